Context: an optimization exercise on an open-source flow, tuned for small area, a short achievable clock period and few clock cycles per item. The choices shown serve that exercise and are no tape-out recipe.
Where RTL was checked, it was by simulation tests only, not by an equivalence proof against the original.
The runs stand in the order in which they began. Some may have run side by side, so a run need not build on the results above it, and the first need not be the original design.
The series may have gaps, and a smaller design here may also do less where the tests do not look.
The RTL of runs 1 to 6, 9 to 11, 15 and 20 was laid out without a check of its function.
Power and IR drop assume default switching activity.

[flow/run.sh]
#!/bin/bash
# synth_recipe.tcl (not shown) runs the flow's synth.tcl, then flattens the netlist and writes it again
# the make line also repeats each setting of config.mk as NAME=value (left out here)
make -C /OpenROAD-flow-scripts/flow DESIGN_CONFIG=/design/flow/config.mk WORK_HOME=/design/flow/orfs CLKGATE_MAP_FILE= SYNTH_SCRIPT=/design/flow/synth_recipe.tcl finish
[flow/config.mk]
export PLATFORM = sky130hd
export DESIGN_NAME = dual_mode_word_queue
export DESIGN_NICKNAME = dual_mode_word_queue
export VERILOG_FILES = /design/flow/design.v
export SDC_FILE = /design/flow/constraint.sdc
export NUM_CORES = 4
export LEC_CHECK = 0
export CAP_MARGIN = 20
export CORE_MARGIN = 2
export CORE_UTILIZATION = 40
export SLEW_MARGIN = 20
[flow/constraint.sdc]
create_clock -name core_clock -period 5.0 [get_ports {clk}]
set_input_delay 1.0000 -clock core_clock [delete_from_list [all_inputs] [get_ports {clk}]]
set_output_delay 1.0000 -clock core_clock [all_outputs]
set_load 0.01 [all_outputs]
[flow/design.v]
`timescale 1ns / 1ps
package dmwq_pkg;
  localparam int CAP_W = 5;
  localparam int CFG_IDX_W = 2;
  localparam logic [CFG_IDX_W-1:0] CFG_MODE     = 2'd0;
  localparam logic [CFG_IDX_W-1:0] CFG_CAPACITY = 2'd1;
  localparam logic             MODE_LINEAR   = 1'b0;
  localparam logic             MODE_CIRCULAR = 1'b1;
  localparam logic [CAP_W-1:0] CAP_RESET     = 5'd16;
  localparam logic [1:0] KIND_ENQUEUE = 2'd0;
  localparam logic [1:0] KIND_DEQUEUE = 2'd1;
  localparam logic [1:0] KIND_LOOKUP  = 2'd2;
  typedef enum logic [2:0] {
    ST_OK    = 3'd0,
    ST_FULL  = 3'd1,
    ST_NONE  = 3'd2,
    ST_RANGE = 3'd3,
    ST_UNSUP = 3'd4
  } status_t;
  function automatic logic [CAP_W-1:0] eff_cap(input logic [CAP_W-1:0] raw,
                                               input logic [CAP_W-1:0] cap_max);
    eff_cap = raw;
    if (raw == '0) begin
      eff_cap = CAP_W'(1);
    end else if (raw > cap_max) begin
      eff_cap = cap_max;
    end
  endfunction
endpackage
`timescale 1ns / 1ps
module dmwq_ram #(
  parameter int WIDTH = 32,
  parameter int DEPTH = 16,
  localparam int AW = (DEPTH > 1) ? $clog2(DEPTH) : 1
) (
  input  logic             clk,
  input  logic             we,
  input  logic [AW-1:0]    waddr,
  input  logic [WIDTH-1:0] wdata,
  input  logic             re,
  input  logic [AW-1:0]    raddr,
  output logic [WIDTH-1:0] rdata
);
  logic [WIDTH-1:0] mem [DEPTH];
  always_ff @(posedge clk) begin
    if (we) begin
      mem[waddr] <= wdata;
    end
    if (re) begin
      rdata <= mem[raddr];
    end
  end
endmodule
`timescale 1ns / 1ps
module dual_mode_word_queue #(
  parameter int DEPTH      = 16,
  parameter int WORD_WIDTH = 32
) (
  input  logic                           clk,
  input  logic                           rst,
  input  logic                           cfg_we,
  input  logic [dmwq_pkg::CFG_IDX_W-1:0] cfg_index,
  input  logic [dmwq_pkg::CAP_W-1:0]     cfg_data,
  input  logic                           in_valid,
  output logic                           in_ready,
  input  logic [1:0]                     kind,
  input  logic [WORD_WIDTH-1:0]          data_word,
  input  logic [3:0]                     position,
  output logic                           out_valid,
  input  logic                           out_ready,
  output logic [2:0]                     status,
  output logic [WORD_WIDTH-1:0]          read_word,
  output logic [dmwq_pkg::CAP_W-1:0]     count,
  output logic                           full_res,
  output logic                           empty_res
);
  localparam int CW      = dmwq_pkg::CAP_W;
  localparam int AW      = $clog2(DEPTH);
  localparam int CAP_MAX = (DEPTH < (2 ** CW) - 1) ? DEPTH : (2 ** CW) - 1;
  typedef enum logic [1:0] {
    S_CLEAR,
    S_IDLE,
    S_READ
  } state_t;
  state_t state;
  logic          mode;
  logic [CW-1:0] capacity;
  logic [CW-1:0] front;
  logic [CW-1:0] rear;
  logic [CW-1:0] elem_count;
  logic [AW-1:0] clr_addr;
  dmwq_pkg::status_t out_status;
  logic [CW-1:0] cap;
  logic          accept;
  dmwq_pkg::status_t step_status;
  logic [CW-1:0]     front_next;
  logic [CW-1:0]     rear_next;
  logic [CW-1:0]     count_next;
  logic              step_we;
  logic [CW-1:0]     wr_ptr;
  logic              step_re;
  logic [CW-1:0]     rd_ptr;
  logic          mode_next;
  logic [CW-1:0] capacity_next;
  logic          cfg_hit;
  logic                  ram_we;
  logic [AW-1:0]         ram_waddr;
  logic [WORD_WIDTH-1:0] ram_wdata;
  logic                  ram_re;
  logic [WORD_WIDTH-1:0] ram_rdata;
  assign cap      = dmwq_pkg::eff_cap(capacity, CW'(CAP_MAX));
  assign in_ready = (state == S_IDLE) && (!out_valid || out_ready);
  assign accept   = in_valid && in_ready;
  assign status   = out_status;
  always_comb begin
    step_status = dmwq_pkg::ST_OK;
    front_next  = front;
    rear_next   = rear;
    count_next  = elem_count;
    step_we     = 1'b0;
    wr_ptr      = rear;
    step_re     = 1'b0;
    rd_ptr      = front;
    case (kind)
      dmwq_pkg::KIND_ENQUEUE: begin
        if (elem_count >= cap) begin
          step_status = dmwq_pkg::ST_FULL;
        end else if (mode == dmwq_pkg::MODE_LINEAR) begin
          step_we    = 1'b1;
          wr_ptr     = rear;
          rear_next  = rear + CW'(1);
          count_next = elem_count + CW'(1);
        end else begin
          rear_next  = (rear + CW'(1) == cap) ? '0 : rear + CW'(1);
          step_we    = 1'b1;
          wr_ptr     = rear_next;
          count_next = elem_count + CW'(1);
        end
      end
      dmwq_pkg::KIND_DEQUEUE: begin
        if (mode == dmwq_pkg::MODE_LINEAR) begin
          if (front == cap) begin
            front_next  = '0;
            rear_next   = '0;
            count_next  = '0;
            step_status = dmwq_pkg::ST_NONE;
          end else if (front >= rear) begin
            step_status = dmwq_pkg::ST_NONE;
          end else begin
            step_re    = 1'b1;
            rd_ptr     = front;
            front_next = front + CW'(1);
          end
        end else begin
          if (elem_count == '0) begin
            step_status = dmwq_pkg::ST_NONE;
          end else begin
            step_re    = 1'b1;
            rd_ptr     = front;
            front_next = (front + CW'(1) == cap) ? '0 : front + CW'(1);
            count_next = elem_count - CW'(1);
          end
        end
      end
      dmwq_pkg::KIND_LOOKUP: begin
        if (mode != dmwq_pkg::MODE_LINEAR) begin
          step_status = dmwq_pkg::ST_UNSUP;
        end else if (elem_count == '0) begin
          step_status = dmwq_pkg::ST_NONE;
        end else if (CW'(position) >= cap) begin
          step_status = dmwq_pkg::ST_RANGE;
        end else begin
          step_re = 1'b1;
          rd_ptr  = CW'(position);
        end
      end
      default: begin
        step_status = dmwq_pkg::ST_UNSUP;
      end
    endcase
  end
  always_comb begin
    mode_next     = mode;
    capacity_next = capacity;
    cfg_hit       = 1'b0;
    if (cfg_we) begin
      case (cfg_index)
        dmwq_pkg::CFG_MODE: begin
          mode_next = cfg_data[0];
          cfg_hit   = 1'b1;
        end
        dmwq_pkg::CFG_CAPACITY: begin
          capacity_next = cfg_data;
          cfg_hit       = 1'b1;
        end
        default: begin
          cfg_hit = 1'b0;
        end
      endcase
    end
  end
  always_comb begin
    if (state == S_CLEAR) begin
      ram_we    = 1'b1;
      ram_waddr = clr_addr;
      ram_wdata = '0;
    end else begin
      ram_we    = accept && step_we;
      ram_waddr = AW'(wr_ptr);
      ram_wdata = data_word;
    end
    ram_re = accept && step_re;
  end
  dmwq_ram #(
    .WIDTH(WORD_WIDTH),
    .DEPTH(DEPTH)
  ) u_store (
    .clk  (clk),
    .we   (ram_we),
    .waddr(ram_waddr),
    .wdata(ram_wdata),
    .re   (ram_re),
    .raddr(AW'(rd_ptr)),
    .rdata(ram_rdata)
  );
  always_ff @(posedge clk) begin
    if (rst) begin
      state      <= S_CLEAR;
      clr_addr   <= '0;
      out_valid  <= 1'b0;
      mode       <= dmwq_pkg::MODE_CIRCULAR;
      capacity   <= dmwq_pkg::CAP_RESET;
      front      <= '0;
      rear       <= dmwq_pkg::eff_cap(dmwq_pkg::CAP_RESET, CW'(CAP_MAX)) - CW'(1);
      elem_count <= '0;
    end else begin
      case (state)
        S_CLEAR: begin
          clr_addr <= clr_addr + AW'(1);
          if (clr_addr == AW'(DEPTH - 1)) begin
            state <= S_IDLE;
          end
        end
        S_IDLE: begin
          if (accept) begin
            out_status <= step_status;
            read_word  <= '0;
            count      <= count_next;
            full_res   <= (count_next >= cap);
            empty_res  <= (count_next == '0);
            out_valid  <= !step_re;
            state      <= step_re ? S_READ : S_IDLE;
          end else if (out_valid && out_ready) begin
            out_valid <= 1'b0;
          end
        end
        S_READ: begin
          read_word <= ram_rdata;
          out_valid <= 1'b1;
          state     <= S_IDLE;
        end
        default: begin
          state <= S_IDLE;
        end
      endcase
      if (cfg_hit) begin
        mode       <= mode_next;
        capacity   <= capacity_next;
        front      <= '0;
        elem_count <= '0;
        rear       <= (mode_next == dmwq_pkg::MODE_CIRCULAR)
                      ? dmwq_pkg::eff_cap(capacity_next, CW'(CAP_MAX)) - CW'(1)
                      : '0;
      end else if (accept) begin
        front      <= front_next;
        rear       <= rear_next;
        elem_count <= count_next;
      end
    end
  end
endmodule
==> summary.txt, run 1 <==
Inserted Clock Buffers: 66
Synth Cell Area: 25200 um^2
Kind of critical path: flip-flop to flip-flop
Horiz. Die Dim: 255 um
Final Setup Violations: 0
Leakage: 11.9 nW
Placed instance area: 27700 um^2
Starting Density: 0.402
Post-place setup slack: 0.150 ns
Yosys reg bits: 614
P_int: 8.98 mW
Gr usage total: 0.180
RePlAce Congestion: 0.848
TritonCTS clock tree: built
Die area: 65100 um^2
Final ANT Viol Nets: 0
Global-route wire length before repair: 86900 um
CP max FO: 13
Design area: 29800 um^2
Synth async-reset ratio: 0
Switching Fraction: 0.219
Initial antenna violation count: 0
Worst setup startpoint: capacity[1]
DR vias/cell: 5.37
Largest net degree at the start of global routing: 41
Post-CTS setup buffers: 0
Residual DRC count: 0
FP Rows: 92
Critical path data arrival time: 4.80 ns
Largest family of logic cells by synthesized area: multiplexers
CP endpoint kind: flip-flop
Logic pwr share: 0.065
Clock share of power: 0.412
Status: complete, no violations
Core area: 62700 um^2
Max Fclk: 0.221 GHz
Placed insts: 2497
Hold-fix buffers at CTS: 0
Clock skew: 0.0187 ns
Routed wire length: 58300 um
Slew headroom: 0.231
Hpwl dp: 33700 um
Tightest Hold Check Type: flip-flop to flip-flop
CP required: 5.27 ns
Worst r2r src: capacity[1]
Post-synthesis mux area share: 0.110
Total number of vias: 14.1k
Reg power frac: 0.522
Post-Syn Instances: 1568
Most frequent cells in the layout: 586 x edfxtp_1, 269 x mux2i_1, 131 x o22ai_1
IO Pins: 94
Clock Latency Late Sink: 0.61 ns
CTS root buf: clkbuf_16
Critical path startpoint category: flip-flop
Peak VDD IR: 0.258 mV
Simple-Gate Fraction of Synth Area: 0.0643
Adder and majority cell fraction of the synthesized area: 0.0158
Wirelength per Cell: 22.3 um
Synth unique cells: 68
Clock sink count: 614
Clock transition at the registers of the reported paths: 0.06 ns
Tcrit/Tclk final: 0.906
Layout cell share with drive strength beyond 1: 0.112
Number of nets in the layout: 1801
Non-Filler Instances: 2617
Setup WS post-layout: 0.472 ns
Max Slew Vio Count: 0
Chip height: 255 um
Final min period: 4.53 ns
Syn Nets: 1649
Post-cts sizing count: 0
Post-synthesis compound-gate area fraction: 0.0639
Post-Syn Area per Cell: 16.1 um^2
Final Hold Fails: 0
Power density over the cells: 386 nW/um^2
RSZ-0062 raised after global routing: false
Number of global-route vias before repair: 13.8k
Worst hold start: clr_addr[0]
Total power: 11.5 mW
Post-synth EDFFs: 586
Fillers: 5284
XOR/XNOR share of the synthesized area: 0.00560
Max_cap viols: 0
Antenna diodes: 0
Initial DRC count: 1108
Yosys warning count: 2
Final Util: 0.475
H-tree depth: 3
Register area share after synthesis: 0.719
Ys flop type: edfxtp_1
Sw Pwr: 2.52 mW
First-pass detailed-route iteration total: 5
IO Port Bufs: 93
Most common cell after layout, fill and taps aside: edfxtp_1
Slew @ Worst Pin: 1.15 ns
Maximum root-to-sink buffer count: 3
Gr ovfl total: 0
Synthesis-to-layout area growth: 18.1%
## registers in the layout (all words and copies together) (netlist names), 2 cells and up
signal / cells
u_store.rdata: 32
out_status: 3
count: 5
front: 5
read_word: 32
rear: 5
u_store.mem: 512
elem_count: 5
clr_addr: 4
state: 2
capacity: 5
## cell usage after synthesis, types with 3 or more instances
library cell | instances | area share
nand3_1 | 16 | 0.0032
nor2_1 | 30 | 0.0045
dfxtp_1 | 28 | 0.022
nand2b_1 | 23 | 0.0057
a21oi_1 | 31 | 0.0061
or4_1 | 33 | 0.0098
clkbuf_1 | 31 | 0.0046
buf_6 | 8 | 0.0036
nand3b_1 | 5 | 0.0015
buf_2 | 20 | 0.0040
o211ai_1 | 7 | 0.0021
nor3_1 | 21 | 0.0042
nand2_4 | 3 | 0.0013
a22oi_1 | 4 | 0.0012
a211oi_1 | 7 | 0.0021
nor2b_1 | 42 | 0.010
xnor2_1 | 8 | 0.0028
edfxtp_1 | 586 | 0.70
mux2i_1 | 269 | 0.11
buf_4 | 16 | 0.0048
o31a_1 | 3 | 0.0010
nand2_1 | 40 | 0.0059
o22ai_1 | 131 | 0.032
a21o_1 | 8 | 0.0024
a211o_1 | 3 | 0.0010
xor2_1 | 3 | 0.0010
and3_1 | 12 | 0.0030
and2_1 | 38 | 0.0094
a31oi_1 | 6 | 0.0015
ha_1 | 31 | 0.015
o31ai_1 | 3 | 0.00089
o21ai_0 | 22 | 0.0044
inv_1 | 28 | 0.0042
a221o_1 | 3 | 0.0012
mux2_2 | 4 | 0.0018
## worst paths after layout
| path | end | slack [ns] | depth (start not counted) |
|---|---|---|---|
| max | u_store.mem[14][23] | 0.47 | 13 |
| min | clr_addr[0] | 0.52 | 2 |
| max reg2reg | u_store.mem[14][23] | 0.47 | 13 |
| min reg2reg | clr_addr[0] | 0.52 | 2 |
## critical path: stages, from the launching register on
cell and delay (ns):
dfxtp_1 0.46, nor3_1 0.09, o21ai_0 0.56, inv_1 0.16, buf_4 0.19, ha_1 0.27
nor2b_1 0.21, o211a_1 0.25, o21ai_0 0.15, or4b_2 0.63, o211ai_1 0.14, a21boi_0 0.45
and3_2 0.31, buf_4 0.29
## per-stage QoR
| stage | TNS, ns | hold slack [ns] |
|---|---|---|
| floorplan | -66.44 | 0.481 |
| global placement | 0 | 0.497 |
| detailed placement | 0 | 0.511 |
| CTS | 0 | 0.521 |
| global route | 0 | 0.553 |
| finish | 0 | 0.516 |
## final cells by class
class | count | area (um^2) | area share
sequential | 614 | 18200 | 0.609
multi-input combinational | 849 | 6660 | 0.223
clock buffer | 82 | 1750 | 0.0588
timing repair buffer | 161 | 1740 | 0.0583
tap | 846 | 1060 | 0.0355
clock inverter | 37 | 343 | 0.0115
inverter | 28 | 105 | 0.00353
## cells by family after synthesis
kind of cell	count (synthesis)
multiplexers	275
AND/OR/NAND/NOR	279
adder cells (fa/ha/maj)	32
flip-flops	614
XOR/XNOR	13
AO/OA/AOI/OAI	250
buffers and inverters	105
## power by group through the flow
stage	logic (mW)	registers [mW]	clock network [mW]
final	0.751	6.00	4.74
after global routing	0.827	6.02	5.04
after detailed placement	0.761	6.11	0
after floorplan	0.428	6.10	0
after CTS	0.763	6.01	4.85
after global placement	0.746	6.10	0
## metal layers
metal	GRT usage	vias up	routed length (um)
met5	0	-	0
met2	0.295	349	27900
met3	0.0305	99	2670
met1	0.250	7088	26400
li1	-	6524	-
met4	0.0501	0	1350
==> run 2, diff against run 1 <==
==> flow/design.v (replaced) <==
`timescale 1ns / 1ps
package dmwq_pkg;
  localparam int CAP_W = 5;
  localparam int CFG_IDX_W = 2;
  localparam logic [CFG_IDX_W-1:0] CFG_MODE     = 2'd0;
  localparam logic [CFG_IDX_W-1:0] CFG_CAPACITY = 2'd1;
  localparam logic             MODE_LINEAR   = 1'b0;
  localparam logic             MODE_CIRCULAR = 1'b1;
  localparam logic [CAP_W-1:0] CAP_RESET     = 5'd16;
  localparam logic [1:0] KIND_ENQUEUE = 2'd0;
  localparam logic [1:0] KIND_DEQUEUE = 2'd1;
  localparam logic [1:0] KIND_LOOKUP  = 2'd2;
  typedef enum logic [2:0] {
    ST_OK    = 3'd0,
    ST_FULL  = 3'd1,
    ST_NONE  = 3'd2,
    ST_RANGE = 3'd3,
    ST_UNSUP = 3'd4
  } status_t;
  function automatic logic [CAP_W-1:0] eff_cap(input logic [CAP_W-1:0] raw,
                                               input logic [CAP_W-1:0] cap_max);
    eff_cap = raw;
    if (raw == '0) begin
      eff_cap = CAP_W'(1);
    end else if (raw > cap_max) begin
      eff_cap = cap_max;
    end
  endfunction
endpackage
`timescale 1ns / 1ps
module dmwq_ram #(
  parameter int WIDTH = 32,
  parameter int DEPTH = 16,
  localparam int AW = (DEPTH > 1) ? $clog2(DEPTH) : 1
) (
  input  logic             clk,
  input  logic             clr,
  input  logic [DEPTH-1:0] we_row,
  input  logic [WIDTH-1:0] wdata,
  input  logic             re,
  input  logic [AW-1:0]    raddr,
  output logic [WIDTH-1:0] rdata
);
  logic [WIDTH-1:0] mem [DEPTH];
  logic [WIDTH-1:0] wdata_c;
  assign wdata_c = wdata & {WIDTH{!clr}};
  always_ff @(posedge clk) begin
    for (int i = 0; i < DEPTH; i++) begin
      if (clr || we_row[i]) begin
        mem[i] <= wdata_c;
      end
    end
  end
  logic [DEPTH-1:0] rsel;
  always_comb begin
    for (int i = 0; i < DEPTH; i++) begin
      rsel[i] = re && (raddr == AW'(i));
    end
    rdata = '0;
    for (int i = 0; i < DEPTH; i++) begin
      rdata = rdata | (mem[i] & {WIDTH{rsel[i]}});
    end
  end
endmodule
`timescale 1ns / 1ps
module dual_mode_word_queue #(
  parameter int DEPTH      = 16,
  parameter int WORD_WIDTH = 32
) (
  input  logic                           clk,
  input  logic                           rst,
  input  logic                           cfg_we,
  input  logic [dmwq_pkg::CFG_IDX_W-1:0] cfg_index,
  input  logic [dmwq_pkg::CAP_W-1:0]     cfg_data,
  input  logic                           in_valid,
  output logic                           in_ready,
  input  logic [1:0]                     kind,
  input  logic [WORD_WIDTH-1:0]          data_word,
  input  logic [3:0]                     position,
  output logic                           out_valid,
  input  logic                           out_ready,
  output logic [2:0]                     status,
  output logic [WORD_WIDTH-1:0]          read_word,
  output logic [dmwq_pkg::CAP_W-1:0]     count,
  output logic                           full_res,
  output logic                           empty_res
);
  localparam int CW      = dmwq_pkg::CAP_W;
  localparam int AW      = $clog2(DEPTH);
  localparam int CAP_MAX = (DEPTH < (2 ** CW) - 1) ? DEPTH : (2 ** CW) - 1;
  logic          mode;
  logic [CW-1:0] cap;
  logic [CW-1:0] front;
  logic [CW-1:0] wptr;
  logic [CW-1:0] elem_count;
  logic          clr;
  logic                  s1_v;
  logic [1:0]            s1_kind;
  logic [3:0]            s1_pos;
  logic [WORD_WIDTH-1:0] s1_data;
  logic          sk_v;
  logic [2:0]    sk_status;
  logic [CW-1:0] sk_count;
  logic          sk_full;
  logic          sk_empty;
  logic          sk_re;
  logic [AW-1:0] sk_addr;
  logic [2:0]    step_status;
  logic [CW-1:0] front_next;
  logic [CW-1:0] wptr_next;
  logic [CW-1:0] count_next;
  logic          step_we;
  logic          step_re;
  logic [AW-1:0] rd_addr;
  logic          step_full;
  logic          step_empty;
  logic          proc;
  logic          s2_free;
  logic          in_ready_r;
  logic          s1_v_next;
  logic          sk_v_next;
  logic [DEPTH-1:0]      we_row;
  logic                  ram_re;
  logic [AW-1:0]         ram_raddr;
  logic [WORD_WIDTH-1:0] ram_rdata;
  assign in_ready = in_ready_r;
  assign proc     = s1_v && !sk_v;
  assign s2_free  = !out_valid || out_ready;
  assign s1_v_next = in_ready_r ? in_valid : (s1_v && !proc);
  assign sk_v_next = sk_v ? !out_ready : (proc && !s2_free);
  always_comb begin
    step_status = dmwq_pkg::ST_OK;
    front_next  = front;
    wptr_next   = wptr;
    count_next  = elem_count;
    step_we     = 1'b0;
    step_re     = 1'b0;
    rd_addr     = front[AW-1:0];
    case (s1_kind)
      dmwq_pkg::KIND_ENQUEUE: begin
        if (elem_count >= cap) begin
          step_status = dmwq_pkg::ST_FULL;
        end else begin
          step_we    = 1'b1;
          count_next = elem_count + CW'(1);
          if (mode == dmwq_pkg::MODE_LINEAR) begin
            wptr_next = wptr + CW'(1);
          end else begin
            wptr_next = (wptr + CW'(1) == cap) ? '0 : wptr + CW'(1);
          end
        end
      end
      dmwq_pkg::KIND_DEQUEUE: begin
        if (mode == dmwq_pkg::MODE_LINEAR) begin
          if (front == cap) begin
            front_next  = '0;
            wptr_next   = '0;
            count_next  = '0;
            step_status = dmwq_pkg::ST_NONE;
          end else if (front >= wptr) begin
            step_status = dmwq_pkg::ST_NONE;
          end else begin
            step_re    = 1'b1;
            front_next = front + CW'(1);
          end
        end else begin
          if (elem_count == '0) begin
            step_status = dmwq_pkg::ST_NONE;
          end else begin
            step_re    = 1'b1;
            front_next = (front + CW'(1) == cap) ? '0 : front + CW'(1);
            count_next = elem_count - CW'(1);
          end
        end
      end
      dmwq_pkg::KIND_LOOKUP: begin
        rd_addr = s1_pos;
        if (mode != dmwq_pkg::MODE_LINEAR) begin
          step_status = dmwq_pkg::ST_UNSUP;
        end else if (elem_count == '0) begin
          step_status = dmwq_pkg::ST_NONE;
        end else if (CW'(s1_pos) >= cap) begin
          step_status = dmwq_pkg::ST_RANGE;
        end else begin
          step_re = 1'b1;
        end
      end
      default: begin
        step_status = dmwq_pkg::ST_UNSUP;
      end
    endcase
    step_full  = (count_next >= cap);
    step_empty = (count_next == '0);
  end
  always_comb begin
    for (int i = 0; i < DEPTH; i++) begin
      we_row[i] = proc && step_we && (wptr[AW-1:0] == AW'(i));
    end
    ram_re    = sk_v ? sk_re : step_re;
    ram_raddr = sk_v ? sk_addr : rd_addr;
  end
  dmwq_ram #(
    .WIDTH(WORD_WIDTH),
    .DEPTH(DEPTH)
  ) u_store (
    .clk   (clk),
    .clr   (clr),
    .we_row(we_row),
    .wdata (s1_data),
    .re    (ram_re),
    .raddr (ram_raddr),
    .rdata (ram_rdata)
  );
  always_ff @(posedge clk) begin
    if (in_ready_r) begin
      s1_kind <= kind;
      s1_pos  <= position;
      s1_data <= data_word;
    end
  end
  always_ff @(posedge clk) begin
    if (rst) begin
      clr        <= 1'b1;
      s1_v       <= 1'b0;
      sk_v       <= 1'b0;
      out_valid  <= 1'b0;
      in_ready_r <= 1'b1;
      mode       <= dmwq_pkg::MODE_CIRCULAR;
      cap        <= dmwq_pkg::eff_cap(dmwq_pkg::CAP_RESET, CW'(CAP_MAX));
      front      <= '0;
      wptr       <= '0;
      elem_count <= '0;
    end else begin
      clr <= 1'b0;
      if (sk_v) begin
        if (out_ready) begin
          status    <= sk_status;
          read_word <= ram_rdata;
          count     <= sk_count;
          full_res  <= sk_full;
          empty_res <= sk_empty;
          sk_v      <= 1'b0;
        end
      end else if (proc) begin
        if (s2_free) begin
          status    <= step_status;
          read_word <= ram_rdata;
          count     <= count_next;
          full_res  <= step_full;
          empty_res <= step_empty;
          out_valid <= 1'b1;
        end else begin
          sk_status <= step_status;
          sk_count  <= count_next;
          sk_full   <= step_full;
          sk_empty  <= step_empty;
          sk_re     <= step_re;
          sk_addr   <= rd_addr;
          sk_v      <= 1'b1;
        end
      end else if (out_ready) begin
        out_valid <= 1'b0;
      end
      s1_v       <= s1_v_next;
      in_ready_r <= !(s1_v_next && sk_v_next);
      if (cfg_we && (cfg_index == dmwq_pkg::CFG_MODE || cfg_index == dmwq_pkg::CFG_CAPACITY)) begin
        if (cfg_index == dmwq_pkg::CFG_MODE) begin
          mode <= cfg_data[0];
        end else begin
          cap <= dmwq_pkg::eff_cap(cfg_data, CW'(CAP_MAX));
        end
        front      <= '0;
        wptr       <= '0;
        elem_count <= '0;
      end else if (proc) begin
        front      <= front_next;
        wptr       <= wptr_next;
        elem_count <= count_next;
      end
    end
  end
endmodule
==> summary.txt, run 2 <==
Largest net degree at the start of global routing: 52 (was 41)
Synth Cell Area: 25000 um^2 (was 25200 um^2)
Most frequent CP cell: nor2_1
FP Rows: 91 (was 92)
Post-CTS setup buffers: 0 (unchanged)
Multi-input combinational cell area: 5960 um^2 (was 6660 um^2)
Largest area contributor in the netlist: edfxtp_1 (unchanged)
Register area share after synthesis: 0.749 (was 0.719)
Number of nets in the layout: 1913 (was 1801)
TritonCTS clock tree: built (unchanged)
Clock skew: 0.0220 ns (was 0.0187 ns)
Yosys reg bits: 633 (was 614)
Ys flop type: edfxtp_1 (unchanged)
Max Fclk: 0.237 GHz (was 0.221 GHz)
IO Port Bufs: 93 (unchanged)
Most common cell in the netlist: edfxtp_1 (unchanged)
Horiz. Die Dim: 254 um (was 255 um)
Status: complete, no violations (unchanged)
Power density over the cells: 399 nW/um^2 (was 386 nW/um^2)
Total number of vias: 15.2k (was 14.1k)
First-pass detailed-route iteration total: 5 (unchanged)
Fin Setup TNS: 0 ns (unchanged)
Largest regs: u_store.mem: 512 flops, read_word: 32 flops, s1_data: 32 flops (was u_store.mem: 512 flops, read_word: 32 flops, u_store.rdata: 32 flops)
Final Setup Violations: 0 (unchanged)
Starting Density: 0.405 (was 0.402)
Tcrit/Tclk final: 0.843 (was 0.906)
Synth unique cells: 60 (was 68)
Post-Syn Area per Cell: 14.5 um^2 (was 16.1 um^2)
Slowest-stage cell, CP: o21bai_4 (was or4b_2)
Gr ovfl total: 0 (unchanged)
Final Util: 0.475 (about the same)
Hpwl dp: 36800 um (was 33700 um)
Most frequent cells in the layout: 607 x edfxtp_1, 321 x nand2_1, 149 x a22oi_1 (was 586 x edfxtp_1, 269 x mux2i_1, 131 x o22ai_1)
Global-route wire length before repair: 96400 um (was 86900 um)
Chip height: 254 um (was 255 um)
Final Hold Fails: 0 (unchanged)
CTS root buf: clkbuf_16 (unchanged)
Min Hold Slack: 0.513 ns (was 0.516 ns)
Leakage: 10.2 nW (was 11.9 nW)
IO Pins: 94 (unchanged)
Maximum root-to-sink buffer count: 3 (unchanged)
Initial antenna violation count: 0 (unchanged)
Most common cell after layout, fill and taps aside: edfxtp_1 (unchanged)
Max_cap viols: 0 (unchanged)
Die area: 64600 um^2 (was 65100 um^2)
Tightest Hold Check Type: flip-flop to flip-flop (unchanged)
Clock Latency Late Sink: 0.60 ns (was 0.61 ns)
Initial DRC count: 1628 (was 1108)
Gr usage total: 0.204 (was 0.180)
Slew headroom: 0.248 (was 0.231)
H-tree depth: 3 (unchanged)
Peak VDD IR: 0.186 mV (was 0.258 mV)
Yosys top cell area share: 0.728 (was 0.697)
CP endpoint kind: flip-flop (unchanged)
CP max FO: 18 (was 13)
Synth top area cells: edfxtp_1 73%, nand2_1 4.8%, a22oi_1 4.5% (was edfxtp_1 70%, mux2i_1 11%, o22ai_1 3.2%)
Crit path largest cell delay: 0.70 ns (was 0.63 ns)
Cells along the critical path: inv_1, ha_1, or2_2, a211oi_1, nor2_1, nor2_1, nand2_1, o21bai_4, buf_12 (was nor3_1, o21ai_0, inv_1, buf_4, ha_1, nor2b_1, o211a_1, o21ai_0, or4b_2, o211ai_1, a21boi_0, and3_2, buf_4)
Wirelength per Cell: 24.1 um (was 22.3 um)
Inserted Clock Buffers: 69 (was 66)
Synthesis-to-layout area growth: 17.2% (was 18.1%)
Hold-fix buffers at CTS: 0 (unchanged)
Final ANT Viol Nets: 0 (unchanged)
Reg2Reg Setup Slack: 0.78 ns (was 0.47 ns)
Clock sink count: 633 (was 614)
Post-synth EDFFs: 607 (was 586)
Routed wire length: 65600 um (was 58300 um)
Slew @ Worst Pin: 1.13 ns (was 1.15 ns)
Final min period: 4.22 ns (was 4.53 ns)
Post-cts sizing count: 0 (unchanged)
Antenna diodes: 0 (unchanged)
DR vias/cell: 5.59 (was 5.37)
Kind of critical path: flip-flop to flip-flop (unchanged)
Critical path startpoint category: flip-flop (unchanged)
Max reg flops: 512 (unchanged)
CP required: 5.28 ns (was 5.27 ns)
Reg area: 18800 um^2 (was 18200 um^2)
Fillers: 5283 (was 5284)
RSZ-0062 raised after global routing: false (unchanged)
Synth async-reset ratio: 0 (unchanged)
Yosys warning count: 3 (was 2)
Syn Nets: 1807 (was 1649)
RePlAce Congestion: 0.810 (was 0.848)
Post-synth top cells: 607 x edfxtp_1, 321 x nand2_1, 149 x a22oi_1, 94 x a21oi_1, 71 x clkbuf_1 (was 586 x edfxtp_1, 269 x mux2i_1, 131 x o22ai_1, 42 x nor2b_1, 40 x nand2_1)
Post-Syn Instances: 1726 (was 1568)
Layout cell share with drive strength beyond 1: 0.107 (was 0.112)
Residual DRC count: 0 (unchanged)
Critical path data arrival time: 4.50 ns (was 4.80 ns)
Number of global-route vias before repair: 15.0k (was 13.8k)
Core area: 61800 um^2 (was 62700 um^2)
Clock transition at the registers of the reported paths: 0.06 ns (about the same)
Most flops, register: u_store.mem (unchanged)
Max Slew Vio Count: 0 (unchanged)
[run 2: cell count changes in the layout (fill, tap and decap cells not counted), sizes merged, moves of 15 or more]
cell	previous run	this run
a21oi	31	96
buf	68	44
nand2b	23	8
or4	33	0
nor2	30	52
mux2i	270	9
edfxtp	586	607
o22ai	131	1
o211ai	8	33
a31oi	6	34
and2	38	3
a221oi	2	33
nand2	43	321
a22oi	4	149
[run 2: final timing paths]
| check | from | to | depth (start not counted) |
|---|---|---|---|
| max | cap[3] | u_store.mem[13][0] | 9 |
| min | out_valid | out_valid | 2 |
| max reg2reg | cap[3] | u_store.mem[13][0] | 9 |
| min reg2reg | out_valid | out_valid | 2 |
[run 2: logic make-up (layout without fill, tap and decap cells)]
group,Yosys count,in the layout,share of synthesized area
muxes,23,23,0.00990
DFF,633,633,0.749
xor gates and xnor gates,18,18,0.00660
and+or+nand+nor,471,471,0.0810
buffers and inverters,133,288,0.0221
adders and majority gates,31,31,0.0155
AOI/OAI and AO/OA,417,417,0.116
[run 2: cell type report]
type | instances | area share
clock buffer | 89 | 0.0650
clock inverter | 31 | 0.00657
inverter | 31 | 0.00397
multi-input combinational | 960 | 0.203
sequential | 633 | 0.639
tap | 837 | 0.0357
timing repair buffer | 137 | 0.0467
[run 2: worst max-delay path: cells and delay by family, from the launching register on]
kind	cells	cell delay [ns]
AND/OR/NAND/NOR	4	1.43
AO/OA/AOI/OAI	2	1.29
buffers and inverters	2	0.44
flip-flops	1	0.41
adder cells (fa/ha/maj)	1	0.33
[run 2: stage by stage]
| step | instances | worst slack (ns) | instance area, um^2 | power [mW] |
|---|---|---|---|---|
| detailed placement | 2598 | 0.911 | 27200 | 7.04 |
| finish | 2718 | 0.784 | 29300 | 11.7 |
| global placement | 2597 | 0.929 | 27200 | 7.01 |
| CTS | 2718 | 0.868 | 29300 | 11.8 |
| global route | 2718 | 0.572 | 29300 | 12.1 |
| floorplan | 1726 | 0.236 | 25000 | 6.70 |
[run 2: where the power goes]
part           internal, mW  switching (mW)  total, mW
combinational         0.215           0.468      0.683
clock                  2.78            1.98       4.76
sequential             6.15          0.0957       6.25
[run 2: layer usage]
| layer | track usage | part of all wire | up-vias |
|---|---|---|---|
| met3 | 0.0363 | 0.073 | 137 |
| met2 | 0.330 | 0.48 | 616 |
| met5 | 0 | 0 | - |
| li1 | - | - | 6818 |
| met1 | 0.276 | 0.42 | 7629 |
| met4 | 0.0775 | 0.030 | 0 |
==> run 3, diff against run 2 <==
--- a/flow/design.v
+++ b/flow/design.v
@@ -95,8 +95,4 @@
   logic [CW-1:0] elem_count;
   logic          clr;
-  logic                  s1_v;
-  logic [1:0]            s1_kind;
-  logic [3:0]            s1_pos;
-  logic [WORD_WIDTH-1:0] s1_data;
   logic          sk_v;
   logic [2:0]    sk_status;
@@ -115,8 +111,7 @@
   logic          step_full;
   logic          step_empty;
-  logic          proc;
+  logic          accept;
   logic          s2_free;
   logic          in_ready_r;
-  logic          s1_v_next;
   logic          sk_v_next;
   logic [DEPTH-1:0]      we_row;
@@ -124,9 +119,8 @@
   logic [AW-1:0]         ram_raddr;
   logic [WORD_WIDTH-1:0] ram_rdata;
-  assign in_ready = in_ready_r;
-  assign proc     = s1_v && !sk_v;
-  assign s2_free  = !out_valid || out_ready;
-  assign s1_v_next = in_ready_r ? in_valid : (s1_v && !proc);
-  assign sk_v_next = sk_v ? !out_ready : (proc && !s2_free);
+  assign in_ready  = in_ready_r;
+  assign accept    = in_valid && in_ready_r;
+  assign s2_free   = !out_valid || out_ready;
+  assign sk_v_next = sk_v ? !out_ready : (accept && !s2_free);
   always_comb begin
     step_status = dmwq_pkg::ST_OK;
@@ -137,5 +131,5 @@
     step_re     = 1'b0;
     rd_addr     = front[AW-1:0];
-    case (s1_kind)
+    case (kind)
       dmwq_pkg::KIND_ENQUEUE: begin
         if (elem_count >= cap) begin
@@ -175,10 +169,10 @@
       end
       dmwq_pkg::KIND_LOOKUP: begin
-        rd_addr = s1_pos;
+        rd_addr = position;
         if (mode != dmwq_pkg::MODE_LINEAR) begin
           step_status = dmwq_pkg::ST_UNSUP;
         end else if (elem_count == '0) begin
           step_status = dmwq_pkg::ST_NONE;
-        end else if (CW'(s1_pos) >= cap) begin
+        end else if (CW'(position) >= cap) begin
           step_status = dmwq_pkg::ST_RANGE;
         end else begin
@@ -195,5 +189,5 @@
   always_comb begin
     for (int i = 0; i < DEPTH; i++) begin
-      we_row[i] = proc && step_we && (wptr[AW-1:0] == AW'(i));
+      we_row[i] = accept && step_we && (wptr[AW-1:0] == AW'(i));
     end
     ram_re    = sk_v ? sk_re : step_re;
@@ -207,5 +201,5 @@
     .clr   (clr),
     .we_row(we_row),
-    .wdata (s1_data),
+    .wdata (data_word),
     .re    (ram_re),
     .raddr (ram_raddr),
@@ -213,17 +207,9 @@
   );
   always_ff @(posedge clk) begin
-    if (in_ready_r) begin
-      s1_kind <= kind;
-      s1_pos  <= position;
-      s1_data <= data_word;
-    end
-  end
-  always_ff @(posedge clk) begin
     if (rst) begin
       clr        <= 1'b1;
-      s1_v       <= 1'b0;
       sk_v       <= 1'b0;
       out_valid  <= 1'b0;
-      in_ready_r <= 1'b1;
+      in_ready_r <= 1'b0;
       mode       <= dmwq_pkg::MODE_CIRCULAR;
       cap        <= dmwq_pkg::eff_cap(dmwq_pkg::CAP_RESET, CW'(CAP_MAX));
@@ -240,7 +226,6 @@
           full_res  <= sk_full;
           empty_res <= sk_empty;
-          sk_v      <= 1'b0;
-        end
-      end else if (proc) begin
+        end
+      end else if (accept) begin
         if (s2_free) begin
           status    <= step_status;
@@ -257,11 +242,10 @@
           sk_re     <= step_re;
           sk_addr   <= rd_addr;
-          sk_v      <= 1'b1;
         end
       end else if (out_ready) begin
         out_valid <= 1'b0;
       end
-      s1_v       <= s1_v_next;
-      in_ready_r <= !(s1_v_next && sk_v_next);
+      sk_v       <= sk_v_next;
+      in_ready_r <= !sk_v_next;
       if (cfg_we && (cfg_index == dmwq_pkg::CFG_MODE || cfg_index == dmwq_pkg::CFG_CAPACITY)) begin
         if (cfg_index == dmwq_pkg::CFG_MODE) begin
@@ -273,5 +257,5 @@
         wptr       <= '0;
         elem_count <= '0;
-      end else if (proc) begin
+      end else if (accept) begin
         front      <= front_next;
         wptr       <= wptr_next;
==> summary.txt, run 3 <==
Residual DRC count: 0 (unchanged)
P_int: 8.51 mW (was 9.15 mW)
Largest area contributor in the netlist: edfxtp_1 (unchanged)
Post-Syn Instances: 1577 (was 1726)
IO Pins: 94 (unchanged)
Synth async-reset ratio: 0 (unchanged)
Routed wire length: 62900 um (was 65600 um)
IO Port Bufs: 93 (unchanged)
Horiz. Die Dim: 247 um (was 254 um)
CP endpoint kind: flip-flop (unchanged)
Peak VDD IR: 0.302 mV (was 0.186 mV)
Post-synth EDFFs: 569 (was 607)
Final Util: 0.478 (was 0.475)
Yosys warning count: 3 (unchanged)
Chip height: 247 um (was 254 um)
Gr usage total: 0.206 (was 0.204)
Total power: 10.9 mW (was 11.7 mW)
FP Rows: 88 (was 91)
Max Fclk: 0.262 GHz (was 0.237 GHz)
Yosys reg bits: 594 (was 633)
CTS root buf: clkbuf_16 (unchanged)
Critical path startpoint category: input pin (was flip-flop)
Total number of vias: 14.6k (was 15.2k)
Post-CTS setup buffers: 0 (unchanged)
Most frequent cells in the layout: 569 x edfxtp_1, 158 x nand2_1, 122 x a21oi_1 (was 607 x edfxtp_1, 321 x nand2_1, 149 x a22oi_1)
Power density over the cells: 395 nW/um^2 (was 399 nW/um^2)
Most common cell after layout, fill and taps aside: edfxtp_1 (unchanged)
Tightest Hold Check Type: flip-flop to flip-flop (unchanged)
Syn Nets: 1658 (was 1807)
Sw Pwr: 2.43 mW (was 2.55 mW)
Number of global-route vias before repair: 14.5k (was 15.0k)
Logic pwr share: 0.062 (was 0.058)
TritonCTS clock tree: built (unchanged)
Final ANT Viol Nets: 0 (unchanged)
Reg power frac: 0.533 (was 0.534)
Clock transition at the registers of the reported paths: 0.06 ns (about the same)
Antenna diodes: 0 (unchanged)
Register area share after synthesis: 0.746 (was 0.749)
Max reg flops: 512 (unchanged)
Maximum root-to-sink buffer count: 3 (unchanged)
Core area: 58000 um^2 (was 61800 um^2)
Most flops, register: u_store.mem (unchanged)
Wirelength per Cell: 25.0 um (was 24.1 um)
Hpwl dp: 36800 um (about the same)
Initial DRC count: 1579 (was 1628)
Clock skew: 0.0409 ns (was 0.0220 ns)
Status: complete, no violations (unchanged)
Number of nets in the layout: 1783 (was 1913)
Hold-fix buffers at CTS: 0 (unchanged)
Final min period: 3.81 ns (was 4.22 ns)
Gr ovfl total: 0 (unchanged)
Switching Fraction: 0.222 (was 0.218)
Kind of critical path: input pin to flip-flop (was flip-flop to flip-flop)
Die area: 60900 um^2 (was 64600 um^2)
Slew headroom: 0.253 (was 0.248)
Synthesis-to-layout area growth: 17.6% (was 17.2%)
Initial antenna violation count: 0 (unchanged)
H-tree depth: 2 (was 3)
DR vias/cell: 5.80 (was 5.59)
Global-route wire length before repair: 92600 um (was 96400 um)
Synth Cell Area: 23600 um^2 (was 25000 um^2)
Clock Latency Late Sink: 0.64 ns (was 0.60 ns)
CP max FO: 23 (was 18)
Post-cts sizing count: 0 (unchanged)
Yosys top cell area share: 0.725 (was 0.728)
Final Setup Violations: 0 (unchanged)
Leakage: 9.60 nW (was 10.2 nW)
CP required: 5.38 ns (was 5.28 ns)
Multi-input combinational cell area: 5600 um^2 (was 5960 um^2)
Slew @ Worst Pin: 1.12 ns (was 1.13 ns)
Fin Setup TNS: 0 ns (unchanged)
RePlAce Congestion: 0.840 (was 0.810)
Starting Density: 0.406 (was 0.405)
Clock share of power: 0.405 (was 0.407)
Final Hold Fails: 0 (unchanged)
Post-synth top cells: 569 x edfxtp_1, 158 x nand2_1, 122 x a21oi_1, 81 x nor2_1, 63 x a22oi_1 (was 607 x edfxtp_1, 321 x nand2_1, 149 x a22oi_1, 94 x a21oi_1, 71 x clkbuf_1)
Ys flop type: edfxtp_1 (unchanged)
Synth unique cells: 66 (was 60)
Max_cap viols: 0 (unchanged)
Tcrit/Tclk final: 0.762 (was 0.843)
Post-Syn Area per Cell: 14.9 um^2 (was 14.5 um^2)
Clock sink count: 594 (was 633)
Synth top area cells: edfxtp_1 72%, a21oi_1 2.6%, nand2_1 2.5% (was edfxtp_1 73%, nand2_1 4.8%, a22oi_1 4.5%)
Max Slew Vio Count: 0 (unchanged)
Critical path data arrival time: 4.19 ns (was 4.50 ns)
Largest regs: u_store.mem: 512 flops, read_word: 32 flops (was u_store.mem: 512 flops, read_word: 32 flops, s1_data: 32 flops)
Inserted Clock Buffers: 58 (was 69)
Largest net degree at the start of global routing: 54 (was 52)
First-pass detailed-route iteration total: 6 (was 5)
Most common cell in the netlist: edfxtp_1 (unchanged)
Fillers: 4894 (was 5283)
RSZ-0062 raised after global routing: false (unchanged)
Reg area: 17600 um^2 (was 18800 um^2)
Layout cell share with drive strength beyond 1: 0.122 (was 0.107)
[run 3: changes by cell type in the layout (fill, tap and decap cells not counted), moves of 28 or more]
cell,previous run,this run
nand2_1,321,158
a22oi_1,149,63
edfxtp_1,607,569
nor2_1,47,78
a211oi_1,10,39
o211ai_1,33,4
a21oi_1,94,122
a222oi_1,0,28
a31oi_1,34,6
nand3_1,13,41
[run 3: path summary, 6_finish.rpt]
path	start	cells past startpoint	to	slack, ns
max	kind[0]	10	read_word[14]	1.19
min	wptr[4]	2	wptr[4]	0.51
max reg2reg	cap[3]	12	full_res	1.48
min reg2reg	wptr[4]	2	wptr[4]	0.51
[run 3: metal layers]
| metal | GRT usage | share of wire | vias up |
|---|---|---|---|
| li1 | - | - | 6464 |
| met1 | 0.284 | 0.43 | 7370 |
| met2 | 0.332 | 0.47 | 624 |
| met3 | 0.0371 | 0.077 | 129 |
| met4 | 0.0673 | 0.029 | 0 |
| met5 | 0 | 0 | - |
[run 3: power by group through the flow]
| stage | registers (mW) | clock network (mW) | logic [mW] |
|---|---|---|---|
| 2_1_floorplan | 5.91 | 0 | 0.361 |
| 3_3_place_gp | 5.92 | 0 | 0.662 |
| 3_5_place_dp | 5.93 | 0 | 0.676 |
| 4_1_cts | 5.83 | 4.50 | 0.678 |
| 5_1_grt | 5.85 | 4.68 | 0.735 |
| 6_report | 5.83 | 4.43 | 0.679 |
[run 3: layout make-up]
type	instances	area share
well taps	765	0.0345
clock buffers	70	0.0547
clock inverters	38	0.0154
multi-input cells	868	0.202
repair buffers	157	0.0559
flip-flops and latches	594	0.634
inverters	23	0.00311
[run 3: stage by stage]
stage | cell area (um^2) | hold WS [ns] | worst slack (ns) | std cells
2_1_floorplan | 23600 | 0.474 | 1.31 | 1577
3_3_place_gp | 25800 | 0.484 | 0.614 | 2407
3_5_place_dp | 25800 | 0.499 | 0.589 | 2407
4_1_cts | 27700 | 0.506 | 1.26 | 2515
5_1_grt | 27700 | 0.549 | 0.952 | 2515
6_report | 27700 | 0.514 | 1.19 | 2515
[run 3: cell families (layout without fill, tap and decap cells)]
group / Yosys count / count (layout) / synth area share
DFF: 594 / 594 / 0.746
AOI/OAI and AO/OA: 420 / 420 / 0.126
and+or+nand+nor: 380 / 380 / 0.0750
buffers and inverters: 115 / 288 / 0.0207
adders and majority gates: 31 / 31 / 0.0165
xor gates and xnor gates: 20 / 20 / 0.00743
muxes: 17 / 17 / 0.00860
[run 3: critical path: stages]
cell             delay, ns
clkdlybuf4s50_1       0.51
inv_1                 0.08
ha_1                  0.31
mux2_2                0.33
o21a_2                0.59
nor2_1                0.37
a211oi_1              0.31
a211oi_1              0.08
a2111oi_0             0.45
nand4b_1              0.13
==> run 4, diff against run 3 <==
--- a/flow/config.mk
+++ b/flow/config.mk
@@ -6,6 +6,8 @@
 export NUM_CORES = 4
 export LEC_CHECK = 0
+export ABC_CLOCK_PERIOD_IN_PS = 2000
 export CAP_MARGIN = 20
 export CORE_MARGIN = 2
 export CORE_UTILIZATION = 40
+export SETUP_SLACK_MARGIN = 3.0
 export SLEW_MARGIN = 20
==> summary.txt, run 4 <==
Post-Syn Area per Cell: 14.9 um^2 (unchanged)
Fillers: 4324 (was 4894)
RePlAce Congestion: 0.821 (was 0.840)
Kind of critical path: input pin to flip-flop (unchanged)
Yosys top cell area share: 0.725 (unchanged)
Number of global-route vias before repair: 15.8k (was 14.5k)
Most common cell after layout, fill and taps aside: edfxtp_1 (unchanged)
Leakage: 11.7 nW (was 9.60 nW)
Clock share of power: 0.398 (was 0.405)
Register area share after synthesis: 0.746 (unchanged)
IO Port Bufs: 93 (unchanged)
Worst r2r src: cap[1] (was cap[3])
Reg power frac: 0.506 (was 0.533)
Chip height: 247 um (unchanged)
Final min period: 3.10 ns (was 3.81 ns)
Yosys warning count: 3 (unchanged)
Post-Syn Instances: 1577 (unchanged)
Switching Fraction: 0.232 (was 0.222)
Core area: 58000 um^2 (unchanged)
CTS root buf: clkbuf_16 (unchanged)
Post-synth top cells: 569 x edfxtp_1, 158 x nand2_1, 122 x a21oi_1, 81 x nor2_1, 63 x a22oi_1 (unchanged)
Synth async-reset ratio: 0 (unchanged)
Number of nets in the layout: 2014 (was 1783)
Synth Cell Area: 23600 um^2 (unchanged)
Post-synth EDFFs: 569 (unchanged)
Wirelength per Cell: 28.6 um (was 25.0 um)
Ys flop type: edfxtp_1 (unchanged)
Clock transition at the registers of the reported paths: 0.06 ns (about the same)
Crit path largest cell delay: 0.42 ns (was 0.59 ns)
Slowest-stage cell, CP: a221oi_1 (was o21a_2)
Gr ovfl total: 0 (unchanged)
Die area: 60900 um^2 (unchanged)
Final Hold Fails: 0 (unchanged)
FP Rows: 88 (unchanged)
Worst hold start: wptr[3] (was wptr[4])
Most frequent CP cell: buf_12 (was a211oi_1)
Peak VDD IR: 0.305 mV (was 0.302 mV)
Largest net degree at the start of global routing: 45 (was 54)
CP required: 5.36 ns (was 5.38 ns)
Total number of vias: 16.5k (was 14.6k)
Largest area contributor in the netlist: edfxtp_1 (unchanged)
TritonCTS clock tree: built (unchanged)
Clock sink count: 594 (unchanged)
Worst Reg-to-Reg Cells: 12 (unchanged)
Most common cell in the netlist: edfxtp_1 (unchanged)
Largest regs: u_store.mem: 512 flops, read_word: 32 flops (unchanged)
Max_cap viols: 0 (unchanged)
Synthesis-to-layout area growth: 38.2% (was 17.6%)
Residual DRC count: 0 (unchanged)
Final Util: 0.561 (was 0.478)
Critical path data arrival time: 3.46 ns (was 4.19 ns)
Routed wire length: 78400 um (was 62900 um)
Slew @ Worst Pin: 1.06 ns (was 1.12 ns)
Fin Setup TNS: 0 ns (unchanged)
Gr usage total: 0.233 (was 0.206)
First-pass detailed-route iteration total: 6 (unchanged)
Synth top area cells: edfxtp_1 72%, a21oi_1 2.6%, nand2_1 2.5% (unchanged)
Min-Delay Endpoint: wptr[3] (was wptr[4])
IO Pins: 94 (unchanged)
Syn Nets: 1658 (unchanged)
Critical path startpoint category: input pin (unchanged)
Status: complete, no violations (unchanged)
H-tree depth: 2 (unchanged)
Yosys reg bits: 594 (unchanged)
Maximum root-to-sink buffer count: 3 (unchanged)
Max Fclk: 0.323 GHz (was 0.262 GHz)
R2r endpoint: read_word[31] (was full_res)
Initial antenna violation count: 1 (was 0)
Global-route wire length before repair: 103000 um (was 92600 um)
Tcrit/Tclk final: 0.620 (was 0.762)
Starting Density: 0.406 (unchanged)
Reg2Reg Setup Slack: 1.94 ns (was 1.48 ns)
Slew headroom: 0.291 (was 0.253)
Cells along the critical path: buf_4, inv_12, ha_4, mux2_4, o21a_4, buf_12, nor3_4, buf_12, bufbuf_16, a221oi_1, nor2_1, a211oi_2, nand3_1 (was clkdlybuf4s50_1, inv_1, ha_1, mux2_2, o21a_2, nor2_1, a211oi_1, a211oi_1, a2111oi_0, nand4b_1)
Placed instance area: 26000 um^2 (was 25800 um^2)
Synth unique cells: 66 (unchanged)
Hpwl dp: 34200 um (was 36800 um)
Max Slew Vio Count: 0 (unchanged)
Logic pwr share: 0.096 (was 0.062)
RSZ-0062 raised after global routing: true (was false)
Sw Pwr: 2.68 mW (was 2.43 mW)
Tightest Hold Check Type: flip-flop to flip-flop (unchanged)
CP max FO: 28 (was 23)
Power density over the cells: 354 nW/um^2 (was 395 nW/um^2)
P_int: 8.86 mW (was 8.51 mW)
Inserted Clock Buffers: 59 (was 58)
Antenna diodes: 0 (unchanged)
DR vias/cell: 6.00 (was 5.80)
Initial DRC count: 2315 (was 1579)
Horiz. Die Dim: 247 um (unchanged)
Most frequent cells in the layout: 569 x edfxtp_1, 152 x nand2_1, 110 x a21oi_1 (was 569 x edfxtp_1, 158 x nand2_1, 122 x a21oi_1)
Most flops, register: u_store.mem (unchanged)
Clock skew: 0.0524 ns (was 0.0409 ns)
Design area: 32600 um^2 (was 27700 um^2)
Hold path cells: 2 (unchanged)
Layout cell share with drive strength beyond 1: 0.344 (was 0.122)
Final ANT Viol Nets: 0 (unchanged)
Clock Latency Late Sink: 0.66 ns (was 0.64 ns)
Max reg flops: 512 (unchanged)
Final Setup Violations: 0 (unchanged)
CP endpoint kind: flip-flop (unchanged)
run 4: changes by cell type in the layout (fill, tap and decap cells not counted), moves of 21 or more:
cell             before  now
buf_12               11   91
buf_6                 0   68
clkdlybuf4s50_1      93   42
buf_2                 0   42
buf_4                53   88
a22oi_1              63   36
a22oi_2               0   27
a211oi_1             39   15
a31o_4                0   24
a211oi_2              0   22
dfxtp_1              24    3
run 4: worst max-delay path by stage:
stage,start,end,cells past startpoint
after detailed placement,kind[1],read_word[8],10
after floorplan,kind[0],full_res,15
after global routing,cap[1],full_res,15
after global placement,kind[1],read_word[5],10
final,kind[0],read_word[10],13
after CTS,cap[1],read_word[13],13
run 4: area by class of cell:
class | instances | area (um^2) | area share
multi-input cells | 884 | 7070 | 0.217
inverters | 23 | 145 | 0.00446
well taps | 765 | 957 | 0.0294
clock inverters | 41 | 439 | 0.0135
clock buffers | 68 | 1530 | 0.0470
repair buffers | 371 | 4770 | 0.146
flip-flops and latches | 594 | 17700 | 0.542
run 4: kinds of logic (layout without fill, tap and decap cells):
family	Yosys count	in the layout	share of synthesized area
simple gates	380	380	0.0750
mux	17	17	0.00860
fa+ha+maj	31	31	0.0165
flops	594	594	0.746
buf+inv	115	503	0.0207
compound gates	420	436	0.126
xor+xnor	20	20	0.00743
run 4: timing repair:
item	in CTS	in global routing
endpoints found under the setup margin	920	967
hold buffers	0	0
gates cloned	28	14
pin swaps	41	73
gates resized for setup	400	158
setup buffers	133	77
run 4: routing by layer:
metal / vias up / global-route usage / wire [um]
li1: 7003 / - / -
met1: 8214 / 0.299 / 29500
met2: 1022 / 0.380 / 37300
met3: 226 / 0.0609 / 8240
met4: 2 / 0.0856 / 3440
met5: - / 0 / 16
run 4: through the flow:
step | setup slack [ns] | power, mW | instances | hold WS, ns
2_1_floorplan | 1.77 | 6.32 | 1577 | 0.477
3_3_place_gp | 0.588 | 6.58 | 2384 | 0.498
3_5_place_dp | 0.536 | 6.61 | 2384 | 0.504
4_1_cts | 2.02 | 11.3 | 2654 | 0.511
5_1_grt | 1.82 | 11.8 | 2746 | 0.531
6_report | 1.90 | 11.5 | 2746 | 0.510
run 4: worst max-delay path, delay by kind of cell:
| family | cells | cell delay [ns] |
|---|---|---|
| fa+ha+maj | 1 | 0.18 |
| compound gates | 3 | 0.89 |
| buf+inv | 5 | 0.81 |
| mux | 1 | 0.24 |
| simple gates | 3 | 0.29 |
run 4: power groups by stage:
| stage | clock network (mW) | logic, mW | registers (mW) |
|---|---|---|---|
| global placement | 0 | 0.655 | 5.93 |
| finish | 4.59 | 1.11 | 5.84 |
| global route | 4.80 | 1.16 | 5.86 |
| CTS | 4.58 | 0.930 | 5.83 |
| floorplan | 0 | 0.405 | 5.91 |
| detailed placement | 0 | 0.667 | 5.94 |
==> run 5, diff against run 4 <==
--- a/flow/design.v
+++ b/flow/design.v
@@ -95,4 +95,7 @@
   logic [CW-1:0] elem_count;
   logic          clr;
+  logic          full_f;
+  logic          deq_f;
+  logic          rearm_f;
   logic          sk_v;
   logic [2:0]    sk_status;
@@ -102,9 +105,22 @@
   logic          sk_re;
   logic [AW-1:0] sk_addr;
+  logic          is_enq;
+  logic          is_deq;
+  logic          is_lkp;
+  logic          lkp_ok;
+  logic          enq_ok;
+  logic          deq_ok;
+  logic          deq_rearm;
+  logic          cnt_zero;
+  logic [CW-1:0] cnt_inc;
+  logic [CW-1:0] cnt_dec;
+  logic [CW-1:0] wptr_inc;
+  logic [CW-1:0] front_inc;
+  logic          enq_full;
+  logic          deqc_empty;
+  logic          deq_deq;
+  logic          deq_rearm_n;
   logic [2:0]    step_status;
-  logic [CW-1:0] front_next;
-  logic [CW-1:0] wptr_next;
   logic [CW-1:0] count_next;
-  logic          step_we;
   logic          step_re;
   logic [AW-1:0] rd_addr;
@@ -115,4 +131,5 @@
   logic          in_ready_r;
   logic          sk_v_next;
+  logic          cfg_hit;
   logic [DEPTH-1:0]      we_row;
   logic                  ram_re;
@@ -123,46 +140,63 @@
   assign s2_free   = !out_valid || out_ready;
   assign sk_v_next = sk_v ? !out_ready : (accept && !s2_free);
+  assign cfg_hit   = cfg_we && (cfg_index == dmwq_pkg::CFG_MODE ||
+                                cfg_index == dmwq_pkg::CFG_CAPACITY);
+  assign cnt_zero = (elem_count == '0);
+  assign is_enq   = (kind == dmwq_pkg::KIND_ENQUEUE);
+  assign is_deq   = (kind == dmwq_pkg::KIND_DEQUEUE);
+  assign is_lkp   = (kind == dmwq_pkg::KIND_LOOKUP);
+  assign enq_ok   = is_enq && !full_f;
+  assign deq_ok   = is_deq && deq_f;
+  assign deq_rearm = is_deq && rearm_f;
+  assign lkp_ok   = is_lkp && (mode == dmwq_pkg::MODE_LINEAR) && !cnt_zero &&
+                    ({1'b0, position} < cap);
+  always_comb begin
+    cnt_inc   = elem_count + CW'(1);
+    cnt_dec   = elem_count - CW'(1);
+    wptr_inc  = wptr + CW'(1);
+    front_inc = front + CW'(1);
+    if (mode == dmwq_pkg::MODE_CIRCULAR && wptr_inc == cap) begin
+      wptr_inc = '0;
+    end
+    if (mode == dmwq_pkg::MODE_CIRCULAR && front_inc == cap) begin
+      front_inc = '0;
+    end
+    enq_full    = (cnt_inc == cap);
+    deqc_empty  = (elem_count == CW'(1));
+    deq_deq     = (mode == dmwq_pkg::MODE_CIRCULAR) ? (elem_count != CW'(1))
+                                                    : ((front + CW'(1)) < wptr);
+    deq_rearm_n = (mode == dmwq_pkg::MODE_LINEAR) && ((front + CW'(1)) == cap);
+  end
   always_comb begin
     step_status = dmwq_pkg::ST_OK;
-    front_next  = front;
-    wptr_next   = wptr;
-    count_next  = elem_count;
-    step_we     = 1'b0;
     step_re     = 1'b0;
     rd_addr     = front[AW-1:0];
+    count_next  = elem_count;
+    step_full   = full_f;
+    step_empty  = cnt_zero;
     case (kind)
       dmwq_pkg::KIND_ENQUEUE: begin
-        if (elem_count >= cap) begin
+        if (full_f) begin
           step_status = dmwq_pkg::ST_FULL;
         end else begin
-          step_we    = 1'b1;
-          count_next = elem_count + CW'(1);
-          if (mode == dmwq_pkg::MODE_LINEAR) begin
-            wptr_next = wptr + CW'(1);
-          end else begin
-            wptr_next = (wptr + CW'(1) == cap) ? '0 : wptr + CW'(1);
-          end
+          count_next = cnt_inc;
+          step_full  = enq_full;
+          step_empty = 1'b0;
         end
       end
       dmwq_pkg::KIND_DEQUEUE: begin
-        if (mode == dmwq_pkg::MODE_LINEAR) begin
-          if (front == cap) begin
-            front_next  = '0;
-            wptr_next   = '0;
-            count_next  = '0;
-            step_status = dmwq_pkg::ST_NONE;
-          end else if (front >= wptr) begin
-            step_status = dmwq_pkg::ST_NONE;
-          end else begin
-            step_re    = 1'b1;
-            front_next = front + CW'(1);
-          end
-        end else begin
-          if (elem_count == '0) begin
-            step_status = dmwq_pkg::ST_NONE;
-          end else begin
-            step_re    = 1'b1;
-            front_next = (front + CW'(1) == cap) ? '0 : front + CW'(1);
-            count_next = elem_count - CW'(1);
+        if (rearm_f) begin
+          step_status = dmwq_pkg::ST_NONE;
+          count_next  = '0;
+          step_full   = 1'b0;
+          step_empty  = 1'b1;
+        end else if (!deq_f) begin
+          step_status = dmwq_pkg::ST_NONE;
+        end else begin
+          step_re = 1'b1;
+          if (mode == dmwq_pkg::MODE_CIRCULAR) begin
+            count_next = cnt_dec;
+            step_full  = 1'b0;
+            step_empty = deqc_empty;
           end
         end
@@ -172,7 +206,7 @@
         if (mode != dmwq_pkg::MODE_LINEAR) begin
           step_status = dmwq_pkg::ST_UNSUP;
-        end else if (elem_count == '0) begin
+        end else if (cnt_zero) begin
           step_status = dmwq_pkg::ST_NONE;
-        end else if (CW'(position) >= cap) begin
+        end else if ({1'b0, position} >= cap) begin
           step_status = dmwq_pkg::ST_RANGE;
         end else begin
@@ -184,10 +218,8 @@
       end
     endcase
-    step_full  = (count_next >= cap);
-    step_empty = (count_next == '0);
   end
   always_comb begin
     for (int i = 0; i < DEPTH; i++) begin
-      we_row[i] = accept && step_we && (wptr[AW-1:0] == AW'(i));
+      we_row[i] = accept && enq_ok && (wptr[AW-1:0] == AW'(i));
     end
     ram_re    = sk_v ? sk_re : step_re;
@@ -217,4 +249,7 @@
       wptr       <= '0;
       elem_count <= '0;
+      full_f     <= 1'b0;
+      deq_f      <= 1'b0;
+      rearm_f    <= 1'b0;
     end else begin
       clr <= 1'b0;
@@ -248,5 +283,5 @@
       sk_v       <= sk_v_next;
       in_ready_r <= !sk_v_next;
-      if (cfg_we && (cfg_index == dmwq_pkg::CFG_MODE || cfg_index == dmwq_pkg::CFG_CAPACITY)) begin
+      if (cfg_hit) begin
         if (cfg_index == dmwq_pkg::CFG_MODE) begin
           mode <= cfg_data[0];
@@ -257,8 +292,29 @@
         wptr       <= '0;
         elem_count <= '0;
+        full_f     <= 1'b0;
+        deq_f      <= 1'b0;
+        rearm_f    <= 1'b0;
       end else if (accept) begin
-        front      <= front_next;
-        wptr       <= wptr_next;
-        elem_count <= count_next;
+        if (enq_ok) begin
+          wptr       <= wptr_inc;
+          elem_count <= cnt_inc;
+          full_f     <= enq_full;
+          deq_f      <= 1'b1;
+        end else if (deq_rearm) begin
+          front      <= '0;
+          wptr       <= '0;
+          elem_count <= '0;
+          full_f     <= 1'b0;
+          deq_f      <= 1'b0;
+          rearm_f    <= 1'b0;
+        end else if (deq_ok) begin
+          front      <= front_inc;
+          deq_f      <= deq_deq;
+          rearm_f    <= deq_rearm_n;
+          if (mode == dmwq_pkg::MODE_CIRCULAR) begin
+            elem_count <= cnt_dec;
+            full_f     <= 1'b0;
+          end
+        end
       end
     end
==> summary.txt, run 5 <==
Most common cell after layout, fill and taps aside: edfxtp_1 (unchanged)
Slew headroom: 0.378 (was 0.291)
Horiz. Die Dim: 250 um (was 247 um)
Leakage: 11.7 nW (about the same)
Final Hold Fails: 0 (unchanged)
Fin Setup TNS: 0 ns (unchanged)
Initial DRC count: 1941 (was 2315)
Max_cap viols: 0 (unchanged)
Number of global-route vias before repair: 15.8k (about the same)
Yosys top cell area share: 0.707 (was 0.725)
Min Hold Slack: 0.545 ns (was 0.510 ns)
IO Port Bufs: 93 (unchanged)
Worst hold start: sk_status[0] (was wptr[3])
Synth top area cells: edfxtp_1 71%, nand2_1 2.7%, a22o_1 2.3% (was edfxtp_1 72%, a21oi_1 2.6%, nand2_1 2.5%)
Total number of vias: 16.3k (was 16.5k)
Residual DRC count: 0 (unchanged)
Hold-fix buffers at CTS: 0 (unchanged)
Total power: 11.4 mW (was 11.5 mW)
Clock skew: 0.0430 ns (was 0.0524 ns)
Chip height: 250 um (was 247 um)
Clock Latency Late Sink: 0.65 ns (was 0.66 ns)
Synth async-reset ratio: 0 (unchanged)
IO Pins: 94 (unchanged)
CP max FO: 13 (was 28)
Max Fclk: 0.357 GHz (was 0.323 GHz)
Slew @ Worst Pin: 0.931 ns (was 1.06 ns)
Largest net degree at the start of global routing: 66 (was 45)
Clock transition at the registers of the reported paths: 0.06 ns (about the same)
Most flops, register: u_store.mem (unchanged)
Post-Syn Area per Cell: 15.6 um^2 (was 14.9 um^2)
Yosys warning count: 3 (unchanged)
First-pass detailed-route iteration total: 5 (was 6)
Final min period: 2.80 ns (was 3.10 ns)
RSZ-0062 raised after global routing: true (unchanged)
Critical path startpoint category: input pin (unchanged)
Wirelength per Cell: 28.0 um (was 28.6 um)
Die area: 62400 um^2 (was 60900 um^2)
Synth unique cells: 72 (was 66)
Synth Cell Area: 24200 um^2 (was 23600 um^2)
CP required: 5.45 ns (was 5.36 ns)
Post-synth EDFFs: 569 (unchanged)
Critical path data arrival time: 3.25 ns (was 3.46 ns)
CTS root buf: clkbuf_16 (unchanged)
Starting Density: 0.403 (was 0.406)
RePlAce Congestion: 0.791 (was 0.821)
Gr usage total: 0.234 (was 0.233)
Peak VDD IR: 0.302 mV (was 0.305 mV)
FP Rows: 90 (was 88)
Antenna diodes: 0 (unchanged)
Ys flop type: edfxtp_1 (unchanged)
Non-Filler Instances: 2758 (was 2746)
Post-Syn Instances: 1549 (was 1577)
Hold path cells: 1 (was 2)
Reg2Reg Setup Slack: 2.34 ns (was 1.94 ns)
Power density over the cells: 346 nW/um^2 (was 354 nW/um^2)
Final Setup Violations: 0 (unchanged)
Register area share after synthesis: 0.730 (was 0.746)
Global-route wire length before repair: 107000 um (was 103000 um)
Worst r2r src: sk_v (was cap[1])
Most common cell in the netlist: edfxtp_1 (unchanged)
Core area: 60000 um^2 (was 58000 um^2)
Number of nets in the layout: 2002 (was 2014)
Max reg flops: 512 (unchanged)
Placed insts: 2381 (was 2384)
DR vias/cell: 5.91 (was 6.00)
H-tree depth: 2 (unchanged)
Final ANT Viol Nets: 0 (unchanged)
Final Util: 0.550 (was 0.561)
Tightest Hold Check Type: flip-flop to flip-flop (unchanged)
Maximum root-to-sink buffer count: 3 (unchanged)
Clock sink count: 597 (was 594)
Post-synth top cells: 569 x edfxtp_1, 176 x nand2_1, 99 x a21oi_1, 64 x a22o_1, 49 x a22oi_1 (was 569 x edfxtp_1, 158 x nand2_1, 122 x a21oi_1, 81 x nor2_1, 63 x a22oi_1)
Hpwl dp: 36000 um (was 34200 um)
Fillers: 4522 (was 4324)
R2r endpoint: read_word[0] (was read_word[31])
Min-Delay Endpoint: status[0] (was wptr[3])
Gr ovfl total: 0 (unchanged)
Yosys reg bits: 597 (was 594)
Status: complete, no violations (unchanged)
Most frequent cells in the layout: 569 x edfxtp_1, 166 x nand2_1, 101 x buf_12 (was 569 x edfxtp_1, 152 x nand2_1, 110 x a21oi_1)
Tcrit/Tclk final: 0.560 (was 0.620)
Inserted Clock Buffers: 61 (was 59)
Routed wire length: 77200 um (was 78400 um)
Syn Nets: 1620 (was 1658)
TritonCTS clock tree: built (unchanged)
Max Slew Vio Count: 0 (unchanged)
Largest regs: u_store.mem: 512 flops, read_word: 32 flops (unchanged)
Worst Reg-to-Reg Cells: 8 (was 12)
Largest area contributor in the netlist: edfxtp_1 (unchanged)
Layout cell share with drive strength beyond 1: 0.358 (was 0.344)
Initial antenna violation count: 3 (was 1)
Kind of critical path: input pin to flip-flop (unchanged)
CP endpoint kind: flip-flop (unchanged)
Worst setup startpoint: kind[0] (unchanged)
Synthesis-to-layout area growth: 36.6% (was 38.2%)
==> run 5: cell count changes in the layout (fill, tap and decap cells not counted), sizes merged, moves of 25 or more <==
cell    previous run  this run
a21o               5        35
a22o              28        64
a222oi            28         0
mux2i              3        48
a31o              25         0
a211oi            39         4
nor2              81        49
a31oi              6        34
==> run 5: cells by family (layout without fill, tap and decap cells) <==
group	after synthesis	after routing	synth area share
AND/OR/NAND/NOR	328	329	0.0644
adder cells (fa/ha/maj)	21	21	0.0109
XOR/XNOR	24	24	0.00927
AO/OA/AOI/OAI	405	422	0.127
multiplexers	72	74	0.0363
buffers and inverters	102	509	0.0221
flip-flops	597	597	0.730
==> run 5: worst max path at each step <==
stage                    endpoint  slack, ns  depth (start not counted)
global placement     read_word[0]       0.26                          9
CTS                 read_word[28]       2.29                         12
global route        read_word[14]       2.12                         12
detailed placement   read_word[0]       0.27                          9
finish              read_word[14]       2.20                         12
floorplan            read_word[0]       2.02                         10
==> run 5: routing by layer <==
layer	up-vias	share of wire	track usage
li1	6917	-	-
met2	949	0.48	0.381
met3	211	0.10	0.0517
met1	8221	0.38	0.309
met4	2	0.039	0.0866
met5	-	0.00017	0
==> run 5: worst max-delay path: stages <==
cell and delay [ns]:
buf_12 0.11, inv_12 0.04, ha_4 0.18, mux2_4 0.34, mux2i_4 0.25, buf_6 0.15
buf_4 0.12, nand2_4 0.09, nor3_4 0.32, buf_4 0.29, a221oi_1 0.13, a31oi_1 0.21
==> run 5: final cells by class <==
class,count,area (um^2),share of cell area
Timing Repair Buffer,385,4740,0.144
Multi-Input combinational cell,870,7580,0.230
Tap cell,782,978,0.0296
Inverter,16,80.1,0.00243
Clock buffer,74,1600,0.0484
Clock inverter,34,348,0.0105
Sequential cell,597,17700,0.536
==> run 5: what timing repair did <==
item	in CTS	in global routing
setup buffers	188	49
cloned	29	3
resized for setup	441	127
setup endpoints to repair	802	904
pin swaps	58	70
hold endpoints to repair	0	0
==> run 5: power breakdown <==
| group | switching, mW | internal (mW) |
|---|---|---|
| sequential | 0.0901 | 5.76 |
| clock | 1.94 | 2.57 |
| combinational | 0.593 | 0.466 |
| total | 2.62 | 8.80 |
==> run 5: per-stage QoR <==
stage	instance area (um^2)	setup WS [ns]
after floorplan	24700	2.02
after global placement	26400	0.261
after detailed placement	26400	0.272
after CTS	31900	2.29
after global routing	33000	2.12
final	33000	2.20
==> run 6, diff against run 5 <==
--- a/flow/design.v
+++ b/flow/design.v
@@ -31,6 +31,5 @@
 module dmwq_ram #(
   parameter int WIDTH = 32,
-  parameter int DEPTH = 16,
-  localparam int AW = (DEPTH > 1) ? $clog2(DEPTH) : 1
+  parameter int DEPTH = 16
 ) (
   input  logic             clk,
@@ -38,6 +37,5 @@
   input  logic [DEPTH-1:0] we_row,
   input  logic [WIDTH-1:0] wdata,
-  input  logic             re,
-  input  logic [AW-1:0]    raddr,
+  input  logic [DEPTH-1:0] rsel,
   output logic [WIDTH-1:0] rdata
 );
@@ -52,9 +50,5 @@
     end
   end
-  logic [DEPTH-1:0] rsel;
   always_comb begin
-    for (int i = 0; i < DEPTH; i++) begin
-      rsel[i] = re && (raddr == AW'(i));
-    end
     rdata = '0;
     for (int i = 0; i < DEPTH; i++) begin
@@ -133,6 +127,5 @@
   logic          cfg_hit;
   logic [DEPTH-1:0]      we_row;
-  logic                  ram_re;
-  logic [AW-1:0]         ram_raddr;
+  logic [DEPTH-1:0]      rsel;
   logic [WORD_WIDTH-1:0] ram_rdata;
   assign in_ready  = in_ready_r;
@@ -219,10 +212,19 @@
     endcase
   end
+  logic [DEPTH-1:0] sk_row;
+  logic [DEPTH-1:0] deq_row;
+  logic [DEPTH-1:0] lkp_row;
+  logic [DEPTH-1:0] pos_row;
+  logic             lkp_base;
+  assign lkp_base = (mode == dmwq_pkg::MODE_LINEAR) && !cnt_zero;
   always_comb begin
     for (int i = 0; i < DEPTH; i++) begin
-      we_row[i] = accept && enq_ok && (wptr[AW-1:0] == AW'(i));
+      we_row[i]  = in_valid && is_enq && in_ready_r && !full_f && (wptr[AW-1:0] == AW'(i));
+      sk_row[i]  = sk_v && sk_re && (sk_addr == AW'(i));
+      deq_row[i] = !sk_v && deq_f && (front[AW-1:0] == AW'(i));
+      lkp_row[i] = !sk_v && lkp_base && (CW'(i) < cap);
+      pos_row[i] = (position == AW'(i));
+      rsel[i]    = sk_row[i] || (is_deq && deq_row[i]) || (is_lkp && pos_row[i] && lkp_row[i]);
     end
-    ram_re    = sk_v ? sk_re : step_re;
-    ram_raddr = sk_v ? sk_addr : rd_addr;
   end
   dmwq_ram #(
@@ -234,6 +236,5 @@
     .we_row(we_row),
     .wdata (data_word),
-    .re    (ram_re),
-    .raddr (ram_raddr),
+    .rsel  (rsel),
     .rdata (ram_rdata)
   );
--- a/flow/config.mk
+++ b/flow/config.mk
@@ -10,4 +10,6 @@
 export CORE_MARGIN = 2
 export CORE_UTILIZATION = 40
-export SETUP_SLACK_MARGIN = 3.0
+export SETUP_SLACK_MARGIN = 2.7
 export SLEW_MARGIN = 20
+export SYNTH_HIERARCHICAL = 1
+export SYNTH_MINIMUM_KEEP_SIZE = 0
==> summary.txt, run 6 <==
Status: complete, no violations (unchanged)
Antenna diodes: 0 (unchanged)
R2r endpoint: read_word[10] (was read_word[0])
Total number of vias: 14.8k (was 16.3k)
CP required: 5.40 ns (was 5.45 ns)
Chip height: 246 um (was 250 um)
Adder and majority cell fraction of the synthesized area: 0.0128 (was 0.0109)
Most common cell after layout, fill and taps aside: edfxtp_1 (unchanged)
Simple-Gate Fraction of Synth Area: 0.0642 (was 0.0644)
Delay-heaviest family, CP: buffers and inverters (unchanged)
Die area: 60600 um^2 (was 62400 um^2)
Clock skew: 0.0567 ns (was 0.0430 ns)
Global-route wire length before repair: 100000 um (was 107000 um)
Slowest-stage cell, CP: dfxtp_4 (was mux2_4)
Register area share after synthesis: 0.752 (was 0.730)
Min-Delay Endpoint: front[4] (was status[0])
Routed wire length: 69600 um (was 77200 um)
Worst r2r src: elem_count[1] (was sk_v)
Most frequent cells in the layout: 569 x edfxtp_1, 127 x a22o_1, 98 x a221oi_2 (was 569 x edfxtp_1, 166 x nand2_1, 101 x buf_12)
Peak VDD IR: 0.294 mV (was 0.302 mV)
Largest regs: u_store.mem: 512 flops, read_word: 32 flops (unchanged)
CP max FO: 8 (was 13)
Gr ovfl total: 0 (unchanged)
Most frequent CP cell: buf_6 (was buf_4)
Kind of critical path: flip-flop to flip-flop (was input pin to flip-flop)
Largest family of logic cells by synthesized area: compound AO/OA/AOI/OAI gates (unchanged)
WL met2: 33100 um (was 36700 um)
Worst Reg-to-Reg Cells: 14 (was 8)
TritonCTS clock tree: built (unchanged)
Final Setup Violations: 0 (unchanged)
Final ANT Viol Nets: 0 (unchanged)
Ys flop type: edfxtp_1 (unchanged)
CTS root buf: clkbuf_16 (unchanged)
Largest area contributor in the netlist: edfxtp_1 (unchanged)
Hold path cells: 2 (was 1)
Post-synthesis compound-gate area fraction: 0.131 (was 0.127)
Yosys top cell area share: 0.728 (was 0.707)
Post-synth top cells: 569 x edfxtp_1, 128 x a22o_1, 127 x a221oi_1, 58 x nor2_1, 52 x nand2_1 (was 569 x edfxtp_1, 176 x nand2_1, 99 x a21oi_1, 64 x a22o_1, 49 x a22oi_1)
Hold-fix buffers at CTS: 0 (unchanged)
Worst hold start: front[4] (was sk_status[0])
Max Fclk: 0.379 GHz (was 0.357 GHz)
Inserted Clock Buffers: 61 (unchanged)
Number of nets in the layout: 1755 (was 2002)
Reg2Reg Setup Slack: 2.36 ns (was 2.34 ns)
Synth unique cells: 67 (was 72)
CP endpoint kind: flip-flop (unchanged)
H-tree depth: 2 (unchanged)
Cells along the critical path: inv_4, ha_4, nor4b_4, buf_4, nor4_4, buf_6, nand2_8, o41ai_4, buf_6, buf_12, buf_16, a22o_4, a221oi_2, nand4_1 (was buf_12, inv_12, ha_4, mux2_4, mux2i_4, buf_6, buf_4, nand2_4, nor3_4, buf_4, a221oi_1, a31oi_1)
Initial antenna violation count: 1 (was 3)
Critical path data arrival time: 3.04 ns (was 3.25 ns)
IO Pins: 94 (unchanged)
Max Slew Vio Count: 0 (unchanged)
Setup WS post-layout: 2.36 ns (was 2.20 ns)
Residual DRC count: 0 (unchanged)
Tcrit/Tclk final: 0.527 (was 0.560)
Number of global-route vias before repair: 14.6k (was 15.8k)
Max_cap viols: 0 (unchanged)
Synthesis-to-layout area growth: 30.5% (was 36.6%)
Yosys warning count: 9 (was 3)
Yosys reg bits: 597 (unchanged)
Horiz. Die Dim: 246 um (was 250 um)
Critical path startpoint category: flip-flop (was input pin)
Final Hold Fails: 0 (unchanged)
Highest Signal Layer: met4 (was met5)
Fillers: 4543 (was 4522)
Largest net degree at the start of global routing: 48 (was 66)
IO Port Bufs: 93 (unchanged)
Final min period: 2.64 ns (was 2.80 ns)
Syn Nets: 1498 (was 1620)
Power density over the cells: 355 nW/um^2 (was 346 nW/um^2)
Slew headroom: 0.248 (was 0.378)
Synth Cell Area: 23500 um^2 (was 24200 um^2)
Wirelength per Cell: 27.9 um (was 28.0 um)
Initial DRC count: 1507 (was 1941)
Synth top area cells: edfxtp_1 73%, a22o_1 4.8%, a221oi_1 4.7% (was edfxtp_1 71%, nand2_1 2.7%, a22o_1 2.3%)
Crit path largest cell delay: 0.35 ns (was 0.34 ns)
Post-Syn Area per Cell: 16.5 um^2 (was 15.6 um^2)
DR WL met3: 5350 um (was 7710 um)
Clock transition at the registers of the reported paths: 0.07 ns (was 0.06 ns)
Most common cell in the netlist: edfxtp_1 (unchanged)
Gr usage total: 0.229 (was 0.234)
Layout cell share with drive strength beyond 1: 0.302 (was 0.358)
Met1 Wirelength: 28900 um (was 29700 um)
Hpwl dp: 33100 um (was 36000 um)
Leakage: 10.8 nW (was 11.7 nW)
Most flops, register: u_store.mem (unchanged)
Clock Latency Late Sink: 0.67 ns (was 0.65 ns)
Post-place setup slack: 0.691 ns (was 0.272 ns)
Core area: 57800 um^2 (was 60000 um^2)
Min Hold Slack: 0.474 ns (was 0.545 ns)
Max reg flops: 512 (unchanged)
Tightest Hold Check Type: flip-flop to flip-flop (unchanged)
DR vias/cell: 5.92 (was 5.91)
Clock sink count: 597 (unchanged)
Slew @ Worst Pin: 1.13 ns (was 0.931 ns)
Maximum root-to-sink buffer count: 3 (unchanged)
RePlAce Congestion: 0.837 (was 0.791)
RSZ-0062 raised after global routing: true (unchanged)
Post-Syn Instances: 1424 (was 1549)
Post-synthesis mux area share: 0.00432 (was 0.0363)
First-pass detailed-route iteration total: 5 (unchanged)
Final Util: 0.530 (was 0.550)
FP Rows: 88 (was 90)
Post-synth EDFFs: 569 (unchanged)
Fin Setup TNS: 0 ns (unchanged)
Buf/Inv on CP: 6 (was 5)
Starting Density: 0.406 (was 0.403)
XOR/XNOR share of the synthesized area: 0.00938 (was 0.00927)
Total power: 10.9 mW (was 11.4 mW)
Synth async-reset ratio: 0 (unchanged)
==> run 6: through the flow <==
step / instance area, um^2 / std cells
2_1_floorplan: 24400 / 1424
3_3_place_gp: 26100 / 2227
3_5_place_dp: 26100 / 2227
4_1_cts: 30400 / 2488
5_1_grt: 30600 / 2494
6_report: 30600 / 2494
==> run 6: kinds of logic (layout without fill, tap and decap cells) <==
kind of cell | count (synthesis) | count (layout)
fa+ha+maj | 24 | 24
simple gates | 284 | 300
flops | 597 | 597
compound gates | 379 | 380
mux | 9 | 9
xor+xnor | 23 | 23
buf+inv | 108 | 396
==> run 6: worst max path at each step <==
stage                             start            end  slack [ns]  cells after the start
after CTS                 elem_count[1]  read_word[29]        2.38                     13
final                     elem_count[1]  read_word[10]        2.36                     14
after global routing      elem_count[0]  read_word[23]        2.23                     12
after global placement          kind[1]  read_word[24]        0.74                     11
after detailed placement        kind[1]  read_word[19]        0.69                     11
after floorplan                 kind[1]   read_word[1]        2.31                     11
==> run 6: timing repair <==
item,in CTS,in global routing
setup buffers,124,5
cloned,26,1
pin swaps,61,13
setup endpoints to repair,644,174
gates resized for setup,286,31
endpoints found under the hold margin,0,0
==> run 6: power by group <==
part           total [mW]  leakage (nW)  switching (mW)  internal (mW)
clock                4.44         0.931            1.90           2.54
combinational       0.564          3.89           0.339          0.226
sequential           5.87          6.01           0.102           5.77
==> run 6: worst reg2reg max path: cells and delay by family (launching register included) <==
family / cells / cell delay (ns)
AND/OR/NAND/NOR: 4 / 0.52
adder cells (fa/ha/maj): 1 / 0.11
flip-flops: 1 / 0.35
buffers and inverters: 6 / 0.85
AO/OA/AOI/OAI: 3 / 0.59
==> run 6: cell type report <==
cell class	count	area, um^2	area share
flip-flops and latches	597	17700	0.577
clock inverters	26	293	0.00956
well taps	765	957	0.0312
multi-input cells	736	6740	0.220
repair buffers	260	3210	0.105
inverters	25	121	0.00396
clock buffers	85	1640	0.0535
==> run 6: layer usage <==
layer | global-route usage | vias to the layer above
met4 | 0.0790 | 0
met2 | 0.370 | 633
met5 | 0 | -
met3 | 0.0471 | 143
met1 | 0.309 | 7592
li1 | - | 6394
==> run 7, diff against run 6 <==
--- a/flow/design.v
+++ b/flow/design.v
@@ -57,4 +57,32 @@
   end
 endmodule
+module dmwq_rowsel #(
+  parameter int DEPTH = 16,
+  localparam int AW = (DEPTH > 1) ? $clog2(DEPTH) : 1
+) (
+  input  logic             in_valid,
+  input  logic [1:0]       kind,
+  input  logic [AW-1:0]    position,
+  input  logic [DEPTH-1:0] wr_row,
+  input  logic [DEPTH-1:0] sk_row,
+  input  logic [DEPTH-1:0] deq_row,
+  input  logic [DEPTH-1:0] lkp_row,
+  output logic [DEPTH-1:0] we_row,
+  output logic [DEPTH-1:0] rsel
+);
+  logic is_enq;
+  logic is_deq;
+  logic is_lkp;
+  assign is_enq = (kind == dmwq_pkg::KIND_ENQUEUE);
+  assign is_deq = (kind == dmwq_pkg::KIND_DEQUEUE);
+  assign is_lkp = (kind == dmwq_pkg::KIND_LOOKUP);
+  always_comb begin
+    for (int i = 0; i < DEPTH; i++) begin
+      we_row[i] = in_valid && is_enq && wr_row[i];
+      rsel[i]   = sk_row[i] || (is_deq && deq_row[i]) ||
+                  (is_lkp && lkp_row[i] && (position == AW'(i)));
+    end
+  end
+endmodule
 `timescale 1ns / 1ps
 module dual_mode_word_queue #(
@@ -92,4 +120,5 @@
   logic          deq_f;
   logic          rearm_f;
+  logic          cz_f;
   logic          sk_v;
   logic [2:0]    sk_status;
@@ -102,9 +131,8 @@
   logic          is_deq;
   logic          is_lkp;
-  logic          lkp_ok;
   logic          enq_ok;
   logic          deq_ok;
   logic          deq_rearm;
-  logic          cnt_zero;
+  logic          pos_in;
   logic [CW-1:0] cnt_inc;
   logic [CW-1:0] cnt_dec;
@@ -112,5 +140,5 @@
   logic [CW-1:0] front_inc;
   logic          enq_full;
-  logic          deqc_empty;
+  logic          cnt_one;
   logic          deq_deq;
   logic          deq_rearm_n;
@@ -126,4 +154,8 @@
   logic          sk_v_next;
   logic          cfg_hit;
+  logic [DEPTH-1:0]      wr_row;
+  logic [DEPTH-1:0]      sk_row;
+  logic [DEPTH-1:0]      deq_row;
+  logic [DEPTH-1:0]      lkp_row;
   logic [DEPTH-1:0]      we_row;
   logic [DEPTH-1:0]      rsel;
@@ -135,13 +167,11 @@
   assign cfg_hit   = cfg_we && (cfg_index == dmwq_pkg::CFG_MODE ||
                                 cfg_index == dmwq_pkg::CFG_CAPACITY);
-  assign cnt_zero = (elem_count == '0);
-  assign is_enq   = (kind == dmwq_pkg::KIND_ENQUEUE);
-  assign is_deq   = (kind == dmwq_pkg::KIND_DEQUEUE);
-  assign is_lkp   = (kind == dmwq_pkg::KIND_LOOKUP);
-  assign enq_ok   = is_enq && !full_f;
-  assign deq_ok   = is_deq && deq_f;
+  assign is_enq    = (kind == dmwq_pkg::KIND_ENQUEUE);
+  assign is_deq    = (kind == dmwq_pkg::KIND_DEQUEUE);
+  assign is_lkp    = (kind == dmwq_pkg::KIND_LOOKUP);
+  assign enq_ok    = is_enq && !full_f;
+  assign deq_ok    = is_deq && deq_f;
   assign deq_rearm = is_deq && rearm_f;
-  assign lkp_ok   = is_lkp && (mode == dmwq_pkg::MODE_LINEAR) && !cnt_zero &&
-                    ({1'b0, position} < cap);
+  assign pos_in    = ({1'b0, position} < cap);
   always_comb begin
     cnt_inc   = elem_count + CW'(1);
@@ -156,6 +186,6 @@
     end
     enq_full    = (cnt_inc == cap);
-    deqc_empty  = (elem_count == CW'(1));
-    deq_deq     = (mode == dmwq_pkg::MODE_CIRCULAR) ? (elem_count != CW'(1))
+    cnt_one     = (elem_count == CW'(1));
+    deq_deq     = (mode == dmwq_pkg::MODE_CIRCULAR) ? !cnt_one
                                                     : ((front + CW'(1)) < wptr);
     deq_rearm_n = (mode == dmwq_pkg::MODE_LINEAR) && ((front + CW'(1)) == cap);
@@ -167,5 +197,5 @@
     count_next  = elem_count;
     step_full   = full_f;
-    step_empty  = cnt_zero;
+    step_empty  = cz_f;
     case (kind)
       dmwq_pkg::KIND_ENQUEUE: begin
@@ -191,5 +221,5 @@
             count_next = cnt_dec;
             step_full  = 1'b0;
-            step_empty = deqc_empty;
+            step_empty = cnt_one;
           end
         end
@@ -199,7 +229,7 @@
         if (mode != dmwq_pkg::MODE_LINEAR) begin
           step_status = dmwq_pkg::ST_UNSUP;
-        end else if (cnt_zero) begin
+        end else if (cz_f) begin
           step_status = dmwq_pkg::ST_NONE;
-        end else if ({1'b0, position} >= cap) begin
+        end else if (!pos_in) begin
           step_status = dmwq_pkg::ST_RANGE;
         end else begin
@@ -212,20 +242,25 @@
     endcase
   end
-  logic [DEPTH-1:0] sk_row;
-  logic [DEPTH-1:0] deq_row;
-  logic [DEPTH-1:0] lkp_row;
-  logic [DEPTH-1:0] pos_row;
-  logic             lkp_base;
-  assign lkp_base = (mode == dmwq_pkg::MODE_LINEAR) && !cnt_zero;
   always_comb begin
     for (int i = 0; i < DEPTH; i++) begin
-      we_row[i]  = in_valid && is_enq && in_ready_r && !full_f && (wptr[AW-1:0] == AW'(i));
+      wr_row[i]  = in_ready_r && !full_f && (wptr[AW-1:0] == AW'(i));
       sk_row[i]  = sk_v && sk_re && (sk_addr == AW'(i));
       deq_row[i] = !sk_v && deq_f && (front[AW-1:0] == AW'(i));
-      lkp_row[i] = !sk_v && lkp_base && (CW'(i) < cap);
-      pos_row[i] = (position == AW'(i));
-      rsel[i]    = sk_row[i] || (is_deq && deq_row[i]) || (is_lkp && pos_row[i] && lkp_row[i]);
+      lkp_row[i] = !sk_v && (mode == dmwq_pkg::MODE_LINEAR) && !cz_f && (CW'(i) < cap);
     end
   end
+  dmwq_rowsel #(
+    .DEPTH(DEPTH)
+  ) u_rowsel (
+    .in_valid(in_valid),
+    .kind    (kind),
+    .position(position),
+    .wr_row  (wr_row),
+    .sk_row  (sk_row),
+    .deq_row (deq_row),
+    .lkp_row (lkp_row),
+    .we_row  (we_row),
+    .rsel    (rsel)
+  );
   dmwq_ram #(
     .WIDTH(WORD_WIDTH),
@@ -253,4 +288,5 @@
       deq_f      <= 1'b0;
       rearm_f    <= 1'b0;
+      cz_f       <= 1'b1;
     end else begin
       clr <= 1'b0;
@@ -296,4 +332,5 @@
         deq_f      <= 1'b0;
         rearm_f    <= 1'b0;
+        cz_f       <= 1'b1;
       end else if (accept) begin
         if (enq_ok) begin
@@ -302,4 +339,5 @@
           full_f     <= enq_full;
           deq_f      <= 1'b1;
+          cz_f       <= 1'b0;
         end else if (deq_rearm) begin
           front      <= '0;
@@ -309,4 +347,5 @@
           deq_f      <= 1'b0;
           rearm_f    <= 1'b0;
+          cz_f       <= 1'b1;
         end else if (deq_ok) begin
           front      <= front_inc;
@@ -316,4 +355,5 @@
             elem_count <= cnt_dec;
             full_f     <= 1'b0;
+            cz_f       <= cnt_one;
           end
         end
==> summary.txt, run 7 <==
DR vias/cell: 6.28 (was 5.92)
IO Port Bufs: 93 (unchanged)
Placed instance area: 26300 um^2 (was 26100 um^2)
Final Setup Violations: 0 (unchanged)
Delay-heaviest family, CP: compound AO/OA/AOI/OAI gates (was buffers and inverters)
Max Slew Vio Count: 0 (unchanged)
Fillers: 4645 (was 4543)
Synth Cell Area: 23900 um^2 (was 23500 um^2)
Crit path largest cell delay: 0.52 ns (was 0.35 ns)
Max_cap viols: 0 (unchanged)
Fin Setup TNS: 0 ns (unchanged)
Ys flop type: edfxtp_1 (unchanged)
Post-Syn Area per Cell: 16.3 um^2 (was 16.5 um^2)
Buf/Inv on CP: 3 (was 6)
Starting Density: 0.405 (was 0.406)
Most frequent CP cell: buf_4 (was buf_6)
Power density over the cells: 357 nW/um^2 (was 355 nW/um^2)
Status: complete, no violations (unchanged)
Initial antenna violation count: 1 (unchanged)
Post-synth top cells: 569 x edfxtp_1, 129 x a221oi_1, 129 x a22o_1, 58 x nor2_1, 51 x and2_1 (was 569 x edfxtp_1, 128 x a22o_1, 127 x a221oi_1, 58 x nor2_1, 52 x nand2_1)
Post-synthesis mux area share: 0.00487 (was 0.00432)
Most flops, register: u_store.mem (unchanged)
FP Rows: 89 (was 88)
Hold path cells: 1 (was 2)
Largest net degree at the start of global routing: 43 (was 48)
Gr ovfl total: 0 (unchanged)
Max reg flops: 512 (unchanged)
Reg area: 17700 um^2 (about the same)
Hold-fix buffers at CTS: 0 (unchanged)
Hpwl dp: 33900 um (was 33100 um)
Most common cell in the netlist: edfxtp_1 (unchanged)
Yosys reg bits: 598 (was 597)
Cells along the critical path: buf_8, nor4b_4, buf_4, buf_4, a221o_4, a22o_1, a221oi_2, nand4_1 (was inv_4, ha_4, nor4b_4, buf_4, nor4_4, buf_6, nand2_8, o41ai_4, buf_6, buf_12, buf_16, a22o_4, a221oi_2, nand4_1)
H-tree depth: 2 (unchanged)
Peak VDD IR: 0.254 mV (was 0.294 mV)
Antenna diodes: 0 (unchanged)
Final Hold Fails: 0 (unchanged)
CP endpoint kind: flip-flop (unchanged)
Slowest-stage cell, CP: a221o_4 (was dfxtp_4)
Largest regs: u_store.mem: 512 flops, read_word: 32 flops (unchanged)
Most frequent cells in the layout: 569 x edfxtp_1, 128 x a22o_1, 123 x a221oi_2 (was 569 x edfxtp_1, 127 x a22o_1, 98 x a221oi_2)
Maximum root-to-sink buffer count: 3 (unchanged)
Synth async-reset ratio: 0 (unchanged)
Post-synthesis compound-gate area fraction: 0.129 (was 0.131)
IO Pins: 94 (unchanged)
Max Fclk: 0.397 GHz (was 0.379 GHz)
Slew @ Worst Pin: 1.14 ns (was 1.13 ns)
Number of nets in the layout: 1785 (was 1755)
Most common cell after layout, fill and taps aside: edfxtp_1 (unchanged)
Clock transition at the registers of the reported paths: 0.06 ns (was 0.07 ns)
CTS root buf: clkbuf_16 (unchanged)
Multi-input combinational cell area: 7710 um^2 (was 6740 um^2)
Critical path data arrival time: 2.88 ns (was 3.04 ns)
Final min period: 2.52 ns (was 2.64 ns)
RSZ-0062 raised after global routing: true (unchanged)
Register area share after synthesis: 0.739 (was 0.752)
Clock skew: 0.0252 ns (was 0.0567 ns)
Final Util: 0.527 (was 0.530)
Synth top area cells: edfxtp_1 72%, a221oi_1 4.7%, a22o_1 4.7% (was edfxtp_1 73%, a22o_1 4.8%, a221oi_1 4.7%)
Wirelength per Cell: 31.9 um (was 27.9 um)
Total number of vias: 15.9k (was 14.8k)
Crit path depth: 8 (was 14)
RePlAce Congestion: 0.860 (was 0.837)
Simple-Gate Fraction of Synth Area: 0.0787 (was 0.0642)
XOR/XNOR share of the synthesized area: 0.00922 (was 0.00938)
Residual DRC count: 0 (unchanged)
Adder and majority cell fraction of the synthesized area: 0.0115 (was 0.0128)
CP required: 5.36 ns (was 5.40 ns)
Largest family of logic cells by synthesized area: compound AO/OA/AOI/OAI gates (unchanged)
Core area: 59000 um^2 (was 57800 um^2)
First-pass detailed-route iteration total: 6 (was 5)
Synthesis-to-layout area growth: 30.1% (was 30.5%)
Initial DRC count: 2151 (was 1507)
Layout cell share with drive strength beyond 1: 0.326 (was 0.302)
Clock Latency Late Sink: 0.64 ns (was 0.67 ns)
Inserted Clock Buffers: 60 (was 61)
Syn Nets: 1540 (was 1498)
Yosys warning count: 10 (was 9)
Clock sink count: 598 (was 597)
Tightest Hold Check Type: flip-flop to flip-flop (unchanged)
Chip height: 248 um (was 246 um)
Final ANT Viol Nets: 0 (unchanged)
Post-Syn Instances: 1468 (was 1424)
Largest area contributor in the netlist: edfxtp_1 (unchanged)
Global-route wire length before repair: 115000 um (was 100000 um)
Number of global-route vias before repair: 15.6k (was 14.6k)
Critical path startpoint category: input pin (was flip-flop)
Design area: 31100 um^2 (was 30600 um^2)
Die area: 61700 um^2 (was 60600 um^2)
Slew headroom: 0.242 (was 0.248)
CP max FO: 11 (was 8)
Horiz. Die Dim: 248 um (was 246 um)
TritonCTS clock tree: built (unchanged)
Tcrit/Tclk final: 0.504 (was 0.527)
Gr usage total: 0.258 (was 0.229)
Routed wire length: 81000 um (was 69600 um)
Kind of critical path: input pin to flip-flop (was flip-flop to flip-flop)
Yosys top cell area share: 0.715 (was 0.728)
Leakage: 11.2 nW (was 10.8 nW)
Synth unique cells: 71 (was 67)
Worst Reg-to-Reg Cells: 8 (was 14)
Post-synth EDFFs: 569 (unchanged)
-- run 7: cell count changes after synthesis, sizes merged, moves of 6 or more --
cell and delta:
a31oi -6, nand3 -10, a21oi +7, and3b +9, a221o +17, nand2 -7, nor3b +6, a32oi -6
inv -6, xnor2 -6, and2 +48, o221ai -6
-- run 7: repair_timing --
item,in CTS,in global routing
setup endpoints to repair,670,400
resized for setup,331,33
cloned,44,1
setup buffers,102,10
pin swaps,58,15
-- run 7: final timing paths --
| check | startpoint | slack, ns | endpoint |
|---|---|---|---|
| max | kind[1] | 2.48 | read_word[31] |
| min | front[4] | 0.52 | front[4] |
| max reg2reg | cap[2] | 2.51 | read_word[12] |
| min reg2reg | front[4] | 0.52 | front[4] |
-- run 7: kinds of logic after synthesis --
| family | count (synthesis) |
|---|---|
| flip-flops | 598 |
| AO/OA/AOI/OAI | 375 |
| AND/OR/NAND/NOR | 332 |
| buffers and inverters | 109 |
| XOR/XNOR | 22 |
| adder cells (fa/ha/maj) | 22 |
| multiplexers | 10 |
-- run 7: power breakdown --
part           leakage (nW)  total (mW)  internal, mW  switching (mW)
Combinational          4.14       0.543         0.194           0.348
Clock                  1.00        4.69          2.76            1.93
Sequential             6.07        5.87          5.77           0.105
Total                  11.2        11.1          8.72            2.38
-- run 7: stage by stage --
stage / power [mW] / setup slack [ns] / hold slack (ns) / instances
global placement: 6.36 / 0.860 / 0.497 / 2265
finish: 11.1 / 2.48 / 0.523 / 2536
CTS: 11.1 / 2.56 / 0.522 / 2523
floorplan: 6.15 / 2.36 / 0.483 / 1468
detailed placement: 6.37 / 0.868 / 0.508 / 2265
global route: 11.4 / 2.42 / 0.552 / 2536
-- run 7: layer usage --
layer | wire, um | track usage
met3 | 9270 | 0.0786
met5 | 13 | 0
met2 | 36700 | 0.397
met4 | 4040 | 0.112
met1 | 31000 | 0.338
-- run 7: layout make-up --
cell class	count	share of cell area
Clock buffer	71	0.0503
Clock inverter	41	0.0155
Inverter	19	0.00310
Multi-Input combinational cell	804	0.248
Sequential cell	598	0.570
Tap cell	773	0.0311
Timing Repair Buffer	230	0.0819
Testbench counts for the RTL of run 7, summed over its fixed seeds: cycles 10,851, items 10,787.
==> run 8, diff against run 7 <==
--- a/flow/config.mk
+++ b/flow/config.mk
@@ -10,5 +10,5 @@
 export CORE_MARGIN = 2
 export CORE_UTILIZATION = 40
-export SETUP_SLACK_MARGIN = 2.7
+export SETUP_SLACK_MARGIN = 2.9
 export SLEW_MARGIN = 20
 export SYNTH_HIERARCHICAL = 1
==> summary.txt, run 8 <==
Max reg flops: 512 (unchanged)
Global-route wire length before repair: 116000 um (was 115000 um)
R2r endpoint: read_word[7] (was read_word[12])
Initial DRC count: 2395 (was 2151)
IO Pins: 94 (unchanged)
FP Rows: 89 (unchanged)
Post-synthesis compound-gate area fraction: 0.129 (unchanged)
Chip height: 248 um (unchanged)
Synth async-reset ratio: 0 (unchanged)
Reg2Reg Setup Slack: 2.41 ns (was 2.51 ns)
Fin Setup TNS: 0 ns (unchanged)
Syn Nets: 1540 (unchanged)
CTS root buf: clkbuf_16 (unchanged)
Final Util: 0.535 (was 0.527)
Clock sink count: 598 (unchanged)
Maximum root-to-sink buffer count: 3 (unchanged)
Power density over the cells: 344 nW/um^2 (was 357 nW/um^2)
Critical path startpoint category: flip-flop (was input pin)
Starting Density: 0.405 (unchanged)
DR vias/cell: 6.36 (was 6.28)
Synth Cell Area: 23900 um^2 (unchanged)
Initial antenna violation count: 2 (was 1)
Max Slew Vio Count: 0 (unchanged)
Gr usage total: 0.263 (was 0.258)
Post-synthesis mux area share: 0.00487 (unchanged)
Largest net degree at the start of global routing: 47 (was 43)
Most frequent cells in the layout: 569 x edfxtp_1, 127 x a22o_1, 118 x a221oi_2 (was 569 x edfxtp_1, 128 x a22o_1, 123 x a221oi_2)
First-pass detailed-route iteration total: 8 (was 6)
Largest area contributor in the netlist: edfxtp_1 (unchanged)
Crit path largest cell delay: 0.60 ns (was 0.52 ns)
Final min period: 2.59 ns (was 2.52 ns)
Clock transition at the registers of the reported paths: 0.06 ns (about the same)
Synth top area cells: edfxtp_1 72%, a221oi_1 4.7%, a22o_1 4.7% (unchanged)
Synthesis-to-layout area growth: 32.1% (was 30.1%)
Residual DRC count: 0 (unchanged)
Status: complete, no violations (unchanged)
CP endpoint kind: flip-flop (unchanged)
Yosys warning count: 10 (unchanged)
Final Setup Violations: 0 (unchanged)
Largest family of logic cells by synthesized area: compound AO/OA/AOI/OAI gates (unchanged)
Die area: 61700 um^2 (unchanged)
RSZ-0062 raised after global routing: true (unchanged)
Clock Latency Late Sink: 0.65 ns (was 0.64 ns)
H-tree depth: 2 (unchanged)
Post-synth top cells: 569 x edfxtp_1, 129 x a221oi_1, 129 x a22o_1, 58 x nor2_1, 51 x and2_1 (unchanged)
Slowest-stage cell, CP: nor3b_4 (was a221o_4)
Most common cell in the netlist: edfxtp_1 (unchanged)
Layout cell share with drive strength beyond 1: 0.373 (was 0.326)
Max Fclk: 0.386 GHz (was 0.397 GHz)
Synth unique cells: 71 (unchanged)
Kind of critical path: flip-flop to flip-flop (was input pin to flip-flop)
Most flops, register: u_store.mem (unchanged)
Simple-Gate Fraction of Synth Area: 0.0787 (unchanged)
Inserted Clock Buffers: 59 (was 60)
Largest regs: u_store.mem: 512 flops, read_word: 32 flops (unchanged)
Cells along the critical path: or3_4, a21oi_2, nor3b_4, a221o_4, a22o_1, a221oi_4, nand4_1 (was buf_8, nor4b_4, buf_4, buf_4, a221o_4, a22o_1, a221oi_2, nand4_1)
Worst r2r src: sk_v (was cap[2])
Post-Syn Area per Cell: 16.3 um^2 (unchanged)
Yosys reg bits: 598 (unchanged)
RePlAce Congestion: 0.841 (was 0.860)
Number of nets in the layout: 1804 (was 1785)
Wirelength per Cell: 32.8 um (was 31.9 um)
Routed wire length: 83800 um (was 81000 um)
CP required: 5.50 ns (was 5.36 ns)
Adder and majority cell fraction of the synthesized area: 0.0115 (unchanged)
Worst hold start: front[4] (unchanged)
Worst Reg-to-Reg Cells: 7 (was 8)
Most common cell after layout, fill and taps aside: edfxtp_1 (unchanged)
Leakage: 11.4 nW (was 11.2 nW)
Total power: 10.8 mW (was 11.1 mW)
Highest Signal Layer: met5 (unchanged)
Post-synth EDFFs: 569 (unchanged)
TritonCTS clock tree: built (unchanged)
IO Port Bufs: 93 (unchanged)
Tightest Hold Check Type: flip-flop to flip-flop (unchanged)
Ys flop type: edfxtp_1 (unchanged)
Post-Syn Instances: 1468 (unchanged)
Gr ovfl total: 0 (unchanged)
Clock skew: 0.0249 ns (was 0.0252 ns)
Max_cap viols: 0 (unchanged)
Peak VDD IR: 0.293 mV (was 0.254 mV)
Number of global-route vias before repair: 15.6k (about the same)
Slew headroom: 0.249 (was 0.242)
CP max FO: 8 (was 11)
Register area share after synthesis: 0.739 (unchanged)
Critical path data arrival time: 3.08 ns (was 2.88 ns)
Core area: 59000 um^2 (unchanged)
XOR/XNOR share of the synthesized area: 0.00922 (unchanged)
Final Hold Fails: 0 (unchanged)
WL met2: 37100 um (was 36700 um)
Yosys top cell area share: 0.715 (unchanged)
Met1 Wirelength: 31500 um (was 31000 um)
Hpwl dp: 34300 um (was 33900 um)
Min-Delay Endpoint: front[4] (unchanged)
Total number of vias: 16.3k (was 15.9k)
DR WL met3: 10400 um (was 9270 um)
Final ANT Viol Nets: 0 (unchanged)
Slew @ Worst Pin: 1.12 ns (was 1.14 ns)
Horiz. Die Dim: 248 um (unchanged)
Hold path cells: 1 (unchanged)
Tcrit/Tclk final: 0.518 (was 0.504)
==> run 8: cell counts after synthesis <==
No cell type changed its count.
==> run 8: worst max-delay path by stage <==
| stage | from | end | slack, ns | depth (start not counted) |
|---|---|---|---|---|
| floorplan | kind[0] | read_word[0] | 2.36 | 8 |
| global placement | kind[0] | read_word[25] | 1.03 | 6 |
| detailed placement | kind[0] | read_word[29] | 0.98 | 6 |
| CTS | sk_v | read_word[7] | 2.51 | 8 |
| global route | sk_v | read_word[10] | 2.40 | 9 |
| finish | sk_v | read_word[7] | 2.41 | 7 |
==> run 8: what timing repair did <==
| item | 4_1_cts | 5_1_grt |
|---|---|---|
| hold endpoints to repair | 0 | 0 |
| endpoints found under the setup margin | 718 | 756 |
| pin swaps | 63 | 45 |
| hold buffers | 0 | 0 |
| setup buffers | 117 | 21 |
| gates resized for setup | 392 | 79 |
| cloned | 48 | 0 |
==> run 8: per-layer routing <==
| layer | GRT usage | vias to the layer above |
|---|---|---|
| met5 | 0 | - |
| met4 | 0.130 | 2 |
| met3 | 0.0891 | 274 |
| met2 | 0.395 | 1119 |
| met1 | 0.342 | 8217 |
| li1 | - | 6662 |
==> run 8: final cells by class <==
| class | instances | area, um^2 |
|---|---|---|
| clock buffer | 75 | 1540 |
| timing repair buffer | 245 | 2880 |
| clock inverter | 37 | 344 |
| inverter | 19 | 101 |
| fill | 4568 | 27500 |
| tap | 773 | 967 |
| sequential | 598 | 17700 |
| multi-input combinational | 809 | 8020 |
| antenna | 1 | 2.50 |
==> run 8: report_power, final <==
part           total, mW  switching (mW)  leakage, nW  internal (mW)
registers           5.87           0.109         6.07           5.77
logic              0.610           0.371         4.41          0.238
clock network       4.36            1.93        0.907           2.44
total               10.8            2.41         11.4           8.44
==> run 8: cell families (layout without fill, tap and decap cells) <==
family | Yosys count | count (layout)
compound gates | 375 | 402
simple gates | 332 | 353
mux | 10 | 10
other cells | 0 | 1
xor+xnor | 22 | 22
buf+inv | 109 | 376
fa+ha+maj | 22 | 22
flops | 598 | 598
==> run 8: metrics by stage <==
step	area (um^2)	hold slack, ns	std cells	setup slack (ns)
6_report	31600	0.536	2557	2.41
5_1_grt	31600	0.557	2556	2.40
4_1_cts	31000	0.523	2535	2.51
3_5_place_dp	26300	0.520	2258	0.978
3_3_place_gp	26300	0.494	2258	1.03
2_1_floorplan	24900	0.483	1468	2.36
==> run 8: worst max-delay path, delay by kind of cell (launching register included) <==
family | cells | cell delay (ns)
and+or+nand+nor | 3 | 1.13
DFF | 1 | 0.39
AOI/OAI and AO/OA | 4 | 0.91
==> run 9, diff against run 8 <==
--- a/flow/design.v
+++ b/flow/design.v
@@ -65,6 +65,6 @@
   input  logic [AW-1:0]    position,
   input  logic [DEPTH-1:0] wr_row,
-  input  logic [DEPTH-1:0] sk_row,
-  input  logic [DEPTH-1:0] deq_row,
+  input  logic             sk_v,
+  input  logic [DEPTH-1:0] reg_row,
   input  logic [DEPTH-1:0] lkp_row,
   output logic [DEPTH-1:0] we_row,
@@ -80,5 +80,5 @@
     for (int i = 0; i < DEPTH; i++) begin
       we_row[i] = in_valid && is_enq && wr_row[i];
-      rsel[i]   = sk_row[i] || (is_deq && deq_row[i]) ||
+      rsel[i]   = ((sk_v || is_deq) && reg_row[i]) ||
                   (is_lkp && lkp_row[i] && (position == AW'(i)));
     end
@@ -112,5 +112,5 @@
   localparam int CAP_MAX = (DEPTH < (2 ** CW) - 1) ? DEPTH : (2 ** CW) - 1;
   logic          mode;
-  logic [CW-1:0] cap;
+  logic [AW-1:0] capm1;
   logic [CW-1:0] front;
   logic [CW-1:0] wptr;
@@ -123,7 +123,4 @@
   logic          sk_v;
   logic [2:0]    sk_status;
-  logic [CW-1:0] sk_count;
-  logic          sk_full;
-  logic          sk_empty;
   logic          sk_re;
   logic [AW-1:0] sk_addr;
@@ -155,6 +152,7 @@
   logic          cfg_hit;
   logic [DEPTH-1:0]      wr_row;
-  logic [DEPTH-1:0]      sk_row;
-  logic [DEPTH-1:0]      deq_row;
+  logic [DEPTH-1:0]      reg_row;
+  logic                  reg_re;
+  logic [AW-1:0]         reg_addr;
   logic [DEPTH-1:0]      lkp_row;
   logic [DEPTH-1:0]      we_row;
@@ -173,5 +171,5 @@
   assign deq_ok    = is_deq && deq_f;
   assign deq_rearm = is_deq && rearm_f;
-  assign pos_in    = ({1'b0, position} < cap);
+  assign pos_in    = (position <= capm1);
   always_comb begin
     cnt_inc   = elem_count + CW'(1);
@@ -179,15 +177,15 @@
     wptr_inc  = wptr + CW'(1);
     front_inc = front + CW'(1);
-    if (mode == dmwq_pkg::MODE_CIRCULAR && wptr_inc == cap) begin
+    if (mode == dmwq_pkg::MODE_CIRCULAR && wptr == CW'(capm1)) begin
       wptr_inc = '0;
     end
-    if (mode == dmwq_pkg::MODE_CIRCULAR && front_inc == cap) begin
+    if (mode == dmwq_pkg::MODE_CIRCULAR && front == CW'(capm1)) begin
       front_inc = '0;
     end
-    enq_full    = (cnt_inc == cap);
+    enq_full    = (elem_count == CW'(capm1));
     cnt_one     = (elem_count == CW'(1));
     deq_deq     = (mode == dmwq_pkg::MODE_CIRCULAR) ? !cnt_one
                                                     : ((front + CW'(1)) < wptr);
-    deq_rearm_n = (mode == dmwq_pkg::MODE_LINEAR) && ((front + CW'(1)) == cap);
+    deq_rearm_n = (mode == dmwq_pkg::MODE_LINEAR) && (front == CW'(capm1));
   end
   always_comb begin
@@ -242,10 +240,11 @@
     endcase
   end
+  assign reg_re   = sk_v ? sk_re : deq_f;
+  assign reg_addr = sk_v ? sk_addr : front[AW-1:0];
   always_comb begin
     for (int i = 0; i < DEPTH; i++) begin
       wr_row[i]  = in_ready_r && !full_f && (wptr[AW-1:0] == AW'(i));
-      sk_row[i]  = sk_v && sk_re && (sk_addr == AW'(i));
-      deq_row[i] = !sk_v && deq_f && (front[AW-1:0] == AW'(i));
-      lkp_row[i] = !sk_v && (mode == dmwq_pkg::MODE_LINEAR) && !cz_f && (CW'(i) < cap);
+      reg_row[i] = reg_re && (reg_addr == AW'(i));
+      lkp_row[i] = !sk_v && (mode == dmwq_pkg::MODE_LINEAR) && !cz_f && (AW'(i) <= capm1);
     end
   end
@@ -257,6 +256,6 @@
     .position(position),
     .wr_row  (wr_row),
-    .sk_row  (sk_row),
-    .deq_row (deq_row),
+    .sk_v    (sk_v),
+    .reg_row (reg_row),
     .lkp_row (lkp_row),
     .we_row  (we_row),
@@ -281,5 +280,5 @@
       in_ready_r <= 1'b0;
       mode       <= dmwq_pkg::MODE_CIRCULAR;
-      cap        <= dmwq_pkg::eff_cap(dmwq_pkg::CAP_RESET, CW'(CAP_MAX));
+      capm1      <= AW'(dmwq_pkg::eff_cap(dmwq_pkg::CAP_RESET, CW'(CAP_MAX)) - CW'(1));
       front      <= '0;
       wptr       <= '0;
@@ -295,7 +294,7 @@
           status    <= sk_status;
           read_word <= ram_rdata;
-          count     <= sk_count;
-          full_res  <= sk_full;
-          empty_res <= sk_empty;
+          count     <= elem_count;
+          full_res  <= full_f;
+          empty_res <= cz_f;
         end
       end else if (accept) begin
@@ -309,7 +308,4 @@
         end else begin
           sk_status <= step_status;
-          sk_count  <= count_next;
-          sk_full   <= step_full;
-          sk_empty  <= step_empty;
           sk_re     <= step_re;
           sk_addr   <= rd_addr;
@@ -324,5 +320,5 @@
           mode <= cfg_data[0];
         end else begin
-          cap <= dmwq_pkg::eff_cap(cfg_data, CW'(CAP_MAX));
+          capm1 <= AW'(dmwq_pkg::eff_cap(cfg_data, CW'(CAP_MAX)) - CW'(1));
         end
         front      <= '0;
--- a/flow/config.mk
+++ b/flow/config.mk
@@ -10,5 +10,5 @@
 export CORE_MARGIN = 2
 export CORE_UTILIZATION = 40
-export SETUP_SLACK_MARGIN = 2.9
+export SETUP_SLACK_MARGIN = 2.7
 export SLEW_MARGIN = 20
 export SYNTH_HIERARCHICAL = 1
==> summary.txt, run 9 <==
Status: complete, no violations (unchanged)
Most common cell in the netlist: edfxtp_1 (unchanged)
Kind of critical path: flip-flop to flip-flop (unchanged)
TritonCTS clock tree: built (unchanged)
H-tree depth: 2 (unchanged)
Yosys reg bits: 590 (was 598)
Adder and majority cell fraction of the synthesized area: 0.0113 (was 0.0115)
Starting Density: 0.404 (was 0.405)
Slew @ Worst Pin: 1.23 ns (was 1.12 ns)
Leakage: 10.6 nW (was 11.4 nW)
DR vias/cell: 6.03 (was 6.36)
Most common cell after layout, fill and taps aside: edfxtp_1 (unchanged)
Synth top area cells: edfxtp_1 72%, a22o_1 4.8%, a221oi_1 4.8% (was edfxtp_1 72%, a221oi_1 4.7%, a22o_1 4.7%)
RePlAce Congestion: 0.832 (was 0.841)
Clock sink count: 590 (was 598)
Largest family of logic cells by synthesized area: compound AO/OA/AOI/OAI gates (unchanged)
WL met2: 33300 um (was 37100 um)
IO Pins: 94 (unchanged)
Multi-input combinational cell area: 6750 um^2 (was 8020 um^2)
Clock transition at the registers of the reported paths: 0.06 ns (about the same)
Peak VDD IR: 0.261 mV (was 0.293 mV)
Ys flop type: edfxtp_1 (unchanged)
Clock Latency Late Sink: 0.64 ns (was 0.65 ns)
Core area: 57600 um^2 (was 59000 um^2)
Initial antenna violation count: 0 (was 2)
Synth Cell Area: 23300 um^2 (was 23900 um^2)
Synth async-reset ratio: 0 (unchanged)
Cells along the critical path: buf_12, clkinvlp_4, buf_6, nor3b_2, a31oi_2, nor2_2, a32o_4, clkbuf_16, a22o_1, a221oi_2, nand4_1 (was or3_4, a21oi_2, nor3b_4, a221o_4, a22o_1, a221oi_4, nand4_1)
CP max FO: 8 (unchanged)
Most flops, register: u_store.mem (unchanged)
Largest net degree at the start of global routing: 34 (was 47)
Gr usage total: 0.229 (was 0.263)
Critical path data arrival time: 3.00 ns (was 3.08 ns)
Fin Setup TNS: 0 ns (unchanged)
Delay-heaviest family, CP: compound AO/OA/AOI/OAI gates (was simple AND/OR/NAND/NOR gates)
CP required: 5.34 ns (was 5.50 ns)
Buf/Inv on CP: 4 (was 0)
Slew headroom: 0.177 (was 0.249)
First-pass detailed-route iteration total: 5 (was 8)
Switching Fraction: 0.219 (was 0.222)
Highest Signal Layer: met4 (was met5)
Syn Nets: 1491 (was 1540)
Largest area contributor in the netlist: edfxtp_1 (unchanged)
Residual DRC count: 0 (unchanged)
Horiz. Die Dim: 245 um (was 248 um)
Register area share after synthesis: 0.749 (was 0.739)
Gr ovfl total: 0 (unchanged)
Non-Filler Instances: 2457 (was 2557)
Inserted Clock Buffers: 60 (was 59)
Max_cap viols: 0 (unchanged)
Hpwl dp: 34100 um (was 34300 um)
Final Hold Fails: 0 (unchanged)
Final Setup Violations: 0 (unchanged)
Global-route wire length before repair: 99700 um (was 116000 um)
Antenna diodes: 0 (was 1)
FP Rows: 88 (was 89)
XOR/XNOR share of the synthesized area: 0.00715 (was 0.00922)
Placed insts: 2223 (was 2258)
Number of global-route vias before repair: 14.4k (was 15.6k)
Reg area: 17400 um^2 (was 17700 um^2)
Wirelength per Cell: 28.7 um (was 32.8 um)
Final ANT Viol Nets: 0 (unchanged)
Post-synth top cells: 562 x edfxtp_1, 128 x a22o_1, 127 x a221oi_1, 78 x nor2_1, 42 x nor2b_1 (was 569 x edfxtp_1, 129 x a221oi_1, 129 x a22o_1, 58 x nor2_1, 51 x and2_1)
Post-synthesis compound-gate area fraction: 0.134 (was 0.129)
Post-synthesis mux area share: 0.00328 (was 0.00487)
Total power: 10.6 mW (was 10.8 mW)
Fillers: 4601 (was 4568)
CP endpoint kind: flip-flop (unchanged)
Crit path largest cell delay: 0.38 ns (was 0.60 ns)
Max reg flops: 512 (unchanged)
Clock share of power: 0.401 (was 0.402)
Chip height: 245 um (was 248 um)
Met1 Wirelength: 28000 um (was 31500 um)
Logic pwr share: 0.052 (was 0.056)
Post-Syn Instances: 1420 (was 1468)
Max Fclk: 0.376 GHz (was 0.386 GHz)
Clock skew: 0.0268 ns (was 0.0249 ns)
Maximum root-to-sink buffer count: 3 (unchanged)
Max Slew Vio Count: 0 (unchanged)
Layout cell share with drive strength beyond 1: 0.295 (was 0.373)
Most frequent cells in the layout: 562 x edfxtp_1, 126 x a22o_1, 122 x a221oi_2 (was 569 x edfxtp_1, 127 x a22o_1, 118 x a221oi_2)
Simple-Gate Fraction of Synth Area: 0.0684 (was 0.0787)
Yosys warning count: 10 (unchanged)
P_int: 8.29 mW (was 8.44 mW)
Routed wire length: 70500 um (was 83800 um)
CTS root buf: clkbuf_16 (unchanged)
IO Port Bufs: 93 (unchanged)
Yosys top cell area share: 0.725 (was 0.715)
Synthesis-to-layout area growth: 28.4% (was 32.1%)
Largest regs: u_store.mem: 512 flops, read_word: 32 flops (unchanged)
Post-Syn Area per Cell: 16.4 um^2 (was 16.3 um^2)
Reg power frac: 0.547 (was 0.542)
Critical path startpoint category: flip-flop (unchanged)
Tcrit/Tclk final: 0.532 (was 0.518)
DR WL met3: 7220 um (was 10400 um)
Number of nets in the layout: 1718 (was 1804)
Sw Pwr: 2.33 mW (was 2.41 mW)
Initial DRC count: 1729 (was 2395)
Die area: 60200 um^2 (was 61700 um^2)
Slowest-stage cell, CP: a32o_4 (was nor3b_4)
Power density over the cells: 355 nW/um^2 (was 344 nW/um^2)
Post-synth EDFFs: 562 (was 569)
RSZ-0062 raised after global routing: true (unchanged)
Final min period: 2.66 ns (was 2.59 ns)
Total number of vias: 14.8k (was 16.3k)
Synth unique cells: 67 (was 71)
Tightest Hold Check Type: flip-flop to flip-flop (unchanged)
[run 9: final timing paths]
path         depth (start not counted)  startpoint       endpoint  slack, ns
max                                 11        sk_v  read_word[29]       2.34
max reg2reg                         11        sk_v  read_word[29]       2.34
min                                  2     wptr[4]        wptr[4]       0.48
min reg2reg                          2     wptr[4]        wptr[4]       0.48
[run 9: cell families after synthesis]
logic type	Yosys count
AND/OR/NAND/NOR	294
AO/OA/AOI/OAI	382
buffers and inverters	107
flip-flops	590
XOR/XNOR	19
multiplexers	7
adder cells (fa/ha/maj)	21
[run 9: power by group through the flow]
stage | Sequential (mW) | Combinational (mW) | Clock, mW
3_5_place_dp | 5.90 | 0.405 | 0
5_1_grt | 5.82 | 0.583 | 4.51
6_report | 5.80 | 0.554 | 4.26
2_1_floorplan | 5.87 | 0.219 | 0
4_1_cts | 5.80 | 0.508 | 4.31
3_3_place_gp | 5.89 | 0.395 | 0
[run 9: area by class of cell]
| class | instances | area share |
|---|---|---|
| sequential | 590 | 0.583 |
| multi-input combinational | 741 | 0.226 |
| timing repair buffer | 232 | 0.0949 |
| clock buffer | 78 | 0.0532 |
| tap | 765 | 0.0320 |
| clock inverter | 29 | 0.00770 |
| inverter | 22 | 0.00330 |
[run 9: per-stage QoR]
stage	utilization	instance area, um^2	hold slack [ns]	setup WS, ns
6_report	0.519	29900	0.485	2.34
5_1_grt	0.519	29900	0.513	2.34
4_1_cts	0.509	29300	0.482	2.46
3_5_place_dp	0.447	25800	0.471	1.07
3_3_place_gp	0.447	25800	0.456	1.14
2_1_floorplan	-	24100	0.450	2.48
[run 9: metal layers]
metal  vias to the layer above  track usage
met4                         0       0.0777
met3                       148       0.0645
met2                       796        0.362
met5                         -            0
met1                      7525        0.305
li1                       6355            -
[run 9: worst reg2reg max path: cells and delay by family (launching register included)]
family | cells | cell delay, ns
AO/OA/AOI/OAI | 4 | 1.08
buffers and inverters | 4 | 0.67
flip-flops | 1 | 0.33
AND/OR/NAND/NOR | 3 | 0.30
[run 9: what timing repair did]
item                                   CTS  global route
setup endpoints to repair              618           367
hold buffers                             0             0
pin swaps                               26            47
setup buffers                           81            23
endpoints found under the hold margin    0             0
gates resized for setup                269            34
cloned                                  19             4
==> run 10, diff against run 9 <==
--- a/flow/config.mk
+++ b/flow/config.mk
@@ -10,5 +10,5 @@
 export CORE_MARGIN = 2
 export CORE_UTILIZATION = 40
-export SETUP_SLACK_MARGIN = 2.7
+export SETUP_SLACK_MARGIN = 2.5
 export SLEW_MARGIN = 20
 export SYNTH_HIERARCHICAL = 1
==> summary.txt, run 10 <==
Yosys warning count: 10 (unchanged)
Starting Density: 0.404 (unchanged)
Residual DRC count: 0 (unchanged)
Largest area contributor in the netlist: edfxtp_1 (unchanged)
Reg2Reg Setup Slack: 2.35 ns (was 2.34 ns)
Critical path startpoint category: flip-flop (unchanged)
First-pass detailed-route iteration total: 5 (unchanged)
Total number of vias: 14.3k (was 14.8k)
Post-synthesis mux area share: 0.00328 (unchanged)
Maximum root-to-sink buffer count: 3 (unchanged)
Global-route wire length before repair: 95200 um (was 99700 um)
XOR/XNOR share of the synthesized area: 0.00715 (unchanged)
Largest net degree at the start of global routing: 49 (was 34)
Final ANT Viol Nets: 0 (unchanged)
DR vias/cell: 5.90 (was 6.03)
CP required: 5.37 ns (was 5.34 ns)
RePlAce Congestion: 0.865 (was 0.832)
Post-synth EDFFs: 562 (unchanged)
Worst setup startpoint: sk_v (unchanged)
Most common cell in the netlist: edfxtp_1 (unchanged)
Initial DRC count: 1512 (was 1729)
Max Fclk: 0.377 GHz (was 0.376 GHz)
Post-synthesis compound-gate area fraction: 0.134 (unchanged)
Gr ovfl total: 0 (unchanged)
Worst Reg-to-Reg Cells: 12 (was 11)
CP endpoint kind: flip-flop (unchanged)
Slew headroom: 0.240 (was 0.177)
Hpwl dp: 35500 um (was 34100 um)
Min Hold Slack: 0.480 ns (was 0.485 ns)
Max reg flops: 512 (unchanged)
Layout cell share with drive strength beyond 1: 0.261 (was 0.295)
Peak VDD IR: 0.317 mV (was 0.261 mV)
Final min period: 2.65 ns (was 2.66 ns)
Clock Latency Late Sink: 0.63 ns (was 0.64 ns)
P_int: 8.49 mW (was 8.29 mW)
Clock sink count: 590 (unchanged)
Cells along the critical path: buf_12, clkinvlp_4, buf_6, and3_4, o21ai_4, nor2_2, a32o_4, buf_12, buf_16, a22o_1, a221oi_2, nand4_1 (was buf_12, clkinvlp_4, buf_6, nor3b_2, a31oi_2, nor2_2, a32o_4, clkbuf_16, a22o_1, a221oi_2, nand4_1)
Fin Setup TNS: 0 ns (unchanged)
Adder and majority cell fraction of the synthesized area: 0.0113 (unchanged)
Critical path data arrival time: 3.02 ns (was 3.00 ns)
Max Slew Vio Count: 0 (unchanged)
Clock share of power: 0.420 (was 0.401)
Antenna diodes: 0 (unchanged)
Crit path depth: 12 (was 11)
Synth async-reset ratio: 0 (unchanged)
Post-Syn Area per Cell: 16.4 um^2 (unchanged)
Register area share after synthesis: 0.749 (unchanged)
Status: complete, no violations (unchanged)
Synthesis-to-layout area growth: 26.4% (was 28.4%)
Final Util: 0.511 (was 0.519)
Horiz. Die Dim: 245 um (unchanged)
Wirelength per Cell: 27.5 um (was 28.7 um)
Routed wire length: 66800 um (was 70500 um)
Post-Syn Instances: 1420 (unchanged)
Inserted Clock Buffers: 60 (unchanged)
Placed instance area: 25800 um^2 (about the same)
Initial antenna violation count: 2 (was 0)
Delay-heaviest family, CP: compound AO/OA/AOI/OAI gates (unchanged)
Crit path largest cell delay: 0.34 ns (was 0.38 ns)
Die area: 60200 um^2 (unchanged)
Fillers: 4664 (was 4601)
R2r endpoint: read_word[18] (was read_word[29])
Yosys top cell area share: 0.725 (unchanged)
Sw Pwr: 2.28 mW (was 2.33 mW)
Reg area: 17400 um^2 (about the same)
Setup crit end: read_word[18] (was read_word[29])
IO Port Bufs: 93 (unchanged)
Yosys reg bits: 590 (unchanged)
IO Pins: 94 (unchanged)
Buf/Inv on CP: 5 (was 4)
Largest family of logic cells by synthesized area: compound AO/OA/AOI/OAI gates (unchanged)
Leakage: 10.5 nW (was 10.6 nW)
Number of global-route vias before repair: 14.2k (was 14.4k)
Placed insts: 2235 (was 2223)
Design area: 29400 um^2 (was 29900 um^2)
Number of nets in the layout: 1683 (was 1718)
Most flops, register: u_store.mem (unchanged)
RSZ-0062 raised after global routing: true (unchanged)
Synth top area cells: edfxtp_1 72%, a22o_1 4.8%, a221oi_1 4.8% (unchanged)
CTS root buf: clkbuf_16 (unchanged)
Post-synth top cells: 562 x edfxtp_1, 128 x a22o_1, 127 x a221oi_1, 78 x nor2_1, 42 x nor2b_1 (unchanged)
Gr usage total: 0.215 (was 0.229)
Max_cap viols: 0 (unchanged)
H-tree depth: 2 (unchanged)
Logic pwr share: 0.042 (was 0.052)
Non-Filler Instances: 2428 (was 2457)
Chip height: 245 um (unchanged)
TritonCTS clock tree: built (unchanged)
Slowest-stage cell, CP: dfxtp_2 (was a32o_4)
Tightest Hold Check Type: flip-flop to flip-flop (unchanged)
Synth unique cells: 67 (unchanged)
Largest regs: u_store.mem: 512 flops, read_word: 32 flops (unchanged)
Synth Cell Area: 23300 um^2 (unchanged)
Final Hold Fails: 0 (unchanged)
Multi-input combinational cell area: 6640 um^2 (was 6750 um^2)
Reg power frac: 0.539 (was 0.547)
Switching Fraction: 0.211 (was 0.219)
Most frequent CP cell: buf_12
Most frequent cells in the layout: 562 x edfxtp_1, 127 x a22o_1, 114 x a221oi_2 (was 562 x edfxtp_1, 126 x a22o_1, 122 x a221oi_2)
Clock skew: 0.0225 ns (was 0.0268 ns)
Most common cell after layout, fill and taps aside: edfxtp_1 (unchanged)
Clock transition at the registers of the reported paths: 0.06 ns (about the same)
CP max FO: 8 (unchanged)
Tcrit/Tclk final: 0.530 (was 0.532)
Power density over the cells: 366 nW/um^2 (was 355 nW/um^2)
Slew @ Worst Pin: 1.14 ns (was 1.23 ns)
Kind of critical path: flip-flop to flip-flop (unchanged)
Syn Nets: 1491 (unchanged)
Final Setup Violations: 0 (unchanged)
Ys flop type: edfxtp_1 (unchanged)
Core area: 57600 um^2 (unchanged)
Simple-Gate Fraction of Synth Area: 0.0684 (unchanged)
Worst r2r src: sk_v (unchanged)
FP Rows: 88 (unchanged)
run 10: cell counts after synthesis:
No cell type changed its count.
run 10: cell families after synthesis:
group	count (synthesis)
AOI/OAI and AO/OA	382
xor gates and xnor gates	19
adders and majority gates	21
buffers and inverters	107
DFF	590
muxes	7
and+or+nand+nor	294
run 10: power groups by stage:
stage          registers [mW]  logic, mW  clock network, mW
2_1_floorplan            5.87      0.213                  0
6_report                 5.80      0.447               4.52
5_1_grt                  5.82      0.477               4.79
3_5_place_dp             5.90      0.411                  0
3_3_place_gp             5.89      0.402                  0
4_1_cts                  5.80      0.436               4.60
run 10: area by class of cell:
type,instances,area share
clock buffer,72,0.0525
clock inverter,41,0.0151
inverter,22,0.00336
multi-input combinational,729,0.226
sequential,590,0.593
tap,765,0.0325
timing repair buffer,209,0.0781
run 10: stage by stage:
step,power (mW),worst slack (ns)
floorplan,6.08,2.46
global placement,6.29,1.12
detailed placement,6.31,1.07
CTS,10.8,2.36
global route,11.1,2.27
finish,10.8,2.35
run 10: worst min path at each step:
stage,endpoint,depth (start not counted),from
detailed placement,wptr[4],2,wptr[4]
global placement,wptr[4],2,wptr[4]
floorplan,wptr[4],2,wptr[4]
finish,wptr[4],2,wptr[4]
global route,wptr[4],2,wptr[4]
CTS,wptr[4],2,wptr[4]
run 10: worst reg2reg max path, cell delays in order (launching register included):
cell	delay (ns)
dfxtp_2	0.34
buf_12	0.11
clkinvlp_4	0.17
buf_6	0.17
and3_4	0.19
o21ai_4	0.18
nor2_2	0.06
a32o_4	0.33
buf_12	0.17
buf_16	0.16
a22o_1	0.20
a221oi_2	0.21
nand4_1	0.12
run 10: per-layer routing:
metal | global-route usage | wire length (um) | up-vias
met5 | 0 | 0 | -
met4 | 0.0585 | 1670 | 0
met3 | 0.0369 | 4440 | 109
met2 | 0.361 | 32400 | 560
met1 | 0.290 | 28200 | 7382
li1 | - | - | 6270
run 10: timing repair:
| item | 4_1_cts | 5_1_grt |
|---|---|---|
| hold buffers | 0 | 0 |
| cloned | 9 | 5 |
| setup buffers | 54 | 12 |
| pin swaps | 75 | 46 |
| hold endpoints to repair | 0 | 0 |
| endpoints found under the setup margin | 638 | 205 |
| gates resized for setup | 161 | 47 |
==> run 11, diff against run 10 <==
--- a/flow/design.v
+++ b/flow/design.v
@@ -37,5 +37,6 @@
   input  logic [DEPTH-1:0] we_row,
   input  logic [WIDTH-1:0] wdata,
-  input  logic [DEPTH-1:0] rsel,
+  input  logic [DEPTH-1:0] rsel_lo,
+  input  logic [DEPTH-1:0] rsel_hi,
   output logic [WIDTH-1:0] rdata
 );
@@ -53,5 +54,5 @@
     rdata = '0;
     for (int i = 0; i < DEPTH; i++) begin
-      rdata = rdata | (mem[i] & {WIDTH{rsel[i]}});
+      rdata = rdata | (mem[i] & {{(WIDTH - WIDTH / 2){rsel_hi[i]}}, {(WIDTH / 2){rsel_lo[i]}}});
     end
   end
@@ -157,5 +158,6 @@
   logic [DEPTH-1:0]      lkp_row;
   logic [DEPTH-1:0]      we_row;
-  logic [DEPTH-1:0]      rsel;
+  logic [DEPTH-1:0]      rsel_lo;
+  logic [DEPTH-1:0]      rsel_hi;
   logic [WORD_WIDTH-1:0] ram_rdata;
   assign in_ready  = in_ready_r;
@@ -251,5 +253,5 @@
   dmwq_rowsel #(
     .DEPTH(DEPTH)
-  ) u_rowsel (
+  ) u_rowsel_lo (
     .in_valid(in_valid),
     .kind    (kind),
@@ -260,5 +262,18 @@
     .lkp_row (lkp_row),
     .we_row  (we_row),
-    .rsel    (rsel)
+    .rsel    (rsel_lo)
+  );
+  dmwq_rowsel #(
+    .DEPTH(DEPTH)
+  ) u_rowsel_hi (
+    .in_valid(in_valid),
+    .kind    (kind),
+    .position(position),
+    .wr_row  (wr_row),
+    .sk_v    (sk_v),
+    .reg_row (reg_row),
+    .lkp_row (lkp_row),
+    .we_row  (),
+    .rsel    (rsel_hi)
   );
   dmwq_ram #(
@@ -270,5 +285,6 @@
     .we_row(we_row),
     .wdata (data_word),
-    .rsel  (rsel),
+    .rsel_lo(rsel_lo),
+    .rsel_hi(rsel_hi),
     .rdata (ram_rdata)
   );
--- a/flow/config.mk
+++ b/flow/config.mk
@@ -10,5 +10,5 @@
 export CORE_MARGIN = 2
 export CORE_UTILIZATION = 40
-export SETUP_SLACK_MARGIN = 2.5
+export SETUP_SLACK_MARGIN = 2.7
 export SLEW_MARGIN = 20
 export SYNTH_HIERARCHICAL = 1
==> summary.txt, run 11 <==
Status: complete, no violations (unchanged)
CP required: 5.34 ns (was 5.37 ns)
P_int: 8.41 mW (was 8.49 mW)
DR vias/cell: 5.95 (was 5.90)
RSZ-0062 raised after global routing: true (unchanged)
Logic pwr share: 0.052 (was 0.042)
Maximum root-to-sink buffer count: 3 (unchanged)
Worst setup startpoint: sk_v (unchanged)
H-tree depth: 2 (unchanged)
Critical path data arrival time: 2.88 ns (was 3.02 ns)
Worst r2r src: sk_v (unchanged)
Clock skew: 0.0420 ns (was 0.0225 ns)
Residual DRC count: 0 (unchanged)
Clock share of power: 0.410 (was 0.420)
Max Slew Vio Count: 0 (unchanged)
Clock Latency Late Sink: 0.64 ns (was 0.63 ns)
Most common cell after layout, fill and taps aside: edfxtp_1 (unchanged)
Tightest Hold Check Type: flip-flop to flip-flop (unchanged)
Clock transition at the registers of the reported paths: 0.06 ns (about the same)
Max Fclk: 0.394 GHz (was 0.377 GHz)
Initial antenna violation count: 0 (was 2)
TritonCTS clock tree: built (unchanged)
Final ANT Viol Nets: 0 (unchanged)
Final min period: 2.54 ns (was 2.65 ns)
Antenna diodes: 0 (unchanged)
Reg power frac: 0.538 (was 0.539)
Critical path startpoint category: flip-flop (unchanged)
CP max FO: 8 (unchanged)
Slew @ Worst Pin: 1.13 ns (was 1.14 ns)
Leakage: 10.7 nW (was 10.5 nW)
DR WL met3: 5360 um (was 4440 um)
Slew headroom: 0.246 (was 0.240)
Reg area: 17500 um^2 (was 17400 um^2)
Largest net degree at the start of global routing: 54 (was 49)
Starting Density: 0.404 (about the same)
Fin Setup TNS: 0 ns (unchanged)
RePlAce Congestion: 0.876 (was 0.865)
Die area: 61300 um^2 (was 60200 um^2)
Global-route wire length before repair: 101000 um (was 95200 um)
Core area: 58800 um^2 (was 57600 um^2)
Highest Signal Layer: met4 (unchanged)
Total number of vias: 14.8k (was 14.3k)
Met1 Wirelength: 30500 um (was 28200 um)
Clock sink count: 590 (unchanged)
Hold-fix buffers at CTS: 0 (unchanged)
WL met2: 33000 um (was 32400 um)
Yosys warning count: 10 (unchanged)
Most frequent cells in the layout: 562 x edfxtp_1, 128 x a22o_1, 113 x a221oi_2 (was 562 x edfxtp_1, 127 x a22o_1, 114 x a221oi_2)
Sw Pwr: 2.38 mW (was 2.28 mW)
Design area: 30300 um^2 (was 29400 um^2)
Wirelength per Cell: 28.5 um (was 27.5 um)
Number of global-route vias before repair: 14.5k (was 14.2k)
Post-Syn Instances: 1464 (was 1420)
Inserted Clock Buffers: 60 (unchanged)
Horiz. Die Dim: 248 um (was 245 um)
Gr usage total: 0.230 (was 0.215)
Kind of critical path: flip-flop to flip-flop (unchanged)
IO Pins: 94 (unchanged)
Hpwl dp: 37400 um (was 35500 um)
Power density over the cells: 357 nW/um^2 (was 366 nW/um^2)
Largest regs: u_store.mem: 512 flops, read_word: 32 flops (unchanged)
Syn Nets: 1535 (was 1491)
Routed wire length: 70900 um (was 66800 um)
Switching Fraction: 0.221 (was 0.211)
Worst hold start: wptr[4] (unchanged)
Post-Syn Area per Cell: 16.2 um^2 (was 16.4 um^2)
Number of nets in the layout: 1737 (was 1683)
Multi-input combinational cell area: 7140 um^2 (was 6640 um^2)
First-pass detailed-route iteration total: 6 (was 5)
Fillers: 4820 (was 4664)
Synthesis-to-layout area growth: 27.5% (was 26.4%)
CTS root buf: clkbuf_16 (unchanged)
FP Rows: 89 (was 88)
Chip height: 248 um (was 245 um)
Layout cell share with drive strength beyond 1: 0.306 (was 0.261)
Synth Cell Area: 23700 um^2 (was 23300 um^2)
Tcrit/Tclk final: 0.508 (was 0.530)
Max_cap viols: 0 (unchanged)
Placed instance area: 25900 um^2 (was 25800 um^2)
Most flops, register: u_store.mem (unchanged)
Final Hold Fails: 0 (unchanged)
IO Port Bufs: 93 (unchanged)
Gr ovfl total: 0 (unchanged)
Initial DRC count: 1802 (was 1512)
Peak VDD IR: 0.315 mV (was 0.317 mV)
Max reg flops: 512 (unchanged)
CP endpoint kind: flip-flop (unchanged)
Final Setup Violations: 0 (unchanged)
## run 11: metal layers
layer	up-vias	GRT usage
met1	7589	0.331
met2	666	0.363
met4	0	0.0789
met5	-	0
li1	6456	-
met3	115	0.0280
## run 11: worst max-delay path, stage by stage (launching register included)
cell and delay [ns]:
dfxtp_4 0.38, clkinvlp_4 0.15, buf_6 0.16, and3_4 0.18, o21ai_4 0.20, nor2_4 0.09, buf_4 0.14, a32o_4 0.34
a22o_1 0.25, a221oi_2 0.23, nand4_1 0.14
## run 11: cell type report
cell class / instances / share of cell area
well taps: 773 / 0.0320
clock inverters: 45 / 0.0135
multi-input cells: 766 / 0.236
repair buffers: 225 / 0.0872
inverters: 23 / 0.00393
clock buffers: 68 / 0.0506
flip-flops and latches: 590 / 0.577
## run 11: power groups by stage
| stage | logic [mW] | registers (mW) | clock network, mW |
|---|---|---|---|
| floorplan | 0.230 | 5.86 | 0 |
| global placement | 0.418 | 5.89 | 0 |
| detailed placement | 0.427 | 5.90 | 0 |
| CTS | 0.518 | 5.80 | 4.49 |
| global route | 0.591 | 5.83 | 4.67 |
| finish | 0.560 | 5.81 | 4.43 |
## run 11: final timing paths
path              slack, ns            end  cells after the start
setup / recovery       2.46  read_word[23]                     10
hold / removal         0.50        wptr[4]                      2
setup reg to reg       2.46  read_word[23]                     10
hold reg to reg        0.50        wptr[4]                      2
## run 11: repair_timing
action / in CTS / in global routing
cloned: 21 / 2
setup endpoints to repair: 652 / 287
pin swaps: 78 / 48
gates resized for setup: 347 / 48
setup buffers: 71 / 21
## run 11: stage by stage
| step | hold slack, ns | utilization | std cells | power, mW | setup WS [ns] |
|---|---|---|---|---|---|
| final | 0.497 | 0.515 | 2490 | 10.8 | 2.46 |
| after CTS | 0.501 | 0.505 | 2467 | 10.8 | 2.55 |
| after global routing | 0.556 | 0.515 | 2490 | 11.1 | 2.42 |
| after detailed placement | 0.472 | 0.440 | 2262 | 6.33 | 0.873 |
| after global placement | 0.459 | 0.440 | 2262 | 6.30 | 0.888 |
| after floorplan | 0.450 | - | 1464 | 6.09 | 2.42 |
==> run 12, diff against run 11 <==
--- a/flow/design.v
+++ b/flow/design.v
@@ -37,6 +37,5 @@
   input  logic [DEPTH-1:0] we_row,
   input  logic [WIDTH-1:0] wdata,
-  input  logic [DEPTH-1:0] rsel_lo,
-  input  logic [DEPTH-1:0] rsel_hi,
+  input  logic [DEPTH-1:0] rsel,
   output logic [WIDTH-1:0] rdata
 );
@@ -54,5 +53,5 @@
     rdata = '0;
     for (int i = 0; i < DEPTH; i++) begin
-      rdata = rdata | (mem[i] & {{(WIDTH - WIDTH / 2){rsel_hi[i]}}, {(WIDTH / 2){rsel_lo[i]}}});
+      rdata = rdata | (mem[i] & {WIDTH{rsel[i]}});
     end
   end
@@ -66,6 +65,5 @@
   input  logic [AW-1:0]    position,
   input  logic [DEPTH-1:0] wr_row,
-  input  logic             sk_v,
-  input  logic [DEPTH-1:0] reg_row,
+  input  logic [DEPTH-1:0] deq_row,
   input  logic [DEPTH-1:0] lkp_row,
   output logic [DEPTH-1:0] we_row,
@@ -81,5 +79,5 @@
     for (int i = 0; i < DEPTH; i++) begin
       we_row[i] = in_valid && is_enq && wr_row[i];
-      rsel[i]   = ((sk_v || is_deq) && reg_row[i]) ||
+      rsel[i]   = (is_deq && deq_row[i]) ||
                   (is_lkp && lkp_row[i] && (position == AW'(i)));
     end
@@ -122,11 +120,15 @@
   logic          rearm_f;
   logic          cz_f;
-  logic          sk_v;
-  logic [2:0]    sk_status;
-  logic          sk_re;
-  logic [AW-1:0] sk_addr;
+  logic             p1_v;
+  logic [2:0]       p1_status;
+  logic [DEPTH-1:0] p1_rsel;
+  logic                  sk_v;
+  logic [2:0]            sk_status;
+  logic [WORD_WIDTH-1:0] sk_word;
+  logic [CW-1:0]         sk_count;
+  logic                  sk_full;
+  logic                  sk_empty;
   logic          is_enq;
   logic          is_deq;
-  logic          is_lkp;
   logic          enq_ok;
   logic          deq_ok;
@@ -142,32 +144,26 @@
   logic          deq_rearm_n;
   logic [2:0]    step_status;
-  logic [CW-1:0] count_next;
-  logic          step_re;
-  logic [AW-1:0] rd_addr;
-  logic          step_full;
-  logic          step_empty;
   logic          accept;
-  logic          s2_free;
-  logic          in_ready_r;
+  logic          p1_adv;
+  logic          p1_v_next;
   logic          sk_v_next;
+  logic          in_ready_r;
   logic          cfg_hit;
   logic [DEPTH-1:0]      wr_row;
-  logic [DEPTH-1:0]      reg_row;
-  logic                  reg_re;
-  logic [AW-1:0]         reg_addr;
+  logic [DEPTH-1:0]      deq_row;
   logic [DEPTH-1:0]      lkp_row;
   logic [DEPTH-1:0]      we_row;
-  logic [DEPTH-1:0]      rsel_lo;
-  logic [DEPTH-1:0]      rsel_hi;
+  logic [DEPTH-1:0]      rsel;
   logic [WORD_WIDTH-1:0] ram_rdata;
-  assign in_ready  = in_ready_r;
-  assign accept    = in_valid && in_ready_r;
-  assign s2_free   = !out_valid || out_ready;
-  assign sk_v_next = sk_v ? !out_ready : (accept && !s2_free);
-  assign cfg_hit   = cfg_we && (cfg_index == dmwq_pkg::CFG_MODE ||
-                                cfg_index == dmwq_pkg::CFG_CAPACITY);
+  assign in_ready = in_ready_r;
+  assign accept   = in_valid && in_ready_r;
+  assign cfg_hit  = cfg_we && (cfg_index == dmwq_pkg::CFG_MODE ||
+                               cfg_index == dmwq_pkg::CFG_CAPACITY);
+  assign p1_adv    = p1_v && (!sk_v || out_ready);
+  assign p1_v_next = in_ready_r ? in_valid : (p1_v && !p1_adv);
+  assign sk_v_next = sk_v ? (!out_ready || p1_v) :
+                            (p1_v && out_valid && !out_ready);
   assign is_enq    = (kind == dmwq_pkg::KIND_ENQUEUE);
   assign is_deq    = (kind == dmwq_pkg::KIND_DEQUEUE);
-  assign is_lkp    = (kind == dmwq_pkg::KIND_LOOKUP);
   assign enq_ok    = is_enq && !full_f;
   assign deq_ok    = is_deq && deq_f;
@@ -193,38 +189,16 @@
   always_comb begin
     step_status = dmwq_pkg::ST_OK;
-    step_re     = 1'b0;
-    rd_addr     = front[AW-1:0];
-    count_next  = elem_count;
-    step_full   = full_f;
-    step_empty  = cz_f;
     case (kind)
       dmwq_pkg::KIND_ENQUEUE: begin
         if (full_f) begin
           step_status = dmwq_pkg::ST_FULL;
-        end else begin
-          count_next = cnt_inc;
-          step_full  = enq_full;
-          step_empty = 1'b0;
         end
       end
       dmwq_pkg::KIND_DEQUEUE: begin
-        if (rearm_f) begin
-          step_status = dmwq_pkg::ST_NONE;
-          count_next  = '0;
-          step_full   = 1'b0;
-          step_empty  = 1'b1;
-        end else if (!deq_f) begin
+        if (!deq_f) begin
           step_status = dmwq_pkg::ST_NONE;
-        end else begin
-          step_re = 1'b1;
-          if (mode == dmwq_pkg::MODE_CIRCULAR) begin
-            count_next = cnt_dec;
-            step_full  = 1'b0;
-            step_empty = cnt_one;
-          end
         end
       end
       dmwq_pkg::KIND_LOOKUP: begin
-        rd_addr = position;
         if (mode != dmwq_pkg::MODE_LINEAR) begin
           step_status = dmwq_pkg::ST_UNSUP;
@@ -233,6 +207,4 @@
         end else if (!pos_in) begin
           step_status = dmwq_pkg::ST_RANGE;
-        end else begin
-          step_re = 1'b1;
         end
       end
@@ -242,38 +214,22 @@
     endcase
   end
-  assign reg_re   = sk_v ? sk_re : deq_f;
-  assign reg_addr = sk_v ? sk_addr : front[AW-1:0];
   always_comb begin
     for (int i = 0; i < DEPTH; i++) begin
       wr_row[i]  = in_ready_r && !full_f && (wptr[AW-1:0] == AW'(i));
-      reg_row[i] = reg_re && (reg_addr == AW'(i));
-      lkp_row[i] = !sk_v && (mode == dmwq_pkg::MODE_LINEAR) && !cz_f && (AW'(i) <= capm1);
+      deq_row[i] = deq_f && (front[AW-1:0] == AW'(i));
+      lkp_row[i] = (mode == dmwq_pkg::MODE_LINEAR) && !cz_f && (AW'(i) <= capm1);
     end
   end
   dmwq_rowsel #(
     .DEPTH(DEPTH)
-  ) u_rowsel_lo (
+  ) u_rowsel (
     .in_valid(in_valid),
     .kind    (kind),
     .position(position),
     .wr_row  (wr_row),
-    .sk_v    (sk_v),
-    .reg_row (reg_row),
+    .deq_row (deq_row),
     .lkp_row (lkp_row),
     .we_row  (we_row),
-    .rsel    (rsel_lo)
-  );
-  dmwq_rowsel #(
-    .DEPTH(DEPTH)
-  ) u_rowsel_hi (
-    .in_valid(in_valid),
-    .kind    (kind),
-    .position(position),
-    .wr_row  (wr_row),
-    .sk_v    (sk_v),
-    .reg_row (reg_row),
-    .lkp_row (lkp_row),
-    .we_row  (),
-    .rsel    (rsel_hi)
+    .rsel    (rsel)
   );
   dmwq_ram #(
@@ -285,11 +241,17 @@
     .we_row(we_row),
     .wdata (data_word),
-    .rsel_lo(rsel_lo),
-    .rsel_hi(rsel_hi),
+    .rsel  (p1_rsel),
     .rdata (ram_rdata)
   );
   always_ff @(posedge clk) begin
+    if (in_ready_r) begin
+      p1_status <= step_status;
+      p1_rsel   <= rsel;
+    end
+  end
+  always_ff @(posedge clk) begin
     if (rst) begin
       clr        <= 1'b1;
+      p1_v       <= 1'b0;
       sk_v       <= 1'b0;
       out_valid  <= 1'b0;
@@ -306,30 +268,28 @@
     end else begin
       clr <= 1'b0;
-      if (sk_v) begin
-        if (out_ready) begin
-          status    <= sk_status;
-          read_word <= ram_rdata;
-          count     <= elem_count;
-          full_res  <= full_f;
-          empty_res <= cz_f;
-        end
-      end else if (accept) begin
-        if (s2_free) begin
-          status    <= step_status;
-          read_word <= ram_rdata;
-          count     <= count_next;
-          full_res  <= step_full;
-          empty_res <= step_empty;
-          out_valid <= 1'b1;
-        end else begin
-          sk_status <= step_status;
-          sk_re     <= step_re;
-          sk_addr   <= rd_addr;
-        end
-      end else if (out_ready) begin
-        out_valid <= 1'b0;
+      if (sk_v && out_ready) begin
+        status    <= sk_status;
+        read_word <= sk_word;
+        count     <= sk_count;
+        full_res  <= sk_full;
+        empty_res <= sk_empty;
+      end else if (p1_adv && (!out_valid || out_ready)) begin
+        status    <= p1_status;
+        read_word <= ram_rdata;
+        count     <= elem_count;
+        full_res  <= full_f;
+        empty_res <= cz_f;
+      end
+      if (p1_adv && (sk_v || (out_valid && !out_ready))) begin
+        sk_status <= p1_status;
+        sk_word   <= ram_rdata;
+        sk_count  <= elem_count;
+        sk_full   <= full_f;
+        sk_empty  <= cz_f;
       end
+      out_valid  <= sk_v || p1_v || (out_valid && !out_ready);
       sk_v       <= sk_v_next;
-      in_ready_r <= !sk_v_next;
+      p1_v       <= p1_v_next;
+      in_ready_r <= !(p1_v_next && sk_v_next);
       if (cfg_hit) begin
         if (cfg_index == dmwq_pkg::CFG_MODE) begin
--- a/flow/config.mk
+++ b/flow/config.mk
@@ -10,5 +10,5 @@
 export CORE_MARGIN = 2
 export CORE_UTILIZATION = 40
-export SETUP_SLACK_MARGIN = 2.7
+export SETUP_SLACK_MARGIN = 2.6
 export SLEW_MARGIN = 20
 export SYNTH_HIERARCHICAL = 1
==> summary.txt, run 12 <==
Status: complete, no violations (unchanged)
Max_cap viols: 0 (unchanged)
Post-synth top cells: 615 x edfxtp_1, 129 x a22o_1, 127 x a221oi_1, 50 x and2_1
Horiz. Die Dim: 253 um (was 248 um)
Synthesis-to-layout area growth: 16.7% (was 27.5%)
Largest net degree at the start of global routing: 50 (was 54)
IO Pins: 94 (unchanged)
TritonCTS clock tree: built (unchanged)
Delay-heaviest family, CP: simple AND/OR/NAND/NOR gates (was compound AO/OA/AOI/OAI gates)
Largest area contributor in the netlist: edfxtp_1
Synth top area cells: edfxtp_1 74%, a22o_1 4.5%, a221oi_1 4.5%
Fin Setup TNS: 0 ns (unchanged)
DR vias/cell: 5.78 (was 5.95)
Post-synth EDFFs: 615
Slew @ Worst Pin: 0.957 ns (was 1.13 ns)
Final min period: 2.41 ns (was 2.54 ns)
FP Rows: 91 (was 89)
Maximum root-to-sink buffer count: 3 (unchanged)
Yosys top cell area share: 0.743
Gr ovfl total: 0 (unchanged)
Crit path largest cell delay: 0.51 ns (was 0.38 ns)
Tcrit/Tclk final: 0.482 (was 0.508)
Synth async-reset ratio: 0
Power density over the cells: 403 nW/um^2 (was 357 nW/um^2)
Starting Density: 0.404 (about the same)
Multi-input combinational cell area: 5540 um^2 (was 7140 um^2)
Clock transition at the registers of the reported paths: 0.06 ns (about the same)
CP required: 5.25 ns (was 5.34 ns)
CP endpoint kind: flip-flop (unchanged)
Slew headroom: 0.359 (was 0.246)
Clock skew: 0.0209 ns (was 0.0420 ns)
Clock sink count: 644 (was 590)
Largest regs: u_store.mem: 512 flops, read_word: 32 flops, sk_word: 32 flops (was u_store.mem: 512 flops, read_word: 32 flops)
Inserted Clock Buffers: 66 (was 60)
Final Hold Fails: 0 (unchanged)
CP max FO: 10 (was 8)
Kind of critical path: input pin to flip-flop (was flip-flop to flip-flop)
Design area: 29000 um^2 (was 30300 um^2)
Tightest Hold Check Type: flip-flop to flip-flop (unchanged)
Clock Latency Late Sink: 0.59 ns (was 0.64 ns)
Met2 usage: 0.279 (was 0.363)
Global-route wire length before repair: 90100 um (was 101000 um)
Initial antenna violation count: 2 (was 0)
Most frequent cells in the layout: 615 x edfxtp_1, 129 x a22o_1, 115 x a221oi_1 (was 562 x edfxtp_1, 128 x a22o_1, 113 x a221oi_2)
Buf/Inv on CP: 1 (was 3)
Die area: 64200 um^2 (was 61300 um^2)
Final ANT Viol Nets: 0 (unchanged)
Slowest-stage cell, CP: and3b_4 (was dfxtp_4)
Number of global-route vias before repair: 13.4k (was 14.5k)
RePlAce Congestion: 0.835 (was 0.876)
Layout cell share with drive strength beyond 1: 0.159 (was 0.306)
Hpwl dp: 38400 um (was 37400 um)
Most common cell in the netlist: edfxtp_1
CTS root buf: clkbuf_16 (unchanged)
Total number of vias: 14.1k (was 14.8k)
Chip height: 253 um (was 248 um)
Met1 Usage GRT: 0.289 (was 0.331)
Placed instance area: 26700 um^2 (was 25900 um^2)
Register area share after synthesis: 0.766
Max reg flops: 512 (unchanged)
Most common cell after layout, fill and taps aside: edfxtp_1 (unchanged)
Synth Cell Area: 24900 um^2 (was 23700 um^2)
Gr busiest metal: met1 (was met2)
Peak VDD IR: 0.217 mV (was 0.315 mV)
Yosys warning count: 10 (unchanged)
Post-place setup slack: 1.38 ns (was 0.873 ns)
Number of nets in the layout: 1621 (was 1737)
Cells along the critical path: clkdlybuf4s50_1, nand2b_1, o21ai_4, and3b_4 (was clkinvlp_4, buf_6, and3_4, o21ai_4, nor2_4, buf_4, a32o_4, a22o_1, a221oi_2, nand4_1)
Reg2Reg Setup Slack: 2.63 ns (was 2.46 ns)
Post-Syn Instances: 1410 (was 1464)
Routed wire length: 63800 um (was 70900 um)
Final Setup Violations: 0 (unchanged)
Syn Nets: 1480 (was 1535)
Fillers: 5205 (was 4820)
Setup WS post-layout: 2.59 ns (was 2.46 ns)
Ys flop type: edfxtp_1
Gr usage total: 0.194 (was 0.230)
Initial DRC count: 1805 (was 1802)
Total power: 11.7 mW (was 10.8 mW)
Residual DRC count: 0 (unchanged)
RSZ-0062 raised after global routing: true (unchanged)
Critical path data arrival time: 2.66 ns (was 2.88 ns)
Core area: 61600 um^2 (was 58800 um^2)
Wirelength per Cell: 26.2 um (was 28.5 um)
Post-Syn Area per Cell: 17.6 um^2 (was 16.2 um^2)
IO Port Bufs: 93 (unchanged)
Critical path startpoint category: input pin (was flip-flop)
Yosys reg bits: 644
First-pass detailed-route iteration total: 5 (was 6)
Most flops, register: u_store.mem (unchanged)
Met3 Track Usage GR: 0.0554 (was 0.0280)
Max Slew Vio Count: 0 (unchanged)
Reg area: 19100 um^2 (was 17500 um^2)
Leakage: 9.98 nW (was 10.7 nW)
Synth unique cells: 65
H-tree depth: 3 (was 2)
Max Fclk: 0.415 GHz (was 0.394 GHz)
==> run 12: layout make-up <==
class,count,share of cell area
Inverter,17,0.00220
Antenna cell,1,0.0000862
Clock buffer,77,0.0590
Multi-Input combinational cell,682,0.191
Tap cell,837,0.0361
Timing Repair Buffer,140,0.0440
Sequential cell,644,0.656
Clock inverter,38,0.0117
==> run 12: where the power goes <==
group	switching [mW]	internal (mW)
clock network	1.98	2.76
logic	0.440	0.216
registers	0.0837	6.21
total	2.51	9.18
==> run 12: path summary, 6_finish.rpt <==
path,to,start,cells past startpoint
hold / removal,sk_status[1],p1_status[1],0
setup reg to reg,read_word[5],p1_rsel[0],5
hold reg to reg,sk_status[1],p1_status[1],0
setup / recovery,sk_word[1],out_ready,4
==> run 12: cell families (layout without fill, tap and decap cells) <==
kind of cell,after synthesis,count (layout),synth area share
AOI/OAI and AO/OA,332,332,0.114
xor gates and xnor gates,20,20,0.00704
adders and majority gates,20,20,0.0101
buffers and inverters,90,272,0.0222
DFF,644,644,0.766
muxes,42,42,0.0190
other,0,1,0
and+or+nand+nor,262,268,0.0620
==> run 12: metal layers <==
metal / vias up / share of wire / wire length (um)
li1: 6125 / - / -
met1: 7254 / 0.45 / 28400
met2: 638 / 0.44 / 28100
met4: 0 / 0.015 / 926
met5: - / 0 / 0
met3: 64 / 0.10 / 6350
==> run 12: stage by stage <==
stage,cells,hold WS [ns],util
floorplan,1410,0.406,-
global placement,2311,0.430,0.434
detailed placement,2311,0.438,0.434
CTS,2431,0.452,0.469
global route,2435,0.467,0.471
finish,2436,0.449,0.471
==> run 12: what timing repair did <==
item / 4_1_cts / 5_1_grt
gates resized for setup: 83 / 26
setup buffers: 1 / 1
cloned: 4 / 3
endpoints found under the setup margin: 619 / 585
pin swaps: 2 / 0
hold buffers: 0 / 0
==> run 12: worst reg2reg max path: stages, from the launching register on <==
cell and delay (ns):
edfxtp_1 0.37, buf_4 0.26, a22o_1 0.31, a221oi_1 0.63, nand4_1 0.25, mux2_2 0.32
Testbench counts for the RTL of run 12, summed over its fixed seeds: cycles 10,915, items 10,787.
==> run 13, diff against run 12 <==
--- a/flow/config.mk
+++ b/flow/config.mk
@@ -10,5 +10,5 @@
 export CORE_MARGIN = 2
 export CORE_UTILIZATION = 40
-export SETUP_SLACK_MARGIN = 2.6
+export SETUP_SLACK_MARGIN = 2.7
 export SLEW_MARGIN = 20
 export SYNTH_HIERARCHICAL = 1
==> summary.txt, run 13 <==
Status: complete, no violations (unchanged)
Yosys reg bits: 644 (unchanged)
Post-synth top cells: 615 x edfxtp_1, 129 x a22o_1, 127 x a221oi_1, 50 x and2_1 (unchanged)
Max reg flops: 512 (unchanged)
Peak VDD IR: 0.220 mV (was 0.217 mV)
Max Slew Vio Count: 0 (unchanged)
Synth top area cells: edfxtp_1 74%, a22o_1 4.5%, a221oi_1 4.5% (unchanged)
Tcrit/Tclk final: 0.452 (was 0.482)
Delay-heaviest family, CP: simple AND/OR/NAND/NOR gates (unchanged)
Final Hold Fails: 0 (unchanged)
XOR/XNOR share of the synthesized area: 0.00704 (unchanged)
Power density over the cells: 393 nW/um^2 (was 403 nW/um^2)
DR vias/cell: 5.66 (was 5.78)
Post-synthesis compound-gate area fraction: 0.114 (unchanged)
IO Port Bufs: 93 (unchanged)
Wirelength per Cell: 25.3 um (was 26.2 um)
Number of nets in the layout: 1659 (was 1621)
Final Util: 0.481 (was 0.471)
Gr usage total: 0.189 (was 0.194)
Initial DRC count: 1332 (was 1805)
Synth async-reset ratio: 0 (unchanged)
Ys flop type: edfxtp_1 (unchanged)
Final min period: 2.26 ns (was 2.41 ns)
Layout cell share with drive strength beyond 1: 0.180 (was 0.159)
Slew headroom: 0.247 (was 0.359)
Yosys top cell area share: 0.743 (unchanged)
Antenna diodes: 0 (was 1)
Synthesis-to-layout area growth: 19.1% (was 16.7%)
Critical path data arrival time: 2.51 ns (was 2.66 ns)
Most common cell in the netlist: edfxtp_1 (unchanged)
Critical path startpoint category: input pin (unchanged)
First-pass detailed-route iteration total: 6 (was 5)
Most common cell after layout, fill and taps aside: edfxtp_1 (unchanged)
Horiz. Die Dim: 253 um (unchanged)
Largest regs: u_store.mem: 512 flops, read_word: 32 flops, sk_word: 32 flops (unchanged)
Post-Syn Instances: 1410 (unchanged)
Synth unique cells: 65 (unchanged)
Crit path largest cell delay: 0.51 ns (about the same)
Max Fclk: 0.442 GHz (was 0.415 GHz)
Clock skew: 0.0235 ns (was 0.0209 ns)
Syn Nets: 1480 (unchanged)
Starting Density: 0.404 (unchanged)
CTS root buf: clkbuf_16 (unchanged)
Final Setup Violations: 0 (unchanged)
Synth Cell Area: 24900 um^2 (unchanged)
Adder and majority cell fraction of the synthesized area: 0.0101 (unchanged)
Clock transition at the registers of the reported paths: 0.06 ns (about the same)
Non-Filler Instances: 2466 (was 2436)
Die area: 64200 um^2 (unchanged)
Max_cap viols: 0 (unchanged)
Cells along the critical path: clkdlybuf4s50_1, nand2b_1, o21ai_4, and3b_4 (unchanged)
Hold-fix buffers at CTS: 0 (unchanged)
Kind of critical path: input pin to flip-flop (unchanged)
RePlAce Congestion: 0.809 (was 0.835)
H-tree depth: 3 (unchanged)
Global-route wire length before repair: 89200 um (was 90100 um)
Buf/Inv on CP: 1 (unchanged)
Largest family of logic cells by synthesized area: compound AO/OA/AOI/OAI gates (unchanged)
CP endpoint kind: flip-flop (unchanged)
Initial antenna violation count: 1 (was 2)
Largest net degree at the start of global routing: 43 (was 50)
Tightest Hold Check Type: flip-flop to flip-flop (unchanged)
Largest area contributor in the netlist: edfxtp_1 (unchanged)
Register area share after synthesis: 0.766 (unchanged)
FP Rows: 91 (unchanged)
Clock Latency Late Sink: 0.59 ns (about the same)
Slowest-stage cell, CP: clkdlybuf4s50_1 (was and3b_4)
Gr ovfl total: 0 (unchanged)
Post-synthesis mux area share: 0.0190 (unchanged)
Yosys warning count: 10 (unchanged)
Post-Syn Area per Cell: 17.6 um^2 (unchanged)
Post-place setup slack: 1.33 ns (was 1.38 ns)
Leakage: 10.2 nW (was 9.98 nW)
Fin Setup TNS: 0 ns (unchanged)
CP max FO: 10 (unchanged)
Setup WS post-layout: 2.74 ns (was 2.59 ns)
Core area: 61600 um^2 (unchanged)
Clock sink count: 644 (unchanged)
Residual DRC count: 0 (unchanged)
Total number of vias: 14.0k (was 14.1k)
Placed insts: 2292 (was 2311)
Chip height: 253 um (unchanged)
Final ANT Viol Nets: 0 (unchanged)
Inserted Clock Buffers: 67 (was 66)
Most frequent cells in the layout: 615 x edfxtp_1, 129 x a22o_1, 126 x a221oi_1 (was 615 x edfxtp_1, 129 x a22o_1, 115 x a221oi_1)
Post-synth EDFFs: 615 (unchanged)
IO Pins: 94 (unchanged)
Number of global-route vias before repair: 13.9k (was 13.4k)
Routed wire length: 62300 um (was 63800 um)
RSZ-0062 raised after global routing: false (was true)
Fillers: 5080 (was 5205)
TritonCTS clock tree: built (unchanged)
CP required: 5.25 ns (about the same)
Simple-Gate Fraction of Synth Area: 0.0620 (unchanged)
Slew @ Worst Pin: 1.13 ns (was 0.957 ns)
Hpwl dp: 32200 um (was 38400 um)
Most flops, register: u_store.mem (unchanged)
Maximum root-to-sink buffer count: 3 (unchanged)
-- run 13: changes by cell type in the layout (fill, tap and decap cells not counted), sizes merged, moves of 4 or more --
cell,previous run,this run
buf,46,77
clkbuf,79,87
clkdlybuf4s15,2,6
clkinv,26,17
dlygate4sd2,44,36
or2,22,31
-- run 13: path summary, 6_finish.rpt --
check,startpoint,endpoint,slack (ns),cells past startpoint
max,out_ready,sk_word[5],2.74,4
min reg2reg,p1_status[2],sk_status[2],0.45,0
min,p1_status[2],sk_status[2],0.45,0
max reg2reg,p1_rsel[4],read_word[0],2.77,5
-- run 13: through the flow --
step                area (um^2)  total power [mW]  hold WS (ns)
finish                    29600              11.6         0.452
global route              29600              12.0         0.471
CTS                       29300              11.7         0.454
global placement          26600              6.97         0.428
detailed placement        26600              6.99         0.437
floorplan                 24900              6.73         0.406
-- run 13: repair_timing --
item / 4_1_cts / 5_1_grt
gates resized for setup: 97 / 29
setup buffers: 39 / 11
setup endpoints to repair: 655 / 526
pin swaps: 1 / 2
cloned: 12 / 3
-- run 13: layout make-up --
class | instances | area (um^2) | area share
tap | 837 | 1050 | 0.0354
multi-input combinational | 691 | 5590 | 0.189
clock inverter | 25 | 238 | 0.00803
clock buffer | 84 | 1760 | 0.0595
timing repair buffer | 168 | 1860 | 0.0629
inverter | 17 | 63.8 | 0.00215
sequential | 644 | 19100 | 0.644
-- run 13: kinds of logic (layout without fill, tap and decap cells) --
logic type	after synthesis	after routing
adder cells (fa/ha/maj)	20	20
AO/OA/AOI/OAI	332	332
XOR/XNOR	20	20
AND/OR/NAND/NOR	262	277
buffers and inverters	90	294
multiplexers	42	42
flip-flops	644	644
-- run 13: report_power, final --
group	switching (mW)	total (mW)	internal, mW	leakage [nW]
logic	0.417	0.678	0.261	2.83
clock network	1.97	4.66	2.69	0.971
registers	0.0874	6.29	6.21	6.44
total	2.47	11.6	9.16	10.2
-- run 13: layer usage --
metal | global-route usage | vias up | routed length (um)
met1 | 0.254 | 7163 | 26400
met3 | 0.0252 | 103 | 3450
met4 | 0.0708 | 0 | 2090
li1 | - | 6205 | -
met2 | 0.314 | 494 | 30400
met5 | 0 | - | 0
==> run 14, diff against run 13 <==
--- a/flow/config.mk
+++ b/flow/config.mk
@@ -10,5 +10,5 @@
 export CORE_MARGIN = 2
 export CORE_UTILIZATION = 40
-export SETUP_SLACK_MARGIN = 2.7
+export SETUP_SLACK_MARGIN = 2.8
 export SLEW_MARGIN = 20
 export SYNTH_HIERARCHICAL = 1
==> summary.txt, run 14 <==
Status: complete, no violations (unchanged)
Critical path data arrival time: 1.24 ns (was 2.51 ns)
Delay-heaviest family, CP: flip-flops (was simple AND/OR/NAND/NOR gates)
IO Pins: 94 (unchanged)
Largest regs: u_store.mem: 512 flops, read_word: 32 flops, sk_word: 32 flops (unchanged)
Critical path startpoint category: flip-flop (was input pin)
Clock skew: 0.0215 ns (was 0.0235 ns)
Max Slew Vio Count: 0 (unchanged)
TritonCTS clock tree: built (unchanged)
Power density over the cells: 381 nW/um^2 (was 393 nW/um^2)
Met2 usage: 0.303 (was 0.314)
Hpwl dp: 37700 um (was 32200 um)
Clock sink count: 644 (unchanged)
Yosys top cell area share: 0.743 (unchanged)
Post-place setup slack: 1.40 ns (was 1.33 ns)
Met3 Track Usage GR: 0.0348 (was 0.0252)
Max Fclk: 0.447 GHz (was 0.442 GHz)
Kind of critical path: flip-flop to output pin (was input pin to flip-flop)
Most frequent cells in the layout: 615 x edfxtp_1, 129 x a22o_1, 67 x a221oi_1 (was 615 x edfxtp_1, 129 x a22o_1, 126 x a221oi_1)
Placed instance area: 26700 um^2 (was 26600 um^2)
CP required: 4.00 ns (was 5.25 ns)
Residual DRC count: 0 (unchanged)
Maximum root-to-sink buffer count: 3 (unchanged)
Post-synth top cells: 615 x edfxtp_1, 129 x a22o_1, 127 x a221oi_1, 50 x and2_1 (unchanged)
CP endpoint kind: output pin (was flip-flop)
Largest area contributor in the netlist: edfxtp_1 (unchanged)
Fillers: 5083 (was 5080)
Final ANT Viol Nets: 0 (unchanged)
Syn Nets: 1480 (unchanged)
Tightest Hold Check Type: flip-flop to flip-flop (unchanged)
Final min period: 2.24 ns (was 2.26 ns)
Synth Cell Area: 24900 um^2 (unchanged)
Die area: 64200 um^2 (unchanged)
Peak VDD IR: 0.331 mV (was 0.220 mV)
Largest net degree at the start of global routing: 33 (was 43)
Gr busiest metal: met2 (unchanged)
Wirelength per Cell: 26.4 um (was 25.3 um)
CTS root buf: clkbuf_16 (unchanged)
Horiz. Die Dim: 253 um (unchanged)
Synth async-reset ratio: 0 (unchanged)
Total power: 11.4 mW (was 11.6 mW)
DR vias/cell: 5.77 (was 5.66)
Starting Density: 0.404 (unchanged)
Gr usage total: 0.201 (was 0.189)
Max_cap viols: 0 (unchanged)
Leakage: 10.3 nW (was 10.2 nW)
Synthesis-to-layout area growth: 20.0% (was 19.1%)
Synth unique cells: 65 (unchanged)
Most common cell in the netlist: edfxtp_1 (unchanged)
Buf/Inv on CP: 1 (unchanged)
Post-synth EDFFs: 615 (unchanged)
Post-Syn Area per Cell: 17.6 um^2 (unchanged)
Register area share after synthesis: 0.766 (unchanged)
Slew @ Worst Pin: 0.839 ns (was 1.13 ns)
Yosys warning count: 10 (unchanged)
Inserted Clock Buffers: 60 (was 67)
Number of nets in the layout: 1667 (was 1659)
Synth top area cells: edfxtp_1 74%, a22o_1 4.5%, a221oi_1 4.5% (unchanged)
Ys flop type: edfxtp_1 (unchanged)
Max reg flops: 512 (unchanged)
Layout cell share with drive strength beyond 1: 0.252 (was 0.180)
Total number of vias: 14.3k (was 14.0k)
Clock Latency Late Sink: 0.64 ns (was 0.59 ns)
Routed wire length: 65600 um (was 62300 um)
RSZ-0062 raised after global routing: true (was false)
RePlAce Congestion: 0.851 (was 0.809)
Slowest-stage cell, CP: dfxtp_4 (was clkdlybuf4s50_1)
Most common cell after layout, fill and taps aside: edfxtp_1 (unchanged)
IO Port Bufs: 93 (unchanged)
Post-Syn Instances: 1410 (unchanged)
Clock transition at the registers of the reported paths: 0.06 ns (about the same)
Final Hold Fails: 0 (unchanged)
Global-route wire length before repair: 93600 um (was 89200 um)
Met1 Usage GRT: 0.301 (was 0.254)
CP max FO: 2 (was 10)
Core area: 61600 um^2 (unchanged)
Setup WS post-layout: 2.76 ns (was 2.74 ns)
FP Rows: 91 (unchanged)
Cells along the critical path: dlygate4sd2_1 (was clkdlybuf4s50_1, nand2b_1, o21ai_4, and3b_4)
Slew headroom: 0.438 (was 0.247)
First-pass detailed-route iteration total: 5 (was 6)
Tcrit/Tclk final: 0.448 (was 0.452)
Chip height: 253 um (unchanged)
Initial antenna violation count: 0 (was 1)
Crit path largest cell delay: 0.34 ns (was 0.51 ns)
Initial DRC count: 1591 (was 1332)
Gr ovfl total: 0 (unchanged)
Min Hold Slack: 0.458 ns (was 0.452 ns)
H-tree depth: 2 (was 3)
Yosys reg bits: 644 (unchanged)
Design area: 29900 um^2 (was 29600 um^2)
Number of global-route vias before repair: 13.8k (was 13.9k)
Fin Setup TNS: 0 ns (unchanged)
Final Setup Violations: 0 (unchanged)
Antenna diodes: 0 (unchanged)
Most flops, register: u_store.mem (unchanged)
run 14: worst reg2reg max path: cells and delay by family (launching register included):
kind	cells	cell delay [ns]
simple gates	5	1.32
buf+inv	1	0.22
flops	1	0.34
run 14: where the power goes:
group	leakage (nW)	switching (mW)	internal (mW)
sequential	6.44	0.100	6.21
clock	0.911	1.96	2.37
combinational	2.94	0.465	0.280
total	10.3	2.52	8.86
run 14: per-stage QoR:
stage,cells,util
3_5_place_dp,2302,0.434
6_report,2480,0.485
3_3_place_gp,2302,0.434
2_1_floorplan,1410,-
4_1_cts,2475,0.479
5_1_grt,2480,0.485
run 14: worst paths after layout:
kind | startpoint | endpoint | slack, ns | cells past startpoint
setup / recovery | in_ready_r | in_ready | 2.76 | 1
hold / removal | p1_status[0] | sk_status[0] | 0.46 | 0
setup reg to reg | in_ready_r | u_store.mem[8][26] | 2.78 | 6
hold reg to reg | p1_status[0] | sk_status[0] | 0.46 | 0
run 14: cell type report:
type	instances	area (um^2)	area share
Clock buffer	78	1620	0.0543
Clock inverter	30	203	0.00679
Inverter	17	63.8	0.00214
Multi-Input combinational cell	698	6180	0.207
Sequential cell	644	19100	0.638
Tap cell	837	1050	0.0351
Timing Repair Buffer	176	1680	0.0562
run 14: logic make-up (layout without fill, tap and decap cells):
family / count (synthesis) / count (layout) / synth area share
buffers and inverters: 90 / 301 / 0.0222
AND/OR/NAND/NOR: 262 / 284 / 0.0620
XOR/XNOR: 20 / 20 / 0.00704
multiplexers: 42 / 42 / 0.0190
flip-flops: 644 / 644 / 0.766
adder cells (fa/ha/maj): 20 / 20 / 0.0101
AO/OA/AOI/OAI: 332 / 332 / 0.114
run 14: per-layer routing:
layer / vias up / part of all wire / wire length, um
li1: 6251 / - / -
met1: 7405 / 0.45 / 29200
met2: 560 / 0.46 / 30000
met3: 84 / 0.077 / 5060
met4: 0 / 0.020 / 1310
met5: - / 0 / 0
run 14: repair_timing:
item / in CTS / in global routing
pin swaps: 11 / 2
setup endpoints to repair: 708 / 249
gates cloned: 20 / 2
resized for setup: 273 / 44
hold buffers: 0 / 0
setup buffers: 45 / 3
==> run 15, diff against run 14 <==
--- a/flow/design.v
+++ b/flow/design.v
@@ -268,18 +268,20 @@
     end else begin
       clr <= 1'b0;
-      if (sk_v && out_ready) begin
-        status    <= sk_status;
-        read_word <= sk_word;
-        count     <= sk_count;
-        full_res  <= sk_full;
-        empty_res <= sk_empty;
-      end else if (p1_adv && (!out_valid || out_ready)) begin
-        status    <= p1_status;
-        read_word <= ram_rdata;
-        count     <= elem_count;
-        full_res  <= full_f;
-        empty_res <= cz_f;
+      if (!out_valid || out_ready) begin
+        if (sk_v) begin
+          status    <= sk_status;
+          read_word <= sk_word;
+          count     <= sk_count;
+          full_res  <= sk_full;
+          empty_res <= sk_empty;
+        end else begin
+          status    <= p1_status;
+          read_word <= ram_rdata;
+          count     <= elem_count;
+          full_res  <= full_f;
+          empty_res <= cz_f;
+        end
       end
-      if (p1_adv && (sk_v || (out_valid && !out_ready))) begin
+      if (!sk_v || out_ready) begin
         sk_status <= p1_status;
         sk_word   <= ram_rdata;
--- a/flow/config.mk
+++ b/flow/config.mk
@@ -10,5 +10,5 @@
 export CORE_MARGIN = 2
 export CORE_UTILIZATION = 40
-export SETUP_SLACK_MARGIN = 2.8
+export SETUP_SLACK_MARGIN = 2.7
 export SLEW_MARGIN = 20
 export SYNTH_HIERARCHICAL = 1
==> summary.txt, run 15 <==
Inserted Clock Buffers: 68 (was 60)
Worst setup startpoint: read_word[1] (was in_ready_r)
CTS root buf: clkbuf_16 (unchanged)
Final ANT Viol Nets: 0 (unchanged)
Synth top area cells: edfxtp_1 74%, a22o_1 4.5%, a221oi_1 4.5% (unchanged)
Max Slew Vio Count: 0 (unchanged)
Kind of critical path: flip-flop to output pin (unchanged)
XOR/XNOR share of the synthesized area: 0.00705 (was 0.00704)
Multi-input combinational cell area: 5510 um^2 (was 6180 um^2)
Placed instance area: 26600 um^2 (was 26700 um^2)
Yosys top cell area share: 0.743 (about the same)
Tightest Hold Check Type: flip-flop to flip-flop (unchanged)
Register area share after synthesis: 0.766 (about the same)
Post-synth EDFFs: 615 (unchanged)
Leakage: 10.4 nW (was 10.3 nW)
Tcrit/Tclk final: 0.450 (was 0.448)
Maximum root-to-sink buffer count: 3 (unchanged)
Chip height: 253 um (about the same)
Adder and majority cell fraction of the synthesized area: 0.0101 (about the same)
Final Hold Fails: 0 (unchanged)
First-pass detailed-route iteration total: 5 (unchanged)
RSZ-0062 raised after global routing: false (was true)
Core area: 61600 um^2 (unchanged)
Hold-fix buffers at CTS: 0 (unchanged)
Post-synthesis compound-gate area fraction: 0.114 (about the same)
Post-place setup slack: 1.30 ns (was 1.40 ns)
CP required: 4.00 ns (about the same)
Horiz. Die Dim: 253 um (about the same)
Synth Cell Area: 24900 um^2 (about the same)
Global-route wire length before repair: 89900 um (was 93600 um)
Fin Setup TNS: 0 ns (unchanged)
Yosys warning count: 10 (unchanged)
Highest Signal Layer: met5 (was met4)
Power density over the cells: 408 nW/um^2 (was 381 nW/um^2)
Slew headroom: 0.258 (was 0.438)
TritonCTS clock tree: built (unchanged)
CP endpoint kind: output pin (unchanged)
Synth unique cells: 62 (was 65)
Clock skew: 0.0218 ns (was 0.0215 ns)
Post-Syn Area per Cell: 17.6 um^2 (about the same)
Wirelength per Cell: 24.5 um (was 26.4 um)
Antenna diodes: 0 (unchanged)
Final Setup Violations: 0 (unchanged)
Die area: 64200 um^2 (about the same)
Largest area contributor in the netlist: edfxtp_1 (unchanged)
Number of nets in the layout: 1677 (was 1667)
Delay-heaviest family, CP: flip-flops (unchanged)
Synthesis-to-layout area growth: 21.1% (was 20.0%)
Gr ovfl total: 0 (unchanged)
Hpwl dp: 32600 um (was 37700 um)
Worst Reg-to-Reg Cells: 7 (was 6)
Status: complete, no violations (unchanged)
Post-synth top cells: 615 x edfxtp_1, 129 x a22o_1, 127 x a221oi_1, 50 x and2_1, 44 x nor2b_1 (was 615 x edfxtp_1, 129 x a22o_1, 127 x a221oi_1, 50 x and2_1)
Routed wire length: 61100 um (was 65600 um)
DR WL met3: 4180 um (was 5060 um)
Yosys reg bits: 644 (unchanged)
IO Pins: 94 (unchanged)
Met1 Wirelength: 25600 um (was 29200 um)
Worst r2r src: full_f (was in_ready_r)
Critical path startpoint category: flip-flop (unchanged)
Simple-Gate Fraction of Synth Area: 0.0626 (was 0.0620)
WL met2: 29800 um (was 30000 um)
Residual DRC count: 0 (unchanged)
Most common cell after layout, fill and taps aside: edfxtp_1 (unchanged)
Clock transition at the registers of the reported paths: 0.06 ns (about the same)
Number of global-route vias before repair: 14.0k (was 13.8k)
H-tree depth: 3 (was 2)
Layout cell share with drive strength beyond 1: 0.191 (was 0.252)
Starting Density: 0.404 (about the same)
Final min period: 2.25 ns (was 2.24 ns)
Crit path depth: 1 (unchanged)
Reg area: 19100 um^2 (about the same)
Setup crit end: read_word[1] (was in_ready)
Largest net degree at the start of global routing: 50 (was 33)
Ys flop type: edfxtp_1 (unchanged)
Most frequent cells in the layout: 615 x edfxtp_1, 129 x a22o_1, 125 x a221oi_1 (was 615 x edfxtp_1, 129 x a22o_1, 67 x a221oi_1)
CP max FO: 1 (was 2)
Most common cell in the netlist: edfxtp_1 (unchanged)
Most flops, register: u_store.mem (unchanged)
DR vias/cell: 5.61 (was 5.77)
Max reg flops: 512 (unchanged)
Total number of vias: 14.0k (was 14.3k)
Synth async-reset ratio: 0 (unchanged)
Crit path largest cell delay: 0.36 ns (was 0.34 ns)
Gr usage total: 0.191 (was 0.201)
Design area: 30100 um^2 (was 29900 um^2)
Buf/Inv on CP: 1 (unchanged)
Initial antenna violation count: 1 (was 0)
RePlAce Congestion: 0.830 (was 0.851)
Max_cap viols: 0 (unchanged)
Fillers: 5038 (was 5083)
R2r endpoint: u_store.mem[13][30] (was u_store.mem[8][26])
FP Rows: 91 (unchanged)
Final Util: 0.489 (was 0.485)
IO Port Bufs: 93 (unchanged)
Reg2Reg Setup Slack: 2.81 ns (was 2.78 ns)
Cells along the critical path: dlygate4sd2_1 (unchanged)
Syn Nets: 1485 (was 1480)
Largest regs: u_store.mem: 512 flops, read_word: 32 flops, sk_word: 32 flops (unchanged)
Slew @ Worst Pin: 1.11 ns (was 0.839 ns)
Clock Latency Late Sink: 0.61 ns (was 0.64 ns)
Critical path data arrival time: 1.25 ns (was 1.24 ns)
Largest family of logic cells by synthesized area: compound AO/OA/AOI/OAI gates (unchanged)
Initial DRC count: 1214 (was 1591)
Post-synthesis mux area share: 0.0172 (was 0.0190)
Slowest-stage cell, CP: edfxtp_1 (was dfxtp_4)
Peak VDD IR: 0.251 mV (was 0.331 mV)
Total power: 12.3 mW (was 11.4 mW)
Max Fclk: 0.445 GHz (was 0.447 GHz)
Post-Syn Instances: 1415 (was 1410)
Clock sink count: 644 (unchanged)
Setup WS post-layout: 2.75 ns (was 2.76 ns)
==> run 15: cell count changes in the layout (fill, tap and decap cells not counted), sizes merged, moves of 3 or more <==
| cell | delta |
|---|---|
| or2 | -7 |
| mux2 | -4 |
| dlygate4sd2 | +29 |
| nand2 | +4 |
| buf | -35 |
| clkdlybuf4s15 | +9 |
| and3b | -3 |
| bufinv | +7 |
| inv | +3 |
| nand2b | -4 |
| o21ai | +7 |
| clkbuf | +11 |
==> run 15: power breakdown <==
part / internal [mW] / switching (mW) / total [mW]
logic: 0.291 / 0.439 / 0.730
clock network: 3.18 / 2.06 / 5.24
registers: 6.24 / 0.0904 / 6.33
total: 9.71 / 2.59 / 12.3
==> run 15: how the worst min path moves through the flow <==
stage	start	end	slack, ns	depth (start not counted)
3_5_place_dp	p1_status[0]	sk_status[0]	0.44	0
6_report	p1_status[1]	sk_status[1]	0.45	0
2_1_floorplan	elem_count[2]	sk_count[2]	0.40	0
3_3_place_gp	p1_status[0]	sk_status[0]	0.44	0
4_1_cts	p1_status[1]	sk_status[1]	0.46	0
5_1_grt	p1_status[0]	sk_status[0]	0.47	0
==> run 15: layout make-up <==
| type | count | area share |
|---|---|---|
| well taps | 837 | 0.0348 |
| repair buffers | 185 | 0.0693 |
| clock buffers | 88 | 0.0636 |
| clock inverters | 37 | 0.0141 |
| flip-flops and latches | 644 | 0.633 |
| inverters | 18 | 0.00224 |
| multi-input cells | 690 | 0.183 |
==> run 15: through the flow <==
step | std cells | hold slack [ns]
2_1_floorplan | 1415 | 0.403
5_1_grt | 2499 | 0.472
4_1_cts | 2478 | 0.455
3_3_place_gp | 2302 | 0.438
3_5_place_dp | 2302 | 0.441
6_report | 2499 | 0.452
==> run 15: what timing repair did <==
action                     in CTS  in global routing
hold endpoints to repair        0                  0
setup buffers                  39                 19
gates resized for setup        96                 29
pin swaps                       1                  1
cloned                         12                  1
setup endpoints to repair     658                439
==> run 15: kinds of logic after synthesis <==
logic type	after synthesis
DFF	644
AOI/OAI and AO/OA	334
and+or+nand+nor	266
buffers and inverters	93
muxes	38
xor gates and xnor gates	20
adders and majority gates	20
==> run 15: per-layer routing <==
metal	up-vias	global-route usage
met4	2	0.0666
li1	6234	-
met5	-	0
met2	495	0.316
met1	7189	0.252
met3	92	0.0355
==> run 16, diff against run 15 <==
--- a/flow/design.v
+++ b/flow/design.v
@@ -268,20 +268,18 @@
     end else begin
       clr <= 1'b0;
-      if (!out_valid || out_ready) begin
-        if (sk_v) begin
-          status    <= sk_status;
-          read_word <= sk_word;
-          count     <= sk_count;
-          full_res  <= sk_full;
-          empty_res <= sk_empty;
-        end else begin
-          status    <= p1_status;
-          read_word <= ram_rdata;
-          count     <= elem_count;
-          full_res  <= full_f;
-          empty_res <= cz_f;
-        end
+      if (sk_v && out_ready) begin
+        status    <= sk_status;
+        read_word <= sk_word;
+        count     <= sk_count;
+        full_res  <= sk_full;
+        empty_res <= sk_empty;
+      end else if (p1_adv && (!out_valid || out_ready)) begin
+        status    <= p1_status;
+        read_word <= ram_rdata;
+        count     <= elem_count;
+        full_res  <= full_f;
+        empty_res <= cz_f;
       end
-      if (!sk_v || out_ready) begin
+      if (p1_adv && (sk_v || (out_valid && !out_ready))) begin
         sk_status <= p1_status;
         sk_word   <= ram_rdata;
--- a/flow/config.mk
+++ b/flow/config.mk
@@ -9,6 +9,6 @@
 export CAP_MARGIN = 20
 export CORE_MARGIN = 2
-export CORE_UTILIZATION = 40
-export SETUP_SLACK_MARGIN = 2.7
+export CORE_UTILIZATION = 45
+export SETUP_SLACK_MARGIN = 2.75
 export SLEW_MARGIN = 20
 export SYNTH_HIERARCHICAL = 1
==> summary.txt, run 16 <==
Design area: 29700 um^2 (was 30100 um^2)
Clock transition at the registers of the reported paths: 0.06 ns (about the same)
Placed instance area: 26500 um^2 (was 26600 um^2)
Clock sink count: 644 (unchanged)
RePlAce Congestion: 0.828 (was 0.830)
IO Pins: 94 (unchanged)
Most common cell in the netlist: edfxtp_1 (unchanged)
Register area share after synthesis: 0.766 (about the same)
Hold path cells: 0 (unchanged)
Maximum root-to-sink buffer count: 3 (unchanged)
Final min period: 2.25 ns (about the same)
H-tree depth: 3 (unchanged)
FP Rows: 86 (was 91)
Yosys reg bits: 644 (unchanged)
Worst setup startpoint: full_f (was read_word[1])
Most flops, register: u_store.mem (unchanged)
Core area: 54900 um^2 (was 61600 um^2)
Synth unique cells: 65 (was 62)
Max Fclk: 0.444 GHz (was 0.445 GHz)
Post-synth top cells: 615 x edfxtp_1, 129 x a22o_1, 127 x a221oi_1, 50 x and2_1 (was 615 x edfxtp_1, 129 x a22o_1, 127 x a221oi_1, 50 x and2_1, 44 x nor2b_1)
Hold-fix buffers at CTS: 0 (unchanged)
Setup WS post-layout: 2.75 ns (about the same)
Initial DRC count: 1494 (was 1214)
Worst Reg-to-Reg Cells: 5 (was 7)
Synth Cell Area: 24900 um^2 (about the same)
Post-synth EDFFs: 615 (unchanged)
IO Port Bufs: 93 (unchanged)
Inserted Clock Buffers: 68 (unchanged)
Total number of vias: 14.3k (was 14.0k)
Most common cell after layout, fill and taps aside: edfxtp_1 (unchanged)
Largest area contributor in the netlist: edfxtp_1 (unchanged)
Number of nets in the layout: 1664 (was 1677)
Reg2Reg Setup Slack: 2.75 ns (was 2.81 ns)
Largest net degree at the start of global routing: 43 (was 50)
Die area: 57200 um^2 (was 64200 um^2)
Setup crit end: u_store.mem[3][10] (was read_word[1])
Final Setup Violations: 0 (unchanged)
Kind of critical path: flip-flop to flip-flop (was flip-flop to output pin)
Final ANT Viol Nets: 0 (unchanged)
Antenna diodes: 0 (unchanged)
RSZ-0062 raised after global routing: true (was false)
Starting Density: 0.453 (was 0.404)
Leakage: 10.3 nW (was 10.4 nW)
Post-Syn Area per Cell: 17.6 um^2 (about the same)
Critical path data arrival time: 2.49 ns (was 1.25 ns)
CP endpoint kind: flip-flop (was output pin)
Post-Syn Instances: 1410 (was 1415)
Max_cap viols: 0 (unchanged)
Yosys warning count: 10 (unchanged)
Global-route wire length before repair: 90000 um (was 89900 um)
Syn Nets: 1480 (was 1485)
Chip height: 239 um (was 253 um)
Fillers: 4306 (was 5038)
Post-place setup slack: 1.03 ns (was 1.30 ns)
Final Hold Fails: 0 (unchanged)
Multi-input combinational cell area: 5610 um^2 (was 5510 um^2)
R2r endpoint: u_store.mem[3][10] (was u_store.mem[13][30])
Tightest Hold Check Type: flip-flop to flip-flop (unchanged)
Max reg flops: 512 (unchanged)
Hpwl dp: 32800 um (was 32600 um)
Clock skew: 0.0206 ns (was 0.0218 ns)
Peak VDD IR: 0.231 mV (was 0.251 mV)
Worst r2r src: full_f (unchanged)
Yosys top cell area share: 0.743 (about the same)
Power density over the cells: 395 nW/um^2 (was 408 nW/um^2)
Initial antenna violation count: 3 (was 1)
Slew @ Worst Pin: 1.16 ns (was 1.11 ns)
Status: complete, no violations (unchanged)
Clock Latency Late Sink: 0.60 ns (was 0.61 ns)
Worst hold start: p1_status[0] (was p1_status[1])
Synthesis-to-layout area growth: 19.3% (was 21.1%)
Max Slew Vio Count: 0 (unchanged)
Wirelength per Cell: 27.0 um (was 24.5 um)
Critical path startpoint category: flip-flop (unchanged)
Number of global-route vias before repair: 14.1k (was 14.0k)
Synth top area cells: edfxtp_1 74%, a22o_1 4.5%, a221oi_1 4.5% (unchanged)
Gr usage total: 0.215 (was 0.191)
Slew headroom: 0.225 (was 0.258)
CP required: 5.24 ns (was 4.00 ns)
Largest regs: u_store.mem: 512 flops, read_word: 32 flops, sk_word: 32 flops (unchanged)
Gr ovfl total: 0 (unchanged)
Routed wire length: 63500 um (was 61100 um)
Ys flop type: edfxtp_1 (unchanged)
CTS root buf: clkbuf_16 (unchanged)
Residual DRC count: 0 (unchanged)
First-pass detailed-route iteration total: 5 (unchanged)
Synth async-reset ratio: 0 (unchanged)
Tcrit/Tclk final: 0.450 (about the same)
Final Util: 0.540 (was 0.489)
Horiz. Die Dim: 239 um (was 253 um)
DR vias/cell: 6.07 (was 5.61)
Fin Setup TNS: 0 ns (unchanged)
CP max FO: 16 (was 1)
TritonCTS clock tree: built (unchanged)
Most frequent cells in the layout: 615 x edfxtp_1, 129 x a22o_1, 121 x a221oi_1 (was 615 x edfxtp_1, 129 x a22o_1, 125 x a221oi_1)
Reg area: 19100 um^2 (about the same)
Layout cell share with drive strength beyond 1: 0.188 (was 0.191)
## run 16: cell types whose count changed in the layout (fill, tap and decap cells not counted), sizes merged, moves of 4 or more
cell           delta
clkinv            +7
o21ai             -7
nand2b            +4
nand2             -5
bufinv            -6
and3b             +4
dlygate4sd2      -29
clkdlybuf4s15    +27
mux2              +4
buf               -9
## run 16: worst max-delay path, stage by stage (launching register included)
cell	delay (ns)
dfxtp_1	0.42
nand2b_1	0.26
nor3_1	0.35
and2_1	0.18
and2_1	0.26
or2_4	0.42
## run 16: layout make-up
cell class	count	area share
flip-flops and latches	644	0.643
multi-input cells	690	0.189
repair buffers	173	0.0664
clock buffers	87	0.0612
well taps	704	0.0297
clock inverters	37	0.00886
inverters	17	0.00215
## run 16: stage by stage
stage	power, mW	std cells	hold WS (ns)
final	11.7	2352	0.473
after global routing	12.1	2352	0.491
after floorplan	6.73	1410	0.406
after detailed placement	7.00	2160	0.454
after global placement	6.97	2160	0.440
after CTS	11.8	2338	0.472
## run 16: repair_timing
| action | CTS | global route |
|---|---|---|
| cloned | 9 | 6 |
| setup endpoints to repair | 699 | 382 |
| setup buffers | 45 | 8 |
| pin swaps | 4 | 6 |
| resized for setup | 139 | 31 |
## run 16: report_power, final
group	internal, mW	total, mW	switching [mW]
clock	2.73	4.74	2.02
combinational	0.267	0.686	0.419
sequential	6.21	6.30	0.0908
total	9.20	11.7	2.53
## run 16: worst min-delay path by stage
stage	end	slack [ns]
floorplan	sk_count[2]	0.41
global placement	sk_status[0]	0.44
detailed placement	sk_status[0]	0.45
CTS	sk_status[2]	0.47
global route	sk_status[2]	0.49
finish	sk_status[0]	0.47
## run 16: logic make-up after synthesis
group                      count (synthesis)  synth area share
AOI/OAI and AO/OA                        332             0.114
and+or+nand+nor                          262            0.0620
buffers and inverters                     90            0.0222
muxes                                     42            0.0190
DFF                                      644             0.766
adders and majority gates                 20            0.0101
xor gates and xnor gates                  20           0.00704
## run 16: routing by layer
metal  track usage  wire [um]
met1         0.298      26800
met2         0.343      30500
met3        0.0390       4550
met4        0.0763       1500
met5             0         30
Testbench counts for the RTL of run 16, summed over its fixed seeds: cycles 10,915, items 10,787.
==> run 17, diff against run 16 <==
--- a/flow/config.mk
+++ b/flow/config.mk
@@ -9,5 +9,5 @@
 export CAP_MARGIN = 20
 export CORE_MARGIN = 2
-export CORE_UTILIZATION = 45
+export CORE_UTILIZATION = 50
 export SETUP_SLACK_MARGIN = 2.75
 export SLEW_MARGIN = 20
==> summary.txt, run 17 <==
Gr busiest metal: met2 (unchanged)
Inserted Clock Buffers: 66 (was 68)
Core area: 49100 um^2 (was 54900 um^2)
Post-Syn Instances: 1410 (unchanged)
Most common cell after layout, fill and taps aside: edfxtp_1 (unchanged)
Delay-heaviest family, CP: compound AO/OA/AOI/OAI gates (was simple AND/OR/NAND/NOR gates)
Synth async-reset ratio: 0 (unchanged)
Met1 Usage GRT: 0.343 (was 0.298)
Register area share after synthesis: 0.766 (unchanged)
Worst Reg-to-Reg Cells: 5 (unchanged)
R2r endpoint: read_word[9] (was u_store.mem[3][10])
Ys flop type: edfxtp_1 (unchanged)
Kind of critical path: input pin to flip-flop (was flip-flop to flip-flop)
IO Port Bufs: 93 (unchanged)
Placed instance area: 26400 um^2 (was 26500 um^2)
First-pass detailed-route iteration total: 5 (unchanged)
Layout cell share with drive strength beyond 1: 0.188 (about the same)
Critical path startpoint category: input pin (was flip-flop)
Yosys top cell area share: 0.743 (unchanged)
Largest regs: u_store.mem: 512 flops, read_word: 32 flops, sk_word: 32 flops (unchanged)
Most common cell in the netlist: edfxtp_1 (unchanged)
Max Slew Vio Count: 0 (unchanged)
Final Hold Fails: 0 (unchanged)
Chip height: 227 um (was 239 um)
CP max FO: 5 (was 16)
Global-route wire length before repair: 90700 um (was 90000 um)
Most frequent CP cell: o21a_1 (was and2_1)
Residual DRC count: 0 (unchanged)
Leakage: 10.3 nW (about the same)
Syn Nets: 1480 (unchanged)
Design area: 29700 um^2 (about the same)
Reg2Reg Setup Slack: 2.84 ns (was 2.75 ns)
Slowest-stage cell, CP: clkdlybuf4s50_1 (was dfxtp_1)
Starting Density: 0.507 (was 0.453)
Number of nets in the layout: 1665 (was 1664)
Synthesis-to-layout area growth: 19.3% (about the same)
Final min period: 2.24 ns (was 2.25 ns)
Tcrit/Tclk final: 0.447 (was 0.450)
Wirelength per Cell: 26.6 um (was 27.0 um)
Final Setup Violations: 0 (unchanged)
RSZ-0062 raised after global routing: true (unchanged)
Gr usage total: 0.242 (was 0.215)
RePlAce Congestion: 0.845 (was 0.828)
Post-synth EDFFs: 615 (unchanged)
Synth unique cells: 65 (unchanged)
Clock skew: 0.0169 ns (was 0.0206 ns)
Min-Delay Endpoint: sk_status[1] (was sk_status[0])
FP Rows: 81 (was 86)
H-tree depth: 3 (unchanged)
Post-synth top cells: 615 x edfxtp_1, 129 x a22o_1, 127 x a221oi_1, 50 x and2_1 (unchanged)
Total power: 11.8 mW (was 11.7 mW)
Hold path cells: 0 (unchanged)
TritonCTS clock tree: built (unchanged)
Peak VDD IR: 0.284 mV (was 0.231 mV)
Max_cap viols: 0 (unchanged)
Worst r2r src: p1_rsel[0] (was full_f)
Number of global-route vias before repair: 14.0k (was 14.1k)
Slew headroom: 0.272 (was 0.225)
Critical path data arrival time: 2.53 ns (was 2.49 ns)
Worst hold start: p1_status[1] (was p1_status[0])
Gr ovfl total: 0 (unchanged)
Initial antenna violation count: 2 (was 3)
Max reg flops: 512 (unchanged)
Synth Cell Area: 24900 um^2 (unchanged)
Clock sink count: 644 (unchanged)
CP endpoint kind: flip-flop (unchanged)
Clock Latency Late Sink: 0.58 ns (was 0.60 ns)
Buf/Inv on CP: 1 (was 0)
Most frequent cells in the layout: 615 x edfxtp_1, 129 x a22o_1, 120 x a221oi_1 (was 615 x edfxtp_1, 129 x a22o_1, 121 x a221oi_1)
Total number of vias: 14.0k (was 14.3k)
Die area: 51500 um^2 (was 57200 um^2)
Largest net degree at the start of global routing: 43 (unchanged)
Status: complete, no violations (unchanged)
Met2 usage: 0.397 (was 0.343)
Final ANT Viol Nets: 0 (unchanged)
Most flops, register: u_store.mem (unchanged)
Placed insts: 2122 (was 2160)
CP required: 5.30 ns (was 5.24 ns)
Routed wire length: 61500 um (was 63500 um)
DR vias/cell: 6.07 (about the same)
IO Pins: 94 (unchanged)
CTS root buf: clkbuf_16 (unchanged)
Met3 Track Usage GR: 0.0348 (was 0.0390)
Horiz. Die Dim: 227 um (was 239 um)
Max Fclk: 0.447 GHz (was 0.444 GHz)
Largest area contributor in the netlist: edfxtp_1 (unchanged)
Hpwl dp: 32200 um (was 32800 um)
Slew @ Worst Pin: 1.09 ns (was 1.16 ns)
Initial DRC count: 1188 (was 1494)
Crit path largest cell delay: 0.61 ns (was 0.42 ns)
Cells along the critical path: clkdlybuf4s50_1, ha_1, o21a_1, o21a_1, o2111ai_2, o21ai_1 (was nand2b_1, nor3_1, and2_1, and2_1, or2_4)
Tightest Hold Check Type: flip-flop to flip-flop (unchanged)
Post-Syn Area per Cell: 17.6 um^2 (unchanged)
Clock transition at the registers of the reported paths: 0.06 ns (about the same)
Non-Filler Instances: 2308 (was 2352)
Yosys reg bits: 644 (unchanged)
Power density over the cells: 399 nW/um^2 (was 395 nW/um^2)
Maximum root-to-sink buffer count: 3 (unchanged)
Yosys warning count: 10 (unchanged)
Synth top area cells: edfxtp_1 74%, a22o_1 4.5%, a221oi_1 4.5% (unchanged)
Fin Setup TNS: 0 ns (unchanged)
[run 17: changes by cell type in the layout (fill, tap and decap cells not counted), moves of 4 or more]
cell / change
nor2b_1: +6
nor2b_2: -5
bufinv_16: +4
clkbuf_1: -5
clkinv_1: -5
[run 17: per-layer routing]
metal | vias to the layer above | share of wire
li1 | 6225 | -
met1 | 7237 | 0.43
met2 | 476 | 0.49
met3 | 66 | 0.059
met4 | 0 | 0.021
met5 | - | 0
[run 17: area by class of cell]
class	instances	area (um^2)
clock buffers	81	1770
well taps	664	831
repair buffers	175	1980
inverters	17	63.8
clock inverters	34	348
fillers	3639	19400
multi-input cells	691	5610
diodes	2	5.00
flip-flops and latches	644	19100
[run 17: worst max path at each step]
stage | from | to | cells after the start
after global placement | kind[1] | u_store.mem[15][2] | 5
after global routing | clr | u_store.mem[10][8] | 2
after floorplan | rst | count[0] | 2
after detailed placement | kind[1] | u_store.mem[15][2] | 5
after CTS | rst | read_word[10] | 3
final | position[2] | p1_status[1] | 6
[run 17: metrics by stage]
stage               utilization  setup WS [ns]  hold WS, ns
detailed placement        0.539           1.02        0.448
CTS                       0.601           2.57        0.462
global route              0.605           2.75        0.481
finish                    0.605           2.76        0.469
global placement          0.539           1.08        0.433
floorplan                     -           2.39        0.406
[run 17: cells by family (layout without fill, tap and decap cells)]
kind of cell	after synthesis	count (layout)	synth area share
flops	644	644	0.766
compound gates	332	332	0.114
simple gates	262	277	0.0620
buf+inv	90	307	0.0222
mux	42	42	0.0190
fa+ha+maj	20	20	0.0101
xor+xnor	20	20	0.00704
other cells	0	2	0
[run 17: timing repair]
action | 4_1_cts | 5_1_grt
hold buffers | 0 | 0
cloned | 14 | 1
gates resized for setup | 128 | 43
setup buffers | 50 | 4
setup endpoints to repair | 717 | 226
pin swaps | 4 | 2
endpoints found under the hold margin | 0 | 0
[run 17: power breakdown]
| group | internal (mW) | switching [mW] | leakage (nW) |
|---|---|---|---|
| logic | 0.267 | 0.418 | 2.84 |
| registers | 6.21 | 0.0882 | 6.44 |
| clock network | 2.88 | 1.97 | 1.03 |
| total | 9.35 | 2.47 | 10.3 |
==> run 18, diff against run 17 <==
--- a/flow/config.mk
+++ b/flow/config.mk
@@ -9,7 +9,5 @@
 export CAP_MARGIN = 20
 export CORE_MARGIN = 2
-export CORE_UTILIZATION = 50
+export CORE_UTILIZATION = 40
 export SETUP_SLACK_MARGIN = 2.75
 export SLEW_MARGIN = 20
-export SYNTH_HIERARCHICAL = 1
-export SYNTH_MINIMUM_KEEP_SIZE = 0
==> summary.txt, run 18 <==
Antenna diodes: 0 (was 2)
Final Hold Fails: 0 (unchanged)
Peak VDD IR: 0.235 mV (was 0.284 mV)
Gr usage total: 0.210 (was 0.242)
Post-place setup slack: 0.986 ns (was 1.02 ns)
RePlAce Congestion: 0.792 (was 0.845)
Max_cap viols: 0 (unchanged)
Most flops, register: u_store.mem (unchanged)
Largest net degree at the start of global routing: 43 (unchanged)
RSZ-0062 raised after global routing: true (unchanged)
Slew @ Worst Pin: 1.11 ns (was 1.09 ns)
Met1 Wirelength: 28300 um (was 26700 um)
Routed wire length: 66500 um (was 61500 um)
Critical path data arrival time: 1.21 ns (was 2.53 ns)
Post-synth EDFFs: 615 (unchanged)
FP Rows: 90 (was 81)
Most common cell after layout, fill and taps aside: edfxtp_1 (unchanged)
Most common cell in the netlist: edfxtp_1 (unchanged)
Total number of vias: 14.5k (was 14.0k)
Hpwl dp: 33800 um (was 32200 um)
Synth top area cells: edfxtp_1 76%, a22oi_1 4.1%, a22o_1 2.6% (was edfxtp_1 74%, a22o_1 4.5%, a221oi_1 4.5%)
DR vias/cell: 5.98 (was 6.07)
IO Port Bufs: 93 (unchanged)
Power density over the cells: 407 nW/um^2 (was 399 nW/um^2)
Yosys warning count: 4 (was 10)
Final min period: 2.21 ns (was 2.24 ns)
Synth Cell Area: 24400 um^2 (was 24900 um^2)
Crit path largest cell delay: 0.37 ns (was 0.61 ns)
CP max FO: 1 (was 5)
Tightest Hold Check Type: flip-flop to flip-flop (unchanged)
Yosys reg bits: 644 (unchanged)
First-pass detailed-route iteration total: 5 (unchanged)
DR WL met3: 4710 um (was 3650 um)
Fin Setup TNS: 0 ns (unchanged)
Wirelength per Cell: 27.4 um (was 26.6 um)
Status: complete, no violations (unchanged)
Most frequent cells in the layout: 615 x edfxtp_1, 133 x a22oi_1, 72 x a22o_1 (was 615 x edfxtp_1, 129 x a22o_1, 120 x a221oi_1)
H-tree depth: 3 (unchanged)
Max Slew Vio Count: 0 (unchanged)
Largest area contributor in the netlist: edfxtp_1 (unchanged)
Highest Signal Layer: met4 (unchanged)
Syn Nets: 1476 (was 1480)
Initial antenna violation count: 0 (was 2)
TritonCTS clock tree: built (unchanged)
Inserted Clock Buffers: 69 (was 66)
Largest regs: u_store.mem: 512 flops, read_word: 32 flops, sk_word: 32 flops (unchanged)
Die area: 62900 um^2 (was 51500 um^2)
Max Fclk: 0.452 GHz (was 0.447 GHz)
Number of global-route vias before repair: 14.4k (was 14.0k)
IO Pins: 94 (unchanged)
Synth unique cells: 53 (was 65)
Setup WS post-layout: 2.79 ns (was 2.76 ns)
Chip height: 251 um (was 227 um)
Kind of critical path: flip-flop to output pin (was input pin to flip-flop)
Global-route wire length before repair: 97000 um (was 90700 um)
Clock Latency Late Sink: 0.60 ns (was 0.58 ns)
Slew headroom: 0.262 (was 0.272)
Synth async-reset ratio: 0 (unchanged)
Leakage: 10.3 nW (about the same)
CP required: 4.00 ns (was 5.30 ns)
Cells along the critical path: clkdlybuf4s15_1 (was clkdlybuf4s50_1, ha_1, o21a_1, o21a_1, o2111ai_2, o21ai_1)
Layout cell share with drive strength beyond 1: 0.202 (was 0.188)
Clock skew: 0.0172 ns (was 0.0169 ns)
Delay-heaviest family, CP: flip-flops (was compound AO/OA/AOI/OAI gates)
Maximum root-to-sink buffer count: 3 (unchanged)
Number of nets in the layout: 1659 (was 1665)
CP endpoint kind: output pin (was flip-flop)
Clock sink count: 644 (unchanged)
Residual DRC count: 0 (unchanged)
Initial DRC count: 1566 (was 1188)
Critical path startpoint category: flip-flop (was input pin)
Ys flop type: edfxtp_1 (unchanged)
Final Setup Violations: 0 (unchanged)
Horiz. Die Dim: 251 um (was 227 um)
Max reg flops: 512 (unchanged)
Slowest-stage cell, CP: edfxtp_1 (was clkdlybuf4s50_1)
Core area: 60400 um^2 (was 49100 um^2)
Clock transition at the registers of the reported paths: 0.06 ns (about the same)
Buf/Inv on CP: 1 (unchanged)
Gr ovfl total: 0 (unchanged)
WL met2: 32000 um (was 29900 um)
Yosys top cell area share: 0.758 (was 0.743)
Post-synth top cells: 615 x edfxtp_1, 133 x a22oi_1, 72 x a22o_1, 66 x clkbuf_1, 64 x a221oi_1 (was 615 x edfxtp_1, 129 x a22o_1, 127 x a221oi_1, 50 x and2_1)
Final ANT Viol Nets: 0 (unchanged)
Post-Syn Area per Cell: 17.3 um^2 (was 17.6 um^2)
Starting Density: 0.404 (was 0.507)
Synthesis-to-layout area growth: 22.0% (was 19.3%)
CTS root buf: clkbuf_16 (unchanged)
Post-Syn Instances: 1406 (was 1410)
Register area share after synthesis: 0.781 (was 0.766)
Tcrit/Tclk final: 0.443 (was 0.447)
## run 18: area by class of cell
cell class	instances	area, um^2
Clock buffer	85	1840
Clock inverter	40	408
Fill cell	4971	30600
Inverter	15	56.3
Multi-Input combinational cell	679	5450
Sequential cell	644	19100
Tap cell	782	978
Timing Repair Buffer	180	1960
## run 18: repair_timing
action / in CTS / in global routing
pin swaps: 16 / 3
hold buffers: 0 / 0
setup buffers: 41 / 8
endpoints found under the setup margin: 733 / 298
resized for setup: 164 / 40
cloned: 10 / 0
## run 18: cells by family after synthesis
family | count (synthesis) | synth area share
adder cells (fa/ha/maj) | 20 | 0.0103
AO/OA/AOI/OAI | 355 | 0.114
buffers and inverters | 92 | 0.0148
flip-flops | 644 | 0.781
multiplexers | 43 | 0.0198
XOR/XNOR | 16 | 0.00575
AND/OR/NAND/NOR | 236 | 0.0538
## run 18: layer usage
metal,up-vias,track usage
li1,6203,-
met1,7517,0.293
met2,673,0.347
met3,99,0.0292
met4,0,0.0599
met5,-,0
## run 18: where the power goes
part / switching [mW] / leakage (nW) / internal [mW]
Clock: 2.10 / 1.10 / 3.00
Sequential: 0.0932 / 6.45 / 6.21
Combinational: 0.441 / 2.78 / 0.260
## run 18: final timing paths
check	from	endpoint	slack (ns)	cells past startpoint
worst min-delay path	p1_status[2]	sk_status[2]	0.46	0
worst min register to register	p1_status[2]	sk_status[2]	0.46	0
worst max register to register	p1_rsel[2]	read_word[3]	2.83	6
worst max-delay path	read_word[28]	read_word[28]	2.79	1
## run 18: per-stage QoR
stage,utilization,power (mW),hold WS (ns),std cells,area (um^2)
global route,0.493,12.5,0.482,2425,29700
finish,0.493,12.1,0.459,2425,29700
global placement,0.438,7.00,0.431,2241,26500
detailed placement,0.438,7.02,0.447,2241,26500
CTS,0.491,12.2,0.462,2417,29700
floorplan,-,6.72,0.406,1406,24600
==> run 19, diff against run 18 <==
--- a/flow/config.mk
+++ b/flow/config.mk
@@ -10,4 +10,8 @@
 export CORE_MARGIN = 2
 export CORE_UTILIZATION = 40
+export CTS_CLUSTER_DIAMETER = 60
+export CTS_CLUSTER_SIZE = 30
 export SETUP_SLACK_MARGIN = 2.75
 export SLEW_MARGIN = 20
+export SYNTH_HIERARCHICAL = 1
+export SYNTH_MINIMUM_KEEP_SIZE = 0
==> summary.txt, run 19 <==
CP max FO: 5 (was 1)
Post-synth EDFFs: 615 (unchanged)
Final Util: 0.474 (was 0.493)
Tcrit/Tclk final: 0.450 (was 0.443)
Final Hold Fails: 0 (unchanged)
Routed wire length: 63400 um (was 66500 um)
Core area: 61600 um^2 (was 60400 um^2)
Largest net degree at the start of global routing: 43 (unchanged)
Buf/Inv on CP: 1 (unchanged)
Hold-fix buffers at CTS: 0 (unchanged)
Wirelength per Cell: 26.1 um (was 27.4 um)
TritonCTS clock tree: built (unchanged)
Max Slew Vio Count: 0 (unchanged)
Most frequent cells in the layout: 615 x edfxtp_1, 129 x a22o_1, 122 x a221oi_1 (was 615 x edfxtp_1, 133 x a22oi_1, 72 x a22o_1)
Starting Density: 0.404 (about the same)
Post-Syn Area per Cell: 17.6 um^2 (was 17.3 um^2)
Post-synthesis compound-gate area fraction: 0.114 (about the same)
Total power: 10.8 mW (was 12.1 mW)
Die area: 64200 um^2 (was 62900 um^2)
Hpwl dp: 32100 um (was 33800 um)
Slew headroom: 0.284 (was 0.262)
Crit path largest cell delay: 0.53 ns (was 0.37 ns)
Simple-Gate Fraction of Synth Area: 0.0620 (was 0.0538)
Setup WS post-layout: 2.75 ns (was 2.79 ns)
RePlAce Congestion: 0.831 (was 0.792)
Most flops, register: u_store.mem (unchanged)
Largest area contributor in the netlist: edfxtp_1 (unchanged)
Clock transition at the registers of the reported paths: 0.10 ns (was 0.06 ns)
CP required: 5.31 ns (was 4.00 ns)
IO Pins: 94 (unchanged)
Leakage: 10.0 nW (was 10.3 nW)
Max_cap viols: 0 (unchanged)
Fin Setup TNS: 0 ns (unchanged)
Post-place setup slack: 1.03 ns (was 0.986 ns)
Residual DRC count: 0 (unchanged)
Synth unique cells: 65 (was 53)
Placed insts: 2291 (was 2241)
Syn Nets: 1480 (was 1476)
DR vias/cell: 5.74 (was 5.98)
Slew @ Worst Pin: 1.07 ns (was 1.11 ns)
CP endpoint kind: flip-flop (was output pin)
Horiz. Die Dim: 253 um (was 251 um)
Peak VDD IR: 0.228 mV (was 0.235 mV)
Largest family of logic cells by synthesized area: compound AO/OA/AOI/OAI gates (unchanged)
Clock Latency Late Sink: 0.61 ns (was 0.60 ns)
Ys flop type: edfxtp_1 (unchanged)
Non-Filler Instances: 2434 (was 2425)
Most frequent CP cell: o21a_1
Final ANT Viol Nets: 0 (unchanged)
Post-Syn Instances: 1410 (was 1406)
Number of global-route vias before repair: 13.5k (was 14.4k)
Cells along the critical path: clkdlybuf4s50_1, ha_1, o21a_1, o21a_1, o2111ai_2, o21ai_1 (was clkdlybuf4s15_1)
Initial antenna violation count: 1 (was 0)
Synthesis-to-layout area growth: 17.4% (was 22.0%)
Most common cell in the netlist: edfxtp_1 (unchanged)
Max Fclk: 0.445 GHz (was 0.452 GHz)
Post-synth top cells: 615 x edfxtp_1, 129 x a22o_1, 127 x a221oi_1, 50 x and2_1 (was 615 x edfxtp_1, 133 x a22oi_1, 72 x a22o_1, 66 x clkbuf_1, 64 x a221oi_1)
Critical path startpoint category: input pin (was flip-flop)
Max reg flops: 512 (unchanged)
IO Port Bufs: 93 (unchanged)
Synth top area cells: edfxtp_1 74%, a22o_1 4.5%, a221oi_1 4.5% (was edfxtp_1 76%, a22oi_1 4.1%, a22o_1 2.6%)
Post-synthesis mux area share: 0.0190 (was 0.0198)
Clock skew: 0.0384 ns (was 0.0172 ns)
Final Setup Violations: 0 (unchanged)
Register area share after synthesis: 0.766 (was 0.781)
Yosys top cell area share: 0.743 (was 0.758)
Largest regs: u_store.mem: 512 flops, read_word: 32 flops, sk_word: 32 flops (unchanged)
Power density over the cells: 369 nW/um^2 (was 407 nW/um^2)
RSZ-0062 raised after global routing: true (unchanged)
Most common cell after layout, fill and taps aside: edfxtp_1 (unchanged)
Antenna diodes: 0 (unchanged)
XOR/XNOR share of the synthesized area: 0.00704 (was 0.00575)
Synth Cell Area: 24900 um^2 (was 24400 um^2)
Total number of vias: 14.0k (was 14.5k)
Clock sink count: 644 (unchanged)
Maximum root-to-sink buffer count: 3 (unchanged)
First-pass detailed-route iteration total: 5 (unchanged)
Adder and majority cell fraction of the synthesized area: 0.0101 (was 0.0103)
Synth async-reset ratio: 0 (unchanged)
Chip height: 253 um (was 251 um)
Slowest-stage cell, CP: clkdlybuf4s50_1 (was edfxtp_1)
Number of nets in the layout: 1637 (was 1659)
Inserted Clock Buffers: 39 (was 69)
Tightest Hold Check Type: flip-flop to flip-flop (unchanged)
Status: complete, no violations (unchanged)
Layout cell share with drive strength beyond 1: 0.197 (was 0.202)
Gr usage total: 0.190 (was 0.210)
Yosys reg bits: 644 (unchanged)
Global-route wire length before repair: 88700 um (was 97000 um)
Gr ovfl total: 0 (unchanged)
Initial DRC count: 1553 (was 1566)
Delay-heaviest family, CP: compound AO/OA/AOI/OAI gates (was flip-flops)
Critical path data arrival time: 2.56 ns (was 1.21 ns)
FP Rows: 91 (was 90)
Final min period: 2.25 ns (was 2.21 ns)
H-tree depth: 2 (was 3)
CTS root buf: clkbuf_16 (unchanged)
Yosys warning count: 10 (was 4)
Kind of critical path: input pin to flip-flop (was flip-flop to output pin)
[run 19: cell count changes after synthesis, moves of 29 or more]
cell / delta
clkbuf_1: -29
a22o_1: +57
and2_1: +49
a221oi_1: +63
and3_1: -32
a22oi_1: -130
[run 19: routing by layer]
| metal | up-vias | GRT usage | share of wire |
|---|---|---|---|
| li1 | 6151 | - | - |
| met1 | 7188 | 0.257 | 0.42 |
| met2 | 535 | 0.310 | 0.49 |
| met3 | 96 | 0.0316 | 0.064 |
| met4 | 2 | 0.0695 | 0.029 |
| met5 | - | 0 | 0.00020 |
[run 19: final timing paths]
| path | start | endpoint | slack, ns | cells after the start |
|---|---|---|---|---|
| setup / recovery | position[2] | p1_status[1] | 2.75 | 6 |
| hold / removal | p1_status[2] | sk_status[2] | 0.46 | 0 |
| setup reg to reg | p1_rsel[5] | read_word[27] | 2.76 | 5 |
| hold reg to reg | p1_status[2] | sk_status[2] | 0.46 | 0 |
[run 19: power breakdown]
group / internal (mW) / switching (mW)
Combinational: 0.265 / 0.424
Clock: 1.71 / 2.11
Sequential: 6.19 / 0.0879
Total: 8.16 / 2.62
[run 19: what timing repair did]
action,CTS,global route
endpoints found under the setup margin,697,649
pin swaps,8,3
resized for setup,161,49
gates cloned,15,5
setup buffers,33,18
[run 19: layout make-up]
cell class                 instances  area, um^2
multi-input combinational        696        5670
clock buffer                      41         993
inverter                          17        63.8
clock inverter                    30         508
timing repair buffer             169        1850
tap                              837        1050
fill                            5137       32400
sequential                       644       19100
[run 19: cells by family (layout without fill, tap and decap cells)]
kind of cell    after synthesis  after routing
flops                       644            644
simple gates                262            282
xor+xnor                     20             20
fa+ha+maj                    20             20
mux                          42             42
compound gates              332            332
buf+inv                      90            257
[run 19: per-stage QoR]
stage	hold slack, ns	area [um^2]
finish	0.458	29200
global route	0.478	29200
CTS	0.458	28800
detailed placement	0.435	26600
global placement	0.430	26600
floorplan	0.406	25000
==> run 20, diff against run 19 <==
--- a/flow/design.v
+++ b/flow/design.v
@@ -268,18 +268,20 @@
     end else begin
       clr <= 1'b0;
-      if (sk_v && out_ready) begin
-        status    <= sk_status;
-        read_word <= sk_word;
-        count     <= sk_count;
-        full_res  <= sk_full;
-        empty_res <= sk_empty;
-      end else if (p1_adv && (!out_valid || out_ready)) begin
-        status    <= p1_status;
-        read_word <= ram_rdata;
-        count     <= elem_count;
-        full_res  <= full_f;
-        empty_res <= cz_f;
+      if (!out_valid || out_ready) begin
+        if (sk_v) begin
+          status    <= sk_status;
+          read_word <= sk_word;
+          count     <= sk_count;
+          full_res  <= sk_full;
+          empty_res <= sk_empty;
+        end else begin
+          status    <= p1_status;
+          read_word <= ram_rdata;
+          count     <= elem_count;
+          full_res  <= full_f;
+          empty_res <= cz_f;
+        end
       end
-      if (p1_adv && (sk_v || (out_valid && !out_ready))) begin
+      if (!sk_v || out_ready) begin
         sk_status <= p1_status;
         sk_word   <= ram_rdata;
--- a/flow/config.mk
+++ b/flow/config.mk
@@ -10,8 +10,4 @@
 export CORE_MARGIN = 2
 export CORE_UTILIZATION = 40
-export CTS_CLUSTER_DIAMETER = 60
-export CTS_CLUSTER_SIZE = 30
 export SETUP_SLACK_MARGIN = 2.75
 export SLEW_MARGIN = 20
-export SYNTH_HIERARCHICAL = 1
-export SYNTH_MINIMUM_KEEP_SIZE = 0
==> summary.txt, run 20 <==
Status: complete, no violations (unchanged)
First-pass detailed-route iteration total: 7 (was 5)
Worst r2r src: in_ready_r (was p1_rsel[5])
Worst hold start: p1_status[2] (unchanged)
Largest area contributor in the netlist: edfxtp_1 (unchanged)
Final min period: 2.23 ns (was 2.25 ns)
Most frequent cells in the layout: 615 x edfxtp_1, 134 x a22o_1, 128 x a221oi_1 (was 615 x edfxtp_1, 129 x a22o_1, 122 x a221oi_1)
Logic pwr share: 0.061 (was 0.064)
Slew headroom: 0.253 (was 0.284)
H-tree depth: 3 (was 2)
Core area: 60200 um^2 (was 61600 um^2)
Tightest Hold Check Type: flip-flop to flip-flop (unchanged)
Initial antenna violation count: 0 (was 1)
Kind of critical path: input pin to flip-flop (unchanged)
Yosys reg bits: 644 (unchanged)
Switching Fraction: 0.216 (was 0.243)
Max Fclk: 0.449 GHz (was 0.445 GHz)
Power density over the cells: 401 nW/um^2 (was 369 nW/um^2)
Synth Cell Area: 24300 um^2 (was 24900 um^2)
Die area: 62800 um^2 (was 64200 um^2)
Largest regs: u_store.mem: 512 flops, read_word: 32 flops, sk_word: 32 flops (unchanged)
Clock skew: 0.0221 ns (was 0.0384 ns)
Hold path cells: 0 (unchanged)
Post-synth top cells: 615 x edfxtp_1, 134 x a22o_1, 128 x a221oi_1, 62 x clkbuf_1, 44 x nand2_1 (was 615 x edfxtp_1, 129 x a22o_1, 127 x a221oi_1, 50 x and2_1)
CP required: 5.27 ns (was 5.31 ns)
Fin Setup TNS: 0 ns (unchanged)
P_int: 9.21 mW (was 8.16 mW)
IO Port Bufs: 93 (unchanged)
Synth unique cells: 52 (was 65)
Global-route wire length before repair: 93200 um (was 88700 um)
Most common cell after layout, fill and taps aside: edfxtp_1 (unchanged)
Max Slew Vio Count: 0 (unchanged)
Clock Latency Late Sink: 0.61 ns (about the same)
Leakage: 10.0 nW (about the same)
Worst Reg-to-Reg Cells: 5 (unchanged)
Fillers: 5014 (was 5137)
Post-Syn Instances: 1387 (was 1410)
Initial DRC count: 1377 (was 1553)
Wirelength per Cell: 26.7 um (was 26.1 um)
Synthesis-to-layout area growth: 20.2% (was 17.4%)
Max reg flops: 512 (unchanged)
Most flops, register: u_store.mem (unchanged)
Inserted Clock Buffers: 67 (was 39)
Reg area: 19100 um^2 (about the same)
Starting Density: 0.404 (about the same)
Placed insts: 2222 (was 2291)
Register area share after synthesis: 0.783 (was 0.766)
Ys flop type: edfxtp_1 (unchanged)
Multi-input combinational cell area: 5320 um^2 (was 5670 um^2)
Clock sink count: 644 (unchanged)
CP endpoint kind: flip-flop (unchanged)
TritonCTS clock tree: built (unchanged)
Setup WS post-layout: 2.77 ns (was 2.75 ns)
Total number of vias: 14.1k (was 14.0k)
Most common cell in the netlist: edfxtp_1 (unchanged)
Layout cell share with drive strength beyond 1: 0.183 (was 0.197)
Hpwl dp: 32500 um (was 32100 um)
Non-Filler Instances: 2392 (was 2434)
Synth top area cells: edfxtp_1 76%, a22o_1 4.8%, a221oi_1 4.6% (was edfxtp_1 74%, a22o_1 4.5%, a221oi_1 4.5%)
Sw Pwr: 2.54 mW (was 2.62 mW)
Gr usage total: 0.202 (was 0.190)
Antenna diodes: 0 (unchanged)
CTS root buf: clkbuf_16 (unchanged)
Final Setup Violations: 0 (unchanged)
Critical path startpoint category: input pin (unchanged)
IO Pins: 94 (unchanged)
Number of global-route vias before repair: 14.3k (was 13.5k)
Synth async-reset ratio: 0 (unchanged)
Number of nets in the layout: 1631 (was 1637)
RePlAce Congestion: 0.829 (was 0.831)
Final ANT Viol Nets: 0 (unchanged)
Horiz. Die Dim: 251 um (was 253 um)
Yosys warning count: 4 (was 10)
Syn Nets: 1457 (was 1480)
Residual DRC count: 0 (unchanged)
Clock transition at the registers of the reported paths: 0.06 ns (was 0.10 ns)
Peak VDD IR: 0.238 mV (was 0.228 mV)
FP Rows: 90 (was 91)
Post-Syn Area per Cell: 17.5 um^2 (was 17.6 um^2)
Largest net degree at the start of global routing: 54 (was 43)
Reg2Reg Setup Slack: 2.81 ns (was 2.76 ns)
Final Hold Fails: 0 (unchanged)
DR vias/cell: 5.88 (was 5.74)
Post-place setup slack: 1.26 ns (was 1.03 ns)
Worst setup startpoint: kind[0] (was position[2])
RSZ-0062 raised after global routing: true (unchanged)
Slew @ Worst Pin: 1.12 ns (was 1.07 ns)
CP max FO: 32 (was 5)
Reg power frac: 0.539 (was 0.583)
Max_cap viols: 0 (unchanged)
Gr ovfl total: 0 (unchanged)
Maximum root-to-sink buffer count: 3 (unchanged)
Post-synth EDFFs: 615 (unchanged)
Yosys top cell area share: 0.759 (was 0.743)
Routed wire length: 64000 um (was 63400 um)
Chip height: 251 um (was 253 um)
Tcrit/Tclk final: 0.446 (was 0.450)
Critical path data arrival time: 2.50 ns (was 2.56 ns)
Clock share of power: 0.400 (was 0.353)
## run 20: changes by cell type in the layout (fill, tap and decap cells not counted), moves of 10 or more
cell	before	now
clkinv_1	4	14
clkbuf_16	39	69
clkdlybuf4s15_1	13	27
clkbuf_2	18	7
clkbuf_1	1	18
o21ai_0	7	20
nand2_1	20	44
buf_4	33	54
and2_1	48	2
or2_4	33	0
buf_12	39	19
o21bai_4	0	10
## run 20: layout make-up
cell class / instances / share of cell area
sequential: 644 / 0.651
multi-input combinational: 653 / 0.182
clock buffer: 88 / 0.0618
timing repair buffer: 174 / 0.0606
tap: 782 / 0.0334
clock inverter: 30 / 0.00825
inverter: 21 / 0.00269
## run 20: through the flow
stage          hold WS, ns  utilization  area, um^2  total power [mW]
3_5_place_dp         0.438        0.439       26400              7.09
5_1_grt              0.455        0.486       29300              12.1
6_report             0.452        0.486       29300              11.7
3_3_place_gp         0.433        0.439       26400              7.07
4_1_cts              0.452        0.484       29200              11.8
2_1_floorplan        0.422            -       24500              6.77
## run 20: power groups by stage
stage	clock (mW)	combinational (mW)	sequential (mW)
floorplan	0	0.352	6.42
global placement	0	0.639	6.43
detailed placement	0	0.651	6.44
CTS	4.79	0.710	6.33
global route	4.98	0.765	6.35
finish	4.70	0.715	6.33
## run 20: timing repair
| item | 4_1_cts | 5_1_grt |
|---|---|---|
| setup buffers | 41 | 4 |
| endpoints found under the setup margin | 673 | 325 |
| hold buffers | 0 | 0 |
| pin swaps | 14 | 2 |
| endpoints found under the hold margin | 0 | 0 |
| gates resized for setup | 145 | 28 |
| cloned | 6 | 1 |
## run 20: kinds of logic (layout without fill, tap and decap cells)
logic type,after synthesis,in the layout,share of synthesized area
DFF,644,644,0.783
xor gates and xnor gates,15,15,0.00540
adders and majority gates,20,20,0.0103
AOI/OAI and AO/OA,363,369,0.122
and+or+nand+nor,209,209,0.0458
muxes,40,40,0.0185
buffers and inverters,96,313,0.0154
## run 20: metal layers
metal | wire [um] | GRT usage
met1 | 26800 | 0.272
met2 | 30400 | 0.326
met3 | 5160 | 0.0455
met4 | 1560 | 0.0645
met5 | 91 | 0.0100
## run 20: final timing paths
path | end
setup / recovery | u_store.mem[1][18]
hold / removal | sk_status[2]
setup reg to reg | u_store.mem[9][28]
hold reg to reg | sk_status[2]
## run 20: worst max-delay path: stages
cell and delay (ns):
clkdlybuf4s15_1 0.33, nor2_4 0.23, nand2_1 0.12, nor3_4 0.28, a31o_2 0.24, buf_12 0.27
==> run 21, diff against run 20 <==
--- a/flow/design.v
+++ b/flow/design.v
@@ -268,20 +268,18 @@
     end else begin
       clr <= 1'b0;
-      if (!out_valid || out_ready) begin
-        if (sk_v) begin
-          status    <= sk_status;
-          read_word <= sk_word;
-          count     <= sk_count;
-          full_res  <= sk_full;
-          empty_res <= sk_empty;
-        end else begin
-          status    <= p1_status;
-          read_word <= ram_rdata;
-          count     <= elem_count;
-          full_res  <= full_f;
-          empty_res <= cz_f;
-        end
+      if (sk_v && out_ready) begin
+        status    <= sk_status;
+        read_word <= sk_word;
+        count     <= sk_count;
+        full_res  <= sk_full;
+        empty_res <= sk_empty;
+      end else if (p1_adv && (!out_valid || out_ready)) begin
+        status    <= p1_status;
+        read_word <= ram_rdata;
+        count     <= elem_count;
+        full_res  <= full_f;
+        empty_res <= cz_f;
       end
-      if (!sk_v || out_ready) begin
+      if (p1_adv && (sk_v || (out_valid && !out_ready))) begin
         sk_status <= p1_status;
         sk_word   <= ram_rdata;
--- a/flow/config.mk
+++ b/flow/config.mk
@@ -10,4 +10,6 @@
 export CORE_MARGIN = 2
 export CORE_UTILIZATION = 40
+export CTS_CLUSTER_DIAMETER = 60
+export CTS_CLUSTER_SIZE = 30
 export SETUP_SLACK_MARGIN = 2.75
 export SLEW_MARGIN = 20
==> summary.txt, run 21 <==
R2r endpoint: u_store.mem[7][16] (was u_store.mem[9][28])
Clock sink count: 644 (unchanged)
Post-synth top cells: 615 x edfxtp_1, 133 x a22oi_1, 72 x a22o_1, 66 x clkbuf_1, 64 x a221oi_1 (was 615 x edfxtp_1, 134 x a22o_1, 128 x a221oi_1, 62 x clkbuf_1, 44 x nand2_1)
Gr ovfl total: 0 (unchanged)
CP required: 5.29 ns (was 5.27 ns)
Yosys top cell area share: 0.758 (was 0.759)
P_int: 8.27 mW (was 9.21 mW)
Horiz. Die Dim: 251 um (about the same)
Sw Pwr: 2.72 mW (was 2.54 mW)
Layout cell share with drive strength beyond 1: 0.201 (was 0.183)
Gr usage total: 0.208 (was 0.202)
Most common cell in the netlist: edfxtp_1 (unchanged)
Final Hold Fails: 0 (unchanged)
Core area: 60400 um^2 (was 60200 um^2)
Slew @ Worst Pin: 1.18 ns (was 1.12 ns)
Global-route wire length before repair: 95900 um (was 93200 um)
Reg power frac: 0.572 (was 0.539)
CP endpoint kind: flip-flop (unchanged)
Power density over the cells: 377 nW/um^2 (was 401 nW/um^2)
Starting Density: 0.404 (about the same)
Synth top area cells: edfxtp_1 76%, a22oi_1 4.1%, a22o_1 2.6% (was edfxtp_1 76%, a22o_1 4.8%, a221oi_1 4.6%)
Worst r2r src: wptr[1] (was in_ready_r)
Hold-fix buffers at CTS: 0 (unchanged)
Max_cap viols: 0 (unchanged)
Fin Setup TNS: 0 ns (unchanged)
First-pass detailed-route iteration total: 9 (was 7)
Tightest Hold Check Type: flip-flop to flip-flop (unchanged)
Most flops, register: u_store.mem (unchanged)
TritonCTS clock tree: built (unchanged)
Max Slew Vio Count: 0 (unchanged)
RePlAce Congestion: 0.792 (was 0.829)
Peak VDD IR: 0.242 mV (was 0.238 mV)
H-tree depth: 2 (was 3)
Kind of critical path: input pin to flip-flop (unchanged)
CTS root buf: clkbuf_16 (unchanged)
Yosys reg bits: 644 (unchanged)
RSZ-0062 raised after global routing: true (unchanged)
Total power: 11.0 mW (was 11.7 mW)
Final Setup Violations: 0 (unchanged)
Largest regs: u_store.mem: 512 flops, read_word: 32 flops, sk_word: 32 flops (unchanged)
Total number of vias: 14.3k (was 14.1k)
Final min period: 2.22 ns (was 2.23 ns)
Inserted Clock Buffers: 41 (was 67)
Clock transition at the registers of the reported paths: 0.09 ns (was 0.06 ns)
Critical path startpoint category: input pin (unchanged)
Post-synth EDFFs: 615 (unchanged)
Initial antenna violation count: 1 (was 0)
Register area share after synthesis: 0.781 (was 0.783)
Clock Latency Late Sink: 0.60 ns (was 0.61 ns)
Synthesis-to-layout area growth: 19.6% (was 20.2%)
Post-Syn Instances: 1406 (was 1387)
Reg2Reg Setup Slack: 2.81 ns (about the same)
Initial DRC count: 1732 (was 1377)
Antenna diodes: 0 (unchanged)
IO Pins: 94 (unchanged)
Design area: 29200 um^2 (was 29300 um^2)
Status: complete, no violations (unchanged)
Ys flop type: edfxtp_1 (unchanged)
Critical path data arrival time: 2.50 ns (about the same)
Number of global-route vias before repair: 14.1k (was 14.3k)
Yosys warning count: 4 (unchanged)
Logic pwr share: 0.064 (was 0.061)
Max reg flops: 512 (unchanged)
Slew headroom: 0.214 (was 0.253)
CP max FO: 16 (was 32)
Clock share of power: 0.363 (was 0.400)
Largest area contributor in the netlist: edfxtp_1 (unchanged)
Worst Reg-to-Reg Cells: 4 (was 5)
Die area: 62900 um^2 (was 62800 um^2)
Tcrit/Tclk final: 0.444 (was 0.446)
Synth async-reset ratio: 0 (unchanged)
Min-Delay Endpoint: sk_status[2] (unchanged)
Number of nets in the layout: 1638 (was 1631)
Post-Syn Area per Cell: 17.3 um^2 (was 17.5 um^2)
Leakage: 10.0 nW (about the same)
Synth Cell Area: 24400 um^2 (was 24300 um^2)
Most frequent cells in the layout: 615 x edfxtp_1, 133 x a22oi_1, 72 x a22o_1 (was 615 x edfxtp_1, 134 x a22o_1, 128 x a221oi_1)
Worst hold start: p1_status[2] (unchanged)
Placed instance area: 26500 um^2 (was 26400 um^2)
Switching Fraction: 0.247 (was 0.216)
IO Port Bufs: 93 (unchanged)
Final ANT Viol Nets: 0 (unchanged)
FP Rows: 90 (unchanged)
Fillers: 4980 (was 5014)
Wirelength per Cell: 27.9 um (was 26.7 um)
Clock skew: 0.0375 ns (was 0.0221 ns)
Chip height: 251 um (about the same)
Hold path cells: 0 (unchanged)
Maximum root-to-sink buffer count: 3 (unchanged)
Syn Nets: 1476 (was 1457)
Most common cell after layout, fill and taps aside: edfxtp_1 (unchanged)
Routed wire length: 66500 um (was 64000 um)
Hpwl dp: 33800 um (was 32500 um)
Synth unique cells: 53 (was 52)
Largest net degree at the start of global routing: 43 (was 54)
Residual DRC count: 0 (unchanged)
DR vias/cell: 6.01 (was 5.88)
Max Fclk: 0.451 GHz (was 0.449 GHz)
run 21: area by class of cell:
type | instances | area (um^2) | share of cell area
sequential | 644 | 19100 | 0.654
multi-input combinational | 679 | 5460 | 0.187
timing repair buffer | 187 | 1990 | 0.0682
clock buffer | 42 | 1050 | 0.0360
tap | 782 | 978 | 0.0335
clock inverter | 33 | 562 | 0.0193
inverter | 15 | 56.3 | 0.00193
run 21: worst max-delay path, stage by stage:
cell and delay [ns]:
clkdlybuf4s15_2 0.30, nor2_4 0.19, nand2_1 0.12, nor3_4 0.23, buf_12 0.16, a31o_2 0.27
buf_12 0.20
run 21: worst max path at each step:
stage | endpoint | slack [ns] | from
floorplan | u_store.mem[10][0] | 2.34 | kind[0]
global placement | u_store.mem[1][17] | 1.04 | kind[0]
detailed placement | u_store.mem[1][15] | 0.99 | kind[0]
CTS | status[0] | 2.75 | status[0]
global route | full_f | 2.70 | kind[0]
finish | u_store.mem[2][16] | 2.78 | kind[0]
run 21: power groups by stage:
| stage | combinational, mW | clock [mW] | sequential, mW |
|---|---|---|---|
| finish | 0.708 | 3.99 | 6.29 |
| global route | 0.752 | 4.24 | 6.31 |
| CTS | 0.695 | 4.06 | 6.29 |
| detailed placement | 0.614 | 0 | 6.41 |
| global placement | 0.605 | 0 | 6.40 |
| floorplan | 0.345 | 0 | 6.38 |
run 21: cells by family (layout without fill, tap and decap cells):
family,Yosys count,count (layout),synth area share
buffers and inverters,92,277,0.0148
AND/OR/NAND/NOR,236,239,0.0538
adder cells (fa/ha/maj),20,20,0.0103
AO/OA/AOI/OAI,355,361,0.114
XOR/XNOR,16,16,0.00575
flip-flops,644,644,0.781
multiplexers,43,43,0.0198
run 21: timing repair:
action	CTS	global route
setup buffers	46	9
pin swaps	16	4
setup endpoints to repair	728	151
gates cloned	10	1
resized for setup	178	54
run 21: through the flow:
step | std cells | hold WS (ns) | util | setup WS (ns)
2_1_floorplan | 1406 | 0.406 | - | 2.34
3_3_place_gp | 2241 | 0.431 | 0.438 | 1.04
3_5_place_dp | 2241 | 0.447 | 0.438 | 0.986
4_1_cts | 2372 | 0.469 | 0.482 | 2.75
5_1_grt | 2382 | 0.489 | 0.483 | 2.70
6_report | 2382 | 0.467 | 0.483 | 2.78
run 21: layer usage:
layer	track usage	vias to the layer above	wire length, um
li1	-	6119	-
met1	0.288	7480	28000
met2	0.341	628	31600
met3	0.0358	98	5280
met4	0.0556	0	1650
met5	0	-	0
Testbench counts for the RTL of run 21, summed over its fixed seeds: cycles 10,915, items 10,787.
==> run 22, diff against run 21 <==
--- a/flow/config.mk
+++ b/flow/config.mk
@@ -12,4 +12,4 @@
 export CTS_CLUSTER_DIAMETER = 60
 export CTS_CLUSTER_SIZE = 30
-export SETUP_SLACK_MARGIN = 2.75
+export SETUP_SLACK_MARGIN = 2.8
 export SLEW_MARGIN = 20
==> summary.txt, run 22 <==
Yosys reg bits: 644 (unchanged)
Most common cell after layout, fill and taps aside: edfxtp_1 (unchanged)
Critical path data arrival time: 1.20 ns (was 2.50 ns)
Fillers: 5001 (was 4980)
Post-Syn Area per Cell: 17.3 um^2 (unchanged)
Wirelength per Cell: 28.0 um (was 27.9 um)
Number of global-route vias before repair: 14.1k (about the same)
Yosys warning count: 4 (unchanged)
Most flops, register: u_store.mem (unchanged)
Residual DRC count: 0 (unchanged)
Largest net degree at the start of global routing: 33 (was 43)
Horiz. Die Dim: 251 um (unchanged)
Post-synth top cells: 615 x edfxtp_1, 133 x a22oi_1, 72 x a22o_1, 66 x clkbuf_1, 64 x a221oi_1 (unchanged)
Logic pwr share: 0.063 (was 0.064)
Max Slew Vio Count: 0 (unchanged)
Tcrit/Tclk final: 0.440 (was 0.444)
CTS root buf: clkbuf_16 (unchanged)
Max Fclk: 0.454 GHz (was 0.451 GHz)
Critical path startpoint category: flip-flop (was input pin)
Register area share after synthesis: 0.781 (unchanged)
Kind of critical path: flip-flop to output pin (was input pin to flip-flop)
Synth unique cells: 53 (unchanged)
Hold-fix buffers at CTS: 0 (unchanged)
Clock Latency Late Sink: 0.60 ns (about the same)
H-tree depth: 2 (unchanged)
Synth async-reset ratio: 0 (unchanged)
Max_cap viols: 0 (unchanged)
Switching Fraction: 0.251 (was 0.247)
Reg area: 19100 um^2 (about the same)
Syn Nets: 1476 (unchanged)
Placed instance area: 26400 um^2 (was 26500 um^2)
Maximum root-to-sink buffer count: 3 (unchanged)
IO Port Bufs: 93 (unchanged)
Most common cell in the netlist: edfxtp_1 (unchanged)
Final Hold Fails: 0 (unchanged)
Routed wire length: 66700 um (was 66500 um)
First-pass detailed-route iteration total: 5 (was 9)
Final min period: 2.20 ns (was 2.22 ns)
Largest area contributor in the netlist: edfxtp_1 (unchanged)
Design area: 29100 um^2 (was 29200 um^2)
Clock share of power: 0.372 (was 0.363)
Synthesis-to-layout area growth: 19.4% (was 19.6%)
Gr ovfl total: 0 (unchanged)
Total power: 11.1 mW (was 11.0 mW)
Yosys top cell area share: 0.758 (unchanged)
P_int: 8.33 mW (was 8.27 mW)
Initial antenna violation count: 3 (was 1)
CP endpoint kind: output pin (was flip-flop)
Clock transition at the registers of the reported paths: 0.09 ns (about the same)
Tightest Hold Check Type: flip-flop to flip-flop (unchanged)
DR vias/cell: 5.97 (was 6.01)
Fin Setup TNS: 0 ns (unchanged)
IO Pins: 94 (unchanged)
Sw Pwr: 2.79 mW (was 2.72 mW)
Post-synth EDFFs: 615 (unchanged)
Synth top area cells: edfxtp_1 76%, a22oi_1 4.1%, a22o_1 2.6% (unchanged)
Gr usage total: 0.210 (was 0.208)
Clock sink count: 644 (unchanged)
Post-Syn Instances: 1406 (unchanged)
Multi-input combinational cell area: 5470 um^2 (was 5460 um^2)
Slew @ Worst Pin: 1.15 ns (was 1.18 ns)
Peak VDD IR: 0.259 mV (was 0.242 mV)
TritonCTS clock tree: built (unchanged)
FP Rows: 90 (unchanged)
Number of nets in the layout: 1633 (was 1638)
Most frequent cells in the layout: 615 x edfxtp_1, 133 x a22oi_1, 72 x a22o_1 (unchanged)
Core area: 60400 um^2 (unchanged)
Ys flop type: edfxtp_1 (unchanged)
Final Setup Violations: 0 (unchanged)
RSZ-0062 raised after global routing: true (unchanged)
Global-route wire length before repair: 96400 um (was 95900 um)
Hpwl dp: 32600 um (was 33800 um)
Layout cell share with drive strength beyond 1: 0.207 (was 0.201)
Slew headroom: 0.233 (was 0.214)
Starting Density: 0.404 (unchanged)
Clock skew: 0.0341 ns (was 0.0375 ns)
Power density over the cells: 382 nW/um^2 (was 377 nW/um^2)
Largest regs: u_store.mem: 512 flops, read_word: 32 flops, sk_word: 32 flops (unchanged)
Initial DRC count: 1666 (was 1732)
Reg power frac: 0.565 (was 0.572)
Total number of vias: 14.2k (was 14.3k)
CP required: 4.00 ns (was 5.29 ns)
Chip height: 251 um (unchanged)
Worst Reg-to-Reg Cells: 6 (was 4)
Status: complete, no violations (unchanged)
Final ANT Viol Nets: 0 (unchanged)
Leakage: 10.0 nW (about the same)
Inserted Clock Buffers: 43 (was 41)
Max reg flops: 512 (unchanged)
Hold path cells: 0 (unchanged)
CP max FO: 3 (was 16)
RePlAce Congestion: 0.808 (was 0.792)
Synth Cell Area: 24400 um^2 (unchanged)
Die area: 62900 um^2 (unchanged)
-- run 22: cell counts after synthesis --
Identical to the previous run, type by type.
-- run 22: path summary, 6_finish.rpt --
| kind | from | endpoint | slack, ns |
|---|---|---|---|
| worst max-delay path | in_ready_r | in_ready | 2.80 |
| worst min-delay path | p1_status[0] | sk_status[0] | 0.47 |
| worst max register to register | p1_rsel[9] | read_word[31] | 2.85 |
| worst min register to register | p1_status[0] | sk_status[0] | 0.47 |
-- run 22: per-stage QoR --
stage | worst slack (ns) | hold WS, ns | util | instances
6_report | 2.80 | 0.473 | 0.482 | 2378
5_1_grt | 2.68 | 0.494 | 0.482 | 2377
4_1_cts | 2.77 | 0.468 | 0.479 | 2370
3_5_place_dp | 1.12 | 0.435 | 0.438 | 2237
3_3_place_gp | 1.22 | 0.439 | 0.438 | 2237
2_1_floorplan | 2.34 | 0.406 | - | 1406
-- run 22: what timing repair did --
item	CTS	global route
pin swaps	14	5
setup buffers	46	6
hold endpoints to repair	0	0
resized for setup	249	44
gates cloned	10	0
setup endpoints to repair	783	168
-- run 22: cell type report --
cell class / instances / share of cell area
clock buffers: 43 / 0.0370
inverters: 15 / 0.00194
well taps: 782 / 0.0336
flip-flops and latches: 644 / 0.655
diodes: 1 / 0.0000860
repair buffers: 180 / 0.0634
multi-input cells: 679 / 0.188
clock inverters: 34 / 0.0204
-- run 22: power by group through the flow --
stage	Combinational (mW)	Clock (mW)	Sequential, mW
after floorplan	0.345	0	6.38
after global placement	0.602	0	6.40
after detailed placement	0.612	0	6.41
after CTS	0.690	4.21	6.28
after global routing	0.749	4.40	6.31
final	0.703	4.14	6.29
-- run 22: critical path, stage by stage, from the launching register on --
cell     delay, ns
dfxtp_4       0.37
buf_12        0.12
buf_6         0.11
-- run 22: kinds of logic after synthesis --
logic type	Yosys count	synth area share
compound gates	355	0.114
fa+ha+maj	20	0.0103
simple gates	236	0.0538
xor+xnor	16	0.00575
flops	644	0.781
mux	43	0.0198
buf+inv	92	0.0148
-- run 22: routing by layer --
layer / routed length, um / global-route usage
met4: 1920 / 0.0668
met1: 28300 / 0.297
met3: 5670 / 0.0407
met2: 30800 / 0.331
met5: 0 / 0
==> run 23, diff against run 22 <==
--- a/flow/config.mk
+++ b/flow/config.mk
@@ -12,4 +12,4 @@
 export CTS_CLUSTER_DIAMETER = 60
 export CTS_CLUSTER_SIZE = 30
-export SETUP_SLACK_MARGIN = 2.8
+export SETUP_SLACK_MARGIN = 2.85
 export SLEW_MARGIN = 20
==> summary.txt, run 23 <==
Max Fclk: 0.461 GHz (was 0.454 GHz)
Sw Pwr: 2.74 mW (was 2.79 mW)
Worst Reg-to-Reg Cells: 6 (unchanged)
Total number of vias: 14.5k (was 14.2k)
Synth unique cells: 53 (unchanged)
Initial DRC count: 1709 (was 1666)
Register area share after synthesis: 0.781 (unchanged)
Die area: 62900 um^2 (unchanged)
CP required: 4.00 ns (about the same)
Reg2Reg Setup Slack: 2.83 ns (was 2.85 ns)
R2r endpoint: read_word[31] (unchanged)
Status: complete, no violations (unchanged)
Post-synth top cells: 615 x edfxtp_1, 133 x a22oi_1, 72 x a22o_1, 66 x clkbuf_1, 64 x a221oi_1 (unchanged)
CP max FO: 1 (was 3)
Largest net degree at the start of global routing: 33 (unchanged)
Initial antenna violation count: 2 (was 3)
Crit path largest cell delay: 0.41 ns (was 0.37 ns)
IO Pins: 94 (unchanged)
Hpwl dp: 33400 um (was 32600 um)
TritonCTS clock tree: built (unchanged)
Number of nets in the layout: 1656 (was 1633)
H-tree depth: 2 (unchanged)
Power density over the cells: 376 nW/um^2 (was 382 nW/um^2)
Inserted Clock Buffers: 43 (unchanged)
Post-Syn Area per Cell: 17.3 um^2 (unchanged)
Number of global-route vias before repair: 14.0k (was 14.1k)
Core area: 60400 um^2 (unchanged)
Final Hold Fails: 0 (unchanged)
Post-synth EDFFs: 615 (unchanged)
Largest regs: u_store.mem: 512 flops, read_word: 32 flops, sk_word: 32 flops (unchanged)
IO Port Bufs: 93 (unchanged)
Slew headroom: 0.268 (was 0.233)
Max Slew Vio Count: 0 (unchanged)
Setup WS post-layout: 2.83 ns (was 2.80 ns)
Peak VDD IR: 0.230 mV (was 0.259 mV)
Most flops, register: u_store.mem (unchanged)
Buf/Inv on CP: 1 (was 2)
P_int: 8.39 mW (was 8.33 mW)
Clock sink count: 644 (unchanged)
Final min period: 2.17 ns (was 2.20 ns)
First-pass detailed-route iteration total: 7 (was 5)
Kind of critical path: flip-flop to output pin (unchanged)
Ys flop type: edfxtp_1 (unchanged)
Max_cap viols: 0 (unchanged)
Crit path depth: 1 (was 2)
Fin Setup TNS: 0 ns (unchanged)
Clock skew: 0.0261 ns (was 0.0341 ns)
Critical path data arrival time: 1.17 ns (was 1.20 ns)
Wirelength per Cell: 29.2 um (was 28.0 um)
Antenna diodes: 0 (was 1)
Worst setup startpoint: read_word[14] (was in_ready_r)
Synth top area cells: edfxtp_1 76%, a22oi_1 4.1%, a22o_1 2.6% (unchanged)
Horiz. Die Dim: 251 um (unchanged)
Slowest-stage cell, CP: edfxtp_1 (was dfxtp_4)
Reg power frac: 0.565 (about the same)
Worst r2r src: p1_rsel[9] (unchanged)
Largest area contributor in the netlist: edfxtp_1 (unchanged)
Syn Nets: 1476 (unchanged)
Global-route wire length before repair: 97500 um (was 96400 um)
Most common cell in the netlist: edfxtp_1 (unchanged)
Starting Density: 0.404 (unchanged)
Synthesis-to-layout area growth: 21.5% (was 19.4%)
Yosys top cell area share: 0.758 (unchanged)
Logic pwr share: 0.067 (was 0.063)
Setup crit end: read_word[14] (was in_ready)
Final ANT Viol Nets: 0 (unchanged)
Clock Latency Late Sink: 0.61 ns (was 0.60 ns)
Tcrit/Tclk final: 0.434 (was 0.440)
Clock transition at the registers of the reported paths: 0.11 ns (was 0.09 ns)
CTS root buf: clkbuf_16 (unchanged)
Delay-heaviest family, CP: flip-flops (unchanged)
Final Setup Violations: 0 (unchanged)
Synth async-reset ratio: 0 (unchanged)
CP endpoint kind: output pin (unchanged)
Post-Syn Instances: 1406 (unchanged)
Slew @ Worst Pin: 1.10 ns (was 1.15 ns)
Switching Fraction: 0.247 (was 0.251)
Chip height: 251 um (unchanged)
Most frequent cells in the layout: 615 x edfxtp_1, 133 x a22oi_1, 72 x a22o_1 (unchanged)
Gr ovfl total: 0 (unchanged)
Tightest Hold Check Type: flip-flop to flip-flop (unchanged)
Yosys warning count: 4 (unchanged)
Yosys reg bits: 644 (unchanged)
DR vias/cell: 6.02 (was 5.97)
Gr usage total: 0.215 (was 0.210)
Post-place setup slack: 1.20 ns (was 1.12 ns)
Hold-fix buffers at CTS: 0 (unchanged)
Most common cell after layout, fill and taps aside: edfxtp_1 (unchanged)
Residual DRC count: 0 (unchanged)
FP Rows: 90 (unchanged)
Leakage: 10.2 nW (was 10.0 nW)
Layout cell share with drive strength beyond 1: 0.230 (was 0.207)
Maximum root-to-sink buffer count: 3 (unchanged)
Synth Cell Area: 24400 um^2 (unchanged)
RSZ-0062 raised after global routing: true (unchanged)
Critical path startpoint category: flip-flop (unchanged)
Routed wire length: 70100 um (was 66700 um)
Clock share of power: 0.368 (was 0.372)
RePlAce Congestion: 0.792 (was 0.808)
Max reg flops: 512 (unchanged)
Cells along the critical path: buf_2 (was buf_12, buf_6)
Hold path cells: 0 (unchanged)
## run 23: cell counts after synthesis
Identical to the previous run, type by type.
## run 23: layout make-up
class                      instances  area, um^2
clock buffer                      47        1130
clock inverter                    31         542
fill                            4908       30800
inverter                          15        56.3
multi-input combinational        679        5570
sequential                       644       19100
tap                              782         978
timing repair buffer             203        2260
## run 23: power groups by stage
stage / registers, mW / logic (mW) / clock network [mW]
final: 6.29 / 0.746 / 4.10
after global routing: 6.31 / 0.788 / 4.36
after CTS: 6.29 / 0.707 / 4.17
after detailed placement: 6.41 / 0.610 / 0
after global placement: 6.40 / 0.600 / 0
after floorplan: 6.38 / 0.346 / 0
## run 23: timing repair
| item | 4_1_cts | 5_1_grt |
|---|---|---|
| endpoints found under the setup margin | 762 | 460 |
| gates cloned | 10 | 5 |
| pin swaps | 20 | 9 |
| gates resized for setup | 268 | 57 |
| setup buffers | 57 | 13 |
## run 23: cells by family after synthesis
family,after synthesis,share of synthesized area
AOI/OAI and AO/OA,355,0.114
xor gates and xnor gates,16,0.00575
adders and majority gates,20,0.0103
buffers and inverters,92,0.0148
DFF,644,0.781
muxes,43,0.0198
and+or+nand+nor,236,0.0538
## run 23: layer usage
| layer | GRT usage | wire length, um | share of wire | up-vias |
|---|---|---|---|---|
| met4 | 0.0810 | 2450 | 0.035 | 2 |
| met3 | 0.0413 | 6130 | 0.087 | 110 |
| met1 | 0.297 | 28600 | 0.41 | 7475 |
| li1 | - | - | - | 6166 |
| met2 | 0.339 | 32900 | 0.47 | 701 |
| met5 | 0 | 73 | 0.0010 | - |
## run 23: per-stage QoR
stage	instances	hold slack [ns]	area, um^2	util	total power, mW
CTS	2383	0.449	29200	0.484	11.2
global route	2401	0.464	29600	0.490	11.5
floorplan	1406	0.406	24700	-	6.72
detailed placement	2238	0.442	26500	0.439	7.02
global placement	2238	0.433	26500	0.438	7.00
finish	2401	0.447	29600	0.490	11.1
## run 23: worst min path at each step
stage	startpoint	slack, ns	endpoint
CTS	p1_status[0]	0.45	sk_status[0]
global placement	p1_status[0]	0.43	sk_status[0]
floorplan	elem_count[2]	0.41	sk_count[2]
detailed placement	p1_status[0]	0.44	sk_status[0]
finish	p1_status[0]	0.45	sk_status[0]
global route	p1_status[0]	0.46	sk_status[0]

-- separate check: timing with driven ports --
In the flow no input, the clock included, has a driving cell. The finished layouts below were timed again as built, in two steps.
Step 1 assumes that a clkbuf_16 drives the clock port and a buf_2 every other input.
Step 2 moves the port delays by t, midway between the first and last clock arrival at a register: inputs arrive t later, outputs are due t later. That takes back most of the time a late clock gives input paths.
Slacks: ideal / step 1 / step 2; pairs: ideal / step 1.
| run | t, ns | slack for setup (ns) | hold WS [ns] | slew at the worst register clock pin (ns) |
|---|---|---|---|---|
| run 1 | 0.650 | 0.472 / 0.472 / 0.220 | 0.516 / 0.516 / 0.516 | 0.06 / 0.06 |
| run 2 | 0.645 | 0.784 / 0.784 / 0.784 | 0.513 / 0.513 / 0.513 | 0.06 / 0.06 |
| run 3 | 0.681 | 1.188 / 1.218 / 0.536 | 0.514 / 0.514 / 0.514 | 0.07 / 0.07 |
| run 4 | 0.695 | 1.902 / 1.921 / 1.226 | 0.510 / 0.510 / 0.510 | 0.08 / 0.08 |
| run 5 | 0.684 | 2.201 / 2.205 / 1.521 | 0.545 / 0.545 / 0.545 | 0.07 / 0.07 |
| run 6 | 0.692 | 2.364 / 2.364 / 1.714 | 0.474 / 0.474 / 0.474 | 0.07 / 0.07 |
| run 7 | 0.687 | 2.480 / 2.500 / 1.813 | 0.523 / 0.523 / 0.523 | 0.07 / 0.07 |
| run 8 | 0.697 | 2.411 / 2.411 / 1.766 | 0.536 / 0.536 / 0.536 | 0.07 / 0.07 |
| run 9 | 0.684 | 2.340 / 2.340 / 1.796 | 0.485 / 0.485 / 0.485 | 0.07 / 0.07 |
| run 10 | 0.678 | 2.350 / 2.350 / 1.731 | 0.480 / 0.480 / 0.480 | 0.06 / 0.06 |
| run 11 | 0.679 | 2.460 / 2.460 / 1.812 | 0.497 / 0.497 / 0.497 | 0.07 / 0.07 |
| run 12 | 0.636 | 2.589 / 2.576 / 1.985 | 0.449 / 0.449 / 0.449 | 0.07 / 0.07 |
| run 13 | 0.637 | 2.738 / 2.697 / 2.135 | 0.452 / 0.452 / 0.452 | 0.06 / 0.06 |
| run 14 | 0.688 | 2.762 / 2.700 / 2.226 | 0.458 / 0.458 / 0.458 | 0.07 / 0.07 |
| run 15 | 0.655 | 2.751 / 2.692 / 2.152 | 0.452 / 0.452 / 0.452 | 0.06 / 0.06 |
| run 16 | 0.655 | 2.750 / 2.716 / 2.166 | 0.473 / 0.473 / 0.473 | 0.06 / 0.06 |
| run 17 | 0.634 | 2.764 / 2.732 / 2.166 | 0.469 / 0.469 / 0.469 | 0.06 / 0.06 |
| run 18 | 0.653 | 2.787 / 2.727 / 2.218 | 0.459 / 0.459 / 0.459 | 0.07 / 0.07 |
| run 19 | 0.648 | 2.752 / 2.742 / 2.128 | 0.458 / 0.458 / 0.458 | 0.11 / 0.11 |
| run 20 | 0.653 | 2.771 / 2.727 / 2.140 | 0.452 / 0.452 / 0.452 | 0.06 / 0.06 |
| run 21 | 0.656 | 2.782 / 2.727 / 2.153 | 0.467 / 0.467 / 0.467 | 0.11 / 0.11 |
| run 22 | 0.653 | 2.799 / 2.740 / 2.215 | 0.473 / 0.473 / 0.473 | 0.11 / 0.11 |
| run 23 | 0.653 | 2.830 / 2.775 / 2.233 | 0.447 / 0.447 / 0.447 | 0.11 / 0.11 |
After both steps every run listed still meets setup and hold. For run 5, which loses most, drivers alone change the setup slack by +0.004 ns; drivers and shift together by -0.680 ns.
